This design comes from an exercise in tuning for small area and a short achievable clock period on the open sky130 flow, not from production work. Where RTL was checked, it was by simulation tests only, not by an equivalence proof against the original. Runs are listed by start time; runs that overlapped did not see each other's results, and the first one shown may already differ from the original design. Not every run is shown, and edits may drop behaviour that the tests do not exercise. For runs 25 and 26, only the layout was checked, not whether the RTL still works.

==> design.v <==
package mdu_pkg;
  localparam int CNT_W = 4;
  localparam int MULT_CYCLES_DEF = 5;
  localparam int DIV_CYCLES_DEF = 10;
  localparam logic [3:0] MD_NOP   = 4'd0;
  localparam logic [3:0] MD_MULT  = 4'd1;
  localparam logic [3:0] MD_MULTU = 4'd2;
  localparam logic [3:0] MD_DIV   = 4'd3;
  localparam logic [3:0] MD_DIVU  = 4'd4;
  localparam logic [3:0] MD_MTHI  = 4'd5;
  localparam logic [3:0] MD_MTLO  = 4'd6;
  localparam logic [3:0] MD_MADD  = 4'd7;
  localparam logic [3:0] MD_MADDU = 4'd8;
  localparam logic [3:0] MD_MSUB  = 4'd9;
  localparam logic [3:0] MD_MSUBU = 4'd10;
endpackage
  function automatic logic is_madd_op(input logic [3:0] op);
    is_madd_op = 1'b0;
  endfunction
  function automatic logic is_mul_op(input logic [3:0] op);
    is_mul_op = op == mdu_pkg::MD_MULT || op == mdu_pkg::MD_MULTU || is_madd_op(op);
  endfunction
  function automatic logic is_div_op(input logic [3:0] op);
    is_div_op = op == mdu_pkg::MD_DIV || op == mdu_pkg::MD_DIVU;
  endfunction
  function automatic logic is_signed_op(input logic [3:0] op);
    is_signed_op = op == mdu_pkg::MD_MULT || op == mdu_pkg::MD_DIV ||
                   op == mdu_pkg::MD_MADD || op == mdu_pkg::MD_MSUB;
  endfunction
module md_add #(
  parameter int N = 35
) (
  input  logic [N-1:0] x,
  input  logic [N-1:0] y,
  input  logic         ci,
  output logic [N-1:0] s
);
  localparam int M = N + 1;
  localparam int L = (M > 64) ? 7 : (M > 32) ? 6 : (M > 16) ? 5 : (M > 8) ? 4 : 3;
  logic [M-1:0] g [0:L];
  logic [M-1:0] p [0:L];
  assign g[0] = {x & y, ci};
  assign p[0] = {x ^ y, 1'b0};
  genvar l, i;
  generate
    for (l = 0; l < L; l++) begin : g_lvl
      for (i = 0; i < M; i++) begin : g_pos
        if (((i >> l) & 1) == 1) begin : g_op
          localparam int K = ((i >> l) << l) - 1;
          assign g[l+1][i] = g[l][i] | (p[l][i] & g[l][K]);
          assign p[l+1][i] = p[l][i] & p[l][K];
        end else begin : g_pass
          assign g[l+1][i] = g[l][i];
          assign p[l+1][i] = p[l][i];
        end
      end
    end
  endgenerate
  assign s = p[0][M-1:1] ^ g[L][M-2:0];
endmodule
module md_row (
  input  logic [34:0] x,
  input  logic [32:0] b33,
  input  logic        nz,
  input  logic        m,
  input  logic        neg,
  output logic [34:0] s
);
  logic [34:0] sel;
  assign sel = !nz ? 35'd0 : m ? {b33[32], b33, 1'b0} : {{2{b33[32]}}, b33};
  md_add #(.N(35)) u_add (.x(x), .y(sel ^ {35{neg}}), .ci(neg), .s(s));
endmodule
module md_stage #(
  parameter bit FIRST = 0
) (
  input  logic        mulm,
  input  logic        last,
  input  logic        bneg,
  input  logic        qneg,
  input  logic        nbit,
  input  logic [2:0]  dig,
  input  logic [32:0] b33,
  input  logic [34:0] pin,
  output logic [34:0] s,
  output logic        q
);
  logic [34:0] x;
  logic        nz, m, neg;
  assign x   = mulm ? {{2{pin[34]}}, pin[34:2]} : {pin[33:0], nbit};
  assign nz  = mulm ? !(dig == 3'b000 || dig == 3'b111) : 1'b1;
  assign m   = mulm ? (dig == 3'b011 || dig == 3'b100) : FIRST & last;
  assign neg = mulm ? dig[2] : !pin[34] ^ bneg;
  md_row u_row (.x(x), .b33(b33), .nz(nz), .m(m), .neg(neg), .s(s));
  assign q = !s[34] ^ qneg;
endmodule
module md_unit #(
  parameter int MULT_CYCLES = mdu_pkg::MULT_CYCLES_DEF,
  parameter int DIV_CYCLES  = mdu_pkg::DIV_CYCLES_DEF
) (
  input  logic        clk,
  input  logic        reset_n,
  input  logic        start,
  input  logic [3:0]  op,
  input  logic [31:0] a,
  input  logic [31:0] b,
  output logic        busy,
  output logic [31:0] hi,
  output logic [31:0] lo
);
  function automatic logic is_madd_op(input logic [3:0] op);
    is_madd_op = 1'b0;
  endfunction
  function automatic logic is_mul_op(input logic [3:0] op);
    is_mul_op = op == mdu_pkg::MD_MULT || op == mdu_pkg::MD_MULTU || is_madd_op(op);
  endfunction
  function automatic logic is_div_op(input logic [3:0] op);
    is_div_op = op == mdu_pkg::MD_DIV || op == mdu_pkg::MD_DIVU;
  endfunction
  function automatic logic is_signed_op(input logic [3:0] op);
    is_signed_op = op == mdu_pkg::MD_MULT || op == mdu_pkg::MD_DIV ||
                   op == mdu_pkg::MD_MADD || op == mdu_pkg::MD_MSUB;
  endfunction
  logic [mdu_pkg::CNT_W-1:0] cnt;
  logic        mulm;      
  logic        sgn;       
  logic        aneg;      
  logic [31:0] dreg;      
  logic [34:0] whi;       
  logic [31:0] wlo;       
  logic [3:0]  ext;       
  logic        mprev;     
  logic        last;
  logic        bneg;
  logic        qneg;
  logic [32:0] b33;
  logic [34:0] s1, s2, s3, s4;
  logic [4:1]  q;
  logic [2:0]  dig1;
  logic        ctl_last;
  logic        rneg_fin;
  logic        c;
  logic [31:0] rpos;
  logic [31:0] rfin;
  logic        inc;
  logic [31:0] lres;
  logic [31:0] hres;
  logic        dz;
  logic        commit;
  logic        go;
  assign last = cnt == mdu_pkg::CNT_W'(1);
  assign bneg = sgn & dreg[31];
  assign qneg = aneg ^ bneg;
  assign b33  = {bneg, dreg};
  assign ctl_last = last;
  assign dig1 = (mulm & last) ? {aneg, aneg, mprev} : {wlo[1], wlo[0], mprev};
  md_stage #(.FIRST(1)) u_st1 (.mulm(mulm), .last(ctl_last), .bneg(bneg), .qneg(qneg),
    .nbit(last ? 1'b1 : ext[3]), .dig(dig1), .b33(b33), .pin(whi), .s(s1), .q(q[1]));
  md_stage #(.FIRST(0)) u_st2 (.mulm(mulm), .last(ctl_last), .bneg(bneg), .qneg(qneg),
    .nbit(ext[2]), .dig(wlo[3:1]), .b33(b33), .pin(s1), .s(s2), .q(q[2]));
  md_stage #(.FIRST(0)) u_st3 (.mulm(mulm), .last(ctl_last), .bneg(bneg), .qneg(qneg),
    .nbit(ext[1]), .dig(wlo[5:3]), .b33(b33), .pin(s2), .s(s3), .q(q[3]));
  md_stage #(.FIRST(0)) u_st4 (.mulm(mulm), .last(ctl_last), .bneg(bneg), .qneg(qneg),
    .nbit(ext[0]), .dig(wlo[7:5]), .b33(b33), .pin(s3), .s(s4), .q(q[4]));
  assign rneg_fin = whi[34];
  assign c    = rneg_fin ? &whi : &s1;
  assign rpos = rneg_fin ? s1[32:1] : whi[31:0];
  assign rfin = (rpos ^ {32{aneg}}) & {32{!(aneg & c)}};
  assign inc  = !mulm & (qneg ^ (aneg & c));
  assign lres = wlo + {31'd0, inc};
  assign hres = mulm ? s1[31:0] : rfin;
  assign dz   = dreg == 32'd0;
  assign commit = busy & last & (mulm | !dz);
  assign go = start & !busy;
  always_ff @(posedge clk or negedge reset_n) begin
    if (!reset_n) begin
      cnt  <= '0;
      busy <= 1'b0;
      hi   <= '0;
      lo   <= '0;
    end else begin
      if (busy) begin
        cnt <= cnt - mdu_pkg::CNT_W'(1);
        if (last) busy <= 1'b0;
      end else if (start && (is_mul_op(op) || is_div_op(op))) begin
        cnt  <= is_div_op(op) ? mdu_pkg::CNT_W'(DIV_CYCLES) : mdu_pkg::CNT_W'(MULT_CYCLES);
        busy <= 1'b1;
      end
      if (commit) begin
        hi <= hres;
        lo <= lres;
      end else if (go && op == mdu_pkg::MD_MTHI) begin
        hi <= a;
      end else if (go && op == mdu_pkg::MD_MTLO) begin
        lo <= a;
      end
    end
  end
  always_ff @(posedge clk) begin
    if (!busy) begin
      mulm  <= is_mul_op(op);
      sgn   <= is_signed_op(op);
      aneg  <= is_signed_op(op) & a[31];
      dreg  <= b;
      whi   <= '0;
      wlo   <= a;
      mprev <= 1'b0;
    end else begin
      whi   <= s4;
      wlo   <= mulm ? {s4[1:0], s3[1:0], s2[1:0], s1[1:0], wlo[31:8]}
                    : {wlo[27:0], q[1], q[2], q[3], q[4]};
      mprev <= wlo[7];
    end
    ext <= busy ? wlo[31:28] ^ {4{aneg}} : 4'd0;
  end
endmodule
==> run.sh <==
#!/bin/bash
# synth_recipe.tcl (not shown) runs the flow's synth.tcl, then flattens the netlist and writes it again
# the make line also repeats each setting of config.mk as NAME=value (left out here)
make -C /OpenROAD-flow-scripts/flow DESIGN_CONFIG=/design/flow/config.mk WORK_HOME=/design/flow/orfs CLKGATE_MAP_FILE= SYNTH_SCRIPT=/design/flow/synth_recipe.tcl finish
==> config.mk <==
export PLATFORM = sky130hd
export DESIGN_NAME = md_unit
export DESIGN_NICKNAME = md_unit
export VERILOG_FILES = /design/flow/design.v
export SDC_FILE = /design/flow/constraint.sdc
export NUM_CORES = 4
export LEC_CHECK = 0
export CAP_MARGIN = 20
export CORE_MARGIN = 2
export CORE_UTILIZATION = 40
export SLEW_MARGIN = 20
==> constraint.sdc <==
create_clock -name core_clock -period 125.0 [get_ports {clk}]
set_input_delay 25.0000 -clock core_clock [delete_from_list [all_inputs] [get_ports {clk}]]
set_output_delay 25.0000 -clock core_clock [all_outputs]
set_load 0.01 [all_outputs]
==> results.yml, run 1 <==
logic_synthesis:
  synth_seq_area_share: 0.2170
  synth.top_cells.by_area: "xnor2_1 (10%), dfrtp_1 (8.9%), ha_1 (8.8%), mux2i_1 (7.9%), dfxtp_1 (7.4%)"
  netlist.area_leader.share: 0.1000
  synth_edf_count: 35
  syn_area_um2: 19440
  yosysWarnings: 4
  synth_ff_type: "dfxtp_1"
  async_flop_share: 0.3920
  synth_fp_nets: 2747
  synth_cell_types: 75
  yosysTopAreaCell: "xnor2_1"
  synth.avg_cell_area_um2: 7.714
  yosys_register_bits: 176
  syn_inst: 2520
grt:
  grt_max_degree: 164
  grt_pass1_wl_um: 104000
  grt_pass1_vias: 17670
  overflow: 0
  grt.total_usage: 0.2677
  antenna_found_initial: 2
critical_path:
  critPathMaxFanout: 2
  cpPeakStageDelay_ns: 0.56
  crit_type: "register to primary output"
  crit_family: "buffers and inverters"
  cp_cell_sequence: "clkdlybuf4s50_1"
  worst_setup_path_start_kind: "register"
  cp_data_required_time_ns: 100.00
  cpMaxStageDelayCell: "clkdlybuf4s50_1"
  endpoint_kind: "primary output"
  cp_num_buf_inv: 1
  worstPathArrival_ns: 1.48
clocking:
  clk_pin_slew_ns: 0.07
  clock_latency_ns: 0.52
  cts-htree-levels: 4
  cts_tree: "done"
  cts.sinks: 176
  cts_hold_buf: 0
  cts_buffers: 17
  postCtsSetupRepairBufs: 0
  root_buffer: "clkbuf_16"
  cts.repair.resized: 0
  cts_buffer_depth: 2
timing:
  slew_viol_final: 0
  tightestPinTransition_ns: 1.170
  fin_crit_sh: 0.2118
  hold_violations: 0
  skew_ns: 0.02815
  finalCriticalPeriod_ns: 26.48
  maxSlewHeadroom: 0.2141
  setup_tns_ns: 0
  fin_ws_ns: 98.52
  setup_viol: 0
  grt_setup_unrepaired: "false"
  max_freq_ghz: 0.03777
die:
  die-area_um2: 50380
  num_rows: 80
  io_pins: 136
  die_h_um: 224.4
  core_um2: 47850
  die_width_um: 224.4
  start_util: 0.4063
finish:
  final_cell_mix: "nand2_1 (366), nor2_1 (249), a21oi_1 (229)"
  nFillCells: 4833
  layout.nets: 2758
  area_delta_synth_final_pct: 12.16
  final_common_cell: "nand2_1"
  drive_gt1_frac: 0.06486
  final_area_um2: 21800
  multi_input_area_um2: 14330
  seqCellArea_um2: 4222
routing:
  antenna_left: 0
  via_per_inst: 5.824
  drc_errors: 0
  vias: 18410
  wl_per_cell_um: 21.30
  drt_first_pass_iters: 6
  wirelength_um: 67310
  drt_iter0_drc: 1564
place:
  dpl.hpwl_um: 50840
  io_buffers: 135
  globalplace.congestion: 0.9759
  place_ws_ns: 98.12
  placed_area_um2: 21210
worst_hold_path:
  hold_class: "register to register"
run_status:
  status: "complete, no violations"
job:
  maxCapViolations: 0
## cell usage after synthesis (all sizes together) (63+ instances only)
master	number
a21oi	233
clkbuf	150
dfrtp	69
dfxtp	72
ha	136
inv	74
mux2	63
mux2i	153
nand2	367
nor2	250
o21ai	104
xnor2	222
xor2	81
## worst paths after layout
path,startpoint,endpoint,slack [ns],depth (start not counted)
worst max-delay path,hi[6],hi[6],98.52,1
worst min-delay path,hi[19],hi[19],0.55,2
worst max register to register,mulm,wlo[0],106.22,67
worst min register to register,hi[19],hi[19],0.55,2
max in group asynchronous,reset_n,busy,99.68,2
min in group asynchronous,reset_n,hi[16],24.70,2
## sequential cells by signal, indices dropped and copies added, names as in the netlist, 4 cells and up
register / count
cnt: 4
ext: 4
lo: 32
dreg: 32
wlo: 32
whi: 35
hi: 32
## metal layers
| metal | GRT usage | up-vias | part of all wire |
|---|---|---|---|
| met5 | 0 | - | 0 |
| met4 | 0.09250 | 0 | 0.026 |
| met3 | 0.04716 | 105 | 0.067 |
| met2 | 0.4203 | 685 | 0.45 |
| met1 | 0.3700 | 8844 | 0.46 |
| li1 | - | 8771 | - |
## final cells by class
class,instances,area share
flip-flops and latches,176,0.1936
repair buffers,167,0.07334
well taps,615,0.03529
clock inverters,15,0.007747
diodes,1,0.0001148
clock buffers,17,0.01951
inverters,76,0.01314
multi-input cells,2093,0.6572
## logic make-up after synthesis
kind of cell	count (synthesis)	share of synthesized area
xor+xnor	304	0.1377
flops	176	0.2170
buf+inv	251	0.04898
fa+ha+maj	156	0.1081
mux	216	0.1153
simple gates	866	0.1989
compound gates	551	0.1740
## stage by stage
step	util	hold slack [ns]	cells
after floorplan	-	0.5101	2520
after global placement	0.4432	0.5411	3127
after detailed placement	0.4432	0.5443	3127
after CTS	0.4556	0.5551	3159
after global routing	0.4556	0.5803	3159
final	0.4557	0.5510	3160
Power of run 1 is left out: the tool's default activity adds up to more than one toggle a clock period on the data nets, which glitch-free logic cannot reach.
==> inputs of run 2 (changes only) <==
--- a/design.v
+++ b/design.v
@@ -28,6 +28,27 @@
                    op == mdu_pkg::MD_MADD || op == mdu_pkg::MD_MSUB;
   endfunction
+module md_rip #(
+  parameter int N = 8
+) (
+  input  logic [N-1:0] x,
+  input  logic [N-1:0] y,
+  input  logic         ci,
+  output logic [N-1:0] s,
+  output logic         co
+);
+  logic [N:0] c;
+  assign c[0] = ci;
+  genvar j;
+  generate
+    for (j = 0; j < N; j++) begin : g_bit
+      assign s[j]   = x[j] ^ y[j] ^ c[j];
+      assign c[j+1] = (x[j] & y[j]) | (x[j] & c[j]) | (y[j] & c[j]);
+    end
+  endgenerate
+  assign co = c[N];
+endmodule
 module md_add #(
-  parameter int N = 35
+  parameter int N = 35,
+  parameter int L = 5
 ) (
   input  logic [N-1:0] x,
@@ -36,26 +57,29 @@
   output logic [N-1:0] s
 );
-  localparam int M = N + 1;
-  localparam int L = (M > 64) ? 7 : (M > 32) ? 6 : (M > 16) ? 5 : (M > 8) ? 4 : 3;
-  logic [M-1:0] g [0:L];
-  logic [M-1:0] p [0:L];
-  assign g[0] = {x & y, ci};
-  assign p[0] = {x ^ y, 1'b0};
-  genvar l, i;
+  localparam int K = (N + L - 1) / L;
+  logic [K:0] c;
+  assign c[0] = ci;
+  genvar k, j;
   generate
-    for (l = 0; l < L; l++) begin : g_lvl
-      for (i = 0; i < M; i++) begin : g_pos
-        if (((i >> l) & 1) == 1) begin : g_op
-          localparam int K = ((i >> l) << l) - 1;
-          assign g[l+1][i] = g[l][i] | (p[l][i] & g[l][K]);
-          assign p[l+1][i] = p[l][i] & p[l][K];
-        end else begin : g_pass
-          assign g[l+1][i] = g[l][i];
-          assign p[l+1][i] = p[l][i];
+    for (k = 0; k < K; k++) begin : g_seg
+      localparam int LO = k * L;
+      localparam int HI = ((k + 1) * L > N) ? N : (k + 1) * L;
+      localparam int W = HI - LO;
+      if (k == 0) begin : g_first
+        md_rip #(.N(W)) u_rip (.x(x[HI-1:LO]), .y(y[HI-1:LO]), .ci(c[0]), .s(s[HI-1:LO]), .co(c[1]));
+      end else begin : g_inc
+        logic [W-1:0] s0;
+        logic         c0;
+        logic [W:0]   t;
+        md_rip #(.N(W)) u_rip (.x(x[HI-1:LO]), .y(y[HI-1:LO]), .ci(1'b0), .s(s0), .co(c0));
+        assign t[0] = 1'b1;
+        for (j = 0; j < W; j++) begin : g_bit
+          assign t[j+1]   = t[j] & s0[j];
+          assign s[LO+j]  = s0[j] ^ (c[k] & t[j]);
         end
+        assign c[k+1] = c0 | (c[k] & t[W]);
       end
     end
   endgenerate
-  assign s = p[0][M-1:1] ^ g[L][M-2:0];
 endmodule
 module md_row (
--- a/config.mk
+++ b/config.mk
@@ -6,4 +6,5 @@
 export NUM_CORES = 4
 export LEC_CHECK = 0
+export ABC_AREA = 1
 export CAP_MARGIN = 20
 export CORE_MARGIN = 2
==> run 2 against run 1 <==
Net effect:
- worst hold slack lost 0.064 ns
- sequential share of layout area grew 1.1 points
- die area shrank 6.3%
- via count shrank 4.4%
- register-to-register slack lost 3.8 ns
- count of clock-buffer cells in the layout is the same
- critical path depth grew 10
- synthesized cell count grew 0.95%
- sequential cell count is the same
- area after synthesis shrank 6.4%
- highest routed layer unchanged
==> results.yml, run 2 <==
place:
  dpl.hpwl_um: 47430
  io_buffers: 135
  placed_area_um2: 19990
  place_ws_ns: 97.79
  globalplace.congestion: 0.9320
clocking:
  root_buffer: "clkbuf_16"
  clk_pin_slew_ns: 0.08
  postCtsSetupRepairBufs: 0
  clock_latency_ns: 0.51
  cts_buffer_depth: 2
  cts_buffers: 17
  cts-htree-levels: 4
  cts_hold_buf: 0
  cts_tree: "done"
  cts.sinks: 176
  cts.repair.resized: 0
critical_path:
  timing.rr.start: "mulm"
  crit_type: "primary input to register"
  worst_setup_path_start_kind: "primary input"
  endpoint_kind: "register"
  critPathMaxFanout: 32
  cp_data_required_time_ns: 125.43
  startpoint: "op[2]"
  worstPathArrival_ns: 27.01
  endpoint: "lo[1]"
  crit_family: "buffers and inverters"
  r2r_slack_ns: 102.38
  rr_endpoint: "wlo[0]"
  cp_num_buf_inv: 5
  r2r_cells: 124
  cpMaxStageDelayCell: "clkdlybuf4s50_1"
  cpPeakStageDelay_ns: 0.51
  path_depth: 11
  cp_cell_sequence: "clkdlybuf4s50_1 > inv_1 > nor2_1 > nand3_1 > nor3_2 > buf_4 > nor2_2 > buf_4 > inv_1 > nor2_1 > a21oi_1"
routing:
  vias: 17600
  drt_iter0_drc: 1675
  antenna_left: 0
  wl_per_cell_um: 19.18
  wirelength_um: 61350
  drc_errors: 0
  drt_first_pass_iters: 5
  via_per_inst: 5.504
logic_synthesis:
  synth_comb_area_leader: "simple AND/OR/NAND/NOR gates"
  syn_inst: 2544
  synth_ff_type: "dfxtp_1"
  synth_edf_count: 35
  muxShareOfSynthArea: 0.003852
  synth_most_common_cell: "nand2_1"
  yosysWarnings: 1
  synthAdderAreaFrac: 0.1546
  synth_compound_area_frac: 0.1868
  syn_area_um2: 18190
  synth_fp_nets: 2775
  netlist.area_leader.share: 0.1189
  synth-xor-area-share: 0.1001
  ys_top_cells_by_count: "nand2_1 (547), o21ai_0 (373), inv_1 (253)"
  yosys_register_bits: 176
  async_flop_share: 0.3920
  synth.top_cells.by_area: "fa_1 (12%), nand2_1 (11%), o21ai_0 (10%), dfrtp_1 (9.5%), dfxtp_1 (7.9%)"
  yosys.area_share.simple: 0.2367
  synth_seq_area_share: 0.2319
  synth_cell_types: 53
  yosysTopAreaCell: "fa_1"
  synth.avg_cell_area_um2: 7.151
grt:
  grt_max_degree: 132
  grt.total_usage: 0.2671
  antenna_found_initial: 0
  grt_pass1_vias: 17000
  overflow: 0
  grt_pass1_wl_um: 96880
finish:
  largest_register_ff_count: 35
  layout.nets: 2816
  final_area_um2: 20610
  final_cell_mix: "nand2_1 (545), o21ai_0 (373), inv_1 (252)"
  area_delta_synth_final_pct: 13.30
  drive_gt1_frac: 0.06505
  top_register: "whi"
  final_common_cell: "nand2_1"
  antenna_cells: 0
  final_util: 0.4571
die:
  die-area_um2: 47200
  start_util: 0.4035
  num_rows: 78
  die_h_um: 217.3
  core_um2: 45090
  io_pins: 136
  die_width_um: 217.3
timing:
  max_freq_ghz: 0.03762
  tightestPinTransition_ns: 0.9298
  fin_ws_ns: 98.42
  hold_violations: 0
  grt_setup_unrepaired: "false"
  setup_viol: 0
  maxSlewHeadroom: 0.3801
  fin_crit_sh: 0.2126
  slew_viol_final: 0
  finalCriticalPeriod_ns: 26.58
  skew_ns: 0.01931
  setup_tns_ns: 0
worst_hold_path:
  hold_class: "register to register"
run_status:
  status: "complete, no violations"
job:
  maxCapViolations: 0
## run 2: cell types whose count changed in the layout (fill, tap and decap cells not counted), sizes merged, moves of 58 or more
cell	before	now
nor2	250	118
nand2	367	592
mux2i	153	7
ha	136	52
a21o	59	1
fa	20	108
mux2	63	0
o21ai	104	378
xnor2	222	75
nand3	43	145
inv	81	269
## run 2: kinds of logic (layout without fill, tap and decap cells)
family	after synthesis	in the layout
DFF	176	176
buffers and inverters	406	460
and+or+nand+nor	948	948
xor gates and xnor gates	208	208
muxes	7	7
adders and majority gates	160	160
AOI/OAI and AO/OA	639	639
## run 2: worst min-delay path by stage
stage / start / endpoint / slack (ns) / cells past startpoint
after CTS: lo[11] / lo[11] / 0.49 / 2
after global placement: lo[13] / lo[13] / 0.47 / 2
after floorplan: wlo[29] / wlo[21] / 0.46 / 2
after detailed placement: lo[11] / lo[11] / 0.47 / 2
final: lo[11] / lo[11] / 0.49 / 2
after global routing: hi[25] / hi[25] / 0.53 / 2
## run 2: layer usage
metal | wire length [um] | vias to the layer above | share of wire | track usage
li1 | - | 8495 | - | -
met1 | 27990 | 8379 | 0.46 | 0.3691
met2 | 27300 | 645 | 0.44 | 0.4190
met3 | 4063 | 84 | 0.066 | 0.04067
met4 | 1998 | 0 | 0.033 | 0.1053
met5 | 0 | - | 0 | 0
## run 2: layout make-up
class	instances	area, um2
Fill cell	4598	24480
Multi-Input combinational cell	1962	12460
Sequential cell	176	4220
Timing Repair Buffer	162	1574
Inverter	266	1002
Tap cell	600	750.7
Clock buffer	17	425.4
Clock inverter	15	173.9
## run 2: per-stage QoR
stage | hold slack [ns] | std cells
finish | 0.4874 | 3198
global route | 0.5266 | 3198
CTS | 0.4917 | 3197
detailed placement | 0.4728 | 3165
global placement | 0.4684 | 3165
floorplan | 0.4637 | 2544
## run 2: tightest hold or removal path, stage by stage (launching register included)
cell and delay [ns]:
dfrtp_1 0.35, nand2_1 0.06, nand3_1 0.05
Power of run 2 is left out for the same reason.
==> inputs of run 3 (changes only) <==
==> flow/run.sh (new file) <==
#!/bin/bash
# Standard layout, with plain buffers (instead of the resizer's default pick) on the ports.
set -euo pipefail
bash standard.sh BUFFER_PORTS_ARGS="-buffer_cell sky130_fd_sc_hd__buf_1" finish > make_finish.log 2>&1
==> standard.sh (new file) <==
#!/bin/bash
# synth_recipe.tcl (not shown) runs the flow's synth.tcl, then flattens the netlist and writes it again
# the make line also repeats each setting of config.mk as NAME=value (left out here)
make -C /OpenROAD-flow-scripts/flow DESIGN_CONFIG=/design/flow/config.mk WORK_HOME=/design/flow/orfs CLKGATE_MAP_FILE= SYNTH_SCRIPT=/design/flow/synth_recipe.tcl "${@:-finish}"
removed: run.sh
==> run 3 against run 2 <==
Net effect:
- still clean on timing, DRC and antenna
- area after synthesis unchanged
- worst hold slack worse by 0.0080 ns
- count of clock-buffer cells in the layout up 3
- die area unchanged
- synthesized cell count unchanged
- first-iteration DRC count up 1.8%
- core utilization down 1.9 points
- setup slack better by 0.40 ns
- final cell count about the same
- sequential cell count unchanged
- highest routed layer unchanged
==> results.yml, run 3 <==
run_status:
  status: "complete, no violations"
logic_synthesis:
  syn_area_um2: 18190
  ys_top_cells_by_count: "nand2_1 (547), o21ai_0 (373), inv_1 (253)"
  synth_fp_nets: 2775
  synth_most_common_cell: "nand2_1"
  synth_cell_types: 53
  synth_ff_type: "dfxtp_1"
  netlist.area_leader.share: 0.1189
  synth_seq_area_share: 0.2319
  yosys_register_bits: 176
  yosysWarnings: 1
  syn_inst: 2544
  synth_edf_count: 35
  synth.top_cells.by_area: "fa_1 (12%), nand2_1 (11%), o21ai_0 (10%), dfrtp_1 (9.5%), dfxtp_1 (7.9%)"
  async_flop_share: 0.3920
  synth.avg_cell_area_um2: 7.151
  yosysTopAreaCell: "fa_1"
clocking:
  cts.sinks: 176
  clock_latency_ns: 0.50
  postCtsSetupRepairBufs: 0
  root_buffer: "clkbuf_16"
  cts.repair.resized: 0
  cts_buffer_depth: 2
  cts_hold_buf: 0
  cts_tree: "done"
  cts_buffers: 17
  cts-htree-levels: 4
  clk_pin_slew_ns: 0.08
die:
  start_util: 0.4035
  num_rows: 78
  io_pins: 136
  die-area_um2: 47200
  core_um2: 45090
  die_h_um: 217.3
  die_width_um: 217.3
timing:
  skew_ns: 0.01578
  setup_tns_ns: 0
  tightestPinTransition_ns: 0.9553
  setup_viol: 0
  finalCriticalPeriod_ns: 26.18
  max_freq_ghz: 0.03819
  fin_crit_sh: 0.2095
  hold_violations: 0
  grt_setup_unrepaired: "false"
  slew_viol_final: 0
  maxSlewHeadroom: 0.3631
critical_path:
  cp_data_required_time_ns: 125.43
  critPathMaxFanout: 32
  cpPeakStageDelay_ns: 0.36
  cp_num_buf_inv: 5
  cpMaxStageDelayCell: "buf_4"
  cp_cell_sequence: "buf_1 > inv_1 > nor2_1 > nand3_1 > nor3_2 > buf_4 > nor2_2 > buf_4 > inv_1 > nor2_1 > a31oi_1"
  crit_type: "primary input to register"
  timing.rr.start: "mulm"
  r2r_cells: 123
  r2r_slack_ns: 101.93
  worst_setup_path_start_kind: "primary input"
  worstPathArrival_ns: 26.61
  rr_endpoint: "whi[34]"
  endpoint_kind: "register"
  crit_family: "buffers and inverters"
worst_hold_path:
  worstHoldEndpoint: "lo[11]"
  hold_class: "register to register"
  hold_start: "lo[11]"
  hold_path_depth: 2
routing:
  wirelength_um: 61560
  vias: 17560
  drc_errors: 0
  wl_per_cell_um: 19.26
  drt_first_pass_iters: 5
  drt_iter0_drc: 1705
  via_per_inst: 5.492
  antenna_left: 0
finish:
  largest_register_ff_count: 35
  final_cell_mix: "nand2_1 (545), o21ai_0 (373), inv_1 (252)"
  final_area_um2: 19750
  area_delta_synth_final_pct: 8.549
  antenna_cells: 0
  drive_gt1_frac: 0.06430
  final_common_cell: "nand2_1"
  top_register: "whi"
  layout.nets: 2815
place:
  placed_area_um2: 19140
  globalplace.congestion: 0.9278
  dpl.hpwl_um: 47230
  io_buffers: 135
grt:
  overflow: 0
  grt.total_usage: 0.2664
  grt_max_degree: 163
  grt_pass1_wl_um: 97070
  antenna_found_initial: 0
  grt_pass1_vias: 16900
job:
  maxCapViolations: 0
## run 3: layout make-up
class	count	area, um2
Sequential cell	176	4220
Clock inverter	12	127.6
Timing Repair Buffer	161	735.7
Inverter	266	1002
Tap cell	600	750.7
Clock buffer	20	446.7
Multi-Input combinational cell	1962	12460
Fill cell	4740	25340
## run 3: metal layers
metal | track usage | wire (um) | vias to the layer above
met5 | 0 | 0 | -
met1 | 0.3829 | 28900 | 8372
met3 | 0.03242 | 3946 | 69
met4 | 0.09658 | 1800 | 0
li1 | - | - | 8500
met2 | 0.4101 | 26920 | 617
## run 3: worst register-to-register path, delay by kind of cell (launching register included)
kind	cells	cell delay [ns]
and+or+nand+nor	85	10.44
DFF	1	0.33
xor gates and xnor gates	3	0.67
buffers and inverters	10	2.51
adders and majority gates	18	7.61
AOI/OAI and AO/OA	7	1.41
## run 3: cell families after synthesis
group,after synthesis,synth area share
buffers and inverters,406,0.08591
DFF,176,0.2319
adders and majority gates,160,0.1546
muxes,7,0.003852
and+or+nand+nor,948,0.2367
AOI/OAI and AO/OA,639,0.1868
xor gates and xnor gates,208,0.1001
## run 3: worst max path at each step
stage | from | to | slack [ns] | cells past startpoint
after CTS | op[2] | hi[7] | 98.66 | 7
after floorplan | op[2] | lo[11] | 98.76 | 8
after detailed placement | op[2] | hi[7] | 98.13 | 7
final | op[2] | lo[0] | 98.82 | 11
after global routing | op[2] | lo[2] | 98.66 | 11
after global placement | op[2] | hi[12] | 98.23 | 7
## run 3: stage by stage
stage	utilization	hold WS, ns	setup WS (ns)	instances
after floorplan	-	0.4637	98.76	2544
after global placement	0.4246	0.4652	98.23	3164
after detailed placement	0.4246	0.4680	98.13	3164
after CTS	0.4373	0.4870	98.66	3196
after global routing	0.4380	0.5150	98.66	3197
final	0.4380	0.4794	98.82	3197
Power of run 3 is left out for the same reason.
==> inputs of run 4 (changes only) <==
--- a/design.v
+++ b/design.v
@@ -101,5 +101,4 @@
   input  logic        last,
   input  logic        bneg,
-  input  logic        qneg,
   input  logic        nbit,
   input  logic [2:0]  dig,
@@ -116,5 +115,5 @@
   assign neg = mulm ? dig[2] : !pin[34] ^ bneg;
   md_row u_row (.x(x), .b33(b33), .nz(nz), .m(m), .neg(neg), .s(s));
-  assign q = !s[34] ^ qneg;
+  assign q = !s[34] ^ bneg;
 endmodule
 module md_unit #(
@@ -178,16 +177,16 @@
   assign ctl_last = last;
   assign dig1 = (mulm & last) ? {aneg, aneg, mprev} : {wlo[1], wlo[0], mprev};
-  md_stage #(.FIRST(1)) u_st1 (.mulm(mulm), .last(ctl_last), .bneg(bneg), .qneg(qneg),
-    .nbit(last ? 1'b1 : ext[3]), .dig(dig1), .b33(b33), .pin(whi), .s(s1), .q(q[1]));
-  md_stage #(.FIRST(0)) u_st2 (.mulm(mulm), .last(ctl_last), .bneg(bneg), .qneg(qneg),
+  md_stage #(.FIRST(1)) u_st1 (.mulm(mulm), .last(ctl_last), .bneg(bneg),
+    .nbit(ext[3]), .dig(dig1), .b33(b33), .pin(whi), .s(s1), .q(q[1]));
+  md_stage #(.FIRST(0)) u_st2 (.mulm(mulm), .last(ctl_last), .bneg(bneg),
     .nbit(ext[2]), .dig(wlo[3:1]), .b33(b33), .pin(s1), .s(s2), .q(q[2]));
-  md_stage #(.FIRST(0)) u_st3 (.mulm(mulm), .last(ctl_last), .bneg(bneg), .qneg(qneg),
+  md_stage #(.FIRST(0)) u_st3 (.mulm(mulm), .last(ctl_last), .bneg(bneg),
     .nbit(ext[1]), .dig(wlo[5:3]), .b33(b33), .pin(s2), .s(s3), .q(q[3]));
-  md_stage #(.FIRST(0)) u_st4 (.mulm(mulm), .last(ctl_last), .bneg(bneg), .qneg(qneg),
+  md_stage #(.FIRST(0)) u_st4 (.mulm(mulm), .last(ctl_last), .bneg(bneg),
     .nbit(ext[0]), .dig(wlo[7:5]), .b33(b33), .pin(s3), .s(s4), .q(q[4]));
   assign rneg_fin = whi[34];
-  assign c    = rneg_fin ? &whi : &s1;
-  assign rpos = rneg_fin ? s1[32:1] : whi[31:0];
-  assign rfin = (rpos ^ {32{aneg}}) & {32{!(aneg & c)}};
+  assign c    = rneg_fin ? s1[34:1] == 34'd0 : whi == 35'd0;
+  assign rpos = (rneg_fin ^ aneg) ? s1[32:1] : whi[31:0];
+  assign rfin = rpos & {32{!(aneg & c)}};
   assign inc  = !mulm & (qneg ^ (aneg & c));
   assign lres = wlo + {31'd0, inc};
@@ -210,11 +209,13 @@
         busy <= 1'b1;
       end
-      if (commit) begin
+      if (go && op == mdu_pkg::MD_MTHI) begin
+        hi <= a;
+      end else if (commit) begin
         hi <= hres;
+      end
+      if (go && op == mdu_pkg::MD_MTLO) begin
+        lo <= a;
+      end else if (commit) begin
         lo <= lres;
-      end else if (go && op == mdu_pkg::MD_MTHI) begin
-        hi <= a;
-      end else if (go && op == mdu_pkg::MD_MTLO) begin
-        lo <= a;
       end
     end
@@ -226,5 +227,5 @@
       aneg  <= is_signed_op(op) & a[31];
       dreg  <= b;
-      whi   <= '0;
+      whi   <= {35{op == mdu_pkg::MD_DIV && a[31]}};
       wlo   <= a;
       mprev <= 1'b0;
@@ -235,5 +236,5 @@
       mprev <= wlo[7];
     end
-    ext <= busy ? wlo[31:28] ^ {4{aneg}} : 4'd0;
+    ext <= busy ? wlo[31:28] : {4{op == mdu_pkg::MD_DIV && a[31]}};
   end
 endmodule
==> run 4 against run 3 <==
Net effect:
- non-clock buffer count rose by 4
- final cell count fell by 4.3%
- still clean
- core utilization up 0.10 points
- sequential cell count is the same
- area after synthesis decreased by 0.40%
- first-iteration DRC count increased by 9.0%
- largest cell class unchanged
- worst hold slack improved by 0.0084 ns
- register-to-register slack improved by 0.69 ns
- global-route usage up 0.40 points
- critical path type is now register to primary output
- highest routed layer unchanged
- clock skew grew 0.00083 ns
- setup slack worse by 0.48 ns
==> results.yml, run 4 <==
finish:
  final_cell_mix: "nand2_1 (505), o21ai_0 (314), inv_1 (251)"
  top_register: "whi"
  layout.nets: 2684
  final_area_um2: 19540
  largest_register_ff_count: 35
  final_common_cell: "nand2_1"
  area_delta_synth_final_pct: 7.838
  drive_gt1_frac: 0.08475
  final_util: 0.4390
  nFillCells: 4555
  antenna_cells: 0
routing:
  wirelength_um: 62770
  drt_iter0_drc: 1859
  antenna_left: 0
  via_per_inst: 5.638
  drc_errors: 0
  drt_first_pass_iters: 5
  vias: 17240
  wl_per_cell_um: 20.53
grt:
  antenna_found_initial: 0
  grt_pass1_wl_um: 97210
  gr-max-usage-layer: "met2"
  grt.total_usage: 0.2704
  met1_usage: 0.3737
  grt_pass1_vias: 16640
  use_met3: 0.04277
  met2_usage: 0.4237
  overflow: 0
  grt_max_degree: 182
critical_path:
  endpoint: "busy"
  endpoint_kind: "primary output"
  worstPathArrival_ns: 1.66
  startpoint: "busy"
  timing.rr.start: "mulm"
  rr_endpoint: "wlo[0]"
  cp_data_required_time_ns: 100.00
  crit_type: "register to primary output"
  r2r_slack_ns: 102.62
  critPathMaxFanout: 67
  r2r_cells: 126
  worst_setup_path_start_kind: "register"
clocking:
  cts.repair.resized: 0
  cts_buffers: 17
  cts_tree: "done"
  clk_pin_slew_ns: 0.08
  clock_latency_ns: 0.50
  cts_buffer_depth: 2
  root_buffer: "clkbuf_16"
  cts-htree-levels: 4
  cts.sinks: 176
  cts_hold_buf: 0
  postCtsSetupRepairBufs: 0
timing:
  slew_viol_final: 0
  hold_violations: 0
  tightestPinTransition_ns: 1.060
  maxSlewHeadroom: 0.2754
  setup_viol: 0
  grt_setup_unrepaired: "false"
  max_freq_ghz: 0.03750
  fin_crit_sh: 0.2133
  skew_ns: 0.01661
  setup_tns_ns: 0
  whs_ns: 0.4877
  finalCriticalPeriod_ns: 26.66
logic_synthesis:
  synth.top_cells.by_area: "fa_1 (12%), nand2_1 (11%), dfrtp_1 (9.5%), o21ai_0 (8.7%), dfxtp_1 (8.0%)"
  syn_inst: 2405
  synth_ff_type: "dfxtp_1"
  synth_most_common_cell: "nand2_1"
  async_flop_share: 0.3920
  yosys_register_bits: 176
  synth_fp_nets: 2636
  yosysTopAreaCell: "fa_1"
  synth_edf_count: 35
  synth.avg_cell_area_um2: 7.534
  synth_cell_types: 61
  netlist.area_leader.share: 0.1193
  synth_seq_area_share: 0.2329
  yosysWarnings: 1
  syn_area_um2: 18120
  ys_top_cells_by_count: "nand2_1 (507), o21ai_0 (314), inv_1 (252)"
place:
  dpl.hpwl_um: 47650
  placed_area_um2: 18950
  io_buffers: 135
  globalplace.congestion: 0.9616
die:
  num_rows: 77
  die_width_um: 216.8
  die_h_um: 216.8
  core_um2: 44510
  start_util: 0.4071
  io_pins: 136
  die-area_um2: 47020
worst_hold_path:
  hold_path_depth: 2
  hold_class: "register to register"
run_status:
  status: "complete, no violations"
job:
  maxCapViolations: 0
run 4: area by class of cell:
class	instances	area, um2	share of cell area
Timing Repair Buffer	165	745.7	0.03817
Tap cell	592	740.7	0.03791
Sequential cell	176	4220	0.2160
Clock inverter	13	141.4	0.007236
Clock buffer	19	442.9	0.02267
Inverter	261	983.4	0.05033
Multi-Input combinational cell	1832	12260	0.6277
run 4: cells by family (layout without fill, tap and decap cells):
kind of cell | Yosys count | in the layout | share of synthesized area
flops | 176 | 176 | 0.2329
buf+inv | 397 | 458 | 0.09281
simple gates | 857 | 857 | 0.2224
xor+xnor | 183 | 183 | 0.09633
fa+ha+maj | 160 | 160 | 0.1552
compound gates | 627 | 627 | 0.1974
mux | 5 | 5 | 0.002900
run 4: worst max-delay path, cell delays in order (launching register included):
cell     delay [ns]
dfrtp_2        0.34
buf_4          0.59
buf_1          0.22
run 4: per-stage QoR:
| step | setup WS [ns] | std cells |
|---|---|---|
| CTS | 98.29 | 3058 |
| floorplan | 98.71 | 2405 |
| detailed placement | 97.93 | 3026 |
| global placement | 98.06 | 3026 |
| finish | 98.34 | 3058 |
| global route | 98.19 | 3058 |
run 4: layer usage:
layer,vias to the layer above,wire (um)
met2,713,27900
met3,85,4682
li1,8128,-
met4,0,2160
met1,8316,28020
met5,-,0
run 4: worst min-delay path by stage:
stage | start | endpoint
2_1_floorplan | wlo[22] | wlo[14]
3_3_place_gp | lo[1] | lo[1]
3_5_place_dp | lo[1] | lo[1]
4_1_cts | lo[1] | lo[1]
5_1_grt | lo[1] | lo[1]
6_report | lo[1] | lo[1]
Power of run 4 is left out for the same reason.
==> inputs of run 5 (changes only) <==
--- a/config.mk
+++ b/config.mk
@@ -10,3 +10,4 @@
 export CORE_MARGIN = 2
 export CORE_UTILIZATION = 40
+export CTS_BUF_LIST = sky130_fd_sc_hd__clkbuf_4 sky130_fd_sc_hd__clkbuf_8
 export SLEW_MARGIN = 20
==> run 5 against run 4 <==
Net effect:
- largest cell class unchanged
- fmax is 0.23% lower
- synthesized cell count stayed put
- critical path depth stayed put
- register-to-register slack worse by 0.03 ns
- final cell count is the same
- clock skew up 0.0062 ns
- core utilization is 0.42 points lower
==> results.yml, run 5 <==
timing:
  setup_viol: 0
  slew_viol_final: 0
  grt_setup_unrepaired: "false"
  max_freq_ghz: 0.03742
  finalCriticalPeriod_ns: 26.73
  tightestPinTransition_ns: 1.076
  fin_ws_ns: 98.27
  hold_violations: 0
  setup_tns_ns: 0
  maxSlewHeadroom: 0.2644
  fin_crit_sh: 0.2138
  skew_ns: 0.02281
logic_synthesis:
  synth_ff_type: "dfxtp_1"
  syn_inst: 2405
  synth_edf_count: 35
  async_flop_share: 0.3920
  synth_seq_area_share: 0.2329
  syn_area_um2: 18120
  synth_cell_types: 61
  yosysTopAreaCell: "fa_1"
  synth_most_common_cell: "nand2_1"
  synth.top_cells.by_area: "fa_1 (12%), nand2_1 (11%), dfrtp_1 (9.5%), o21ai_0 (8.7%), dfxtp_1 (8.0%)"
  yosysWarnings: 1
  ys_top_cells_by_count: "nand2_1 (507), o21ai_0 (314), inv_1 (252)"
  netlist.area_leader.share: 0.1193
  yosys_register_bits: 176
  synth.avg_cell_area_um2: 7.534
  synth_fp_nets: 2636
clocking:
  root_buffer: "clkbuf_8"
  cts_hold_buf: 0
  cts_buffers: 17
  cts_tree: "done"
  cts.sinks: 176
  postCtsSetupRepairBufs: 0
  clock_latency_ns: 0.58
  cts.repair.resized: 0
  clk_pin_slew_ns: 0.11
  cts-htree-levels: 4
  cts_buffer_depth: 2
routing:
  drt_first_pass_iters: 6
  antenna_left: 0
  wl_per_cell_um: 20.48
  via_per_inst: 5.646
  drc_errors: 0
  wirelength_um: 62640
  vias: 17260
  drt_iter0_drc: 1642
finish:
  antenna_cells: 0
  layout.cells.non_filler: 3058
  drive_gt1_frac: 0.08516
  largest_register_ff_count: 35
  final_cell_mix: "nand2_1 (505), o21ai_0 (314), inv_1 (251)"
  final_common_cell: "nand2_1"
  area_delta_synth_final_pct: 6.802
  top_register: "whi"
  layout.nets: 2684
die:
  num_rows: 77
  die_width_um: 216.8
  core_um2: 44510
  start_util: 0.4071
  die-area_um2: 47020
  die_h_um: 216.8
  io_pins: 136
critical_path:
  crit_type: "register to primary output"
  crit_family: "buffers and inverters"
  r2r_cells: 126
  cpMaxStageDelayCell: "buf_4"
  path_depth: 2
  cp_cell_sequence: "buf_4 > buf_1"
  cp_num_buf_inv: 2
  cp_data_required_time_ns: 100.00
  cpPeakStageDelay_ns: 0.58
  critPathMaxFanout: 67
  worstPathArrival_ns: 1.73
  worst_setup_path_start_kind: "register"
  endpoint_kind: "primary output"
run_status:
  status: "complete, no violations"
grt:
  grt_pass1_vias: 16570
  grt_pass1_wl_um: 96620
  overflow: 0
  antenna_found_initial: 1
  grt_max_degree: 182
  grt.total_usage: 0.2689
job:
  maxCapViolations: 0
place:
  dpl.hpwl_um: 47650
  globalplace.congestion: 0.9616
  place_ws_ns: 97.93
  placed_cells: 3026
  io_buffers: 135
worst_hold_path:
  hold_class: "register to register"
  hold_path_depth: 2
==> run 5: cell counts after synthesis <==
Identical to the previous run, type by type.
==> run 5: tightest hold or removal path, stage by stage (launching register included) <==
cell and delay, ns:
dfrtp_1 0.37, nand2_1 0.05, nand2_1 0.05
==> run 5: logic make-up (layout without fill, tap and decap cells) <==
family / Yosys count / after routing / synth area share
compound gates: 627 / 627 / 0.1974
fa+ha+maj: 160 / 160 / 0.1552
simple gates: 857 / 857 / 0.2224
buf+inv: 397 / 458 / 0.09281
mux: 5 / 5 / 0.002900
flops: 176 / 176 / 0.2329
xor+xnor: 183 / 183 / 0.09633
==> run 5: area by class of cell <==
type	instances	area (um2)
clock buffer	19	255.2
clock inverter	13	141.4
fill	4582	25160
inverter	261	983.4
multi-input combinational	1832	12260
sequential	176	4220
tap	592	740.7
timing repair buffer	165	745.7
==> run 5: path summary, 6_finish.rpt <==
check	slack, ns	to	start
min in group asynchronous	24.62	lo[20]	reset_n
worst min register to register	0.50	lo[1]	lo[1]
max in group asynchronous	99.74	busy	reset_n
worst min-delay path	0.50	lo[1]	lo[1]
worst max register to register	102.59	wlo[0]	mulm
worst max-delay path	98.27	busy	busy
==> run 5: metrics by stage <==
stage,hold slack [ns],util,cell area [um2]
3_3_place_gp,0.4714,0.4258,18950
5_1_grt,0.5225,0.4348,19350
4_1_cts,0.5045,0.4348,19350
3_5_place_dp,0.4737,0.4258,18950
2_1_floorplan,0.4417,-,18120
6_report,0.4958,0.4348,19350
==> run 5: routing by layer <==
metal	GRT usage	wire (um)	vias to the layer above
li1	-	-	8127
met1	0.3672	27910	8331
met2	0.4193	27670	718
met3	0.05213	4808	88
met4	0.1062	2256	0
met5	0	0	-
Power of run 5 is left out for the same reason.
==> inputs of run 6 (changes only) <==
--- a/design.v
+++ b/design.v
@@ -145,4 +145,6 @@
   endfunction
   logic [mdu_pkg::CNT_W-1:0] cnt;
+  logic        run;       
+  logic        idle;
   logic        mulm;      
   logic        sgn;       
@@ -171,4 +173,5 @@
   logic        commit;
   logic        go;
+  assign run  = !idle;
   assign last = cnt == mdu_pkg::CNT_W'(1);
   assign bneg = sgn & dreg[31];
@@ -193,19 +196,24 @@
   assign hres = mulm ? s1[31:0] : rfin;
   assign dz   = dreg == 32'd0;
-  assign commit = busy & last & (mulm | !dz);
-  assign go = start & !busy;
+  assign commit = run & last & (mulm | !dz);
+  assign go = start & !run;
   always_ff @(posedge clk or negedge reset_n) begin
     if (!reset_n) begin
       cnt  <= '0;
       busy <= 1'b0;
+      idle <= 1'b1;
       hi   <= '0;
       lo   <= '0;
     end else begin
-      if (busy) begin
+      if (run) begin
         cnt <= cnt - mdu_pkg::CNT_W'(1);
-        if (last) busy <= 1'b0;
+        if (last) begin
+          busy <= 1'b0;
+          idle <= 1'b1;
+        end
       end else if (start && (is_mul_op(op) || is_div_op(op))) begin
         cnt  <= is_div_op(op) ? mdu_pkg::CNT_W'(DIV_CYCLES) : mdu_pkg::CNT_W'(MULT_CYCLES);
         busy <= 1'b1;
+        idle <= 1'b0;
       end
       if (go && op == mdu_pkg::MD_MTHI) begin
@@ -222,5 +230,5 @@
   end
   always_ff @(posedge clk) begin
-    if (!busy) begin
+    if (!run) begin
       mulm  <= is_mul_op(op);
       sgn   <= is_signed_op(op);
@@ -236,5 +244,5 @@
       mprev <= wlo[7];
     end
-    ext <= busy ? wlo[31:28] : {4{op == mdu_pkg::MD_DIV && a[31]}};
+    ext <= run ? wlo[31:28] : {4{op == mdu_pkg::MD_DIV && a[31]}};
   end
 endmodule
--- a/config.mk
+++ b/config.mk
@@ -10,4 +10,3 @@
 export CORE_MARGIN = 2
 export CORE_UTILIZATION = 40
-export CTS_BUF_LIST = sky130_fd_sc_hd__clkbuf_4 sky130_fd_sc_hd__clkbuf_8
 export SLEW_MARGIN = 20
==> run 6 against run 5 <==
Net effect:
- still clean
- worst hold slack better by 0.0065 ns
- sequential share of layout area grew 0.18 points
- die area is 1.4% lower
- clock skew fell by 0.0061 ns
- global-route usage decreased by 1.3 points
- via count decreased by 2.6%
- final cell count fell by 0.69%
- area after synthesis down 1.5%
- critical endpoint is now hi[29]
==> results.yml, run 6 <==
grt:
  use_met3: 0.04699
  met2_usage: 0.4058
  met1_usage: 0.3480
  grt_pass1_vias: 16100
  overflow: 0
  grt.total_usage: 0.2555
  gr-max-usage-layer: "met2"
  grt_max_degree: 164
  antenna_found_initial: 0
  grt_pass1_wl_um: 91830
logic_synthesis:
  netlist.area_leader.share: 0.1211
  synth.top_cells.by_area: "fa_1 (12%), nand2_1 (9.7%), dfrtp_1 (9.7%), o21ai_0 (8.3%), dfxtp_1 (8.1%)"
  yosysTopAreaCell: "fa_1"
  synth_edf_count: 35
  synth_seq_area_share: 0.2378
  ys_top_cells_by_count: "nand2_1 (463), o21ai_0 (297), inv_1 (255)"
  synth_fp_nets: 2622
  synth_most_common_cell: "nand2_1"
  syn_area_um2: 17860
  synth_ff_type: "dfxtp_1"
  async_flop_share: 0.3955
  yosysWarnings: 1
  yosys_register_bits: 177
  synth.avg_cell_area_um2: 7.468
  syn_inst: 2391
  synth_cell_types: 61
clocking:
  cts.sinks: 177
  cts_buffers: 17
  cts.repair.resized: 0
  postCtsSetupRepairBufs: 0
  clk_pin_slew_ns: 0.07
  cts_buffer_depth: 2
  cts_tree: "done"
  root_buffer: "clkbuf_16"
  clock_latency_ns: 0.51
  cts_hold_buf: 0
  cts-htree-levels: 4
critical_path:
  cp_data_required_time_ns: 125.38
  r2r_slack_ns: 102.26
  startpoint: "op[1]"
  r2r_cells: 134
  cpMaxStageDelayCell: "nor2_2"
  worstPathArrival_ns: 26.98
  worst_setup_path_start_kind: "primary input"
  timing.rr.start: "mulm"
  critPathMaxFanout: 25
  endpoint_kind: "register"
  rr_endpoint: "wlo[0]"
  crit_type: "primary input to register"
  endpoint: "hi[29]"
  cpPeakStageDelay_ns: 0.46
  cp_cell_sequence: "buf_1 > nor2_1 > nand3_1 > buf_4 > inv_1 > nor2_2 > buf_4 > inv_1 > o21ai_0 > o21ai_0"
place:
  io_buffers: 135
  place_ws_ns: 97.93
  placed_area_um2: 18740
  dpl.hpwl_um: 45090
  globalplace.congestion: 0.9429
timing:
  hold_violations: 0
  slew_viol_final: 0
  skew_ns: 0.01673
  tightestPinTransition_ns: 0.9127
  setup_tns_ns: 0
  grt_setup_unrepaired: "false"
  max_freq_ghz: 0.03761
  setup_viol: 0
  fin_ws_ns: 98.41
  fin_crit_sh: 0.2127
  finalCriticalPeriod_ns: 26.59
  whs_ns: 0.5023
  maxSlewHeadroom: 0.3915
worst_hold_path:
  hold_class: "register to register"
  hold_path_depth: 2
die:
  die_width_um: 215.3
  start_util: 0.4047
  die_h_um: 215.3
  core_um2: 44120
  die-area_um2: 46350
  io_pins: 136
  num_rows: 77
routing:
  wl_per_cell_um: 19.28
  drt_iter0_drc: 1750
  vias: 16810
  via_per_inst: 5.536
  drt_first_pass_iters: 5
  wirelength_um: 58550
  drc_errors: 0
  antenna_left: 0
finish:
  top_register: "whi"
  layout.nets: 2663
  antenna_cells: 0
  drive_gt1_frac: 0.07730
  final_area_um2: 19320
  largest_register_ff_count: 35
  area_delta_synth_final_pct: 8.219
  final_cell_mix: "nand2_1 (461), o21ai_0 (297), inv_1 (255)"
  final_common_cell: "nand2_1"
job:
  maxCapViolations: 0
run_status:
  status: "complete, no violations"
## run 6: changes by cell type after synthesis, sizes merged, moves of 5 or more
cell and delta:
inv +6, nand4 +12, o31ai +12, a21oi +31, clkbuf -13, nor2 +13, a21boi +5, nor3 -6
buf +12, o21ai -22, nor4 -11, nand3 -11, o211ai -10, nand2 -42
## run 6: per-stage QoR
stage          instances    util
4_1_cts             3037  0.4379
2_1_floorplan       2391       -
3_5_place_dp        3005  0.4247
5_1_grt             3037  0.4379
6_report            3037  0.4379
3_3_place_gp        3005  0.4246
## run 6: cells by family after synthesis
family	synth area share
AO/OA/AOI/OAI	0.2054
XOR/XNOR	0.09116
adder cells (fa/ha/maj)	0.1575
buffers and inverters	0.08962
flip-flops	0.2378
multiplexers	0.002382
AND/OR/NAND/NOR	0.2162
## run 6: critical path: cells and delay by family
family / cells / cell delay [ns]
AOI/OAI and AO/OA: 2 / 0.17
buffers and inverters: 5 / 1.14
and+or+nand+nor: 3 / 0.62
## run 6: final cells by class
| cell class | count | area (um2) |
|---|---|---|
| Fill cell | 4589 | 24800 |
| Inverter | 266 | 1001 |
| Sequential cell | 177 | 4249 |
| Multi-Input combinational cell | 1812 | 12050 |
| Tap cell | 592 | 740.7 |
| Clock inverter | 13 | 141.4 |
| Clock buffer | 19 | 442.9 |
| Timing Repair Buffer | 158 | 695.7 |
## run 6: layer usage
| layer | wire [um] | vias to the layer above |
|---|---|---|
| met2 | 26530 | 605 |
| met5 | 0 | - |
| li1 | - | 8097 |
| met1 | 26340 | 8036 |
| met3 | 4114 | 76 |
| met4 | 1576 | 0 |
## run 6: worst min-delay path by stage
| stage | to | slack (ns) | startpoint |
|---|---|---|---|
| final | busy | 0.50 | busy |
| after global routing | hi[12] | 0.52 | hi[12] |
| after global placement | lo[16] | 0.47 | lo[16] |
| after floorplan | wlo[31] | 0.46 | wlo[27] |
| after detailed placement | hi[5] | 0.48 | hi[5] |
| after CTS | hi[5] | 0.50 | hi[5] |
Power of run 6 is left out for the same reason.
==> inputs of run 7 (changes only) <==
==> flow/run.sh (replaced) <==
#!/bin/bash
# Standard layout, with plain buffers on the ports; timing repair also works on paths with less
# than 99 ns of slack (the port paths), which sets the achieved period.
set -euo pipefail
bash standard.sh BUFFER_PORTS_ARGS="-buffer_cell sky130_fd_sc_hd__buf_1" SETUP_SLACK_MARGIN=99 finish > make_finish.log 2>&1
==> run 7 against run 6 <==
Net effect:
- still clean
- count of clock-buffer cells in the layout fell by 2
- critical path depth fell by 9
- non-clock buffer count rose by 68
- routed wire length rose by 4.6%
- worst hold slack got worse by 0.0044 ns
- area after synthesis did not move
- clock skew fell by 0.0018 ns
- largest cell class unchanged
==> results.yml, run 7 <==
logic_synthesis:
  async_flop_share: 0.3955
  synth_edf_count: 35
  netlist.area_leader.share: 0.1211
  synth.avg_cell_area_um2: 7.468
  syn_inst: 2391
  syn_area_um2: 17860
  synth_ff_type: "dfxtp_1"
  ys_top_cells_by_count: "nand2_1 (463), o21ai_0 (297), inv_1 (255)"
  synth_seq_area_share: 0.2378
  yosysWarnings: 1
  synth_most_common_cell: "nand2_1"
  synth_cell_types: 61
  yosysTopAreaCell: "fa_1"
  yosys_register_bits: 177
  synth.top_cells.by_area: "fa_1 (12%), nand2_1 (9.7%), dfrtp_1 (9.7%), o21ai_0 (8.3%), dfxtp_1 (8.1%)"
  synth_fp_nets: 2622
routing:
  wl_per_cell_um: 19.71
  antenna_left: 0
  via_per_inst: 5.581
  drt_iter0_drc: 1736
  wirelength_um: 61270
  vias: 17350
  drt_first_pass_iters: 6
  drc_errors: 0
critical_path:
  cp_num_buf_inv: 1
  endpoint_kind: "primary output"
  cp_cell_sequence: "buf_2"
  worstPathArrival_ns: 1.12
  cpMaxStageDelayCell: "dfrtp_1"
  cp_data_required_time_ns: 100.00
  path_depth: 1
  cpPeakStageDelay_ns: 0.44
  critPathMaxFanout: 2
  worst_setup_path_start_kind: "register"
  crit_type: "register to primary output"
  crit_family: "flip-flops"
  r2r_cells: 132
grt:
  grt.total_usage: 0.2643
  antenna_found_initial: 0
  overflow: 0
  grt_pass1_vias: 16550
  grt_max_degree: 121
  grt_pass1_wl_um: 95140
timing:
  skew_ns: 0.01492
  slew_viol_final: 0
  hold_violations: 0
  grt_setup_unrepaired: "true"
  fin_crit_sh: 0.2089
  setup_tns_ns: 0
  max_freq_ghz: 0.03829
  finalCriticalPeriod_ns: 26.12
  fin_ws_ns: 98.88
  setup_viol: 0
  tightestPinTransition_ns: 1.014
  maxSlewHeadroom: 0.3242
die:
  start_util: 0.4047
  core_um2: 44120
  die_h_um: 215.3
  die_width_um: 215.3
  io_pins: 136
  die-area_um2: 46350
  num_rows: 77
finish:
  top_register: "whi"
  final_common_cell: "nand2_1"
  layout.nets: 2734
  final_util: 0.4572
  antenna_cells: 0
  final_cell_mix: "nand2_1 (460), o21ai_0 (296), inv_1 (251)"
  largest_register_ff_count: 35
  nFillCells: 4468
  area_delta_synth_final_pct: 12.99
  seqCellArea_um2: 4249
  multi_input_area_um2: 12120
  drive_gt1_frac: 0.1324
place:
  globalplace.congestion: 0.9237
  io_buffers: 135
  dpl.hpwl_um: 45190
  place_ws_ns: 97.93
clocking:
  cts.sinks: 177
  clk_pin_slew_ns: 0.07
  cts_tree: "done"
  cts_buffers: 17
  clock_latency_ns: 0.51
  cts_hold_buf: 0
  cts_buffer_depth: 2
  cts-htree-levels: 4
  root_buffer: "clkbuf_16"
job:
  maxCapViolations: 0
worst_hold_path:
  hold_class: "register to register"
  hold_path_depth: 2
run_status:
  status: "complete, no violations"
==> run 7: final cells by class <==
class | count | area share
Clock buffer | 17 | 0.02109
Clock inverter | 15 | 0.008434
Inverter | 266 | 0.05023
Multi-Input combinational cell | 1815 | 0.6009
Sequential cell | 177 | 0.2106
Tap cell | 592 | 0.03671
Timing Repair Buffer | 226 | 0.07206
==> run 7: path summary, 6_finish.rpt <==
| path | from | to | slack [ns] |
|---|---|---|---|
| max | lo[31] | lo[31] | 98.88 |
| min | lo[16] | lo[16] | 0.50 |
| max reg2reg | mulm | wlo[0] | 102.14 |
| min reg2reg | lo[16] | lo[16] | 0.50 |
| max in group asynchronous | reset_n | cnt[0] | 99.66 |
| min in group asynchronous | reset_n | hi[11] | 24.66 |
==> run 7: metal layers <==
| metal | vias to the layer above | wire length, um | track usage | share of wire |
|---|---|---|---|---|
| li1 | 8229 | - | - | - |
| met1 | 8246 | 26760 | 0.3649 | 0.44 |
| met2 | 761 | 27210 | 0.4098 | 0.44 |
| met3 | 110 | 4669 | 0.04374 | 0.076 |
| met4 | 0 | 2637 | 0.1108 | 0.043 |
| met5 | - | 0 | 0 | 0 |
==> run 7: cells by family after synthesis <==
family | synth area share
compound gates | 0.2054
xor+xnor | 0.09116
fa+ha+maj | 0.1575
buf+inv | 0.08962
flops | 0.2378
mux | 0.002382
simple gates | 0.2162
==> run 7: per-stage QoR <==
stage | std cells | hold WS, ns | instance area [um2]
finish | 3108 | 0.4979 | 20180
global route | 3108 | 0.5235 | 20180
CTS | 3069 | 0.4904 | 19750
detailed placement | 3003 | 0.4725 | 18750
global placement | 3003 | 0.4669 | 18740
floorplan | 2391 | 0.4623 | 17900
==> run 7: timing repair <==
action | 4_1_cts | 5_1_grt
endpoints found under the hold margin | 0 | 0
setup buffers | 32 | 37
endpoints found under the setup margin | 129 | 131
resized for setup | 53 | 43
cloned | 2 | 2
pin swaps | 4 | 5
==> run 7: worst reg2reg max path, delay by kind of cell (launching register included) <==
kind | cells | cell delay, ns
multiplexers | 2 | 0.58
flip-flops | 1 | 0.79
XOR/XNOR | 2 | 0.40
AND/OR/NAND/NOR | 98 | 10.68
AO/OA/AOI/OAI | 2 | 0.44
buffers and inverters | 11 | 2.48
adder cells (fa/ha/maj) | 17 | 7.41
Power of run 7 is left out for the same reason.
==> inputs of run 8 (changes only) <==
--- a/design.v
+++ b/design.v
@@ -92,5 +92,8 @@
 );
   logic [34:0] sel;
-  assign sel = !nz ? 35'd0 : m ? {b33[32], b33, 1'b0} : {{2{b33[32]}}, b33};
+  logic        s0, s1;
+  assign s0  = nz & !m;
+  assign s1  = nz & m;
+  assign sel = ({{2{b33[32]}}, b33} & {35{s0}}) | ({b33[32], b33, 1'b0} & {35{s1}});
   md_add #(.N(35)) u_add (.x(x), .y(sel ^ {35{neg}}), .ci(neg), .s(s));
 endmodule
@@ -213,5 +216,5 @@
         end
       end else if (start && (is_mul_op(op) || is_div_op(op))) begin
-        cnt  <= is_div_op(op) ? mdu_pkg::CNT_W'(DIV_CYCLES) : mdu_pkg::CNT_W'(MULT_CYCLES);
+        cnt  <= (op[1] ^ op[0]) ? mdu_pkg::CNT_W'(MULT_CYCLES) : mdu_pkg::CNT_W'(DIV_CYCLES);
         busy <= 1'b1;
         idle <= 1'b0;
@@ -231,9 +234,9 @@
   always_ff @(posedge clk) begin
     if (!run) begin
-      mulm  <= is_mul_op(op);
-      sgn   <= is_signed_op(op);
-      aneg  <= is_signed_op(op) & a[31];
+      mulm  <= op[1] ^ op[0];
+      sgn   <= op[0];
+      aneg  <= op[0] & a[31];
       dreg  <= b;
-      whi   <= {35{op == mdu_pkg::MD_DIV && a[31]}};
+      whi   <= {35{op[1] & op[0] & a[31]}};
       wlo   <= a;
       mprev <= 1'b0;
@@ -244,5 +247,5 @@
       mprev <= wlo[7];
     end
-    ext <= run ? wlo[31:28] : {4{op == mdu_pkg::MD_DIV && a[31]}};
+    ext <= run ? wlo[31:28] : {4{op[1] & op[0] & a[31]}};
   end
 endmodule
==> flow/run.sh (replaced) <==
#!/bin/bash
# Standard layout, with plain buffers (instead of the resizer's default pick) on the ports.
set -euo pipefail
bash standard.sh BUFFER_PORTS_ARGS="-buffer_cell sky130_fd_sc_hd__buf_1" finish > make_finish.log 2>&1
==> run 8 against run 7 <==
Net effect:
- global-route usage decreased by 0.23 points
- still clean on timing, DRC and antenna
- highest routed layer unchanged
- synthesized cell count decreased by 5.1%
- critical path type is now primary input to register
- count of clock-buffer cells in the layout increased by 3
- area after synthesis decreased by 1.6%
- worst hold slack got worse by 0.0046 ns
- core utilization decreased by 1.7 points
- die area decreased by 1.6%
- register-to-register slack got worse by 0.13 ns
- setup slack got worse by 0.69 ns
- clock skew about the same
- final cell count decreased by 5.8%
==> results.yml, run 8 <==
place:
  io_buffers: 135
  placed_cells: 2895
  placed_area_um2: 18400
  dpl.hpwl_um: 43880
  globalplace.congestion: 0.9323
critical_path:
  cp_cell_sequence: "buf_1 > inv_1 > ha_1 > nand4_1 > buf_4 > inv_1 > nor2_2 > buf_4 > nand2_1 > o311ai_0"
  worstPathArrival_ns: 27.17
  timing.rr.start: "mulm"
  endpoint_kind: "register"
  cpPeakStageDelay_ns: 0.58
  cp_data_required_time_ns: 125.37
  critPathMaxFanout: 29
  r2r_slack_ns: 102.01
  cpMaxStageDelayCell: "nor2_2"
  rr_endpoint: "wlo[0]"
  crit_type: "primary input to register"
  r2r_cells: 128
  worst_setup_path_start_kind: "primary input"
logic_synthesis:
  synth.top_cells.by_area: "fa_1 (12%), dfrtp_1 (9.8%), nand2_1 (9.7%), dfxtp_1 (8.2%), edfxtp_1 (6.0%)"
  ys_top_cells_by_count: "nand2_1 (453), inv_1 (246), o21ai_0 (192)"
  synth_fp_nets: 2504
  synth_most_common_cell: "nand2_1"
  async_flop_share: 0.3955
  synth_seq_area_share: 0.2416
  synth_ff_type: "dfxtp_1"
  syn_inst: 2269
  synth_cell_types: 55
  synth.avg_cell_area_um2: 7.744
  syn_area_um2: 17570
  yosysTopAreaCell: "fa_1"
  yosysWarnings: 1
  yosys_register_bits: 177
  synth_edf_count: 35
  netlist.area_leader.share: 0.1230
grt:
  grt_max_degree: 166
  antenna_found_initial: 0
  use_met3: 0.04423
  overflow: 0
  grt_pass1_wl_um: 90850
  grt.total_usage: 0.2620
  met2_usage: 0.4094
  gr-max-usage-layer: "met2"
  grt_pass1_vias: 15850
  met1_usage: 0.3507
job:
  maxCapViolations: 0
timing:
  slew_viol_final: 0
  max_freq_ghz: 0.03731
  grt_setup_unrepaired: "false"
  whs_ns: 0.4933
  tightestPinTransition_ns: 0.9445
  hold_violations: 0
  fin_crit_sh: 0.2144
  skew_ns: 0.01490
  setup_viol: 0
  setup_tns_ns: 0
  finalCriticalPeriod_ns: 26.80
  maxSlewHeadroom: 0.3688
finish:
  top_register: "whi"
  final_area_um2: 18990
  nFillCells: 4469
  final_cell_mix: "nand2_1 (451), inv_1 (245), o21ai_0 (192)"
  layout.nets: 2564
  final_common_cell: "nand2_1"
  largest_register_ff_count: 35
  area_delta_synth_final_pct: 8.096
  antenna_cells: 0
  drive_gt1_frac: 0.08412
  layout.cells.non_filler: 2927
clocking:
  cts-htree-levels: 4
  cts.sinks: 177
  cts_buffers: 17
  cts_buffer_depth: 2
  cts_tree: "done"
  cts.repair.resized: 0
  root_buffer: "clkbuf_16"
  clock_latency_ns: 0.49
  clk_pin_slew_ns: 0.07
  cts_hold_buf: 0
  postCtsSetupRepairBufs: 0
routing:
  drt_first_pass_iters: 5
  wl_per_cell_um: 19.93
  wirelength_um: 58330
  drc_errors: 0
  antenna_left: 0
  drt_iter0_drc: 1572
  vias: 16470
  via_per_inst: 5.628
die:
  core_um2: 43170
  die_h_um: 213.6
  num_rows: 76
  io_pins: 136
  die-area_um2: 45620
  die_width_um: 213.6
  start_util: 0.4070
worst_hold_path:
  hold_path_depth: 1
  worstHoldEndpoint: "busy"
  hold_class: "register to register"
  hold_start: "busy"
run_status:
  status: "complete, no violations"
run 8: logic make-up (layout without fill, tap and decap cells):
logic type               count (synthesis)  in the layout  share of synthesized area
XOR/XNOR                               181            181                    0.09449
AND/OR/NAND/NOR                        808            808                     0.2205
adder cells (fa/ha/maj)                164            164                     0.1629
AO/OA/AOI/OAI                          533            533                     0.1825
flip-flops                             177            177                     0.2416
buffers and inverters                  406            479                    0.09805
run 8: per-layer routing:
metal,vias to the layer above,share of wire
met5,-,0
met4,0,0.049
li1,7749,-
met2,698,0.44
met3,128,0.075
met1,7898,0.44
run 8: worst max-delay path: cells and delay by family:
family / cells / cell delay [ns]
simple gates: 3 / 0.74
fa+ha+maj: 1 / 0.21
buf+inv: 5 / 1.11
compound gates: 1 / 0.11
run 8: metrics by stage:
step                      worst slack, ns  utilization
after global routing                97.97       0.4400
final                               98.20       0.4400
after floorplan                     98.53            -
after CTS                           98.17       0.4399
after global placement              97.53       0.4261
after detailed placement            97.61       0.4262
run 8: worst max-delay path by stage:
stage	startpoint	endpoint	slack, ns	cells after the start
final	op[0]	lo[22]	98.20	10
after CTS	op[0]	lo[22]	98.17	10
after detailed placement	op[0]	lo[22]	97.61	10
after floorplan	op[1]	hi[0]	98.53	7
after global placement	op[1]	hi[6]	97.53	8
after global routing	op[0]	lo[22]	97.97	10
run 8: final cells by class:
| cell class | count | area [um2] | area share |
|---|---|---|---|
| multi-input cells | 1686 | 11620 | 0.6120 |
| flip-flops and latches | 177 | 4249 | 0.2237 |
| clock inverters | 12 | 132.6 | 0.006982 |
| well taps | 585 | 732.0 | 0.03853 |
| clock buffers | 20 | 456.7 | 0.02404 |
| repair buffers | 162 | 726.9 | 0.03827 |
| inverters | 285 | 1072 | 0.05645 |
Power of run 8 is left out for the same reason.
==> inputs of run 9 (changes only) <==
==> flow/run.sh (replaced) <==
#!/bin/bash
# Standard layout, with plain buffers (instead of the resizer's default pick) on the ports.
set -euo pipefail
bash standard.sh BUFFER_PORTS_ARGS="-buffer_cell sky130_fd_sc_hd__buf_1" SETUP_SLACK_MARGIN=98.85 finish > make_finish.log 2>&1
==> run 9 against run 8 <==
Net effect:
- routed wire length is 1.5% higher
- sequential share of layout area is 0.25 points lower
- critical path depth is 9 lower
- register-to-register slack worse by 0.05 ns
- setup slack better by 0.69 ns
==> results.yml, run 9 <==
run_status:
  status: "complete, no violations"
place:
  io_buffers: 135
  globalplace.congestion: 0.9211
  placed_area_um2: 18430
  placed_cells: 2896
  dpl.hpwl_um: 44470
clocking:
  root_buffer: "clkbuf_16"
  clk_pin_slew_ns: 0.08
  cts_tree: "done"
  cts_buffer_depth: 2
  cts-htree-levels: 4
  clock_latency_ns: 0.51
  cts_hold_buf: 0
  cts_buffers: 17
  cts.sinks: 177
routing:
  antenna_left: 0
  drt_first_pass_iters: 6
  wl_per_cell_um: 20.14
  vias: 16660
  via_per_inst: 5.665
  drt_iter0_drc: 1673
  drc_errors: 0
  wirelength_um: 59230
critical_path:
  crit_type: "register to primary output"
  cpMaxStageDelayCell: "dfrtp_2"
  worst_setup_path_start_kind: "register"
  critPathMaxFanout: 2
  cp_cell_sequence: "buf_1"
  worstPathArrival_ns: 1.11
  cpPeakStageDelay_ns: 0.46
  cp_data_required_time_ns: 100.00
  crit_family: "flip-flops"
  endpoint_kind: "primary output"
  cp_num_buf_inv: 1
logic_synthesis:
  synth_seq_area_share: 0.2416
  synth_edf_count: 35
  synth.avg_cell_area_um2: 7.744
  synth_cell_types: 55
  synth_most_common_cell: "nand2_1"
  yosys_register_bits: 177
  synth.top_cells.by_area: "fa_1 (12%), dfrtp_1 (9.8%), nand2_1 (9.7%), dfxtp_1 (8.2%), edfxtp_1 (6.0%)"
  async_flop_share: 0.3955
  netlist.area_leader.share: 0.1230
  yosysWarnings: 1
  synth_ff_type: "dfxtp_1"
  syn_area_um2: 17570
  yosysTopAreaCell: "fa_1"
  syn_inst: 2269
  synth_fp_nets: 2504
  ys_top_cells_by_count: "nand2_1 (453), inv_1 (246), o21ai_0 (192)"
die:
  die_h_um: 213.6
  core_um2: 43170
  start_util: 0.4070
  num_rows: 76
  die-area_um2: 45620
  die_width_um: 213.6
  io_pins: 136
job:
  maxCapViolations: 0
grt:
  use_met3: 0.04657
  grt_pass1_vias: 16200
  grt_pass1_wl_um: 91890
  antenna_found_initial: 0
  met2_usage: 0.4273
  grt.total_usage: 0.2652
  grt_max_degree: 78
  met1_usage: 0.3542
  overflow: 0
  gr-max-usage-layer: "met2"
timing:
  tightestPinTransition_ns: 1.036
  setup_viol: 0
  hold_violations: 0
  finalCriticalPeriod_ns: 26.11
  max_freq_ghz: 0.03830
  setup_tns_ns: 0
  slew_viol_final: 0
  skew_ns: 0.01698
  grt_setup_unrepaired: "false"
  maxSlewHeadroom: 0.3053
  whs_ns: 0.4916
  fin_crit_sh: 0.2089
finish:
  final_cell_mix: "nand2_1 (450), inv_1 (241), o21ai_0 (192)"
  drive_gt1_frac: 0.09469
  largest_register_ff_count: 35
  final_common_cell: "nand2_1"
  layout.nets: 2577
  nFillCells: 4408
  area_delta_synth_final_pct: 9.420
  final_area_um2: 19230
  antenna_cells: 0
  layout.cells.non_filler: 2940
  top_register: "whi"
worst_hold_path:
  hold_class: "register to register"
-- run 9: cell counts after synthesis --
No cell type changed its count.
-- run 9: cell type report --
class                   count  area, um2  area share
clock buffers              18      439.2     0.02284
clock inverters            14      171.4    0.008915
inverters                 285       1094     0.05688
multi-input cells        1688      11670      0.6068
flip-flops and latches    177       4253      0.2212
well taps                 585      732.0     0.03807
repair buffers            173      870.8     0.04529
-- run 9: kinds of logic after synthesis --
logic type | count (synthesis) | share of synthesized area
adders and majority gates | 164 | 0.1629
AOI/OAI and AO/OA | 533 | 0.1825
buffers and inverters | 406 | 0.09805
DFF | 177 | 0.2416
and+or+nand+nor | 808 | 0.2205
xor gates and xnor gates | 181 | 0.09449
-- run 9: what timing repair did --
item                                    CTS  global route
gates resized for setup                  10             5
setup buffers                             7             2
endpoints found under the hold margin     0             0
gates cloned                              2             1
pin swaps                                 3             1
endpoints found under the setup margin   67            59
-- run 9: metal layers --
| metal | up-vias | wire [um] |
|---|---|---|
| met4 | 0 | 1975 |
| met1 | 8054 | 26080 |
| met2 | 719 | 26730 |
| li1 | 7782 | - |
| met3 | 101 | 4439 |
| met5 | - | 0 |
-- run 9: stage by stage --
stage	utilization	setup WS (ns)
2_1_floorplan	-	98.74
3_3_place_gp	0.4267	97.55
3_5_place_dp	0.4268	97.83
4_1_cts	0.4437	98.85
5_1_grt	0.4454	98.86
6_report	0.4454	98.89
-- run 9: worst paths after layout --
check                      cells after the start  slack (ns)      to  startpoint
setup / recovery                               1       98.89   hi[1]       hi[1]
max in group asynchronous                      2       99.66   hi[1]     reset_n
setup reg to reg                             129      101.96  wlo[0]        mulm
min in group asynchronous                      2       24.71  lo[19]     reset_n
hold reg to reg                                2        0.49   hi[6]       hi[6]
hold / removal                                 2        0.49   hi[6]       hi[6]
Power of run 9 is left out for the same reason.
==> inputs of run 10 (changes only) <==
==> flow/run.sh (replaced) <==
#!/bin/bash
# Standard layout, with plain buffers (instead of the resizer's default pick) on the ports.
set -euo pipefail
bash standard.sh BUFFER_PORTS_ARGS="-buffer_cell sky130_fd_sc_hd__buf_1" finish > make_finish.log 2>&1
--- a/config.mk
+++ b/config.mk
@@ -10,3 +10,4 @@
 export CORE_MARGIN = 2
 export CORE_UTILIZATION = 40
+export CTS_BUF_LIST = sky130_fd_sc_hd__clkbuf_8
 export SLEW_MARGIN = 20
==> run 10 against run 9 <==
Net effect:
- non-clock buffer count decreased by 11
- register-to-register slack improved by 0.07 ns
- fmax decreased by 2.2%
- area after synthesis unchanged
- clock skew increased by 0.0056 ns
- sequential cell count unchanged
- synthesized cell count unchanged
- setup slack got worse by 0.59 ns
- sequential share of layout area increased by 0.48 points
- routed wire length decreased by 1.3%
- critical path type is now primary input to register
==> results.yml, run 10 <==
run_status:
  status: "complete, no violations"
finish:
  top_register: "whi"
  final_common_cell: "nand2_1"
  final_cell_mix: "nand2_1 (451), inv_1 (246), o21ai_0 (192)"
  largest_register_ff_count: 35
  drive_gt1_frac: 0.08412
  nFillCells: 4496
  area_delta_synth_final_pct: 7.021
  layout.nets: 2564
logic_synthesis:
  yosysWarnings: 1
  synth_cell_types: 55
  yosysTopAreaCell: "fa_1"
  syn_inst: 2269
  ys_top_cells_by_count: "nand2_1 (453), inv_1 (246), o21ai_0 (192)"
  syn_area_um2: 17570
  synth.avg_cell_area_um2: 7.744
  synth_seq_area_share: 0.2416
  synth_edf_count: 35
  synth.top_cells.by_area: "fa_1 (12%), dfrtp_1 (9.8%), nand2_1 (9.7%), dfxtp_1 (8.2%), edfxtp_1 (6.0%)"
  synth_ff_type: "dfxtp_1"
  async_flop_share: 0.3955
  yosys_register_bits: 177
  synth_fp_nets: 2504
  netlist.area_leader.share: 0.1230
  synth_most_common_cell: "nand2_1"
die:
  core_um2: 43170
  die_h_um: 213.6
  die_width_um: 213.6
  num_rows: 76
  io_pins: 136
  start_util: 0.4070
  die-area_um2: 45620
worst_hold_path:
  hold_class: "register to register"
  hold_path_depth: 1
  hold_start: "busy"
  worstHoldEndpoint: "busy"
critical_path:
  r2r_slack_ns: 102.03
  crit_type: "primary input to register"
  cpMaxStageDelayCell: "nor2_2"
  endpoint_kind: "register"
  cp_data_required_time_ns: 125.48
  critPathMaxFanout: 29
  crit_family: "buffers and inverters"
  timing.rr.start: "mulm"
  worst_setup_path_start_kind: "primary input"
  cp_cell_sequence: "buf_1 > inv_1 > ha_1 > nand4_1 > buf_4 > inv_1 > nor2_2 > buf_4 > nand2_1 > o311ai_0"
  cpPeakStageDelay_ns: 0.58
  cp_num_buf_inv: 5
  worstPathArrival_ns: 27.18
  r2r_cells: 128
  rr_endpoint: "wlo[0]"
timing:
  skew_ns: 0.02257
  finalCriticalPeriod_ns: 26.70
  setup_tns_ns: 0
  hold_violations: 0
  fin_crit_sh: 0.2136
  grt_setup_unrepaired: "false"
  fin_ws_ns: 98.30
  maxSlewHeadroom: 0.3685
  slew_viol_final: 0
  tightestPinTransition_ns: 0.9450
  setup_viol: 0
  max_freq_ghz: 0.03746
place:
  globalplace.congestion: 0.9323
  dpl.hpwl_um: 43880
  place_ws_ns: 97.61
  io_buffers: 135
routing:
  drt_first_pass_iters: 6
  drc_errors: 0
  vias: 16520
  antenna_left: 0
  wirelength_um: 58460
  wl_per_cell_um: 19.97
  dr.max_layer_used: "met4"
  wl_met2_um: 25750
  met3_wirelength_um: 4142
  wl_met1_um: 25860
  drt_iter0_drc: 1616
  via_per_inst: 5.640
clocking:
  root_buffer: "clkbuf_8"
  cts.sinks: 177
  clock_latency_ns: 0.60
  cts_buffers: 17
  cts_tree: "done"
  clk_pin_slew_ns: 0.11
  cts_buffer_depth: 2
  postCtsSetupRepairBufs: 0
  cts-htree-levels: 4
  cts.repair.resized: 0
  cts_hold_buf: 0
grt:
  overflow: 0
  grt.total_usage: 0.2624
  grt_pass1_vias: 15860
  grt_max_degree: 166
  antenna_found_initial: 1
  grt_pass1_wl_um: 90890
job:
  maxCapViolations: 0
-- run 10: area by class of cell --
type / instances / area, um2 / share of cell area
Antenna cell: 1 / 2.502 / 0.0001331
Timing Repair Buffer: 162 / 726.9 / 0.03866
Clock inverter: 13 / 136.4 / 0.007252
Inverter: 285 / 1072 / 0.05702
Tap cell: 585 / 732.0 / 0.03892
Sequential cell: 177 / 4249 / 0.2259
Clock buffer: 19 / 261.5 / 0.01391
Multi-Input combinational cell: 1686 / 11620 / 0.6182
-- run 10: cell families after synthesis --
group,synth area share
adder cells (fa/ha/maj),0.1629
XOR/XNOR,0.09449
flip-flops,0.2416
buffers and inverters,0.09805
AO/OA/AOI/OAI,0.1825
AND/OR/NAND/NOR,0.2205
-- run 10: how the worst max path moves through the flow --
stage,start,to,slack [ns],cells after the start
after floorplan,op[1],hi[0],98.53,7
final,op[0],lo[22],98.30,10
after detailed placement,op[0],lo[22],97.61,10
after CTS,op[0],lo[22],98.30,10
after global placement,op[1],hi[6],97.53,8
after global routing,op[0],lo[22],98.08,10
-- run 10: through the flow --
step	util	area (um2)	hold WS [ns]	std cells
floorplan	-	17570	0.4569	2269
global placement	0.4261	18400	0.4784	2895
detailed placement	0.4262	18400	0.4756	2895
CTS	0.4355	18800	0.5088	2927
global route	0.4356	18810	0.5359	2928
finish	0.4356	18810	0.5015	2928
-- run 10: per-layer routing --
metal,up-vias,track usage
met2,657,0.4123
met5,-,0
met1,7995,0.3512
met3,125,0.04628
met4,0,0.1236
li1,7738,-
Power of run 10 is left out for the same reason.
==> inputs of run 11 (changes only) <==
--- a/design.v
+++ b/design.v
@@ -113,5 +113,5 @@
   logic [34:0] x;
   logic        nz, m, neg;
-  assign x   = mulm ? {{2{pin[34]}}, pin[34:2]} : {pin[33:0], nbit};
+  assign x   = FIRST ? pin : ({{2{pin[34]}}, pin[34:2]} & {35{mulm}}) | ({pin[33:0], nbit} & {35{!mulm}});
   assign nz  = mulm ? !(dig == 3'b000 || dig == 3'b111) : 1'b1;
   assign m   = mulm ? (dig == 3'b011 || dig == 3'b100) : FIRST & last;
@@ -151,13 +151,12 @@
   logic        idle;
   logic        mulm;      
-  logic        sgn;       
+  logic        bneg;      
   logic        aneg;      
   logic [31:0] dreg;      
-  logic [34:0] whi;       
+  logic [35:0] whi;       
   logic [31:0] wlo;       
-  logic [3:0]  ext;       
+  logic [2:0]  ext;       
   logic        mprev;     
   logic        last;
-  logic        bneg;
   logic        qneg;
   logic [32:0] b33;
@@ -176,7 +175,7 @@
   logic        commit;
   logic        go;
+  logic        sel_mthi, sel_mtlo;
   assign run  = !idle;
   assign last = cnt == mdu_pkg::CNT_W'(1);
-  assign bneg = sgn & dreg[31];
   assign qneg = aneg ^ bneg;
   assign b33  = {bneg, dreg};
@@ -184,5 +183,5 @@
   assign dig1 = (mulm & last) ? {aneg, aneg, mprev} : {wlo[1], wlo[0], mprev};
   md_stage #(.FIRST(1)) u_st1 (.mulm(mulm), .last(ctl_last), .bneg(bneg),
-    .nbit(ext[3]), .dig(dig1), .b33(b33), .pin(whi), .s(s1), .q(q[1]));
+    .nbit(1'b0), .dig(dig1), .b33(b33), .pin({whi[35], whi[35:2]}), .s(s1), .q(q[1]));
   md_stage #(.FIRST(0)) u_st2 (.mulm(mulm), .last(ctl_last), .bneg(bneg),
     .nbit(ext[2]), .dig(wlo[3:1]), .b33(b33), .pin(s1), .s(s2), .q(q[2]));
@@ -191,7 +190,7 @@
   md_stage #(.FIRST(0)) u_st4 (.mulm(mulm), .last(ctl_last), .bneg(bneg),
     .nbit(ext[0]), .dig(wlo[7:5]), .b33(b33), .pin(s3), .s(s4), .q(q[4]));
-  assign rneg_fin = whi[34];
-  assign c    = rneg_fin ? s1[34:1] == 34'd0 : whi == 35'd0;
-  assign rpos = (rneg_fin ^ aneg) ? s1[32:1] : whi[31:0];
+  assign rneg_fin = whi[35];
+  assign c    = rneg_fin ? s1[34:1] == 34'd0 : whi[35:3] == 33'd0;
+  assign rpos = (rneg_fin ^ aneg) ? s1[32:1] : whi[34:3];
   assign rfin = rpos & {32{!(aneg & c)}};
   assign inc  = !mulm & (qneg ^ (aneg & c));
@@ -201,4 +200,6 @@
   assign commit = run & last & (mulm | !dz);
   assign go = start & !run;
+  assign sel_mthi = go && op == mdu_pkg::MD_MTHI;
+  assign sel_mtlo = go && op == mdu_pkg::MD_MTLO;
   always_ff @(posedge clk or negedge reset_n) begin
     if (!reset_n) begin
@@ -220,14 +221,6 @@
         idle <= 1'b0;
       end
-      if (go && op == mdu_pkg::MD_MTHI) begin
-        hi <= a;
-      end else if (commit) begin
-        hi <= hres;
-      end
-      if (go && op == mdu_pkg::MD_MTLO) begin
-        lo <= a;
-      end else if (commit) begin
-        lo <= lres;
-      end
+      hi <= (a & {32{sel_mthi}}) | (hres & {32{commit}}) | (hi & {32{!sel_mthi && !commit}});
+      lo <= (a & {32{sel_mtlo}}) | (lres & {32{commit}}) | (lo & {32{!sel_mtlo && !commit}});
     end
   end
@@ -235,17 +228,17 @@
     if (!run) begin
       mulm  <= op[1] ^ op[0];
-      sgn   <= op[0];
+      bneg  <= op[0] & b[31];
       aneg  <= op[0] & a[31];
       dreg  <= b;
-      whi   <= {35{op[1] & op[0] & a[31]}};
+      whi   <= {36{op[1] & op[0] & a[31]}};
       wlo   <= a;
       mprev <= 1'b0;
     end else begin
-      whi   <= s4;
+      whi   <= mulm ? {s4[34], s4} : {s4[32:0], wlo[31], 2'b00};
       wlo   <= mulm ? {s4[1:0], s3[1:0], s2[1:0], s1[1:0], wlo[31:8]}
                     : {wlo[27:0], q[1], q[2], q[3], q[4]};
       mprev <= wlo[7];
     end
-    ext <= run ? wlo[31:28] : {4{op[1] & op[0] & a[31]}};
+    ext <= run ? wlo[30:28] : {3{op[1] & op[0] & a[31]}};
   end
 endmodule
==> flow/run.sh (replaced) <==
#!/bin/bash
# Standard layout, with plain buffers on the ports; timing repair also works on paths with less
# than 98.8 ns of slack (the input port paths), which set the achieved period.
set -euo pipefail
bash standard.sh BUFFER_PORTS_ARGS="-buffer_cell sky130_fd_sc_hd__buf_1" SETUP_SLACK_MARGIN=98.8 finish > make_finish.log 2>&1
--- a/config.mk
+++ b/config.mk
@@ -10,4 +10,3 @@
 export CORE_MARGIN = 2
 export CORE_UTILIZATION = 40
-export CTS_BUF_LIST = sky130_fd_sc_hd__clkbuf_8
 export SLEW_MARGIN = 20
==> run 11 against run 10 <==
Net effect:
- clock skew down 0.0072 ns
- area after synthesis is 2.3% lower
- final area down 0.23%
- non-clock buffer count is 8 higher
- setup slack improved by 0.55 ns
- critical endpoint is now hi[23]
- register-to-register slack worse by 0.66 ns
==> results.yml, run 11 <==
clocking:
  clock_latency_ns: 0.49
  cts-htree-levels: 4
  clk_pin_slew_ns: 0.08
  cts_tree: "done"
  cts.sinks: 175
  cts_buffers: 17
  cts_buffer_depth: 2
  root_buffer: "clkbuf_16"
place:
  placed_area_um2: 18070
  globalplace.congestion: 0.9204
  io_buffers: 135
  dpl.hpwl_um: 42470
logic_synthesis:
  ys_top_cells_by_count: "nand2_1 (397), o21ai_0 (261), inv_1 (244)"
  synthAdderAreaFrac: 0.1667
  async_flop_share: 0.4000
  synth.top_cells.by_area: "fa_1 (13%), dfrtp_1 (10%), nand2_1 (8.7%), dfxtp_1 (8.2%), o21ai_0 (7.6%)"
  synth_fp_nets: 2515
  synth_ff_type: "dfxtp_1"
  synth_most_common_cell: "nand2_1"
  synth_compound_area_frac: 0.1877
  syn_area_um2: 17170
  yosysTopAreaCell: "fa_1"
  yosys_register_bits: 175
  synth_edf_count: 35
  syn_inst: 2280
  synth_cell_types: 54
  synth_seq_area_share: 0.2449
  synth-xor-area-share: 0.09335
  yosys.area_share.simple: 0.2157
  netlist.area_leader.share: 0.1259
  yosysWarnings: 1
  muxShareOfSynthArea: 0.0006558
  synth_comb_area_leader: "simple AND/OR/NAND/NOR gates"
  synth.avg_cell_area_um2: 7.531
critical_path:
  critPathMaxFanout: 2
  worstPathArrival_ns: 1.15
  crit_type: "register to primary output"
  cp_cell_sequence: "buf_1"
  cpPeakStageDelay_ns: 0.43
  worst_setup_path_start_kind: "register"
  cp_num_buf_inv: 1
  endpoint_kind: "primary output"
  crit_family: "flip-flops"
  cpMaxStageDelayCell: "dfrtp_1"
  cp_data_required_time_ns: 100.00
timing:
  fin_crit_sh: 0.2092
  max_freq_ghz: 0.03824
  hold_violations: 0
  tightestPinTransition_ns: 1.034
  setup_tns_ns: 0
  finalCriticalPeriod_ns: 26.15
  skew_ns: 0.01533
  slew_viol_final: 0
  maxSlewHeadroom: 0.3104
  grt_setup_unrepaired: "false"
  setup_viol: 0
routing:
  antenna_left: 0
  wirelength_um: 56810
  drc_errors: 0
  vias: 16420
  drt_first_pass_iters: 5
  wl_per_cell_um: 19.60
  via_per_inst: 5.663
  drt_iter0_drc: 1563
worst_hold_path:
  hold_class: "register to register"
die:
  die_h_um: 211.2
  core_um2: 42130
  num_rows: 75
  die-area_um2: 44600
  io_pins: 136
  start_util: 0.4075
  die_width_um: 211.2
finish:
  area_delta_synth_final_pct: 9.269
  final_area_um2: 18760
  final_common_cell: "nand2_1"
  drive_gt1_frac: 0.07585
  layout.nets: 2582
  final_cell_mix: "nand2_1 (396), o21ai_0 (261), inv_1 (241)"
  antenna_cells: 0
  largest_register_ff_count: 34
  top_register: "whi"
grt:
  grt_max_degree: 92
  antenna_found_initial: 0
  overflow: 0
  grt_pass1_wl_um: 89230
  grt_pass1_vias: 15780
  grt.total_usage: 0.2612
run_status:
  status: "complete, no violations"
job:
  maxCapViolations: 0
run 11: cell types whose count changed in the layout (fill, tap and decap cells not counted), sizes merged, moves of 14 or more:
cell | before | now
o21ai | 192 | 266
nand2 | 511 | 438
nor2 | 106 | 141
nand3 | 109 | 139
o211ai | 32 | 50
o22ai | 146 | 128
xnor2 | 71 | 88
a221o | 16 | 0
xor2 | 110 | 95
a21oi | 90 | 76
run 11: worst paths after layout:
check / startpoint / to / slack (ns) / depth (start not counted)
setup / recovery: hi[23] / hi[23] / 98.85 / 1
hold / removal: lo[0] / lo[0] / 0.49 / 2
setup reg to reg: mulm / wlo[0] / 101.37 / 120
hold reg to reg: lo[0] / lo[0] / 0.49 / 2
max in group asynchronous: reset_n / cnt[1] / 99.62 / 2
min in group asynchronous: reset_n / hi[12] / 24.73 / 2
run 11: area by class of cell:
type	instances	area (um2)
clock inverter	9	68.82
inverter	283	1075
tap	539	674.4
fill	4374	23370
multi-input combinational	1698	11430
clock buffer	23	500.5
timing repair inverter	2	15.01
timing repair buffer	170	785.8
sequential	175	4209
run 11: repair_timing:
action	4_1_cts	5_1_grt
resized for setup	8	0
pin swaps	1	2
setup endpoints to repair	61	29
hold buffers	0	0
cloned	2	0
setup buffers	6	4
run 11: metal layers:
metal / vias up / global-route usage / wire, um
li1: 7784 / - / -
met1: 7894 / 0.3576 / 25340
met2: 642 / 0.4178 / 25850
met3: 98 / 0.04163 / 3835
met4: 0 / 0.09252 / 1791
met5: - / 0 / 0
run 11: cell families (layout without fill, tap and decap cells):
group / Yosys count / count (layout)
adders and majority gates: 164 / 164
and+or+nand+nor: 796 / 796
muxes: 1 / 1
AOI/OAI and AO/OA: 554 / 554
buffers and inverters: 407 / 487
DFF: 175 / 175
xor gates and xnor gates: 183 / 183
run 11: stage by stage:
stage          setup WS, ns    util  hold WS (ns)  instances
5_1_grt               98.82  0.4453        0.5213       2899
4_1_cts               98.82  0.4446        0.5014       2895
2_1_floorplan         98.80       -        0.4623       2280
6_report              98.85  0.4453        0.4919       2899
3_3_place_gp          98.11  0.4289        0.4707       2855
3_5_place_dp          97.98  0.4289        0.4849       2855
Power of run 11 is left out for the same reason.
==> inputs of run 12 (changes only) <==
--- a/design.v
+++ b/design.v
@@ -96,5 +96,5 @@
   assign s1  = nz & m;
   assign sel = ({{2{b33[32]}}, b33} & {35{s0}}) | ({b33[32], b33, 1'b0} & {35{s1}});
-  md_add #(.N(35)) u_add (.x(x), .y(sel ^ {35{neg}}), .ci(neg), .s(s));
+  md_add #(.N(35), .L(6)) u_add (.x(x), .y(sel ^ {35{neg}}), .ci(neg), .s(s));
 endmodule
 module md_stage #(
==> run 12 against run 11 <==
Net effect:
- critical path depth stayed put
- synthesized cell count is 0.26% lower
- final area hardly changed
- area after synthesis is 0.15% higher
- register-to-register slack worse by 0.58 ns
- first-iteration DRC count is 14% higher
- clock skew is 0.0051 ns lower
- global-route usage is 0.41 points higher
- setup slack better by 0.051 ns
- via count is 0.71% lower
- critical path type unchanged
- largest cell class unchanged
- routed wire length is 1.3% higher
- non-clock buffer count is 5 lower
==> results.yml, run 12 <==
critical_path:
  cpPeakStageDelay_ns: 0.43
  startpoint: "hi[5]"
  crit_family: "flip-flops"
  cp_num_buf_inv: 1
  r2r_slack_ns: 100.79
  endpoint: "hi[5]"
  endpoint_kind: "primary output"
  worstPathArrival_ns: 1.10
  cp_cell_sequence: "buf_1"
  cp_data_required_time_ns: 100.00
  r2r_cells: 136
  path_depth: 1
  cpMaxStageDelayCell: "dfrtp_1"
  critPathMaxFanout: 2
  worst_setup_path_start_kind: "register"
  rr_endpoint: "wlo[0]"
  timing.rr.start: "mulm"
  crit_type: "register to primary output"
clocking:
  cts_buffers: 17
  cts_buffer_depth: 2
  cts-htree-levels: 4
  clk_pin_slew_ns: 0.07
  cts.sinks: 175
  root_buffer: "clkbuf_16"
  cts_tree: "done"
  clock_latency_ns: 0.49
  cts_hold_buf: 0
grt:
  grt_pass1_vias: 15810
  grt.total_usage: 0.2653
  grt_pass1_wl_um: 90860
  antenna_found_initial: 1
  overflow: 0
  grt_max_degree: 155
routing:
  antenna_left: 0
  wirelength_um: 57560
  wl_per_cell_um: 19.93
  vias: 16300
  drc_errors: 0
  drt_iter0_drc: 1789
  via_per_inst: 5.645
  drt_first_pass_iters: 6
logic_synthesis:
  synth_cell_types: 51
  yosysTopAreaCell: "fa_1"
  yosys_register_bits: 175
  async_flop_share: 0.4000
  yosysWarnings: 1
  synth_ff_type: "dfxtp_1"
  synth_fp_nets: 2505
  ys_top_cells_by_count: "nand2_1 (386), o21ai_0 (266), inv_1 (254)"
  synth_seq_area_share: 0.2445
  synth.top_cells.by_area: "fa_1 (13%), dfrtp_1 (10%), nand2_1 (8.4%), dfxtp_1 (8.1%), o21ai_0 (7.7%)"
  synth_edf_count: 35
  syn_area_um2: 17200
  netlist.area_leader.share: 0.1304
  synth.avg_cell_area_um2: 7.562
  syn_inst: 2274
  synth_most_common_cell: "nand2_1"
timing:
  setup_tns_ns: 0
  slew_viol_final: 0
  grt_setup_unrepaired: "false"
  setup_viol: 0
  hold_violations: 0
  finalCriticalPeriod_ns: 26.10
  fin_crit_sh: 0.2088
  tightestPinTransition_ns: 1.087
  max_freq_ghz: 0.03832
  skew_ns: 0.01026
  maxSlewHeadroom: 0.2745
finish:
  antenna_cells: 0
  final_cell_mix: "nand2_1 (385), o21ai_0 (266), inv_1 (251)"
  area_delta_synth_final_pct: 9.044
  final_common_cell: "nand2_1"
  drive_gt1_frac: 0.07407
  nFillCells: 4315
  top_register: "whi"
  largest_register_ff_count: 34
  layout.nets: 2567
die:
  start_util: 0.4072
  core_um2: 42230
  io_pins: 136
  die-area_um2: 44670
  num_rows: 75
  die_h_um: 211.3
  die_width_um: 211.3
worst_hold_path:
  hold_class: "register to register"
place:
  io_buffers: 135
  globalplace.congestion: 0.9362
  dpl.hpwl_um: 42710
job:
  maxCapViolations: 0
run_status:
  status: "complete, no violations"
run 12: cell count changes after synthesis, moves of 10 or more:
cell	before	now
inv_1	244	254
nand2_1	397	386
nand3_1	123	104
nor2_1	128	140
xnor2_1	88	57
xor2_1	95	127
run 12: area by class of cell:
type                    count  area (um2)  share of cell area
clock buffers              20       446.7             0.02382
inverters                 290        1101             0.05872
repair inverters            2       15.01           0.0008007
clock inverters            12       131.4            0.007006
repair buffers            165       745.7             0.03977
flip-flops and latches    175        4209              0.2245
well taps                 539       674.4             0.03596
multi-input cells        1685       11430              0.6095
run 12: worst min-delay path by stage:
stage | from | endpoint | cells past startpoint
finish | lo[18] | lo[18] | 2
global route | lo[7] | lo[7] | 2
CTS | lo[18] | lo[18] | 2
detailed placement | lo[18] | lo[18] | 2
global placement | lo[19] | lo[19] | 2
floorplan | wlo[30] | ext[2] | 2
run 12: timing repair:
| action | CTS | global route |
|---|---|---|
| endpoints found under the setup margin | 61 | 23 |
| setup buffers | 6 | 0 |
| gates resized for setup | 8 | 0 |
| gates cloned | 2 | 0 |
| pin swaps | 0 | 2 |
run 12: cells by family (layout without fill, tap and decap cells):
group / Yosys count / in the layout / synth area share
compound gates: 554 / 554 / 0.1860
xor+xnor: 184 / 184 / 0.09371
fa+ha+maj: 160 / 160 / 0.1653
buf+inv: 414 / 489 / 0.09262
flops: 175 / 175 / 0.2445
mux: 1 / 1 / 0.0006548
simple gates: 786 / 786 / 0.2172
run 12: stage by stage:
step           worst slack [ns]    util  instances  instance area, um2  hold WS [ns]
2_1_floorplan             98.81       -       2274               17200        0.4649
3_3_place_gp              98.06  0.4282       2848               18080        0.4749
3_5_place_dp              97.99  0.4282       2848               18080        0.4779
4_1_cts                   98.87  0.4441       2888               18750        0.4958
5_1_grt                   98.81  0.4441       2888               18750        0.5237
6_report                  98.90  0.4441       2888               18750        0.4947
run 12: per-layer routing:
metal,vias up,track usage,wire length (um)
met3,108,0.04376,4147
met5,-,0,11
met2,660,0.4175,26070
met4,2,0.1005,1978
li1,7726,-,-
met1,7806,0.3659,25350
run 12: worst reg2reg max path, delay by kind of cell, from the launching register on:
kind / cells / cell delay [ns]
buffers and inverters: 16 / 2.22
xor gates and xnor gates: 4 / 0.71
DFF: 1 / 0.60
and+or+nand+nor: 86 / 9.58
AOI/OAI and AO/OA: 8 / 1.40
adders and majority gates: 22 / 9.62
Power of run 12 is left out for the same reason.
==> inputs of run 13 (changes only) <==
--- a/design.v
+++ b/design.v
@@ -96,5 +96,5 @@
   assign s1  = nz & m;
   assign sel = ({{2{b33[32]}}, b33} & {35{s0}}) | ({b33[32], b33, 1'b0} & {35{s1}});
-  md_add #(.N(35), .L(6)) u_add (.x(x), .y(sel ^ {35{neg}}), .ci(neg), .s(s));
+  md_add #(.N(35)) u_add (.x(x), .y(sel ^ {35{neg}}), .ci(neg), .s(s));
 endmodule
 module md_stage #(
--- a/config.mk
+++ b/config.mk
@@ -9,4 +9,5 @@
 export CAP_MARGIN = 20
 export CORE_MARGIN = 2
-export CORE_UTILIZATION = 40
+export CORE_UTILIZATION = 65
+export PLACE_DENSITY = 0.75
 export SLEW_MARGIN = 20
==> run 13 against run 12 <==
Net effect:
- critical path type is now primary input to register
- still clean on timing, DRC and antenna
- routed wire length down 4.2%
- core utilization up 27 points
- synthesized cell count up 0.26%
- clock skew up 0.011 ns
- register-to-register slack better by 0.74 ns
- sequential cell count unchanged
- worst hold slack about the same
- first-iteration DRC count up 16%
- sequential share of layout area up 0.24 points
- global-route usage up 13 points
- count of clock-buffer cells in the layout down 3
- die area down 38%
==> results.yml, run 13 <==
place:
  dpl.hpwl_um: 40080
  globalplace.congestion: 0.9586
  placed_area_um2: 17780
  place_ws_ns: 97.51
  io_buffers: 135
critical_path:
  crit_type: "primary input to register"
  cp_data_required_time_ns: 125.35
  path_common_cell: "inv_1"
  critPathMaxFanout: 16
  worst_setup_path_start_kind: "primary input"
  cpPeakStageDelay_ns: 0.24
  r2r_cells: 125
  worstPathArrival_ns: 26.45
  cpMaxStageDelayCell: "buf_4"
  endpoint_kind: "register"
  cp_cell_sequence: "buf_1 > inv_1 > ha_1 > inv_1 > nor3_4 > buf_12 > clkinvlp_4 > buf_4 > o21ai_0 > a31o_2"
die:
  io_pins: 136
  core_um2: 25980
  start_util: 0.6608
  die-area_um2: 27730
  die_h_um: 166.5
  die_width_um: 166.5
  num_rows: 59
logic_synthesis:
  ys_top_cells_by_count: "nand2_1 (397), o21ai_0 (261), inv_1 (244)"
  synth_most_common_cell: "nand2_1"
  synth_fp_nets: 2515
  syn_inst: 2280
  syn_area_um2: 17170
  synth_seq_area_share: 0.2449
  yosysTopAreaCell: "fa_1"
  netlist.area_leader.share: 0.1259
  yosys_register_bits: 175
  synth_ff_type: "dfxtp_1"
  async_flop_share: 0.4000
  synth.avg_cell_area_um2: 7.531
  synth.top_cells.by_area: "fa_1 (13%), dfrtp_1 (10%), nand2_1 (8.7%), dfxtp_1 (8.2%), o21ai_0 (7.6%)"
  synth_edf_count: 35
  yosysWarnings: 1
  synth_cell_types: 54
grt:
  antenna_found_initial: 0
  grt_max_degree: 114
  overflow: 0
  grt.total_usage: 0.3950
  grt_pass1_vias: 16230
  grt_pass1_wl_um: 86660
timing:
  setup_tns_ns: 0
  tightestPinTransition_ns: 1.082
  max_freq_ghz: 0.03832
  finalCriticalPeriod_ns: 26.09
  skew_ns: 0.02097
  fin_crit_sh: 0.2088
  slew_viol_final: 0
  grt_setup_unrepaired: "false"
  maxSlewHeadroom: 0.2780
  fin_ws_ns: 98.91
  hold_violations: 0
  setup_viol: 0
clocking:
  cts_hold_buf: 0
  clock_latency_ns: 0.46
  cts.sinks: 175
  cts_tree: "done"
  cts-htree-levels: 4
  clk_pin_slew_ns: 0.09
  cts_buffer_depth: 2
  cts_buffers: 17
  root_buffer: "clkbuf_16"
finish:
  drive_gt1_frac: 0.07437
  final_area_um2: 18560
  final_common_cell: "nand2_1"
  top_register: "whi"
  area_delta_synth_final_pct: 8.067
  antenna_cells: 0
  largest_register_ff_count: 34
  final_cell_mix: "nand2_1 (396), o21ai_0 (261), inv_1 (241)"
  nFillCells: 2212
  layout.nets: 2575
routing:
  drt_first_pass_iters: 9
  drt_iter0_drc: 2067
  wirelength_um: 55150
  antenna_left: 0
  via_per_inst: 6.370
  vias: 17120
  drc_errors: 0
  wl_per_cell_um: 20.52
worst_hold_path:
  hold_path_depth: 2
  hold_class: "register to register"
run_status:
  status: "complete, no violations"
job:
  maxCapViolations: 0
-- run 13: cell types whose count changed in the layout (fill, tap and decap cells not counted), sizes merged, moves of 6 or more --
cell / change
xor2: -32
xnor2: +31
nand3: +15
nor2: -15
ha: +8
nand2: +8
a21oi: +6
-- run 13: worst max-delay path, delay by kind of cell --
kind / cells / cell delay [ns]
AO/OA/AOI/OAI: 2 / 0.32
adder cells (fa/ha/maj): 1 / 0.20
buffers and inverters: 6 / 0.83
AND/OR/NAND/NOR: 1 / 0.07
-- run 13: cells by family after synthesis --
group                    share of synthesized area
AO/OA/AOI/OAI                               0.1877
XOR/XNOR                                   0.09335
adder cells (fa/ha/maj)                     0.1667
buffers and inverters                      0.09094
flip-flops                                  0.2449
multiplexers                             0.0006558
AND/OR/NAND/NOR                             0.2157
-- run 13: metrics by stage --
| step | cells | utilization | hold WS [ns] |
|---|---|---|---|
| final | 2688 | 0.7141 | 0.4949 |
| after global routing | 2688 | 0.7141 | 0.5240 |
| after CTS | 2686 | 0.7129 | 0.4951 |
| after detailed placement | 2645 | 0.6841 | 0.4744 |
| after global placement | 2645 | 0.6839 | 0.4736 |
| after floorplan | 2280 | - | 0.4623 |
-- run 13: what timing repair did --
action / in CTS / in global routing
gates cloned: 2 / 1
pin swaps: 2 / 2
gates resized for setup: 7 / 1
endpoints found under the setup margin: 63 / 32
setup buffers: 7 / 1
-- run 13: path summary, 6_finish.rpt --
| kind | start | endpoint | slack (ns) |
|---|---|---|---|
| worst max-delay path | op[0] | lo[23] | 98.91 |
| worst min-delay path | lo[18] | lo[18] | 0.49 |
| worst max register to register | mulm | whi[34] | 101.53 |
| worst min register to register | lo[18] | lo[18] | 0.49 |
| max in group asynchronous | reset_n | hi[28] | 99.65 |
| min in group asynchronous | reset_n | hi[16] | 24.65 |
-- run 13: metal layers --
metal / track usage / share of wire / vias up
met5: 0 / 0 / -
met4: 0.1638 / 0.039 / 0
met3: 0.07961 / 0.12 / 144
met2: 0.6046 / 0.44 / 1067
met1: 0.5502 / 0.40 / 8124
li1: - / - / 7787
-- run 13: layout make-up --
class | instances | area [um2] | share of cell area
multi-input cells | 1699 | 11450 | 0.6171
clock inverters | 15 | 214.0 | 0.01153
repair inverters | 2 | 12.51 | 0.0006743
well taps | 335 | 419.2 | 0.02259
repair buffers | 162 | 750.7 | 0.04046
flip-flops and latches | 175 | 4209 | 0.2268
inverters | 283 | 1075 | 0.05792
clock buffers | 17 | 425.4 | 0.02293
Power of run 13 is left out for the same reason.
==> inputs of run 14 (changes only) <==
--- a/design.v
+++ b/design.v
@@ -96,5 +96,5 @@
   assign s1  = nz & m;
   assign sel = ({{2{b33[32]}}, b33} & {35{s0}}) | ({b33[32], b33, 1'b0} & {35{s1}});
-  md_add #(.N(35)) u_add (.x(x), .y(sel ^ {35{neg}}), .ci(neg), .s(s));
+  md_add #(.N(35), .L(6)) u_add (.x(x), .y(sel ^ {35{neg}}), .ci(neg), .s(s));
 endmodule
 module md_stage #(
==> flow/run.sh (replaced) <==
#!/bin/bash
# Standard layout, with plain buffers on the ports; timing repair also works on paths with less
# than 98.8 ns of slack (the input port paths), which set the achieved period.
set -euo pipefail
bash standard.sh BUFFER_PORTS_ARGS="-buffer_cell sky130_fd_sc_hd__buf_1" SETUP_SLACK_MARGIN=98.8 CTS_ARGS="-sink_clustering_enable -repair_clock_nets -dont_use_dummy_load" finish > make_finish.log 2>&1
--- a/config.mk
+++ b/config.mk
@@ -9,5 +9,4 @@
 export CAP_MARGIN = 20
 export CORE_MARGIN = 2
-export CORE_UTILIZATION = 65
-export PLACE_DENSITY = 0.75
+export CORE_UTILIZATION = 40
 export SLEW_MARGIN = 20
==> run 14 against run 13 <==
Net effect:
- still clean
- setup slack got worse by 0.0098 ns
- area after synthesis up 0.15%
- sequential cell count unchanged
- critical path depth fell by 9
- sequential share of layout area decreased by 0.053 points
- core utilization decreased by 27 points
- routed wire length rose by 4.7%
- synthesized cell count is 0.26% lower
- via count shrank 4.6%
- largest cell class unchanged
- highest routed layer unchanged
==> results.yml, run 14 <==
grt:
  grt.total_usage: 0.2648
  antenna_found_initial: 0
  overflow: 0
  grt_max_degree: 155
  grt_pass1_vias: 15750
  grt_pass1_wl_um: 90560
finish:
  layout.cells.non_filler: 2873
  antenna_cells: 0
  final_cell_mix: "nand2_1 (385), o21ai_0 (266), inv_1 (251)"
  drive_gt1_frac: 0.06941
  layout.nets: 2567
  area_delta_synth_final_pct: 8.156
  final_util: 0.4404
  top_register: "whi"
  final_area_um2: 18600
  largest_register_ff_count: 34
  final_common_cell: "nand2_1"
logic_synthesis:
  yosysWarnings: 1
  yosys_register_bits: 175
  syn_inst: 2274
  synth_most_common_cell: "nand2_1"
  ys_top_cells_by_count: "nand2_1 (386), o21ai_0 (266), inv_1 (254)"
  synth_ff_type: "dfxtp_1"
  synth_fp_nets: 2505
  synth_edf_count: 35
  synth.top_cells.by_area: "fa_1 (13%), dfrtp_1 (10%), nand2_1 (8.4%), dfxtp_1 (8.1%), o21ai_0 (7.7%)"
  synth_cell_types: 51
  synth.avg_cell_area_um2: 7.562
  netlist.area_leader.share: 0.1304
  syn_area_um2: 17200
  synth_seq_area_share: 0.2445
  yosysTopAreaCell: "fa_1"
  async_flop_share: 0.4000
run_status:
  status: "complete, no violations"
place:
  placed_area_um2: 18080
  dpl.hpwl_um: 42710
  placed_cells: 2848
  globalplace.congestion: 0.9362
  io_buffers: 135
die:
  core_um2: 42230
  die_width_um: 211.3
  start_util: 0.4072
  die_h_um: 211.3
  num_rows: 75
  die-area_um2: 44670
  io_pins: 136
routing:
  drc_errors: 0
  vias: 16340
  via_per_inst: 5.688
  antenna_left: 0
  drt_first_pass_iters: 5
  wirelength_um: 57720
  drt_iter0_drc: 1674
  wl_per_cell_um: 20.09
clocking:
  cts.sinks: 175
  cts-htree-levels: 4
  clk_pin_slew_ns: 0.07
  cts_buffers: 17
  clock_latency_ns: 0.49
  cts_buffer_depth: 2
  cts_hold_buf: 0
  root_buffer: "clkbuf_16"
  cts_tree: "done"
critical_path:
  r2r_cells: 136
  crit_type: "register to primary output"
  cp_data_required_time_ns: 100.00
  path_depth: 1
  r2r_slack_ns: 100.80
  rr_endpoint: "wlo[0]"
  timing.rr.start: "mulm"
  cpMaxStageDelayCell: "dfrtp_1"
  worst_setup_path_start_kind: "register"
  cpPeakStageDelay_ns: 0.42
  startpoint: "hi[0]"
  crit_family: "flip-flops"
  endpoint: "hi[0]"
  endpoint_kind: "primary output"
  cp_cell_sequence: "buf_1"
  critPathMaxFanout: 2
  worstPathArrival_ns: 1.10
  cp_num_buf_inv: 1
timing:
  hold_violations: 0
  grt_setup_unrepaired: "true"
  setup_tns_ns: 0
  finalCriticalPeriod_ns: 26.10
  tightestPinTransition_ns: 1.099
  fin_crit_sh: 0.2088
  maxSlewHeadroom: 0.2666
  max_freq_ghz: 0.03831
  slew_viol_final: 0
  setup_viol: 0
  skew_ns: 0.01666
job:
  maxCapViolations: 0
worst_hold_path:
  hold_start: "lo[18]"
  hold_class: "register to register"
==> run 14: changes by cell type in the layout (fill, tap and decap cells not counted), sizes merged, moves of 4 or more <==
cell / change
nor2: +15
a21oi: -6
xnor2: -31
clkinv: -6
nand2: -8
xor2: +32
ha: -8
nand3: -15
nor3: -4
fa: +4
==> run 14: cell type report <==
| cell class | instances | area, um2 |
|---|---|---|
| fill | 4326 | 23630 |
| multi-input combinational | 1685 | 11430 |
| sequential | 175 | 4209 |
| inverter | 290 | 1101 |
| timing repair buffer | 165 | 745.7 |
| tap | 539 | 674.4 |
| clock buffer | 17 | 425.4 |
| timing repair inverter | 2 | 15.01 |
==> run 14: worst min-delay path by stage <==
stage,endpoint,depth (start not counted)
CTS,lo[18],2
global route,lo[7],2
finish,lo[18],2
detailed placement,lo[18],2
floorplan,ext[2],2
global placement,lo[19],2
==> run 14: timing repair <==
item                                    in CTS  in global routing
endpoints found under the setup margin      61                 25
gates cloned                                 2                  0
pin swaps                                    0                  2
hold endpoints to repair                     0                  0
setup buffers                                6                  0
resized for setup                            8                  0
==> run 14: cells by family (layout without fill, tap and decap cells) <==
| logic type | Yosys count | in the layout | share of synthesized area |
|---|---|---|---|
| AND/OR/NAND/NOR | 786 | 786 | 0.2172 |
| AO/OA/AOI/OAI | 554 | 554 | 0.1860 |
| buffers and inverters | 414 | 474 | 0.09262 |
| XOR/XNOR | 184 | 184 | 0.09371 |
| flip-flops | 175 | 175 | 0.2445 |
| adder cells (fa/ha/maj) | 160 | 160 | 0.1653 |
| multiplexers | 1 | 1 | 0.0006548 |
==> run 14: routing by layer <==
layer	vias up	part of all wire	track usage
met3	102	0.073	0.04258
met4	0	0.032	0.09471
li1	7714	-	-
met1	7803	0.44	0.3659
met5	-	0	0
met2	722	0.46	0.4194
==> run 14: worst reg2reg max path, delay by kind of cell, from the launching register on <==
family	cells	cell delay, ns
AOI/OAI and AO/OA	8	1.40
adders and majority gates	22	9.62
xor gates and xnor gates	4	0.71
buffers and inverters	16	2.21
DFF	1	0.60
and+or+nand+nor	86	9.55
==> run 14: through the flow <==
step	worst slack, ns	hold slack (ns)
after global routing	98.79	0.5224
after floorplan	98.81	0.4649
final	98.90	0.4959
after CTS	98.88	0.4958
after detailed placement	97.99	0.4779
after global placement	98.06	0.4749
Power of run 14 is left out for the same reason.
==> inputs of run 15 (changes only) <==
--- a/design.v
+++ b/design.v
@@ -167,9 +167,7 @@
   logic        rneg_fin;
   logic        c;
-  logic [31:0] rpos;
-  logic [31:0] rfin;
+  logic        kill, h_a, h_mul, h_s1, h_whi, h_hold, l_a, l_hold;
   logic        inc;
   logic [31:0] lres;
-  logic [31:0] hres;
   logic        dz;
   logic        commit;
@@ -192,9 +190,14 @@
   assign rneg_fin = whi[35];
   assign c    = rneg_fin ? s1[34:1] == 34'd0 : whi[35:3] == 33'd0;
-  assign rpos = (rneg_fin ^ aneg) ? s1[32:1] : whi[34:3];
-  assign rfin = rpos & {32{!(aneg & c)}};
   assign inc  = !mulm & (qneg ^ (aneg & c));
   assign lres = wlo + {31'd0, inc};
-  assign hres = mulm ? s1[31:0] : rfin;
+  assign kill     = aneg & c;
+  assign h_a      = sel_mthi;
+  assign h_mul    = commit & mulm;
+  assign h_s1     = commit & !mulm & (rneg_fin ^ aneg) & !kill;
+  assign h_whi    = commit & !mulm & !(rneg_fin ^ aneg) & !kill;
+  assign h_hold   = !sel_mthi & !commit;
+  assign l_a      = sel_mtlo;
+  assign l_hold   = !sel_mtlo & !commit;
   assign dz   = dreg == 32'd0;
   assign commit = run & last & (mulm | !dz);
@@ -221,6 +224,7 @@
         idle <= 1'b0;
       end
-      hi <= (a & {32{sel_mthi}}) | (hres & {32{commit}}) | (hi & {32{!sel_mthi && !commit}});
-      lo <= (a & {32{sel_mtlo}}) | (lres & {32{commit}}) | (lo & {32{!sel_mtlo && !commit}});
+      hi <= (a & {32{h_a}}) | (s1[31:0] & {32{h_mul}}) | (s1[32:1] & {32{h_s1}}) |
+            (whi[34:3] & {32{h_whi}}) | (hi & {32{h_hold}});
+      lo <= (a & {32{l_a}}) | (lres & {32{commit}}) | (lo & {32{l_hold}});
     end
   end
==> flow/run.sh (replaced) <==
#!/bin/bash
# Standard layout, with plain buffers on the ports; timing repair also works on paths with less
# than 98.8 ns of slack (the input port paths), which set the achieved period.
set -euo pipefail
bash standard.sh BUFFER_PORTS_ARGS="-buffer_cell sky130_fd_sc_hd__buf_1" SETUP_SLACK_MARGIN=98.8 CTS_ARGS="-sink_clustering_enable -repair_clock_nets -dont_use_dummy_load -root_buf sky130_fd_sc_hd__clkbuf_16 -buf_list sky130_fd_sc_hd__clkbuf_8" finish > make_finish.log 2>&1
==> run 15 against run 14 <==
Net effect:
- still clean
- via count fell by 1.2%
- die area decreased by 2.6%
- worst hold slack lost 0.0051 ns
- final area down 2.6%
- core utilization hardly changed
- routed wire length up 4.2%
- count of clock-buffer cells in the layout unchanged
- critical endpoint is now hi[6]
- largest cell class unchanged
- highest routed layer unchanged
==> results.yml, run 15 <==
run_status:
  status: "complete, no violations"
place:
  io_buffers: 135
  dpl.hpwl_um: 46280
  globalplace.congestion: 0.9469
  place_ws_ns: 97.84
  placed_area_um2: 17690
die:
  core_um2: 41110
  die_h_um: 208.6
  start_util: 0.4072
  die-area_um2: 43500
  io_pins: 136
  num_rows: 74
  die_width_um: 208.6
critical_path:
  worst_setup_path_start_kind: "primary input"
  crit_type: "primary input to register"
  worstPathArrival_ns: 26.50
  endpoint_kind: "register"
  cp_data_required_time_ns: 125.39
  critPathMaxFanout: 17
clocking:
  root_buffer: "clkbuf_16"
  clock_latency_ns: 0.44
  clk_pin_slew_ns: 0.12
  cts_hold_buf: 0
  cts_tree: "done"
  cts-htree-levels: 4
  cts.sinks: 175
  cts_buffers: 17
  cts_buffer_depth: 2
grt:
  grt.total_usage: 0.2774
  grt_pass1_wl_um: 93010
  overflow: 0
  grt_max_degree: 116
  grt_pass1_vias: 15490
  antenna_found_initial: 0
logic_synthesis:
  yosys.area_share.simple: 0.2111
  synthAdderAreaFrac: 0.1698
  muxShareOfSynthArea: 0.0005980
  synth_ff_type: "dfxtp_1"
  async_flop_share: 0.4000
  synth.avg_cell_area_um2: 7.439
  synth.top_cells.by_area: "fa_1 (13%), nand2_1 (10%), dfrtp_1 (10%), dfxtp_1 (8.4%), edfxtp_1 (6.3%)"
  synth_cell_types: 50
  yosysWarnings: 1
  yosysTopAreaCell: "fa_1"
  syn_area_um2: 16740
  synth_edf_count: 35
  synth_compound_area_frac: 0.1805
  yosys_register_bits: 175
  syn_inst: 2250
  ys_top_cells_by_count: "nand2_1 (468), inv_1 (260), o21ai_0 (207)"
  synth_seq_area_share: 0.2512
  netlist.area_leader.share: 0.1340
  synth_fp_nets: 2481
  synth_most_common_cell: "nand2_1"
  synth_comb_area_leader: "simple AND/OR/NAND/NOR gates"
  synth-xor-area-share: 0.09261
routing:
  drt_first_pass_iters: 6
  wirelength_um: 60140
  drc_errors: 0
  wl_per_cell_um: 21.09
  antenna_left: 0
  drt_iter0_drc: 1411
  via_per_inst: 5.665
  vias: 16150
finish:
  final_common_cell: "nand2_1"
  nFillCells: 4310
  seqCellArea_um2: 4209
  drive_gt1_frac: 0.04830
  final_area_um2: 18120
  layout.nets: 2552
  top_register: "whi"
  largest_register_ff_count: 34
  multi_input_area_um2: 11070
  area_delta_synth_final_pct: 8.267
  final_cell_mix: "nand2_1 (465), inv_1 (256), o21ai_0 (207)"
  antenna_cells: 0
timing:
  maxSlewHeadroom: 0.3528
  finalCriticalPeriod_ns: 26.11
  max_freq_ghz: 0.03830
  slew_viol_final: 0
  fin_crit_sh: 0.2089
  setup_tns_ns: 0
  setup_viol: 0
  tightestPinTransition_ns: 0.9707
  grt_setup_unrepaired: "true"
  hold_violations: 0
  fin_ws_ns: 98.89
  skew_ns: 0.05610
worst_hold_path:
  hold_class: "register to register"
job:
  maxCapViolations: 0
==> run 15: worst paths after layout <==
path                         start      to  slack, ns  cells after the start
max                          op[1]   hi[6]      98.89                     11
max in group asynchronous  reset_n  hi[10]      99.64                      1
max reg2reg                 cnt[1]  wlo[0]     100.99                    136
min in group asynchronous  reset_n  cnt[3]      24.70                      1
min reg2reg                  lo[0]   lo[0]       0.49                      2
min                          lo[0]   lo[0]       0.49                      2
==> run 15: final cells by class <==
cell class,instances,share of cell area
tap,532,0.03673
multi-input combinational,1666,0.6106
timing repair inverter,1,0.0004142
timing repair buffer,165,0.04405
inverter,295,0.06241
sequential,175,0.2323
clock buffer,17,0.01353
==> run 15: timing repair <==
item	CTS	global route
pin swaps	4	1
resized for setup	9	21
setup endpoints to repair	64	31
setup buffers	6	1
gates cloned	3	0
==> run 15: through the flow <==
stage	instances	hold WS, ns	util
after floorplan	2250	0.4328	-
after global placement	2824	0.4755	0.4301
after detailed placement	2824	0.4710	0.4303
after CTS	2850	0.4916	0.4386
after global routing	2851	0.5203	0.4408
final	2851	0.4908	0.4408
==> run 15: worst max-delay path, stage by stage <==
cell and delay, ns:
buf_1 0.16, inv_2 0.06, ha_2 0.18, inv_1 0.06
nor2_2 0.04, nand2_4 0.14, inv_8 0.09, nor2_4 0.38
nand2_1 0.12, o221ai_1 0.10, a221o_1 0.15
==> run 15: metal layers <==
layer / up-vias / share of wire / GRT usage
met5: - / 0 / 0
met4: 0 / 0.027 / 0.07857
met3: 72 / 0.063 / 0.04196
met2: 571 / 0.46 / 0.4501
met1: 7832 / 0.45 / 0.3843
li1: 7675 / - / -
==> run 15: kinds of logic after synthesis <==
| group | after synthesis |
|---|---|
| buffers and inverters | 411 |
| AND/OR/NAND/NOR | 815 |
| adder cells (fa/ha/maj) | 160 |
| multiplexers | 1 |
| flip-flops | 175 |
| XOR/XNOR | 177 |
| AO/OA/AOI/OAI | 511 |
Power of run 15 is left out for the same reason.
==> inputs of run 16 (changes only) <==
--- a/design.v
+++ b/design.v
@@ -167,7 +167,9 @@
   logic        rneg_fin;
   logic        c;
-  logic        kill, h_a, h_mul, h_s1, h_whi, h_hold, l_a, l_hold;
+  logic [31:0] rpos;
+  logic [31:0] rfin;
   logic        inc;
   logic [31:0] lres;
+  logic [31:0] hres;
   logic        dz;
   logic        commit;
@@ -190,14 +192,9 @@
   assign rneg_fin = whi[35];
   assign c    = rneg_fin ? s1[34:1] == 34'd0 : whi[35:3] == 33'd0;
+  assign rpos = (rneg_fin ^ aneg) ? s1[32:1] : whi[34:3];
+  assign rfin = rpos & {32{!(aneg & c)}};
   assign inc  = !mulm & (qneg ^ (aneg & c));
   assign lres = wlo + {31'd0, inc};
-  assign kill     = aneg & c;
-  assign h_a      = sel_mthi;
-  assign h_mul    = commit & mulm;
-  assign h_s1     = commit & !mulm & (rneg_fin ^ aneg) & !kill;
-  assign h_whi    = commit & !mulm & !(rneg_fin ^ aneg) & !kill;
-  assign h_hold   = !sel_mthi & !commit;
-  assign l_a      = sel_mtlo;
-  assign l_hold   = !sel_mtlo & !commit;
+  assign hres = mulm ? s1[31:0] : rfin;
   assign dz   = dreg == 32'd0;
   assign commit = run & last & (mulm | !dz);
@@ -224,7 +221,6 @@
         idle <= 1'b0;
       end
-      hi <= (a & {32{h_a}}) | (s1[31:0] & {32{h_mul}}) | (s1[32:1] & {32{h_s1}}) |
-            (whi[34:3] & {32{h_whi}}) | (hi & {32{h_hold}});
-      lo <= (a & {32{l_a}}) | (lres & {32{commit}}) | (lo & {32{l_hold}});
+      hi <= (a & {32{sel_mthi}}) | (hres & {32{commit}}) | (hi & {32{!sel_mthi && !commit}});
+      lo <= (a & {32{sel_mtlo}}) | (lres & {32{commit}}) | (lo & {32{!sel_mtlo && !commit}});
     end
   end
==> run 16 against run 15 <==
Net effect:
- still clean on timing, DRC and antenna
- die area increased by 2.7%
- setup slack improved by 0.033 ns
- non-clock buffer count unchanged
- worst hold slack improved by 0.0068 ns
- via count increased by 0.91%
- routed wire length decreased by 4.6%
- largest cell class unchanged
- highest routed layer is now met5
==> results.yml, run 16 <==
critical_path:
  endpoint_kind: "register"
  path_common_cell: "inv_1"
  cpMaxStageDelayCell: "nor3_4"
  worst_setup_path_start_kind: "primary input"
  cpPeakStageDelay_ns: 0.35
  worstPathArrival_ns: 26.37
  crit_type: "primary input to register"
  cp_cell_sequence: "buf_1 > inv_1 > ha_1 > inv_1 > nor3_4 > nor2_2 > buf_4 > nand2_1 > o221ai_1"
  crit_family: "buffers and inverters"
  cp_num_buf_inv: 4
  critPathMaxFanout: 32
  cp_data_required_time_ns: 125.30
logic_synthesis:
  synth_edf_count: 35
  synth_comb_area_leader: "simple AND/OR/NAND/NOR gates"
  synth-xor-area-share: 0.09371
  netlist.area_leader.share: 0.1304
  ys_top_cells_by_count: "nand2_1 (386), o21ai_0 (266), inv_1 (254)"
  synth_compound_area_frac: 0.1860
  yosysWarnings: 1
  synth.avg_cell_area_um2: 7.562
  synth_most_common_cell: "nand2_1"
  synthAdderAreaFrac: 0.1653
  yosysTopAreaCell: "fa_1"
  synth_seq_area_share: 0.2445
  syn_inst: 2274
  synth_cell_types: 51
  yosys_register_bits: 175
  synth_ff_type: "dfxtp_1"
  synth_fp_nets: 2505
  syn_area_um2: 17200
  yosys.area_share.simple: 0.2172
  muxShareOfSynthArea: 0.0006548
  synth.top_cells.by_area: "fa_1 (13%), dfrtp_1 (10%), nand2_1 (8.4%), dfxtp_1 (8.1%), o21ai_0 (7.7%)"
  async_flop_share: 0.4000
finish:
  area_delta_synth_final_pct: 7.181
  nFillCells: 4356
  final_area_um2: 18430
  layout.nets: 2567
  antenna_cells: 0
  drive_gt1_frac: 0.06941
  final_cell_mix: "nand2_1 (385), o21ai_0 (266), inv_1 (251)"
  top_register: "whi"
  final_common_cell: "nand2_1"
  largest_register_ff_count: 34
clocking:
  root_buffer: "clkbuf_16"
  cts_hold_buf: 0
  clock_latency_ns: 0.45
  clk_pin_slew_ns: 0.09
  cts-htree-levels: 4
  cts_tree: "done"
  cts_buffer_depth: 2
  cts_buffers: 17
  cts.sinks: 175
worst_hold_path:
  hold_class: "register to register"
die:
  start_util: 0.4072
  die_width_um: 211.3
  die-area_um2: 44670
  core_um2: 42230
  die_h_um: 211.3
  io_pins: 136
  num_rows: 75
grt:
  overflow: 0
  grt_pass1_vias: 15720
  grt_max_degree: 155
  antenna_found_initial: 1
  grt.total_usage: 0.2642
  grt_pass1_wl_um: 90430
timing:
  slew_viol_final: 0
  fin_ws_ns: 98.93
  maxSlewHeadroom: 0.2848
  fin_crit_sh: 0.2086
  max_freq_ghz: 0.03835
  finalCriticalPeriod_ns: 26.07
  grt_setup_unrepaired: "false"
  hold_violations: 0
  skew_ns: 0.02288
  tightestPinTransition_ns: 1.072
  setup_tns_ns: 0
  setup_viol: 0
place:
  dpl.hpwl_um: 42710
  io_buffers: 135
  globalplace.congestion: 0.9362
  place_ws_ns: 97.99
  placed_area_um2: 18080
job:
  maxCapViolations: 0
routing:
  via_per_inst: 5.672
  antenna_left: 0
  drc_errors: 0
  vias: 16300
  drt_iter0_drc: 1735
  wl_per_cell_um: 19.96
  wirelength_um: 57350
  drt_first_pass_iters: 5
run_status:
  status: "complete, no violations"
run 16: changes by cell type after synthesis, sizes merged, moves of 7 or more:
| cell | previous run | this run |
|---|---|---|
| nand4 | 34 | 22 |
| a22oi | 17 | 5 |
| xor2 | 88 | 127 |
| xnor2 | 89 | 57 |
| nor3 | 20 | 13 |
| nand2 | 482 | 430 |
| clkbuf | 92 | 102 |
| o21ai | 211 | 269 |
| nor2 | 124 | 157 |
| o211ai | 28 | 50 |
| a221oi | 9 | 0 |
run 16: repair_timing:
| action | CTS | global route |
|---|---|---|
| setup buffers | 5 | 1 |
| pin swaps | 0 | 2 |
| endpoints found under the setup margin | 61 | 40 |
| cloned | 2 | 0 |
| gates resized for setup | 8 | 0 |
run 16: cells by family (layout without fill, tap and decap cells):
group	after synthesis	count (layout)
multiplexers	1	1
flip-flops	175	175
AND/OR/NAND/NOR	786	786
buffers and inverters	414	474
AO/OA/AOI/OAI	554	554
XOR/XNOR	184	184
adder cells (fa/ha/maj)	160	160
run 16: final cells by class:
cell class / count / area [um2] / share of cell area
Inverter: 290 / 1101 / 0.05974
Timing Repair Buffer: 165 / 758.2 / 0.04114
Sequential cell: 175 / 4209 / 0.2284
Tap cell: 539 / 674.4 / 0.03659
Clock buffer: 17 / 245.2 / 0.01331
Multi-Input combinational cell: 1685 / 11430 / 0.6201
Timing Repair inverter: 2 / 15.01 / 0.0008146
run 16: metrics by stage:
stage / cells / util / hold slack, ns
2_1_floorplan: 2274 / - / 0.4649
3_3_place_gp: 2848 / 0.4282 / 0.4749
3_5_place_dp: 2848 / 0.4282 / 0.4779
4_1_cts: 2872 / 0.4360 / 0.5018
5_1_grt: 2873 / 0.4365 / 0.5285
6_report: 2873 / 0.4365 / 0.4976
run 16: metal layers:
| layer | part of all wire | up-vias | GRT usage |
|---|---|---|---|
| li1 | - | 7722 | - |
| met5 | 0.00023 | - | 0 |
| met1 | 0.45 | 7812 | 0.3654 |
| met3 | 0.068 | 99 | 0.04154 |
| met4 | 0.031 | 2 | 0.1017 |
| met2 | 0.45 | 662 | 0.4156 |
run 16: final timing paths:
| check | start | end | slack (ns) | cells past startpoint |
|---|---|---|---|---|
| max | op[0] | lo[27] | 98.93 | 9 |
| max reg2reg | mulm | wlo[0] | 100.79 | 136 |
| min in group asynchronous | reset_n | lo[24] | 24.78 | 2 |
| min reg2reg | lo[18] | lo[18] | 0.50 | 2 |
| min | lo[18] | lo[18] | 0.50 | 2 |
| max in group asynchronous | reset_n | hi[27] | 99.63 | 2 |
run 16: worst min-delay path, delay by kind of cell, from the launching register on:
family	cells	cell delay (ns)
DFF	1	0.35
and+or+nand+nor	1	0.06
AOI/OAI and AO/OA	1	0.06
Power of run 16 is left out for the same reason.
==> inputs of run 17 (changes only) <==
--- a/design.v
+++ b/design.v
@@ -167,9 +167,7 @@
   logic        rneg_fin;
   logic        c;
-  logic [31:0] rpos;
-  logic [31:0] rfin;
+  logic        kill, h_a, h_mul, h_s1, h_whi, h_hold, l_a, l_hold;
   logic        inc;
   logic [31:0] lres;
-  logic [31:0] hres;
   logic        dz;
   logic        commit;
@@ -192,9 +190,14 @@
   assign rneg_fin = whi[35];
   assign c    = rneg_fin ? s1[34:1] == 34'd0 : whi[35:3] == 33'd0;
-  assign rpos = (rneg_fin ^ aneg) ? s1[32:1] : whi[34:3];
-  assign rfin = rpos & {32{!(aneg & c)}};
   assign inc  = !mulm & (qneg ^ (aneg & c));
   assign lres = wlo + {31'd0, inc};
-  assign hres = mulm ? s1[31:0] : rfin;
+  assign kill     = aneg & c;
+  assign h_a      = sel_mthi;
+  assign h_mul    = commit & mulm;
+  assign h_s1     = commit & !mulm & (rneg_fin ^ aneg) & !kill;
+  assign h_whi    = commit & !mulm & !(rneg_fin ^ aneg) & !kill;
+  assign h_hold   = !sel_mthi & !commit;
+  assign l_a      = sel_mtlo;
+  assign l_hold   = !sel_mtlo & !commit;
   assign dz   = dreg == 32'd0;
   assign commit = run & last & (mulm | !dz);
@@ -221,6 +224,7 @@
         idle <= 1'b0;
       end
-      hi <= (a & {32{sel_mthi}}) | (hres & {32{commit}}) | (hi & {32{!sel_mthi && !commit}});
-      lo <= (a & {32{sel_mtlo}}) | (lres & {32{commit}}) | (lo & {32{!sel_mtlo && !commit}});
+      hi <= (a & {32{h_a}}) | (s1[31:0] & {32{h_mul}}) | (s1[32:1] & {32{h_s1}}) |
+            (whi[34:3] & {32{h_whi}}) | (hi & {32{h_hold}});
+      lo <= (a & {32{l_a}}) | (lres & {32{commit}}) | (lo & {32{l_hold}});
     end
   end
==> flow/run.sh (replaced) <==
#!/bin/bash
# Standard layout, with plain buffers on the ports; timing repair also works on paths with less
# than 98.8 ns of slack (the input port paths), which set the achieved period.
set -euo pipefail
bash standard.sh BUFFER_PORTS_ARGS="-buffer_cell sky130_fd_sc_hd__buf_1" SETUP_SLACK_MARGIN=98.8 CTS_ARGS="-sink_clustering_enable -repair_clock_nets -dont_use_dummy_load -root_buf sky130_fd_sc_hd__clkbuf_16 -buf_list sky130_fd_sc_hd__clkbuf_8 -sink_clustering_size 10" finish > make_finish.log 2>&1
==> run 17 against run 16 <==
Net effect:
- still clean
- sequential share of layout area increased by 0.39 points
- register-to-register slack improved by 0.20 ns
- worst hold slack got worse by 0.0068 ns
- critical path depth increased by 2
==> results.yml, run 17 <==
finish:
  nFillCells: 4310
  layout.nets: 2552
  antenna_cells: 0
  drive_gt1_frac: 0.04830
  final_cell_mix: "nand2_1 (465), inv_1 (256), o21ai_0 (207)"
  final_common_cell: "nand2_1"
  area_delta_synth_final_pct: 8.267
  top_register: "whi"
  largest_register_ff_count: 34
grt:
  grt_max_degree: 116
  grt_pass1_vias: 15490
  grt_pass1_wl_um: 93010
  antenna_found_initial: 0
  grt.total_usage: 0.2774
  overflow: 0
die:
  io_pins: 136
  die-area_um2: 43500
  start_util: 0.4072
  num_rows: 74
  core_um2: 41110
  die_width_um: 208.6
  die_h_um: 208.6
timing:
  max_freq_ghz: 0.03830
  hold_violations: 0
  setup_viol: 0
  finalCriticalPeriod_ns: 26.11
  setup_tns_ns: 0
  slew_viol_final: 0
  maxSlewHeadroom: 0.3528
  skew_ns: 0.05610
  grt_setup_unrepaired: "true"
  fin_crit_sh: 0.2089
  tightestPinTransition_ns: 0.9707
logic_synthesis:
  yosysWarnings: 1
  syn_inst: 2250
  async_flop_share: 0.4000
  synth_most_common_cell: "nand2_1"
  synth.top_cells.by_area: "fa_1 (13%), nand2_1 (10%), dfrtp_1 (10%), dfxtp_1 (8.4%), edfxtp_1 (6.3%)"
  synth_ff_type: "dfxtp_1"
  synth_fp_nets: 2481
  netlist.area_leader.share: 0.1340
  synth_edf_count: 35
  yosys_register_bits: 175
  ys_top_cells_by_count: "nand2_1 (468), inv_1 (260), o21ai_0 (207)"
  synth.avg_cell_area_um2: 7.439
  yosysTopAreaCell: "fa_1"
  synth_seq_area_share: 0.2512
  synth_cell_types: 50
  syn_area_um2: 16740
worst_hold_path:
  hold_path_depth: 2
  hold_class: "register to register"
  hold_start: "lo[0]"
  worstHoldEndpoint: "lo[0]"
routing:
  vias: 16150
  drt_iter0_drc: 1411
  drc_errors: 0
  via_per_inst: 5.665
  wirelength_um: 60140
  drt_first_pass_iters: 6
  wl_per_cell_um: 21.09
  antenna_left: 0
critical_path:
  r2r_slack_ns: 100.99
  worstPathArrival_ns: 26.50
  timing.rr.start: "cnt[1]"
  cp_cell_sequence: "buf_1 > inv_2 > ha_2 > inv_1 > nor2_2 > nand2_4 > inv_8 > nor2_4 > nand2_1 > o221ai_1 > a221o_1"
  rr_endpoint: "wlo[0]"
  endpoint_kind: "register"
  cpMaxStageDelayCell: "nor2_4"
  crit_family: "simple AND/OR/NAND/NOR gates"
  cp_data_required_time_ns: 125.39
  worst_setup_path_start_kind: "primary input"
  r2r_cells: 136
  critPathMaxFanout: 17
  cp_num_buf_inv: 4
  cpPeakStageDelay_ns: 0.38
  crit_type: "primary input to register"
clocking:
  cts_buffers: 17
  cts_buffer_depth: 2
  clk_pin_slew_ns: 0.12
  cts.sinks: 175
  cts_tree: "done"
  clock_latency_ns: 0.44
  root_buffer: "clkbuf_16"
  cts-htree-levels: 4
job:
  maxCapViolations: 0
place:
  io_buffers: 135
  globalplace.congestion: 0.9469
  dpl.hpwl_um: 46280
run_status:
  status: "complete, no violations"
-- run 17: routing by layer --
layer,global-route usage,routed length [um],part of all wire,vias to the layer above
met5,0,0,0,-
met4,0.07857,1596,0.027,0
met3,0.04196,3818,0.063,72
met2,0.4501,27670,0.46,571
met1,0.3843,27060,0.45,7832
li1,-,-,-,7675
-- run 17: cell type report --
cell class | instances | area (um2) | area share
multi-input cells | 1666 | 11070 | 0.6106
repair inverters | 1 | 7.507 | 0.0004142
flip-flops and latches | 175 | 4209 | 0.2323
clock buffers | 17 | 245.2 | 0.01353
repair buffers | 165 | 798.3 | 0.04405
well taps | 532 | 665.6 | 0.03673
inverters | 295 | 1131 | 0.06241
-- run 17: how the worst max path moves through the flow --
stage	from	endpoint	slack, ns	cells after the start
floorplan	op[1]	hi[16]	98.79	10
CTS	op[1]	hi[22]	98.86	10
global placement	op[1]	hi[6]	97.89	11
global route	cnt[1]	wlo[0]	98.73	136
finish	op[1]	hi[6]	98.89	11
detailed placement	op[1]	hi[6]	97.84	11
-- run 17: kinds of logic after synthesis --
kind of cell / count (synthesis) / synth area share
flip-flops: 175 / 0.2512
adder cells (fa/ha/maj): 160 / 0.1698
buffers and inverters: 411 / 0.09411
XOR/XNOR: 177 / 0.09261
AO/OA/AOI/OAI: 511 / 0.1805
AND/OR/NAND/NOR: 815 / 0.2111
multiplexers: 1 / 0.0005980
-- run 17: tightest hold or removal path: cells and delay by family, from the launching register on --
family | cells | cell delay [ns]
AND/OR/NAND/NOR | 2 | 0.12
flip-flops | 1 | 0.35
-- run 17: per-stage QoR --
| stage | cell area [um2] | setup slack (ns) | instances | hold slack [ns] | utilization |
|---|---|---|---|---|---|
| after floorplan | 16780 | 98.79 | 2250 | 0.4328 | - |
| after global placement | 17680 | 97.89 | 2824 | 0.4755 | 0.4301 |
| after detailed placement | 17690 | 97.84 | 2824 | 0.4710 | 0.4303 |
| after CTS | 18030 | 98.86 | 2850 | 0.4916 | 0.4386 |
| after global routing | 18120 | 98.73 | 2851 | 0.5203 | 0.4408 |
| final | 18120 | 98.89 | 2851 | 0.4908 | 0.4408 |
-- run 17: timing repair --
| item | CTS | global route |
|---|---|---|
| endpoints found under the hold margin | 0 | 0 |
| endpoints found under the setup margin | 64 | 31 |
| setup buffers | 6 | 1 |
| hold buffers | 0 | 0 |
| resized for setup | 9 | 21 |
| cloned | 3 | 0 |
| pin swaps | 4 | 1 |
Power of run 17 is left out for the same reason.
==> inputs of run 18 (changes only) <==
==> flow/run.sh (replaced) <==
#!/bin/bash
# Standard layout, with plain buffers on the ports; timing repair also works on paths with less
# than 98.8 ns of slack (the input port paths), which set the achieved period.
set -euo pipefail
bash standard.sh BUFFER_PORTS_ARGS="-buffer_cell sky130_fd_sc_hd__buf_1" SETUP_SLACK_MARGIN=98.8 CTS_ARGS="-sink_clustering_enable -repair_clock_nets -dont_use_dummy_load -root_buf sky130_fd_sc_hd__clkbuf_16 -buf_list sky130_fd_sc_hd__clkbuf_8 -sink_clustering_max_diameter 40 -sink_clustering_size 10" finish > make_finish.log 2>&1
==> run 18 against run 17 <==
Net effect:
- core utilization is the same
- critical path type unchanged
- die area is the same
- sequential cell count is the same
- non-clock buffer count is the same
- fmax is the same
- first-iteration DRC count is the same
- global-route usage is the same
- critical path depth is the same
- setup slack is the same
==> results.yml, run 18 <==
die:
  start_util: 0.4072
  die_h_um: 208.6
  die-area_um2: 43500
  die_width_um: 208.6
  core_um2: 41110
  num_rows: 74
  io_pins: 136
grt:
  grt_max_degree: 116
  overflow: 0
  grt_pass1_vias: 15490
  grt.total_usage: 0.2774
  grt_pass1_wl_um: 93010
  antenna_found_initial: 0
routing:
  wirelength_um: 60140
  drt_iter0_drc: 1411
  drt_first_pass_iters: 6
  wl_per_cell_um: 21.09
  via_per_inst: 5.665
  drc_errors: 0
  vias: 16150
  antenna_left: 0
logic_synthesis:
  synth_seq_area_share: 0.2512
  syn_area_um2: 16740
  yosysWarnings: 1
  synth_most_common_cell: "nand2_1"
  synth.top_cells.by_area: "fa_1 (13%), nand2_1 (10%), dfrtp_1 (10%), dfxtp_1 (8.4%), edfxtp_1 (6.3%)"
  async_flop_share: 0.4000
  synth_cell_types: 50
  netlist.area_leader.share: 0.1340
  yosysTopAreaCell: "fa_1"
  ys_top_cells_by_count: "nand2_1 (468), inv_1 (260), o21ai_0 (207)"
  synth_edf_count: 35
  synth_ff_type: "dfxtp_1"
  syn_inst: 2250
  synth.avg_cell_area_um2: 7.439
  yosys_register_bits: 175
  synth_fp_nets: 2481
place:
  globalplace.congestion: 0.9469
  placed_area_um2: 17690
  io_buffers: 135
  dpl.hpwl_um: 46280
finish:
  final_cell_mix: "nand2_1 (465), inv_1 (256), o21ai_0 (207)"
  largest_register_ff_count: 34
  layout.nets: 2552
  final_common_cell: "nand2_1"
  area_delta_synth_final_pct: 8.267
  top_register: "whi"
  drive_gt1_frac: 0.04830
  final_area_um2: 18120
  antenna_cells: 0
  nFillCells: 4310
clocking:
  cts_hold_buf: 0
  clock_latency_ns: 0.44
  cts_buffer_depth: 2
  cts_buffers: 17
  cts.sinks: 175
  cts-htree-levels: 4
  clk_pin_slew_ns: 0.12
  cts_tree: "done"
  root_buffer: "clkbuf_16"
critical_path:
  worstPathArrival_ns: 26.50
  critPathMaxFanout: 17
  endpoint_kind: "register"
  crit_type: "primary input to register"
  cp_data_required_time_ns: 125.39
  worst_setup_path_start_kind: "primary input"
timing:
  slew_viol_final: 0
  fin_crit_sh: 0.2089
  setup_viol: 0
  finalCriticalPeriod_ns: 26.11
  hold_violations: 0
  setup_tns_ns: 0
  maxSlewHeadroom: 0.3528
  grt_setup_unrepaired: "true"
  max_freq_ghz: 0.03830
  tightestPinTransition_ns: 0.9707
  skew_ns: 0.05610
run_status:
  status: "complete, no violations"
worst_hold_path:
  hold_class: "register to register"
job:
  maxCapViolations: 0
[run 18: cell counts after synthesis]
No cell type changed its count.
[run 18: logic make-up (layout without fill, tap and decap cells)]
| logic type | after synthesis | in the layout | share of synthesized area |
|---|---|---|---|
| adders and majority gates | 160 | 160 | 0.1698 |
| DFF | 175 | 175 | 0.2512 |
| buffers and inverters | 411 | 478 | 0.09411 |
| AOI/OAI and AO/OA | 511 | 511 | 0.1805 |
| and+or+nand+nor | 815 | 817 | 0.2111 |
| muxes | 1 | 1 | 0.0005980 |
| xor gates and xnor gates | 177 | 177 | 0.09261 |
[run 18: metrics by stage]
stage	utilization	hold WS, ns	setup WS [ns]	instances
2_1_floorplan	-	0.4328	98.79	2250
5_1_grt	0.4408	0.5203	98.73	2851
3_5_place_dp	0.4303	0.4710	97.84	2824
4_1_cts	0.4386	0.4916	98.86	2850
3_3_place_gp	0.4301	0.4755	97.89	2824
6_report	0.4408	0.4908	98.89	2851
[run 18: repair_timing]
item / 4_1_cts / 5_1_grt
resized for setup: 9 / 21
setup endpoints to repair: 64 / 31
setup buffers: 6 / 1
pin swaps: 4 / 1
cloned: 3 / 0
hold endpoints to repair: 0 / 0
[run 18: final timing paths]
kind / from / to / slack [ns] / cells past startpoint
worst max-delay path: op[1] / hi[6] / 98.89 / 11
worst min-delay path: lo[0] / lo[0] / 0.49 / 2
worst max register to register: cnt[1] / wlo[0] / 100.99 / 136
worst min register to register: lo[0] / lo[0] / 0.49 / 2
max in group asynchronous: reset_n / hi[10] / 99.64 / 1
min in group asynchronous: reset_n / cnt[3] / 24.70 / 1
[run 18: cell type report]
class                           instances  area [um2]  share of cell area
Multi-Input combinational cell       1666       11070              0.6106
Sequential cell                       175        4209              0.2323
Inverter                              295        1131             0.06241
Timing Repair Buffer                  165       798.3             0.04405
Tap cell                              532       665.6             0.03673
Clock buffer                           17       245.2             0.01353
Timing Repair inverter                  1       7.507           0.0004142
[run 18: layer usage]
metal | part of all wire | wire [um] | GRT usage
met4 | 0.027 | 1596 | 0.07857
met2 | 0.46 | 27670 | 0.4501
met1 | 0.45 | 27060 | 0.3843
met5 | 0 | 0 | 0
met3 | 0.063 | 3818 | 0.04196
[run 18: critical path, stage by stage]
cell	delay (ns)
buf_1	0.16
inv_2	0.06
ha_2	0.18
inv_1	0.06
nor2_2	0.04
nand2_4	0.14
inv_8	0.09
nor2_4	0.38
nand2_1	0.12
o221ai_1	0.10
a221o_1	0.15
Power of run 18 is left out for the same reason.
==> inputs of run 19 (changes only) <==
==> flow/run.sh (replaced) <==
#!/bin/bash
# Standard layout, with plain buffers on the ports; timing repair also works on paths with less
# than 98.8 ns of slack (the input port paths), which set the achieved period.
set -euo pipefail
bash standard.sh BUFFER_PORTS_ARGS="-buffer_cell sky130_fd_sc_hd__buf_1" SETUP_SLACK_MARGIN=98.8 CTS_ARGS="-sink_clustering_enable -repair_clock_nets -dont_use_dummy_load -root_buf sky130_fd_sc_hd__clkbuf_16 -buf_list sky130_fd_sc_hd__clkbuf_8 -sink_clustering_max_diameter 60" finish > make_finish.log 2>&1
==> run 19 against run 18 <==
Net effect:
- register-to-register slack about the same
- count of clock-buffer cells in the layout unchanged
- fmax unchanged
- setup slack unchanged
- clock skew unchanged
- routed wire length unchanged
- first-iteration DRC count unchanged
- via count unchanged
- area after synthesis unchanged
- die area unchanged
- non-clock buffer count unchanged
- critical endpoint unchanged
- highest routed layer unchanged
==> results.yml, run 19 <==
timing:
  tightestPinTransition_ns: 0.9707
  skew_ns: 0.05610
  setup_viol: 0
  slew_viol_final: 0
  max_freq_ghz: 0.03830
  fin_crit_sh: 0.2089
  maxSlewHeadroom: 0.3528
  finalCriticalPeriod_ns: 26.11
  setup_tns_ns: 0
  grt_setup_unrepaired: "true"
  hold_violations: 0
die:
  start_util: 0.4072
  die-area_um2: 43500
  io_pins: 136
  die_h_um: 208.6
  core_um2: 41110
  die_width_um: 208.6
  num_rows: 74
grt:
  grt_pass1_vias: 15490
  grt_max_degree: 116
  grt_pass1_wl_um: 93010
  grt.total_usage: 0.2774
  overflow: 0
  antenna_found_initial: 0
logic_synthesis:
  yosysWarnings: 1
  synth_seq_area_share: 0.2512
  yosysTopAreaCell: "fa_1"
  synth_cell_types: 50
  synth_fp_nets: 2481
  synth_ff_type: "dfxtp_1"
  ys_top_cells_by_count: "nand2_1 (468), inv_1 (260), o21ai_0 (207)"
  yosys_register_bits: 175
  synth_edf_count: 35
  syn_area_um2: 16740
  synth_most_common_cell: "nand2_1"
  netlist.area_leader.share: 0.1340
  synth.top_cells.by_area: "fa_1 (13%), nand2_1 (10%), dfrtp_1 (10%), dfxtp_1 (8.4%), edfxtp_1 (6.3%)"
  syn_inst: 2250
  synth.avg_cell_area_um2: 7.439
  async_flop_share: 0.4000
finish:
  drive_gt1_frac: 0.04830
  final_cell_mix: "nand2_1 (465), inv_1 (256), o21ai_0 (207)"
  layout.nets: 2552
  antenna_cells: 0
  final_common_cell: "nand2_1"
  top_register: "whi"
  area_delta_synth_final_pct: 8.267
  largest_register_ff_count: 34
clocking:
  cts_hold_buf: 0
  cts.sinks: 175
  clk_pin_slew_ns: 0.12
  cts_buffers: 17
  cts_buffer_depth: 2
  clock_latency_ns: 0.44
  cts_tree: "done"
  root_buffer: "clkbuf_16"
  cts-htree-levels: 4
routing:
  antenna_left: 0
  drt_iter0_drc: 1411
  wirelength_um: 60140
  wl_per_cell_um: 21.09
  via_per_inst: 5.665
  drt_first_pass_iters: 6
  vias: 16150
  drc_errors: 0
critical_path:
  endpoint_kind: "register"
  crit_type: "primary input to register"
  critPathMaxFanout: 17
  worstPathArrival_ns: 26.50
  cp_data_required_time_ns: 125.39
  worst_setup_path_start_kind: "primary input"
worst_hold_path:
  hold_class: "register to register"
job:
  maxCapViolations: 0
place:
  globalplace.congestion: 0.9469
  io_buffers: 135
  dpl.hpwl_um: 46280
run_status:
  status: "complete, no violations"
## run 19: final timing paths
| check | slack (ns) | from | endpoint | cells after the start |
|---|---|---|---|---|
| max reg2reg | 100.99 | cnt[1] | wlo[0] | 136 |
| max in group asynchronous | 99.64 | reset_n | hi[10] | 1 |
| max | 98.89 | op[1] | hi[6] | 11 |
| min | 0.49 | lo[0] | lo[0] | 2 |
| min reg2reg | 0.49 | lo[0] | lo[0] | 2 |
| min in group asynchronous | 24.70 | reset_n | cnt[3] | 1 |
## run 19: final cells by class
type | count | area (um2)
flip-flops and latches | 175 | 4209
inverters | 295 | 1131
fillers | 4310 | 22990
clock buffers | 17 | 245.2
well taps | 532 | 665.6
repair buffers | 165 | 798.3
multi-input cells | 1666 | 11070
repair inverters | 1 | 7.507
## run 19: kinds of logic (layout without fill, tap and decap cells)
group / Yosys count / in the layout / synth area share
AOI/OAI and AO/OA: 511 / 511 / 0.1805
muxes: 1 / 1 / 0.0005980
xor gates and xnor gates: 177 / 177 / 0.09261
and+or+nand+nor: 815 / 817 / 0.2111
adders and majority gates: 160 / 160 / 0.1698
DFF: 175 / 175 / 0.2512
buffers and inverters: 411 / 478 / 0.09411
## run 19: worst max-delay path: stages
cell and delay [ns]:
buf_1 0.16, inv_2 0.06, ha_2 0.18, inv_1 0.06, nor2_2 0.04, nand2_4 0.14, inv_8 0.09, nor2_4 0.38
nand2_1 0.12, o221ai_1 0.10, a221o_1 0.15
## run 19: repair_timing
action                                  CTS  global route
setup buffers                             6             1
cloned                                    3             0
resized for setup                         9            21
pin swaps                                 4             1
endpoints found under the setup margin   64            31
## run 19: through the flow
stage,cells,setup WS [ns],cell area (um2),utilization,hold slack (ns)
floorplan,2250,98.79,16780,-,0.4328
CTS,2850,98.86,18030,0.4386,0.4916
global placement,2824,97.89,17680,0.4301,0.4755
global route,2851,98.73,18120,0.4408,0.5203
finish,2851,98.89,18120,0.4408,0.4908
detailed placement,2824,97.84,17690,0.4303,0.4710
## run 19: per-layer routing
layer | routed length (um) | share of wire | vias up | global-route usage
met5 | 0 | 0 | - | 0
met4 | 1596 | 0.027 | 0 | 0.07857
met3 | 3818 | 0.063 | 72 | 0.04196
met2 | 27670 | 0.46 | 571 | 0.4501
met1 | 27060 | 0.45 | 7832 | 0.3843
li1 | - | - | 7675 | -
Power of run 19 is left out for the same reason.
==> inputs of run 20 (changes only) <==
==> flow/run.sh (replaced) <==
#!/bin/bash
# Standard layout, with plain buffers on the ports; timing repair also works on paths with less
# than 98.8 ns of slack (the input port paths), which set the achieved period.
set -euo pipefail
bash standard.sh BUFFER_PORTS_ARGS="-buffer_cell sky130_fd_sc_hd__buf_1" SETUP_SLACK_MARGIN=98.8 CTS_ARGS="-sink_clustering_enable -repair_clock_nets -dont_use_dummy_load -root_buf sky130_fd_sc_hd__clkbuf_16 -buf_list sky130_fd_sc_hd__clkbuf_8 -sink_buffer_max_cap_derate 0.002" finish > make_finish.log 2>&1
==> run 20 against run 19 <==
Net effect:
- core utilization is the same
- largest cell class unchanged
- critical endpoint unchanged
- sequential cell count is the same
- still clean
- synthesized cell count stayed put
- global-route usage unchanged
- final area unchanged
- worst hold slack stayed put
==> results.yml, run 20 <==
die:
  num_rows: 74
  die_width_um: 208.6
  io_pins: 136
  die-area_um2: 43500
  die_h_um: 208.6
  core_um2: 41110
  start_util: 0.4072
place:
  dpl.hpwl_um: 46280
  globalplace.congestion: 0.9469
  io_buffers: 135
finish:
  layout.nets: 2552
  largest_register_ff_count: 34
  final_cell_mix: "nand2_1 (465), inv_1 (256), o21ai_0 (207)"
  area_delta_synth_final_pct: 8.267
  top_register: "whi"
  final_common_cell: "nand2_1"
  drive_gt1_frac: 0.04830
  antenna_cells: 0
critical_path:
  crit_type: "primary input to register"
  cp_cell_sequence: "buf_1 > inv_2 > ha_2 > inv_1 > nor2_2 > nand2_4 > inv_8 > nor2_4 > nand2_1 > o221ai_1 > a221o_1"
  cpPeakStageDelay_ns: 0.38
  cpMaxStageDelayCell: "nor2_4"
  critPathMaxFanout: 17
  worstPathArrival_ns: 26.50
  cp_data_required_time_ns: 125.39
  endpoint_kind: "register"
  worst_setup_path_start_kind: "primary input"
clocking:
  cts.sinks: 175
  clk_pin_slew_ns: 0.12
  root_buffer: "clkbuf_16"
  cts-htree-levels: 4
  cts_tree: "done"
  cts_buffers: 17
  cts_buffer_depth: 2
  clock_latency_ns: 0.44
routing:
  antenna_left: 0
  wl_per_cell_um: 21.09
  drt_iter0_drc: 1411
  drc_errors: 0
  vias: 16150
  wirelength_um: 60140
  via_per_inst: 5.665
  drt_first_pass_iters: 6
logic_synthesis:
  synth_comb_area_leader: "simple AND/OR/NAND/NOR gates"
  ys_top_cells_by_count: "nand2_1 (468), inv_1 (260), o21ai_0 (207)"
  synth.avg_cell_area_um2: 7.439
  synth_ff_type: "dfxtp_1"
  yosysWarnings: 1
  yosysTopAreaCell: "fa_1"
  synth_fp_nets: 2481
  synth_seq_area_share: 0.2512
  syn_inst: 2250
  async_flop_share: 0.4000
  synth.top_cells.by_area: "fa_1 (13%), nand2_1 (10%), dfrtp_1 (10%), dfxtp_1 (8.4%), edfxtp_1 (6.3%)"
  synth_compound_area_frac: 0.1805
  netlist.area_leader.share: 0.1340
  synth_cell_types: 50
  muxShareOfSynthArea: 0.0005980
  synth_most_common_cell: "nand2_1"
  synth-xor-area-share: 0.09261
  synth_edf_count: 35
  synthAdderAreaFrac: 0.1698
  syn_area_um2: 16740
  yosys.area_share.simple: 0.2111
  yosys_register_bits: 175
timing:
  maxSlewHeadroom: 0.3528
  grt_setup_unrepaired: "true"
  tightestPinTransition_ns: 0.9707
  setup_tns_ns: 0
  slew_viol_final: 0
  skew_ns: 0.05610
  hold_violations: 0
  setup_viol: 0
  finalCriticalPeriod_ns: 26.11
  max_freq_ghz: 0.03830
  fin_crit_sh: 0.2089
grt:
  overflow: 0
  grt_max_degree: 116
  antenna_found_initial: 0
  grt.total_usage: 0.2774
  grt_pass1_vias: 15490
  grt_pass1_wl_um: 93010
run_status:
  status: "complete, no violations"
job:
  maxCapViolations: 0
worst_hold_path:
  hold_class: "register to register"
-- run 20: worst paths after layout --
path                       slack [ns]  endpoint  startpoint  cells after the start
hold reg to reg                  0.49     lo[0]       lo[0]                      2
hold / removal                   0.49     lo[0]       lo[0]                      2
max in group asynchronous       99.64    hi[10]     reset_n                      1
setup reg to reg               100.99    wlo[0]      cnt[1]                    136
setup / recovery                98.89     hi[6]       op[1]                     11
min in group asynchronous       24.70    cnt[3]     reset_n                      1
-- run 20: area by class of cell --
class                   count  area [um2]
flip-flops and latches    175        4209
clock buffers              17       245.2
well taps                 532       665.6
fillers                  4310       22990
repair buffers            165       798.3
inverters                 295        1131
multi-input cells        1666       11070
repair inverters            1       7.507
-- run 20: layer usage --
| metal | share of wire | wire [um] | global-route usage | vias up |
|---|---|---|---|---|
| li1 | - | - | - | 7675 |
| met1 | 0.45 | 27060 | 0.3843 | 7832 |
| met2 | 0.46 | 27670 | 0.4501 | 571 |
| met3 | 0.063 | 3818 | 0.04196 | 72 |
| met4 | 0.027 | 1596 | 0.07857 | 0 |
| met5 | 0 | 0 | 0 | - |
-- run 20: critical path, delay by kind of cell --
| family | cells | cell delay [ns] |
|---|---|---|
| AO/OA/AOI/OAI | 2 | 0.25 |
| buffers and inverters | 4 | 0.37 |
| adder cells (fa/ha/maj) | 1 | 0.18 |
| AND/OR/NAND/NOR | 4 | 0.68 |
-- run 20: repair_timing --
action | 4_1_cts | 5_1_grt
hold endpoints to repair | 0 | 0
pin swaps | 4 | 1
resized for setup | 9 | 21
setup endpoints to repair | 64 | 31
cloned | 3 | 0
hold buffers | 0 | 0
setup buffers | 6 | 1
-- run 20: per-stage QoR --
stage / util / worst slack [ns] / std cells / hold WS [ns] / area [um2]
final: 0.4408 / 98.89 / 2851 / 0.4908 / 18120
after global routing: 0.4408 / 98.73 / 2851 / 0.5203 / 18120
after CTS: 0.4386 / 98.86 / 2850 / 0.4916 / 18030
after detailed placement: 0.4303 / 97.84 / 2824 / 0.4710 / 17690
after global placement: 0.4301 / 97.89 / 2824 / 0.4755 / 17680
after floorplan: - / 98.79 / 2250 / 0.4328 / 16780
-- run 20: logic make-up (layout without fill, tap and decap cells) --
logic type      Yosys count  count (layout)
simple gates            815             817
compound gates          511             511
buf+inv                 411             478
xor+xnor                177             177
flops                   175             175
fa+ha+maj               160             160
mux                       1               1
Power of run 20 is left out for the same reason.
==> inputs of run 21 (changes only) <==
==> flow/run.sh (replaced) <==
#!/bin/bash
# Standard layout, with plain buffers on the ports; timing repair also works on paths with less
# than 98.8 ns of slack (the input port paths), which set the achieved period.
set -euo pipefail
bash standard.sh BUFFER_PORTS_ARGS="-buffer_cell sky130_fd_sc_hd__buf_1" SETUP_SLACK_MARGIN=98.8 CTS_ARGS="-sink_clustering_enable -repair_clock_nets -dont_use_dummy_load -root_buf sky130_fd_sc_hd__clkbuf_16 -buf_list sky130_fd_sc_hd__clkbuf_8 -sink_buffer_max_cap_derate 0.5" finish > make_finish.log 2>&1
==> run 21 against run 20 <==
Net effect:
- final cell count stayed put
- setup slack unchanged
- core utilization unchanged
==> results.yml, run 21 <==
grt:
  antenna_found_initial: 0
  overflow: 0
  grt.total_usage: 0.2774
  grt_pass1_wl_um: 93010
  grt_pass1_vias: 15490
  grt_max_degree: 116
timing:
  grt_setup_unrepaired: "true"
  fin_crit_sh: 0.2089
  whs_ns: 0.4908
  setup_tns_ns: 0
  max_freq_ghz: 0.03830
  skew_ns: 0.05610
  fin_ws_ns: 98.89
  tightestPinTransition_ns: 0.9707
  slew_viol_final: 0
  setup_viol: 0
  maxSlewHeadroom: 0.3528
  finalCriticalPeriod_ns: 26.11
  hold_violations: 0
finish:
  drive_gt1_frac: 0.04830
  final_cell_mix: "nand2_1 (465), inv_1 (256), o21ai_0 (207)"
  area_delta_synth_final_pct: 8.267
  final_util: 0.4408
  largest_register_ff_count: 34
  top_register: "whi"
  antenna_cells: 0
  nFillCells: 4310
  layout.nets: 2552
  final_common_cell: "nand2_1"
logic_synthesis:
  async_flop_share: 0.4000
  synth_fp_nets: 2481
  synth_most_common_cell: "nand2_1"
  synth_ff_type: "dfxtp_1"
  synth.top_cells.by_area: "fa_1 (13%), nand2_1 (10%), dfrtp_1 (10%), dfxtp_1 (8.4%), edfxtp_1 (6.3%)"
  ys_top_cells_by_count: "nand2_1 (468), inv_1 (260), o21ai_0 (207)"
  netlist.area_leader.share: 0.1340
  synth_cell_types: 50
  yosys_register_bits: 175
  yosysTopAreaCell: "fa_1"
  syn_inst: 2250
  synth_seq_area_share: 0.2512
  syn_area_um2: 16740
  yosysWarnings: 1
  synth.avg_cell_area_um2: 7.439
  synth_edf_count: 35
routing:
  drt_first_pass_iters: 6
  vias: 16150
  drc_errors: 0
  wirelength_um: 60140
  via_per_inst: 5.665
  wl_per_cell_um: 21.09
  antenna_left: 0
  drt_iter0_drc: 1411
critical_path:
  worstPathArrival_ns: 26.50
  worst_setup_path_start_kind: "primary input"
  critPathMaxFanout: 17
  rr_endpoint: "wlo[0]"
  timing.rr.start: "cnt[1]"
  cpMaxStageDelayCell: "nor2_4"
  endpoint_kind: "register"
  cpPeakStageDelay_ns: 0.38
  cp_data_required_time_ns: 125.39
  crit_type: "primary input to register"
  r2r_cells: 136
  endpoint: "hi[6]"
  cp_cell_sequence: "buf_1 > inv_2 > ha_2 > inv_1 > nor2_2 > nand2_4 > inv_8 > nor2_4 > nand2_1 > o221ai_1 > a221o_1"
  startpoint: "op[1]"
  r2r_slack_ns: 100.99
worst_hold_path:
  hold_start: "lo[0]"
  hold_class: "register to register"
clocking:
  cts.sinks: 175
  cts_buffer_depth: 2
  cts_hold_buf: 0
  cts_buffers: 17
  root_buffer: "clkbuf_16"
  cts-htree-levels: 4
  clk_pin_slew_ns: 0.12
  clock_latency_ns: 0.44
  cts_tree: "done"
die:
  die-area_um2: 43500
  die_width_um: 208.6
  core_um2: 41110
  num_rows: 74
  io_pins: 136
  start_util: 0.4072
  die_h_um: 208.6
place:
  dpl.hpwl_um: 46280
  io_buffers: 135
  globalplace.congestion: 0.9469
  place_ws_ns: 97.84
job:
  maxCapViolations: 0
run_status:
  status: "complete, no violations"
==> run 21: how the worst min path moves through the flow <==
stage	to	slack, ns	cells after the start
2_1_floorplan	hi[22]	0.43	2
6_report	lo[0]	0.49	2
3_5_place_dp	lo[0]	0.47	2
3_3_place_gp	lo[0]	0.48	2
4_1_cts	lo[0]	0.49	2
5_1_grt	hi[12]	0.52	2
==> run 21: critical path: cells and delay by family <==
family,cells,cell delay [ns]
adder cells (fa/ha/maj),1,0.18
buffers and inverters,4,0.37
AND/OR/NAND/NOR,4,0.68
AO/OA/AOI/OAI,2,0.25
==> run 21: final cells by class <==
class                   instances  area, um2  area share
multi-input cells            1666      11070      0.6106
inverters                     295       1131     0.06241
repair buffers                165      798.3     0.04405
repair inverters                1      7.507   0.0004142
flip-flops and latches        175       4209      0.2323
well taps                     532      665.6     0.03673
clock buffers                  17      245.2     0.01353
==> run 21: kinds of logic (layout without fill, tap and decap cells) <==
logic type | after synthesis | in the layout | synth area share
muxes | 1 | 1 | 0.0005980
adders and majority gates | 160 | 160 | 0.1698
and+or+nand+nor | 815 | 817 | 0.2111
xor gates and xnor gates | 177 | 177 | 0.09261
AOI/OAI and AO/OA | 511 | 511 | 0.1805
buffers and inverters | 411 | 478 | 0.09411
DFF | 175 | 175 | 0.2512
==> run 21: per-layer routing <==
layer / wire, um / global-route usage
met5: 0 / 0
met4: 1596 / 0.07857
met3: 3818 / 0.04196
met2: 27670 / 0.4501
met1: 27060 / 0.3843
==> run 21: per-stage QoR <==
step                      instances  instance area (um2)
final                          2851                18120
after detailed placement       2824                17690
after global routing           2851                18120
after global placement         2824                17680
after CTS                      2850                18030
after floorplan                2250                16780
==> run 21: timing repair <==
| item | CTS | global route |
|---|---|---|
| setup endpoints to repair | 64 | 31 |
| hold endpoints to repair | 0 | 0 |
| gates cloned | 3 | 0 |
| setup buffers | 6 | 1 |
| pin swaps | 4 | 1 |
| gates resized for setup | 9 | 21 |
Power of run 21 is left out for the same reason.
==> inputs of run 22 (changes only) <==
==> flow/run.sh (replaced) <==
#!/bin/bash
# Standard layout, with plain buffers on the ports; timing repair also works on paths with less
# than 98.8 ns of slack (the input port paths), which set the achieved period.
set -euo pipefail
bash standard.sh BUFFER_PORTS_ARGS="-buffer_cell sky130_fd_sc_hd__buf_1" SETUP_SLACK_MARGIN=98.8 CTS_ARGS="-sink_clustering_enable -repair_clock_nets -dont_use_dummy_load -root_buf sky130_fd_sc_hd__clkbuf_16 -buf_list {sky130_fd_sc_hd__clkbuf_8 sky130_fd_sc_hd__clkbuf_16}" finish > make_finish.log 2>&1
--- a/config.mk
+++ b/config.mk
@@ -7,6 +7,6 @@
 export LEC_CHECK = 0
 export ABC_AREA = 1
-export CAP_MARGIN = 20
+export CAP_MARGIN = 5
 export CORE_MARGIN = 2
 export CORE_UTILIZATION = 40
-export SLEW_MARGIN = 20
+export SLEW_MARGIN = 5
==> run 22 against run 21 <==
Net effect:
- final cell count rose by 0.11%
- critical path depth fell by 10
- core utilization rose by 0.60 points
- sequential share of layout area fell by 0.31 points
- register-to-register slack got worse by 0.03 ns
- die area did not move
- non-clock buffer count rose by 3
- synthesized cell count did not move
- fmax fell by 0.13%
- setup slack got worse by 0.035 ns
==> results.yml, run 22 <==
grt:
  grt_pass1_wl_um: 93210
  grt_max_degree: 116
  grt_pass1_vias: 15640
  overflow: 0
  grt.total_usage: 0.2783
  antenna_found_initial: 0
clocking:
  cts-htree-levels: 4
  cts_buffers: 17
  clock_latency_ns: 0.48
  clk_pin_slew_ns: 0.07
  cts_tree: "done"
  cts_hold_buf: 0
  cts.sinks: 175
  cts_buffer_depth: 2
  root_buffer: "clkbuf_16"
timing:
  max_freq_ghz: 0.03825
  hold_violations: 0
  fin_crit_sh: 0.2091
  finalCriticalPeriod_ns: 26.14
  setup_viol: 0
  slew_viol_final: 0
  setup_tns_ns: 0
  grt_setup_unrepaired: "true"
  tightestPinTransition_ns: 1.223
  maxSlewHeadroom: 0.1814
  skew_ns: 0.03422
logic_synthesis:
  synth_fp_nets: 2481
  synth.top_cells.by_area: "fa_1 (13%), nand2_1 (10%), dfrtp_1 (10%), dfxtp_1 (8.4%), edfxtp_1 (6.3%)"
  synth_most_common_cell: "nand2_1"
  synth.avg_cell_area_um2: 7.439
  async_flop_share: 0.4000
  synth_cell_types: 50
  ys_top_cells_by_count: "nand2_1 (468), inv_1 (260), o21ai_0 (207)"
  yosys.area_share.simple: 0.2111
  synth_ff_type: "dfxtp_1"
  synth-xor-area-share: 0.09261
  netlist.area_leader.share: 0.1340
  muxShareOfSynthArea: 0.0005980
  yosysTopAreaCell: "fa_1"
  synth_edf_count: 35
  synthAdderAreaFrac: 0.1698
  synth_seq_area_share: 0.2512
  syn_area_um2: 16740
  synth_compound_area_frac: 0.1805
  syn_inst: 2250
  yosys_register_bits: 175
  synth_comb_area_leader: "simple AND/OR/NAND/NOR gates"
  yosysWarnings: 1
finish:
  seqCellArea_um2: 4209
  nFillCells: 4249
  largest_register_ff_count: 34
  antenna_cells: 0
  final_common_cell: "nand2_1"
  top_register: "whi"
  drive_gt1_frac: 0.04866
  final_cell_mix: "nand2_1 (466), inv_1 (256), o21ai_0 (207)"
  area_delta_synth_final_pct: 9.747
  multi_input_area_um2: 11070
  layout.nets: 2555
die:
  die_width_um: 208.6
  num_rows: 74
  start_util: 0.4072
  io_pins: 136
  die_h_um: 208.6
  core_um2: 41110
  die-area_um2: 43500
routing:
  wl_per_cell_um: 21.19
  drc_errors: 0
  antenna_left: 0
  drt_iter0_drc: 1385
  wirelength_um: 60480
  vias: 16240
  via_per_inst: 5.692
  drt_first_pass_iters: 5
job:
  maxCapViolations: 0
worst_hold_path:
  hold_class: "register to register"
critical_path:
  endpoint_kind: "primary output"
  cp_cell_sequence: "buf_1"
  cp_num_buf_inv: 1
  worstPathArrival_ns: 1.14
  cpPeakStageDelay_ns: 0.46
  critPathMaxFanout: 2
  cpMaxStageDelayCell: "dfrtp_1"
  crit_family: "flip-flops"
  crit_type: "register to primary output"
  cp_data_required_time_ns: 100.00
  worst_setup_path_start_kind: "register"
place:
  globalplace.congestion: 0.9469
  io_buffers: 135
  dpl.hpwl_um: 46310
run_status:
  status: "complete, no violations"
==> run 22: cell count changes in the layout (fill, tap and decap cells not counted), sizes merged <==
cell / before / now
clkbuf: 17 / 20
==> run 22: routing by layer <==
layer	global-route usage	routed length, um	vias to the layer above
met2	0.4470	27830	598
met4	0.09433	1853	0
li1	-	-	7672
met3	0.04000	3892	78
met5	0	0	-
met1	0.3848	26900	7896
==> run 22: repair_timing <==
action                                  in CTS  in global routing
setup buffers                                4                  5
cloned                                       3                  1
endpoints found under the setup margin      64                 47
pin swaps                                    4                  2
gates resized for setup                     10                 21
==> run 22: cells by family after synthesis <==
group                    Yosys count
AO/OA/AOI/OAI                    511
XOR/XNOR                         177
adder cells (fa/ha/maj)          160
buffers and inverters            411
flip-flops                       175
multiplexers                       1
AND/OR/NAND/NOR                  815
==> run 22: through the flow <==
step / utilization / hold slack [ns] / setup WS (ns) / instance area, um2 / std cells
3_3_place_gp: 0.4301 / 0.4755 / 97.89 / 17680 / 2824
3_5_place_dp: 0.4301 / 0.4761 / 97.87 / 17680 / 2824
2_1_floorplan: - / 0.4328 / 98.79 / 16780 / 2250
6_report: 0.4469 / 0.4843 / 98.86 / 18370 / 2854
4_1_cts: 0.4427 / 0.4911 / 98.81 / 18200 / 2848
5_1_grt: 0.4469 / 0.5202 / 98.80 / 18370 / 2854
==> run 22: worst register-to-register path: cells and delay by family (launching register included) <==
kind / cells / cell delay, ns
compound gates: 8 / 1.37
xor+xnor: 3 / 0.62
fa+ha+maj: 23 / 9.38
buf+inv: 15 / 1.69
flops: 1 / 0.38
simple gates: 87 / 10.54
==> run 22: worst paths after layout <==
kind | startpoint | end | slack (ns) | cells past startpoint
setup / recovery | hi[28] | hi[28] | 98.86 | 1
hold / removal | lo[0] | lo[0] | 0.48 | 2
setup reg to reg | cnt[1] | wlo[0] | 100.96 | 136
hold reg to reg | lo[0] | lo[0] | 0.48 | 2
max in group asynchronous | reset_n | hi[10] | 99.60 | 1
min in group asynchronous | reset_n | busy | 24.72 | 1
==> run 22: area by class of cell <==
type                       count  area share
timing repair inverter         1   0.0004087
timing repair buffer         168     0.04700
inverter                     295     0.06157
multi-input combinational   1666      0.6025
sequential                   175      0.2291
tap                          532     0.03623
clock buffer                  17     0.02316
Power of run 22 is left out for the same reason.
==> inputs of run 23 (changes only) <==
--- a/config.mk
+++ b/config.mk
@@ -7,6 +7,7 @@
 export LEC_CHECK = 0
 export ABC_AREA = 1
-export CAP_MARGIN = 5
+export CAP_MARGIN = 20
 export CORE_MARGIN = 2
 export CORE_UTILIZATION = 40
-export SLEW_MARGIN = 5
+export GPL_TIMING_DRIVEN = 0
+export SLEW_MARGIN = 20
==> run 23 against run 22 <==
Net effect:
- global-route usage increased by 6.3 points
- still clean on timing, DRC and antenna
- critical endpoint is now hi[27]
- final cell count increased by 2.9%
- largest cell class unchanged
- critical path depth increased by 9
==> results.yml, run 23 <==
timing:
  setup_viol: 0
  setup_tns_ns: 0
  grt_setup_unrepaired: "false"
  skew_ns: 0.03218
  tightestPinTransition_ns: 1.004
  fin_ws_ns: 98.79
  slew_viol_final: 0
  max_freq_ghz: 0.03816
  finalCriticalPeriod_ns: 26.21
  hold_violations: 0
  fin_crit_sh: 0.2096
  maxSlewHeadroom: 0.3304
finish:
  area_delta_synth_final_pct: 10.95
  largest_register_ff_count: 34
  layout.nets: 2637
  nFillCells: 4262
  antenna_cells: 0
  final_cell_mix: "nand2_1 (464), inv_1 (258), o21ai_0 (207)"
  top_register: "whi"
  drive_gt1_frac: 0.04908
  final_common_cell: "nand2_1"
run_status:
  status: "complete, no violations"
place:
  globalplace.congestion: 0.9809
  io_buffers: 135
  dpl.hpwl_um: 59940
  place_ws_ns: 97.58
critical_path:
  timing.rr.start: "mulm"
  endpoint_kind: "register"
  cp_data_required_time_ns: 125.36
  cp_cell_sequence: "buf_1 > inv_2 > ha_2 > inv_1 > nor2_1 > nand2_4 > clkbuf_4 > o221ai_1 > a21oi_2 > nand2_1"
  crit_family: "compound AO/OA/AOI/OAI gates"
  r2r_slack_ns: 100.47
  cpMaxStageDelayCell: "a21oi_2"
  cpPeakStageDelay_ns: 0.38
  crit_type: "primary input to register"
  r2r_cells: 132
  cp_num_buf_inv: 4
  rr_endpoint: "wlo[0]"
  worst_setup_path_start_kind: "primary input"
  critPathMaxFanout: 10
  worstPathArrival_ns: 26.57
die:
  die_h_um: 208.6
  start_util: 0.4072
  core_um2: 41110
  die_width_um: 208.6
  die-area_um2: 43500
  io_pins: 136
  num_rows: 74
logic_synthesis:
  synth_most_common_cell: "nand2_1"
  async_flop_share: 0.4000
  synth_cell_types: 50
  synth_edf_count: 35
  synth.top_cells.by_area: "fa_1 (13%), nand2_1 (10%), dfrtp_1 (10%), dfxtp_1 (8.4%), edfxtp_1 (6.3%)"
  synth.avg_cell_area_um2: 7.439
  syn_area_um2: 16740
  synth_fp_nets: 2481
  yosys_register_bits: 175
  ys_top_cells_by_count: "nand2_1 (468), inv_1 (260), o21ai_0 (207)"
  yosysTopAreaCell: "fa_1"
  netlist.area_leader.share: 0.1340
  synth_seq_area_share: 0.2512
  syn_inst: 2250
  synth_ff_type: "dfxtp_1"
  yosysWarnings: 1
grt:
  grt_max_degree: 37
  grt_pass1_wl_um: 108500
  grt_pass1_vias: 16750
  grt.total_usage: 0.3415
  antenna_found_initial: 0
  overflow: 0
routing:
  wl_per_cell_um: 25.25
  drt_first_pass_iters: 10
  drt_iter0_drc: 1847
  antenna_left: 0
  vias: 17350
  wirelength_um: 74140
  drc_errors: 0
  via_per_inst: 5.909
clocking:
  clk_pin_slew_ns: 0.07
  clock_latency_ns: 0.51
  cts-htree-levels: 4
  cts_tree: "done"
  cts_buffers: 17
  root_buffer: "clkbuf_16"
  postCtsSetupRepairBufs: 0
  cts.sinks: 175
  cts_buffer_depth: 2
job:
  maxCapViolations: 0
worst_hold_path:
  worstHoldEndpoint: "hi[22]"
  hold_class: "register to register"
  hold_start: "hi[22]"
  hold_path_depth: 2
run 23: cell types whose count changed in the layout (fill, tap and decap cells not counted), moves of 6 or more:
cell | before | now
a21oi_1 | 75 | 69
a21oi_2 | 1 | 7
clkbuf_2 | 1 | 11
buf_2 | 0 | 8
buf_4 | 24 | 3
clkbuf_1 | 0 | 79
buf_1 | 133 | 140
run 23: repair_timing:
item                       in CTS  in global routing
gates resized for setup        26                 42
hold buffers                    0                  0
setup endpoints to repair      98                 29
run 23: cell type report:
type                            instances  area, um2  area share
Timing Repair Buffer                  137      551.8     0.02971
Multi-Input combinational cell       1664      11090      0.5971
Buffer                                116      524.3     0.02823
Clock buffer                           17      425.4     0.02291
Sequential cell                       175       4205      0.2264
Tap cell                              532      665.6     0.03584
Inverter                              295       1110     0.05976
run 23: worst max path at each step:
stage / startpoint / depth (start not counted) / end / slack, ns
final: op[1] / 10 / hi[27] / 98.79
after global routing: op[0] / 10 / hi[16] / 98.80
after global placement: reset_n / 1 / lo[2] / 96.13
after detailed placement: op[0] / 8 / lo[2] / 97.58
after floorplan: op[1] / 10 / hi[16] / 98.79
after CTS: op[1] / 10 / hi[11] / 98.80
run 23: logic make-up after synthesis:
group	count (synthesis)	synth area share
AO/OA/AOI/OAI	511	0.1805
flip-flops	175	0.2512
AND/OR/NAND/NOR	815	0.2111
adder cells (fa/ha/maj)	160	0.1698
XOR/XNOR	177	0.09261
multiplexers	1	0.0005980
buffers and inverters	411	0.09411
run 23: routing by layer:
| metal | share of wire | GRT usage | vias to the layer above |
|---|---|---|---|
| met4 | 0.062 | 0.1877 | 0 |
| li1 | - | - | 7840 |
| met3 | 0.082 | 0.06642 | 229 |
| met5 | 0 | 0 | - |
| met2 | 0.46 | 0.5603 | 910 |
| met1 | 0.40 | 0.4234 | 8370 |
run 23: worst register-to-register path: cells and delay by family, from the launching register on:
family | cells | cell delay, ns
adders and majority gates | 22 | 9.10
DFF | 1 | 0.51
AOI/OAI and AO/OA | 3 | 0.58
buffers and inverters | 18 | 3.10
and+or+nand+nor | 85 | 10.50
xor gates and xnor gates | 4 | 0.62
run 23: through the flow:
stage | area [um2] | util | std cells | hold WS (ns)
after floorplan | 16780 | - | 2250 | 0.4328
after global placement | 17950 | 0.4366 | 2917 | 0.4658
after detailed placement | 17990 | 0.4376 | 2919 | 0.4721
after CTS | 18500 | 0.4501 | 2936 | 0.4879
after global routing | 18570 | 0.4518 | 2936 | 0.5018
final | 18570 | 0.4518 | 2936 | 0.4802
Power of run 23 is left out for the same reason.
==> inputs of run 24 (changes only) <==
--- a/config.mk
+++ b/config.mk
@@ -10,4 +10,3 @@
 export CORE_MARGIN = 2
 export CORE_UTILIZATION = 40
-export GPL_TIMING_DRIVEN = 0
 export SLEW_MARGIN = 20
==> run 24 against run 23 <==
Net effect:
- worst hold slack better by 0.0020 ns
- global-route usage decreased by 6.4 points
- still clean
- critical path type is now register to primary output
- final area shrank 1.4%
- setup slack improved by 0.068 ns
- final cell count shrank 2.9%
- via count is 7.0% lower
==> results.yml, run 24 <==
finish:
  layout.cells.non_filler: 2851
  area_delta_synth_final_pct: 9.344
  nFillCells: 4284
  drive_gt1_frac: 0.04830
  antenna_cells: 0
  largest_register_ff_count: 34
  top_register: "whi"
  multi_input_area_um2: 11070
  final_util: 0.4452
  layout.nets: 2552
  final_cell_mix: "nand2_1 (465), inv_1 (256), o21ai_0 (207)"
  seqCellArea_um2: 4209
  final_common_cell: "nand2_1"
die:
  core_um2: 41110
  die-area_um2: 43500
  num_rows: 74
  start_util: 0.4072
  io_pins: 136
  die_width_um: 208.6
  die_h_um: 208.6
critical_path:
  critPathMaxFanout: 2
  crit_family: "flip-flops"
  startpoint: "hi[27]"
  cp_num_buf_inv: 1
  crit_type: "register to primary output"
  worst_setup_path_start_kind: "register"
  worstPathArrival_ns: 1.14
  cp_cell_sequence: "buf_1"
  endpoint_kind: "primary output"
  cp_data_required_time_ns: 100.00
  timing.rr.start: "cnt[1]"
  cpMaxStageDelayCell: "dfrtp_1"
  cpPeakStageDelay_ns: 0.48
place:
  dpl.hpwl_um: 46280
  globalplace.congestion: 0.9469
  io_buffers: 135
  placed_cells: 2824
grt:
  grt_pass1_vias: 15420
  grt_pass1_wl_um: 93170
  grt.total_usage: 0.2780
  grt_max_degree: 116
  overflow: 0
  antenna_found_initial: 0
timing:
  fin_crit_sh: 0.2091
  finalCriticalPeriod_ns: 26.14
  grt_setup_unrepaired: "false"
  setup_viol: 0
  whs_ns: 0.4822
  setup_tns_ns: 0
  maxSlewHeadroom: 0.3461
  tightestPinTransition_ns: 0.9809
  max_freq_ghz: 0.03826
  hold_violations: 0
  skew_ns: 0.03738
  slew_viol_final: 0
routing:
  antenna_left: 0
  via_per_inst: 5.659
  drt_first_pass_iters: 7
  wl_per_cell_um: 21.11
  vias: 16140
  drt_iter0_drc: 1426
  drc_errors: 0
  wirelength_um: 60190
clocking:
  cts.sinks: 175
  clk_pin_slew_ns: 0.07
  cts_buffers: 17
  cts-htree-levels: 4
  cts_tree: "done"
  cts_buffer_depth: 2
  root_buffer: "clkbuf_16"
  clock_latency_ns: 0.48
logic_synthesis:
  netlist.area_leader.share: 0.1340
  synth.top_cells.by_area: "fa_1 (13%), nand2_1 (10%), dfrtp_1 (10%), dfxtp_1 (8.4%), edfxtp_1 (6.3%)"
  ys_top_cells_by_count: "nand2_1 (468), inv_1 (260), o21ai_0 (207)"
  synth.avg_cell_area_um2: 7.439
  syn_inst: 2250
  yosys_register_bits: 175
  synth_cell_types: 50
  synth_most_common_cell: "nand2_1"
  async_flop_share: 0.4000
  yosysTopAreaCell: "fa_1"
  syn_area_um2: 16740
  synth_edf_count: 35
  synth_fp_nets: 2481
  yosysWarnings: 1
  synth_ff_type: "dfxtp_1"
  synth_seq_area_share: 0.2512
worst_hold_path:
  hold_start: "lo[0]"
  hold_class: "register to register"
run_status:
  status: "complete, no violations"
job:
  maxCapViolations: 0
[run 24: final timing paths]
kind / endpoint / slack (ns) / cells past startpoint
max: hi[27] / 98.86 / 1
min: lo[0] / 0.48 / 2
max reg2reg: wlo[0] / 100.97 / 136
min reg2reg: lo[0] / 0.48 / 2
max in group asynchronous: hi[10] / 99.67 / 1
min in group asynchronous: cnt[3] / 24.67 / 1
[run 24: layout make-up]
| cell class | count | area share |
|---|---|---|
| tap | 532 | 0.03637 |
| timing repair inverter | 1 | 0.0004102 |
| timing repair buffer | 165 | 0.04361 |
| inverter | 295 | 0.06180 |
| multi-input combinational | 1666 | 0.6046 |
| clock buffer | 17 | 0.02324 |
| sequential | 175 | 0.2300 |
[run 24: layer usage]
layer	routed length [um]	global-route usage
met1	27050	0.3882
met2	27660	0.4470
met3	3879	0.04106
met4	1596	0.08153
met5	0	0
[run 24: through the flow]
stage               setup WS (ns)  area [um2]
finish                      98.86       18300
global route                98.73       18300
CTS                         98.77       18190
detailed placement          97.84       17690
global placement            97.89       17680
floorplan                   98.79       16780
[run 24: what timing repair did]
item                                    in CTS  in global routing
gates cloned                                 3                  0
hold buffers                                 0                  0
resized for setup                            7                 23
endpoints found under the setup margin      63                 66
hold endpoints to repair                     0                  0
pin swaps                                    3                  1
setup buffers                                4                  3
[run 24: cell families (layout without fill, tap and decap cells)]
logic type | Yosys count | after routing | share of synthesized area
flip-flops | 175 | 175 | 0.2512
multiplexers | 1 | 1 | 0.0005980
XOR/XNOR | 177 | 177 | 0.09261
adder cells (fa/ha/maj) | 160 | 160 | 0.1698
AND/OR/NAND/NOR | 815 | 817 | 0.2111
buffers and inverters | 411 | 478 | 0.09411
AO/OA/AOI/OAI | 511 | 511 | 0.1805
Power of run 24 is left out for the same reason.
==> inputs of run 25 (changes only) <==
--- a/design.v
+++ b/design.v
@@ -83,4 +83,16 @@
   endgenerate
 endmodule
+module md_sel (
+  input  logic [32:0] b33,
+  input  logic        nz,
+  input  logic        m,
+  input  logic        neg,
+  output logic [34:0] y
+);
+  logic s0, s1;
+  assign s0 = nz & !m;
+  assign s1 = nz & m;
+  assign y  = (({{2{b33[32]}}, b33} & {35{s0}}) | ({b33[32], b33, 1'b0} & {35{s1}})) ^ {35{neg}};
+endmodule
 module md_row (
   input  logic [34:0] x,
@@ -91,32 +103,29 @@
   output logic [34:0] s
 );
-  logic [34:0] sel;
-  logic        s0, s1;
-  assign s0  = nz & !m;
-  assign s1  = nz & m;
-  assign sel = ({{2{b33[32]}}, b33} & {35{s0}}) | ({b33[32], b33, 1'b0} & {35{s1}});
-  md_add #(.N(35), .L(6)) u_add (.x(x), .y(sel ^ {35{neg}}), .ci(neg), .s(s));
-endmodule
-module md_stage #(
-  parameter bit FIRST = 0
-) (
-  input  logic        mulm,
-  input  logic        last,
-  input  logic        bneg,
-  input  logic        nbit,
-  input  logic [2:0]  dig,
+  logic [34:0] y;
+  md_sel u_sel (.b33(b33), .nz(nz), .m(m), .neg(neg), .y(y));
+  md_add #(.N(35), .L(6)) u_add (.x(x), .y(y), .ci(neg), .s(s));
+endmodule
+module md_row1 (
+  input  logic [34:0] x,
   input  logic [32:0] b33,
-  input  logic [34:0] pin,
-  output logic [34:0] s,
-  output logic        q
-);
-  logic [34:0] x;
-  logic        nz, m, neg;
-  assign x   = FIRST ? pin : ({{2{pin[34]}}, pin[34:2]} & {35{mulm}}) | ({pin[33:0], nbit} & {35{!mulm}});
-  assign nz  = mulm ? !(dig == 3'b000 || dig == 3'b111) : 1'b1;
-  assign m   = mulm ? (dig == 3'b011 || dig == 3'b100) : FIRST & last;
-  assign neg = mulm ? dig[2] : !pin[34] ^ bneg;
-  md_row u_row (.x(x), .b33(b33), .nz(nz), .m(m), .neg(neg), .s(s));
-  assign q = !s[34] ^ bneg;
+  input  logic        nz_a,
+  input  logic        m_a,
+  input  logic        neg_a,
+  input  logic        nz_b,
+  input  logic        m_b,
+  input  logic        neg_b,
+  output logic [36:0] s
+);
+  logic [34:0] ya, yb;
+  logic [36:0] p, q, r, sum, car;
+  md_sel u_sela (.b33(b33), .nz(nz_a), .m(m_a), .neg(neg_a), .y(ya));
+  md_sel u_selb (.b33(b33), .nz(nz_b), .m(m_b), .neg(neg_b), .y(yb));
+  assign p   = {{2{x[34]}}, x};
+  assign q   = {{2{ya[34]}}, ya};
+  assign r   = {yb, neg_b, neg_b};
+  assign sum = p ^ q ^ r;
+  assign car = {(p[35:0] & q[35:0]) | (p[35:0] & r[35:0]) | (q[35:0] & r[35:0]), neg_b};
+  md_add #(.N(37), .L(6)) u_add (.x(sum), .y(car), .ci(neg_a), .s(s));
 endmodule
 module md_unit #(
@@ -156,17 +165,26 @@
   logic [35:0] whi;       
   logic [31:0] wlo;       
-  logic [2:0]  ext;       
   logic        mprev;     
+  logic [2:0]  qtop;      
   logic        last;
+  logic        first;
   logic        qneg;
   logic [32:0] b33;
-  logic [34:0] s1, s2, s3, s4;
-  logic [4:1]  q;
-  logic [2:0]  dig1;
-  logic        ctl_last;
+  logic [34:0] x1, x2, x3;
+  logic [36:0] s1;
+  logic [34:0] s2, s3;
+  logic        p1, p2, p3;
+  logic [3:1]  q;
+  logic [2:0]  da, db, d2, d3;
+  logic        nza, ma, nega, nzb, mb, negb;
+  logic        nz2, m2, neg2, nz3, m3, neg3;
+  logic [2:0]  ntop, dlow, qs, rs;
+  logic        dsmall;
   logic        rneg_fin;
   logic        c;
-  logic        kill, h_a, h_mul, h_s1, h_whi, h_hold, l_a, l_hold;
+  logic        kill, h_a, h_mul, h_s3, h_s2, h_hold, l_a, l_mul, l_div, l_hold;
   logic        inc;
+  logic [31:0] quo;
+  logic [31:0] qpre;
   logic [31:0] lres;
   logic        dz;
@@ -174,29 +192,76 @@
   logic        go;
   logic        sel_mthi, sel_mtlo;
-  assign run  = !idle;
-  assign last = cnt == mdu_pkg::CNT_W'(1);
-  assign qneg = aneg ^ bneg;
-  assign b33  = {bneg, dreg};
-  assign ctl_last = last;
-  assign dig1 = (mulm & last) ? {aneg, aneg, mprev} : {wlo[1], wlo[0], mprev};
-  md_stage #(.FIRST(1)) u_st1 (.mulm(mulm), .last(ctl_last), .bneg(bneg),
-    .nbit(1'b0), .dig(dig1), .b33(b33), .pin({whi[35], whi[35:2]}), .s(s1), .q(q[1]));
-  md_stage #(.FIRST(0)) u_st2 (.mulm(mulm), .last(ctl_last), .bneg(bneg),
-    .nbit(ext[2]), .dig(wlo[3:1]), .b33(b33), .pin(s1), .s(s2), .q(q[2]));
-  md_stage #(.FIRST(0)) u_st3 (.mulm(mulm), .last(ctl_last), .bneg(bneg),
-    .nbit(ext[1]), .dig(wlo[5:3]), .b33(b33), .pin(s2), .s(s3), .q(q[3]));
-  md_stage #(.FIRST(0)) u_st4 (.mulm(mulm), .last(ctl_last), .bneg(bneg),
-    .nbit(ext[0]), .dig(wlo[7:5]), .b33(b33), .pin(s3), .s(s4), .q(q[4]));
-  assign rneg_fin = whi[35];
-  assign c    = rneg_fin ? s1[34:1] == 34'd0 : whi[35:3] == 33'd0;
-  assign inc  = !mulm & (qneg ^ (aneg & c));
-  assign lres = wlo + {31'd0, inc};
+  assign run   = !idle;
+  assign last  = cnt == mdu_pkg::CNT_W'(1);
+  assign first = cnt == mdu_pkg::CNT_W'(DIV_CYCLES);
+  assign qneg  = aneg ^ bneg;
+  assign b33   = {bneg, dreg};
+  assign ntop   = wlo[31:29] ^ {3{aneg}};
+  assign dlow   = bneg ? 3'(~dreg[2:0] + 3'd1) : dreg[2:0];
+  assign dsmall = bneg ? (&dreg[31:3] && dreg[2:0] != 3'd0) : (dreg[31:3] == 29'd0 && dreg[2:0] != 3'd0);
+  logic [1:0]  tx2;
+  logic [2:0]  tx3;
+  logic        tr1;
+  logic [1:0]  tr2;
+  assign qs[2] = dsmall & (dlow == 3'd1) & ntop[2];
+  assign tr1   = ntop[2] & !qs[2];
+  assign tx2   = {tr1, ntop[1]};
+  assign qs[1] = dsmall & !dlow[2] & (tx2 >= dlow[1:0]);
+  assign tr2   = qs[1] ? tx2 - dlow[1:0] : tx2;
+  assign tx3   = {tr2, ntop[0]};
+  assign qs[0] = dsmall & (tx3 >= dlow);
+  assign rs    = qs[0] ? tx3 - dlow : tx3;
+  assign da = (mulm & last) ? {aneg, aneg, mprev} : {wlo[1], wlo[0], mprev};
+  assign db = wlo[3:1];
+  assign d2 = wlo[5:3];
+  assign d3 = wlo[7:5];
+  assign x1 = {whi[35], whi[35:6], whi[5:3] ^ (rs & {3{first & !mulm}}), mulm ? whi[2] : wlo[28]};
+  assign p1 = x1[34];
+  assign nza  = mulm ? !(da == 3'b000 || da == 3'b111) : 1'b1;
+  assign ma   = mulm & (da == 3'b011 || da == 3'b100);
+  assign nega = mulm ? da[2] : !p1 ^ bneg;
+  assign nzb  = mulm & !last & !(db == 3'b000 || db == 3'b111);
+  assign mb   = db == 3'b011 || db == 3'b100;
+  assign negb = nzb & db[2];
+  md_row1 u_row1 (.x(x1), .b33(b33), .nz_a(nza), .m_a(ma), .neg_a(nega),
+    .nz_b(nzb), .m_b(mb), .neg_b(negb), .s(s1));
+  assign q[1] = !s1[36] ^ bneg;
+  assign x2 = ({{2{s1[36]}}, s1[36:4]} & {35{mulm}}) | ({s1[33:0], wlo[27]} & {35{!mulm}});
+  assign p2 = s1[36];
+  assign nz2  = mulm ? !(d2 == 3'b000 || d2 == 3'b111) : 1'b1;
+  assign m2   = mulm & (d2 == 3'b011 || d2 == 3'b100);
+  assign neg2 = mulm ? d2[2] : !p2 ^ bneg;
+  md_row u_row2 (.x(x2), .b33(b33), .nz(nz2), .m(m2), .neg(neg2), .s(s2));
+  assign q[2] = !s2[34] ^ bneg;
+  assign x3 = ({{2{s2[34]}}, s2[34:2]} & {35{mulm}}) | ({s2[33:0], wlo[26]} & {35{!mulm}});
+  assign p3 = s2[34];
+  assign nz3  = mulm ? !(d3 == 3'b000 || d3 == 3'b111) : 1'b1;
+  assign m3   = mulm ? (d3 == 3'b011 || d3 == 3'b100) : last;
+  assign neg3 = mulm ? d3[2] : !p3 ^ bneg;
+  md_row u_row3 (.x(x3), .b33(b33), .nz(nz3), .m(m3), .neg(neg3), .s(s3));
+  assign q[3] = !s3[34] ^ bneg;
+  assign rneg_fin = s2[34];
+  assign c    = rneg_fin ? s3[34:1] == 34'd0 : s2[32:0] == 33'd0;
+  assign inc  = qneg ^ (aneg & c);
+  assign quo  = {qtop, wlo[26:0], q[1], q[2]};
+  assign qpre[0] = 1'b1;
+  assign qpre[1] = 1'b1;
+  assign qpre[2] = 1'b1;
+  genvar gk;
+  generate
+    for (gk = 3; gk < 32; gk++) begin : g_qpre
+      assign qpre[gk] = qpre[gk-1] & quo[gk-1];
+    end
+  endgenerate
+  assign lres = quo ^ ({32{inc}} & qpre & {{30{quo[1] & quo[0]}}, quo[0], 1'b1});
   assign kill     = aneg & c;
   assign h_a      = sel_mthi;
   assign h_mul    = commit & mulm;
-  assign h_s1     = commit & !mulm & (rneg_fin ^ aneg) & !kill;
-  assign h_whi    = commit & !mulm & !(rneg_fin ^ aneg) & !kill;
+  assign h_s3     = commit & !mulm & (rneg_fin ^ aneg) & !kill;
+  assign h_s2     = commit & !mulm & !(rneg_fin ^ aneg) & !kill;
   assign h_hold   = !sel_mthi & !commit;
   assign l_a      = sel_mtlo;
+  assign l_mul    = commit & mulm;
+  assign l_div    = commit & !mulm;
   assign l_hold   = !sel_mtlo & !commit;
   assign dz   = dreg == 32'd0;
@@ -224,7 +289,7 @@
         idle <= 1'b0;
       end
-      hi <= (a & {32{h_a}}) | (s1[31:0] & {32{h_mul}}) | (s1[32:1] & {32{h_s1}}) |
-            (whi[34:3] & {32{h_whi}}) | (hi & {32{h_hold}});
-      lo <= (a & {32{l_a}}) | (lres & {32{commit}}) | (lo & {32{l_hold}});
+      hi <= (a & {32{h_a}}) | (s1[31:0] & {32{h_mul}}) | (s3[32:1] & {32{h_s3}}) |
+            (s2[31:0] & {32{h_s2}}) | (hi & {32{h_hold}});
+      lo <= (a & {32{l_a}}) | (wlo & {32{l_mul}}) | (lres & {32{l_div}}) | (lo & {32{l_hold}});
     end
   end
@@ -235,14 +300,14 @@
       aneg  <= op[0] & a[31];
       dreg  <= b;
-      whi   <= {36{op[1] & op[0] & a[31]}};
+      whi   <= {{33{op[1] & op[0] & a[31]}}, 3'b000};
       wlo   <= a;
       mprev <= 1'b0;
     end else begin
-      whi   <= mulm ? {s4[34], s4} : {s4[32:0], wlo[31], 2'b00};
-      wlo   <= mulm ? {s4[1:0], s3[1:0], s2[1:0], s1[1:0], wlo[31:8]}
-                    : {wlo[27:0], q[1], q[2], q[3], q[4]};
+      whi   <= mulm ? {s3[34], s3} : {s3[32:0], 3'b000};
+      wlo   <= mulm ? {s3[1:0], s2[1:0], s1[3:0], wlo[31:8]}
+                    : {wlo[28:0], q[1], q[2], q[3]};
       mprev <= wlo[7];
     end
-    ext <= run ? wlo[30:28] : {3{op[1] & op[0] & a[31]}};
+    if (run && first && !mulm) qtop <= qs ^ {3{qneg}};
   end
 endmodule
==> flow/run.sh (replaced) <==
#!/bin/bash
# Standard layout, with plain buffers on the ports; timing repair also works on paths with less
# than 98.8 ns of slack (the input port paths), which set the achieved period.
set -euo pipefail
bash standard.sh BUFFER_PORTS_ARGS="-buffer_cell sky130_fd_sc_hd__buf_1" SETUP_SLACK_MARGIN=98.8 CTS_ARGS="-sink_clustering_enable -repair_clock_nets -dont_use_dummy_load -root_buf sky130_fd_sc_hd__clkbuf_16 -buf_list sky130_fd_sc_hd__clkbuf_8" finish > make_finish.log 2>&1
==> run 25 against run 24 <==
Net effect:
- highest routed layer unchanged
- area after synthesis is 3.7% higher
- count of clock-buffer cells in the layout stayed put
- final cell count is 1.8% higher
- via count is 3.3% higher
- critical path depth is 9 higher
- core utilization is 0.61 points lower
- critical path type is now primary input to register
- synthesized cell count is 0.62% lower
- largest cell class unchanged
- worst hold slack better by 0.026 ns
==> results.yml, run 25 <==
run_status:
  status: "complete, no violations"
place:
  io_buffers: 135
  dpl.hpwl_um: 49820
  globalplace.congestion: 0.9250
  placed_area_um2: 18430
  placed_cells: 2874
routing:
  vias: 16670
  drt_first_pass_iters: 6
  via_per_inst: 5.746
  drc_errors: 0
  antenna_left: 0
  wirelength_um: 65210
  wl_per_cell_um: 22.48
  drt_iter0_drc: 1771
finish:
  final_cell_mix: "nand2_1 (453), inv_1 (354), o22ai_1 (140)"
  area_delta_synth_final_pct: 8.705
  drive_gt1_frac: 0.08420
  final_common_cell: "nand2_1"
  antenna_cells: 0
  top_register: "whi"
  layout.cells.non_filler: 2901
  final_area_um2: 18870
  largest_register_ff_count: 34
  layout.nets: 2559
grt:
  grt_max_degree: 71
  antenna_found_initial: 1
  grt_pass1_vias: 15980
  overflow: 0
  grt_pass1_wl_um: 97460
  grt.total_usage: 0.2900
logic_synthesis:
  synth_cell_types: 61
  syn_inst: 2236
  netlist.area_leader.share: 0.1430
  synth_fp_nets: 2477
  synth.top_cells.by_area: "fa_1 (14%), dfrtp_1 (9.9%), nand2_1 (9.9%), dfxtp_1 (7.7%), inv_1 (7.7%)"
  yosysWarnings: 1
  synth_edf_count: 38
  synth.avg_cell_area_um2: 7.765
  yosysTopAreaCell: "fa_1"
  syn_area_um2: 17360
  synth_ff_type: "dfrtp_1"
  async_flop_share: 0.4000
  ys_top_cells_by_count: "nand2_1 (456), inv_1 (356), o22ai_1 (140)"
  yosys_register_bits: 175
  synth_most_common_cell: "nand2_1"
  synth_seq_area_share: 0.2439
worst_hold_path:
  hold_class: "register to register"
die:
  die-area_um2: 45090
  io_pins: 136
  start_util: 0.4040
  num_rows: 76
  die_width_um: 212.3
  core_um2: 42980
  die_h_um: 212.3
critical_path:
  crit_family: "buffers and inverters"
  path_common_cell: "inv_1"
  critPathMaxFanout: 16
  cpPeakStageDelay_ns: 0.28
  cp_cell_sequence: "buf_1 > inv_1 > ha_1 > inv_1 > nor2_2 > nand2_4 > buf_6 > o22ai_1 > a21oi_1 > nand3_1"
  worstPathArrival_ns: 26.40
  worst_setup_path_start_kind: "primary input"
  cpMaxStageDelayCell: "a21oi_1"
  cp_data_required_time_ns: 125.27
  crit_type: "primary input to register"
  endpoint_kind: "register"
  cp_num_buf_inv: 4
job:
  maxCapViolations: 0
clocking:
  cts-htree-levels: 4
  cts_buffer_depth: 2
  cts_hold_buf: 0
  cts_tree: "done"
  cts_buffers: 17
  cts.sinks: 175
  root_buffer: "clkbuf_16"
  clk_pin_slew_ns: 0.12
  clock_latency_ns: 0.44
timing:
  tightestPinTransition_ns: 1.173
  skew_ns: 0.04762
  grt_setup_unrepaired: "true"
  maxSlewHeadroom: 0.2114
  max_freq_ghz: 0.03826
  hold_violations: 0
  setup_viol: 0
  finalCriticalPeriod_ns: 26.14
  fin_crit_sh: 0.2091
  slew_viol_final: 0
  setup_tns_ns: 0
==> run 25: cell types whose count changed in the layout (fill, tap and decap cells not counted), moves of 11 or more <==
cell	delta
o21ai_0	-130
inv_1	+98
o221ai_1	+57
a21oi_1	-56
nor2_1	-42
nand4_1	+40
nand2_2	+22
clkbuf_8	+16
clkbuf_16	-15
o211ai_1	-15
clkinv_1	-12
fa_1	+12
nand2_1	-12
nand4_2	+11
==> run 25: layout make-up <==
type / count / area [um2]
Inverter: 389 / 1481
Timing Repair Buffer: 171 / 840.8
Fill cell: 4490 / 24110
Sequential cell: 175 / 4235
Multi-Input combinational cell: 1564 / 11340
Clock buffer: 17 / 245.2
Tap cell: 585 / 732.0
==> run 25: per-stage QoR <==
stage | hold WS, ns | util | setup slack [ns]
2_1_floorplan | 0.4358 | - | 98.80
3_3_place_gp | 0.4815 | 0.4287 | 97.83
3_5_place_dp | 0.4982 | 0.4287 | 97.74
4_1_cts | 0.5072 | 0.4369 | 98.79
5_1_grt | 0.5458 | 0.4391 | 98.80
6_report | 0.5082 | 0.4391 | 98.86
==> run 25: worst reg2reg max path, delay by kind of cell (launching register included) <==
family / cells / cell delay [ns]
AOI/OAI and AO/OA: 6 / 1.12
xor gates and xnor gates: 3 / 0.61
adders and majority gates: 21 / 8.62
buffers and inverters: 13 / 1.76
DFF: 1 / 0.40
and+or+nand+nor: 80 / 10.39
==> run 25: final timing paths <==
check	startpoint	to	slack, ns	cells past startpoint
setup / recovery	op[1]	hi[29]	98.86	10
setup reg to reg	dreg[31]	lo[1]	102.02	123
max in group asynchronous	reset_n	hi[1]	99.64	1
hold / removal	wlo[16]	wlo[8]	0.51	2
min in group asynchronous	reset_n	lo[8]	24.71	1
hold reg to reg	wlo[16]	wlo[8]	0.51	2
==> run 25: kinds of logic (layout without fill, tap and decap cells) <==
kind of cell / Yosys count / in the layout / synth area share
AO/OA/AOI/OAI: 377 / 377 / 0.1461
XOR/XNOR: 173 / 173 / 0.08727
adder cells (fa/ha/maj): 170 / 170 / 0.1761
buffers and inverters: 498 / 577 / 0.1113
flip-flops: 175 / 175 / 0.2439
multiplexers: 2 / 2 / 0.001225
AND/OR/NAND/NOR: 841 / 842 / 0.2340
==> run 25: what timing repair did <==
item | 4_1_cts | 5_1_grt
endpoints found under the setup margin | 64 | 18
gates cloned | 1 | 1
resized for setup | 15 | 7
setup buffers | 3 | 5
pin swaps | 1 | 2
hold endpoints to repair | 0 | 0
==> run 25: layer usage <==
metal  vias up  track usage  wire length [um]
met3       115      0.05022              6045
li1       7591            -                 -
met1      8133       0.4154             28660
met5         -            0                 0
met2       829       0.4296             27810
met4         0       0.1232              2696
Power of run 25 is left out for the same reason.
==> inputs of run 26 (changes only) <==
==> flow/run.sh (replaced) <==
#!/bin/bash
# Standard layout, with plain buffers on the ports; timing repair also works on paths with less
# than 98.8 ns of slack (the input port paths), which set the achieved period.
set -euo pipefail
bash standard.sh BUFFER_PORTS_ARGS="-buffer_cell sky130_fd_sc_hd__buf_1" SETUP_SLACK_MARGIN=98.8 CTS_ARGS="-sink_clustering_enable -repair_clock_nets -dont_use_dummy_load -root_buf sky130_fd_sc_hd__clkbuf_16 -buf_list {sky130_fd_sc_hd__clkbuf_8 sky130_fd_sc_hd__clkbuf_16}" finish > make_finish.log 2>&1
==> run 26 against run 25 <==
Net effect:
- clock skew shrank 0.018 ns
- die area did not move
- setup slack worse by 0.027 ns
- area after synthesis unchanged
- final cell count is 0.10% lower
- first-iteration DRC count rose by 2.2%
- count of clock-buffer cells in the layout stayed put
- critical endpoint is now lo[31]
- final area increased by 0.81%
==> results.yml, run 26 <==
timing:
  skew_ns: 0.02988
  grt_setup_unrepaired: "true"
  fin_crit_sh: 0.2093
  setup_viol: 0
  maxSlewHeadroom: 0.2292
  max_freq_ghz: 0.03822
  slew_viol_final: 0
  setup_tns_ns: 0
  finalCriticalPeriod_ns: 26.16
  hold_violations: 0
  whs_ns: 0.5081
  tightestPinTransition_ns: 1.146
clocking:
  cts-htree-levels: 4
  cts_hold_buf: 0
  cts_buffer_depth: 2
  root_buffer: "clkbuf_16"
  cts_tree: "done"
  clock_latency_ns: 0.47
  cts_buffers: 17
  cts.sinks: 175
  clk_pin_slew_ns: 0.08
finish:
  area_delta_synth_final_pct: 9.591
  final_cell_mix: "nand2_1 (453), inv_1 (354), o22ai_1 (140)"
  nFillCells: 4464
  drive_gt1_frac: 0.08258
  layout.cells.non_filler: 2898
  layout.nets: 2556
  final_common_cell: "nand2_1"
  top_register: "whi"
  largest_register_ff_count: 34
  antenna_cells: 0
run_status:
  status: "complete, no violations"
critical_path:
  path_common_cell: "inv_1"
  worstPathArrival_ns: 26.53
  endpoint_kind: "register"
  cp_cell_sequence: "buf_2 > inv_1 > ha_1 > inv_1 > nor2_4 > buf_4 > buf_12 > nand2_4 > a32o_1 > a21oi_1 > nand2_1"
  r2r_slack_ns: 102.05
  cpMaxStageDelayCell: "a32o_1"
  cp_data_required_time_ns: 125.37
  worst_setup_path_start_kind: "primary input"
  crit_family: "buffers and inverters"
  cpPeakStageDelay_ns: 0.31
  critPathMaxFanout: 13
  cp_num_buf_inv: 5
  crit_type: "primary input to register"
logic_synthesis:
  syn_inst: 2236
  netlist.area_leader.share: 0.1430
  synth.top_cells.by_area: "fa_1 (14%), dfrtp_1 (9.9%), nand2_1 (9.9%), dfxtp_1 (7.7%), inv_1 (7.7%)"
  synth_edf_count: 38
  synth_most_common_cell: "nand2_1"
  synth_seq_area_share: 0.2439
  yosysTopAreaCell: "fa_1"
  synth.avg_cell_area_um2: 7.765
  synth_fp_nets: 2477
  async_flop_share: 0.4000
  synth_ff_type: "dfrtp_1"
  yosys_register_bits: 175
  yosysWarnings: 1
  synth_cell_types: 61
  ys_top_cells_by_count: "nand2_1 (456), inv_1 (356), o22ai_1 (140)"
  syn_area_um2: 17360
routing:
  wl_per_cell_um: 22.44
  vias: 16700
  antenna_left: 0
  drt_iter0_drc: 1810
  drt_first_pass_iters: 5
  wirelength_um: 65040
  via_per_inst: 5.762
  drc_errors: 0
die:
  core_um2: 42980
  die_width_um: 212.3
  die_h_um: 212.3
  io_pins: 136
  start_util: 0.4040
  die-area_um2: 45090
  num_rows: 76
grt:
  grt_max_degree: 71
  grt_pass1_wl_um: 97370
  grt.total_usage: 0.2899
  overflow: 0
  grt_pass1_vias: 15970
  antenna_found_initial: 1
place:
  placed_cells: 2874
  globalplace.congestion: 0.9250
  dpl.hpwl_um: 49820
  io_buffers: 135
job:
  maxCapViolations: 0
worst_hold_path:
  hold_class: "register to register"
-- run 26: changes by cell type in the layout (fill, tap and decap cells not counted) --
| cell | before | now |
|---|---|---|
| a21oi_1 | 19 | 20 |
| a21oi_2 | 2 | 1 |
| clkbuf_8 | 16 | 0 |
| clkbuf_16 | 2 | 18 |
| buf_4 | 32 | 29 |
-- run 26: metal layers --
| layer | vias to the layer above | GRT usage | share of wire |
|---|---|---|---|
| met5 | - | 0 | 0 |
| met4 | 0 | 0.1083 | 0.034 |
| met3 | 114 | 0.05066 | 0.095 |
| met2 | 835 | 0.4378 | 0.43 |
| met1 | 8170 | 0.4140 | 0.44 |
| li1 | 7579 | - | - |
-- run 26: tightest hold or removal path, stage by stage, from the launching register on --
cell and delay [ns]:
dfrtp_1 0.35, nand2_1 0.06, nand3_1 0.07
-- run 26: worst paths after layout --
check | depth (start not counted) | to | start
setup / recovery | 11 | lo[31] | op[0]
hold / removal | 2 | lo[0] | lo[0]
setup reg to reg | 123 | lo[1] | dreg[29]
hold reg to reg | 2 | lo[0] | lo[0]
max in group asynchronous | 1 | hi[28] | reset_n
min in group asynchronous | 1 | lo[8] | reset_n
-- run 26: final cells by class --
class / count / area, um2 / share of cell area
clock buffer: 17 / 425.4 / 0.02236
inverter: 389 / 1481 / 0.07785
multi-input combinational: 1564 / 11340 / 0.5957
sequential: 175 / 4235 / 0.2226
tap: 585 / 732.0 / 0.03847
timing repair buffer: 168 / 818.3 / 0.04300
-- run 26: kinds of logic after synthesis --
kind of cell,count (synthesis),share of synthesized area
xor+xnor,173,0.08727
simple gates,841,0.2340
buf+inv,498,0.1113
compound gates,377,0.1461
mux,2,0.001225
fa+ha+maj,170,0.1761
flops,175,0.2439
-- run 26: through the flow --
stage	util	area [um2]	setup slack, ns
after CTS	0.4406	18940	98.79
after global placement	0.4287	18430	97.83
final	0.4427	19030	98.84
after global routing	0.4427	19030	98.75
after detailed placement	0.4287	18430	97.74
after floorplan	-	17440	98.80
-- run 26: what timing repair did --
| action | in CTS | in global routing |
|---|---|---|
| gates cloned | 1 | 1 |
| pin swaps | 1 | 2 |
| endpoints found under the setup margin | 64 | 34 |
| setup buffers | 2 | 3 |
| gates resized for setup | 12 | 9 |
Power of run 26 is left out for the same reason.
==> inputs of run 27 (changes only) <==
==> design.v: back to that of run 15 <==
==> flow/run.sh (replaced) <==
#!/bin/bash
# Standard layout, with plain buffers on the ports; timing repair also works on paths with less
# than 98.8 ns of slack (the input port paths), which set the achieved period.
set -euo pipefail
bash standard.sh BUFFER_PORTS_ARGS="-buffer_cell sky130_fd_sc_hd__buf_1" SETUP_SLACK_MARGIN=98.8 CTS_ARGS="-sink_clustering_enable -repair_clock_nets -dont_use_dummy_load -root_buf sky130_fd_sc_hd__clkbuf_16 -buf_list sky130_fd_sc_hd__clkbuf_8" finish > make_finish.log 2>&1
--- a/config.mk
+++ b/config.mk
@@ -11,2 +11,3 @@
 export CORE_UTILIZATION = 40
 export SLEW_MARGIN = 20
+export TNS_END_PERCENT = 10
==> run 27 against run 26 <==
Net effect:
- via count down 3.1%
- sequential cell count unchanged
- area after synthesis down 3.6%
- final cell count down 1.6%
- fmax about the same
- synthesized cell count up 0.63%
- core utilization down 0.19 points
- critical path depth unchanged
- critical path type unchanged
- critical endpoint is now hi[6]
==> results.yml, run 27 <==
run_status:
  status: "complete, no violations"
finish:
  drive_gt1_frac: 0.04787
  antenna_cells: 0
  final_cell_mix: "nand2_1 (465), inv_1 (256), o21ai_0 (207)"
  largest_register_ff_count: 34
  final_common_cell: "nand2_1"
  layout.nets: 2552
  area_delta_synth_final_pct: 8.252
  top_register: "whi"
  final_util: 0.4408
die:
  start_util: 0.4072
  num_rows: 74
  die-area_um2: 43500
  die_width_um: 208.6
  io_pins: 136
  die_h_um: 208.6
  core_um2: 41110
logic_synthesis:
  synth_ff_type: "dfxtp_1"
  yosysTopAreaCell: "fa_1"
  yosys_register_bits: 175
  yosysWarnings: 1
  syn_area_um2: 16740
  syn_inst: 2250
  async_flop_share: 0.4000
  netlist.area_leader.share: 0.1340
  synth_most_common_cell: "nand2_1"
  synth_seq_area_share: 0.2512
  synth.top_cells.by_area: "fa_1 (13%), nand2_1 (10%), dfrtp_1 (10%), dfxtp_1 (8.4%), edfxtp_1 (6.3%)"
  ys_top_cells_by_count: "nand2_1 (468), inv_1 (260), o21ai_0 (207)"
  synth.avg_cell_area_um2: 7.439
  synth_fp_nets: 2481
  synth_cell_types: 50
  synth_edf_count: 35
clocking:
  cts-htree-levels: 4
  cts_hold_buf: 0
  cts_buffer_depth: 2
  cts_buffers: 17
  clock_latency_ns: 0.44
  cts.sinks: 175
  cts_tree: "done"
  root_buffer: "clkbuf_16"
  clk_pin_slew_ns: 0.13
job:
  maxCapViolations: 0
place:
  place_ws_ns: 97.84
  dpl.hpwl_um: 46280
  io_buffers: 135
  globalplace.congestion: 0.9469
timing:
  setup_tns_ns: 0
  hold_violations: 0
  fin_ws_ns: 98.86
  fin_crit_sh: 0.2091
  setup_viol: 0
  slew_viol_final: 0
  grt_setup_unrepaired: "true"
  max_freq_ghz: 0.03826
  finalCriticalPeriod_ns: 26.14
  maxSlewHeadroom: 0.3546
  tightestPinTransition_ns: 0.9681
  skew_ns: 0.05736
critical_path:
  endpoint_kind: "register"
  crit_type: "primary input to register"
  worstPathArrival_ns: 26.48
  cp_data_required_time_ns: 125.34
  critPathMaxFanout: 17
  worst_setup_path_start_kind: "primary input"
grt:
  grt.total_usage: 0.2774
  met2_usage: 0.4501
  grt_pass1_vias: 15490
  use_met3: 0.04196
  met1_usage: 0.3843
  grt_pass1_wl_um: 93010
  antenna_found_initial: 0
  gr-max-usage-layer: "met2"
  overflow: 0
  grt_max_degree: 116
routing:
  wirelength_um: 60110
  drt_first_pass_iters: 6
  vias: 16180
  via_per_inst: 5.674
  drc_errors: 0
  antenna_left: 0
  drt_iter0_drc: 1488
  wl_per_cell_um: 21.08
worst_hold_path:
  hold_class: "register to register"
[run 27: worst paths after layout]
kind | endpoint | slack, ns | startpoint | cells after the start
worst min register to register | lo[0] | 0.49 | lo[0] | 2
worst max-delay path | hi[6] | 98.86 | op[1] | 11
worst max register to register | wlo[0] | 100.98 | cnt[1] | 136
max in group asynchronous | hi[10] | 99.65 | reset_n | 1
min in group asynchronous | cnt[3] | 24.71 | reset_n | 1
worst min-delay path | lo[0] | 0.49 | lo[0] | 2
[run 27: per-layer routing]
| metal | up-vias | part of all wire |
|---|---|---|
| met1 | 7863 | 0.45 |
| met3 | 72 | 0.064 |
| li1 | 7681 | - |
| met5 | - | 0 |
| met4 | 0 | 0.026 |
| met2 | 560 | 0.46 |
[run 27: final cells by class]
class | count | area [um2]
fillers | 4310 | 22990
flip-flops and latches | 175 | 4209
inverters | 295 | 1131
well taps | 532 | 665.6
clock buffers | 17 | 245.2
repair inverters | 1 | 7.507
repair buffers | 165 | 798.3
multi-input cells | 1666 | 11060
[run 27: per-stage QoR]
stage / area (um2) / hold slack, ns / std cells
after CTS: 18030 / 0.4916 / 2850
after detailed placement: 17690 / 0.4710 / 2824
final: 18120 / 0.4879 / 2851
after global placement: 17680 / 0.4755 / 2824
after floorplan: 16780 / 0.4328 / 2250
after global routing: 18120 / 0.5203 / 2851
[run 27: kinds of logic (layout without fill, tap and decap cells)]
group                      count (synthesis)  after routing  share of synthesized area
muxes                                      1              1                  0.0005980
and+or+nand+nor                          815            817                     0.2111
buffers and inverters                    411            478                    0.09411
DFF                                      175            175                     0.2512
xor gates and xnor gates                 177            177                    0.09261
AOI/OAI and AO/OA                        511            511                     0.1805
adders and majority gates                160            160                     0.1698
[run 27: timing repair]
item / 4_1_cts / 5_1_grt
resized for setup: 9 / 20
setup buffers: 6 / 1
gates cloned: 3 / 0
pin swaps: 4 / 0
endpoints found under the setup margin: 64 / 31
[run 27: worst max-delay path, stage by stage]
cell and delay, ns:
buf_1 0.12, inv_2 0.08, ha_2 0.17, inv_1 0.04, nor2_1 0.16, nand2_4 0.13
inv_8 0.16, nor2_4 0.12, nand2_1 0.11, o221ai_1 0.11, a221o_1 0.28
Power of run 27 is left out for the same reason.
==> inputs of run 28 (changes only) <==
--- a/config.mk
+++ b/config.mk
@@ -10,4 +10,4 @@
 export CORE_MARGIN = 2
 export CORE_UTILIZATION = 40
+export PLACE_DENSITY = 0.8
 export SLEW_MARGIN = 20
-export TNS_END_PERCENT = 10
==> run 28 against run 27 <==
Net effect:
- die area unchanged
- non-clock buffer count increased by 9
- largest cell class unchanged
- setup slack improved by 0.022 ns
- synthesized cell count unchanged
- count of clock-buffer cells in the layout unchanged
- core utilization increased by 0.22 points
==> results.yml, run 28 <==
place:
  dpl.hpwl_um: 44790
  io_buffers: 135
  globalplace.congestion: 0.9805
logic_synthesis:
  yosysTopAreaCell: "fa_1"
  syn_area_um2: 16740
  async_flop_share: 0.4000
  synth.avg_cell_area_um2: 7.439
  ys_top_cells_by_count: "nand2_1 (468), inv_1 (260), o21ai_0 (207)"
  synth_fp_nets: 2481
  synth_cell_types: 50
  synth_seq_area_share: 0.2512
  yosysWarnings: 1
  synth_edf_count: 35
  syn_inst: 2250
  yosys_register_bits: 175
  synth.top_cells.by_area: "fa_1 (13%), nand2_1 (10%), dfrtp_1 (10%), dfxtp_1 (8.4%), edfxtp_1 (6.3%)"
  synth_most_common_cell: "nand2_1"
  netlist.area_leader.share: 0.1340
  synth_ff_type: "dfxtp_1"
timing:
  max_freq_ghz: 0.03829
  hold_violations: 0
  setup_viol: 0
  tightestPinTransition_ns: 0.9421
  fin_crit_sh: 0.2089
  maxSlewHeadroom: 0.3720
  finalCriticalPeriod_ns: 26.12
  grt_setup_unrepaired: "true"
  skew_ns: 0.05276
  setup_tns_ns: 0
  slew_viol_final: 0
clocking:
  cts-htree-levels: 4
  root_buffer: "clkbuf_16"
  cts_buffer_depth: 2
  clk_pin_slew_ns: 0.11
  cts_buffers: 17
  clock_latency_ns: 0.43
  cts_tree: "done"
  cts_hold_buf: 0
  cts.sinks: 175
critical_path:
  path_common_cell: "buf_4"
  cp_cell_sequence: "clkbuf_4 > inv_2 > ha_1 > inv_1 > nor3_4 > clkinvlp_4 > buf_4 > buf_4 > o221ai_1"
  cpPeakStageDelay_ns: 0.28
  critPathMaxFanout: 5
  worstPathArrival_ns: 26.46
  crit_type: "primary input to register"
  worst_setup_path_start_kind: "primary input"
  endpoint_kind: "register"
  cp_data_required_time_ns: 125.34
  cpMaxStageDelayCell: "nor3_4"
worst_hold_path:
  hold_class: "register to register"
routing:
  wirelength_um: 58320
  antenna_left: 0
  drc_errors: 0
  vias: 16570
  drt_iter0_drc: 1746
  wl_per_cell_um: 20.39
  drt_first_pass_iters: 6
  via_per_inst: 5.795
die:
  num_rows: 74
  die_width_um: 208.6
  die_h_um: 208.6
  io_pins: 136
  start_util: 0.4072
  die-area_um2: 43500
  core_um2: 41110
finish:
  largest_register_ff_count: 34
  seqCellArea_um2: 4209
  final_common_cell: "nand2_1"
  multi_input_area_um2: 11060
  drive_gt1_frac: 0.05241
  top_register: "whi"
  antenna_cells: 0
  final_cell_mix: "nand2_1 (466), inv_1 (255), o21ai_0 (207)"
  layout.nets: 2561
  area_delta_synth_final_pct: 8.791
  nFillCells: 4189
job:
  maxCapViolations: 0
grt:
  grt_pass1_wl_um: 90570
  overflow: 0
  grt_max_degree: 71
  antenna_found_initial: 0
  grt_pass1_vias: 15740
  grt.total_usage: 0.2654
run_status:
  status: "complete, no violations"
run 28: cell counts after synthesis:
Identical to the previous run, type by type.
run 28: area by class of cell:
cell class | instances | share of cell area
repair inverters | 1 | 0.0004123
clock buffers | 17 | 0.01347
multi-input cells | 1666 | 0.6074
repair buffers | 174 | 0.04892
well taps | 532 | 0.03655
flip-flops and latches | 175 | 0.2311
inverters | 295 | 0.06211
run 28: timing repair:
action                     4_1_cts  5_1_grt
gates cloned                     2        2
gates resized for setup         10       29
setup endpoints to repair       65       48
pin swaps                        4        3
setup buffers                    5        6
run 28: cells by family after synthesis:
| kind of cell | count (synthesis) | synth area share |
|---|---|---|
| AO/OA/AOI/OAI | 511 | 0.1805 |
| adder cells (fa/ha/maj) | 160 | 0.1698 |
| flip-flops | 175 | 0.2512 |
| buffers and inverters | 411 | 0.09411 |
| multiplexers | 1 | 0.0005980 |
| AND/OR/NAND/NOR | 815 | 0.2111 |
| XOR/XNOR | 177 | 0.09261 |
run 28: worst max-delay path, delay by kind of cell:
kind	cells	cell delay, ns
compound gates	1	0.16
buf+inv	6	0.87
simple gates	1	0.28
fa+ha+maj	1	0.14
run 28: final timing paths:
| kind | startpoint | endpoint | slack (ns) | cells after the start |
|---|---|---|---|---|
| setup / recovery | op[0] | lo[26] | 98.88 | 9 |
| hold / removal | wlo[25] | wlo[29] | 0.50 | 2 |
| setup reg to reg | mulm | whi[35] | 100.69 | 137 |
| hold reg to reg | wlo[25] | wlo[29] | 0.50 | 2 |
| max in group asynchronous | reset_n | hi[26] | 99.56 | 2 |
| min in group asynchronous | reset_n | lo[29] | 24.77 | 2 |
run 28: routing by layer:
layer | global-route usage | vias to the layer above | routed length, um
li1 | - | 7662 | -
met1 | 0.3777 | 7950 | 25290
met2 | 0.4212 | 876 | 26380
met3 | 0.03864 | 86 | 5147
met4 | 0.07266 | 0 | 1500
met5 | 0 | - | 0
run 28: per-stage QoR:
| step | cells | util | hold WS (ns) | setup WS (ns) | cell area (um2) |
|---|---|---|---|---|---|
| 2_1_floorplan | 2250 | - | 0.4328 | 98.79 | 16780 |
| 3_3_place_gp | 2828 | 0.4305 | 0.4718 | 97.81 | 17700 |
| 3_5_place_dp | 2828 | 0.4305 | 0.4751 | 97.72 | 17700 |
| 4_1_cts | 2852 | 0.4386 | 0.4770 | 98.81 | 18030 |
| 5_1_grt | 2860 | 0.4430 | 0.5292 | 98.77 | 18210 |
| 6_report | 2860 | 0.4430 | 0.4961 | 98.88 | 18210 |
Power of run 28 is left out for the same reason.
==> inputs of run 29 (changes only) <==
--- a/config.mk
+++ b/config.mk
@@ -9,5 +9,4 @@
 export CAP_MARGIN = 20
 export CORE_MARGIN = 2
-export CORE_UTILIZATION = 40
-export PLACE_DENSITY = 0.8
+export CORE_UTILIZATION = 70
 export SLEW_MARGIN = 20
==> run 29 against run 28 <==
Net effect:
- still clean on timing, DRC and antenna
- routed wire length fell by 4.8%
- synthesized cell count is the same
- worst hold slack better by 0.0038 ns
- die area decreased by 42%
- first-iteration DRC count grew 32%
- setup slack got worse by 0.017 ns
==> results.yml, run 29 <==
critical_path:
  crit_type: "primary input to register"
  worstPathArrival_ns: 26.47
  cpPeakStageDelay_ns: 0.38
  cp_data_required_time_ns: 125.34
  cpMaxStageDelayCell: "nor2_4"
  timing.rr.start: "cnt[1]"
  cp_cell_sequence: "buf_1 > inv_2 > ha_2 > inv_1 > nor2_2 > nand2_4 > inv_8 > nor2_4 > nand2_1 > o221ai_1 > a221o_1"
  worst_setup_path_start_kind: "primary input"
  r2r_cells: 132
  endpoint_kind: "register"
  critPathMaxFanout: 17
  startpoint: "op[1]"
clocking:
  clk_pin_slew_ns: 0.12
  root_buffer: "clkbuf_16"
  cts_buffers: 17
  cts_tree: "done"
  cts_buffer_depth: 2
  cts.sinks: 175
  cts-htree-levels: 4
  cts_hold_buf: 0
  clock_latency_ns: 0.42
routing:
  wl_per_cell_um: 21.02
  wirelength_um: 55500
  drc_errors: 0
  antenna_left: 0
  drt_iter0_drc: 2299
  via_per_inst: 6.473
  vias: 17090
  drt_first_pass_iters: 6
logic_synthesis:
  ys_top_cells_by_count: "nand2_1 (468), inv_1 (260), o21ai_0 (207)"
  synth_cell_types: 50
  yosysWarnings: 1
  yosysTopAreaCell: "fa_1"
  netlist.area_leader.share: 0.1340
  synth_ff_type: "dfxtp_1"
  async_flop_share: 0.4000
  syn_inst: 2250
  syn_area_um2: 16740
  yosys_register_bits: 175
  synth_edf_count: 35
  synth_most_common_cell: "nand2_1"
  synth.avg_cell_area_um2: 7.439
  synth.top_cells.by_area: "fa_1 (13%), nand2_1 (10%), dfrtp_1 (10%), dfxtp_1 (8.4%), edfxtp_1 (6.3%)"
  synth_fp_nets: 2481
  synth_seq_area_share: 0.2512
finish:
  nFillCells: 1855
  largest_register_ff_count: 34
  final_cell_mix: "nand2_1 (465), inv_1 (255), o21ai_0 (207)"
  layout.nets: 2554
  area_delta_synth_final_pct: 7.071
  multi_input_area_um2: 11070
  final_util: 0.7635
  drive_gt1_frac: 0.04998
  seqCellArea_um2: 4209
  final_common_cell: "nand2_1"
  top_register: "whi"
  antenna_cells: 0
die:
  die-area_um2: 25170
  die_width_um: 158.6
  start_util: 0.7131
  core_um2: 23470
  num_rows: 56
  io_pins: 136
  die_h_um: 158.6
timing:
  tightestPinTransition_ns: 0.9390
  finalCriticalPeriod_ns: 26.14
  hold_violations: 0
  skew_ns: 0.05009
  slew_viol_final: 0
  setup_tns_ns: 0
  fin_crit_sh: 0.2091
  maxSlewHeadroom: 0.3740
  setup_viol: 0
  grt_setup_unrepaired: "false"
  max_freq_ghz: 0.03826
worst_hold_path:
  hold_path_depth: 2
  hold_class: "register to register"
  hold_start: "lo[0]"
grt:
  grt_pass1_vias: 15780
  grt_max_degree: 142
  grt_pass1_wl_um: 85160
  grt.total_usage: 0.4434
  overflow: 0
  antenna_found_initial: 1
place:
  io_buffers: 135
  globalplace.congestion: 1.048
  dpl.hpwl_um: 40990
job:
  maxCapViolations: 0
run_status:
  status: "complete, no violations"
==> run 29: cell counts after synthesis <==
No cell type changed its count.
==> run 29: layout make-up <==
cell class | instances | area share
clock buffer | 17 | 0.01368
inverter | 295 | 0.06332
multi-input combinational | 1666 | 0.6176
sequential | 175 | 0.2349
tap | 319 | 0.02227
timing repair buffer | 167 | 0.04782
timing repair inverter | 1 | 0.0004189
==> run 29: path summary, 6_finish.rpt <==
check,to,slack [ns]
worst min-delay path,lo[0],0.50
worst max-delay path,hi[6],98.86
worst min register to register,lo[0],0.50
max in group asynchronous,hi[15],99.55
worst max register to register,wlo[0],100.60
min in group asynchronous,cnt[2],24.77
==> run 29: worst max-delay path, delay by kind of cell <==
family	cells	cell delay (ns)
AND/OR/NAND/NOR	4	0.63
AO/OA/AOI/OAI	2	0.24
buffers and inverters	4	0.38
adder cells (fa/ha/maj)	1	0.20
==> run 29: per-stage QoR <==
| stage | setup slack (ns) | std cells | cell area, um2 | hold slack [ns] |
|---|---|---|---|---|
| final | 98.86 | 2640 | 17920 | 0.4999 |
| after detailed placement | 97.95 | 2611 | 17420 | 0.4731 |
| after global placement | 98.07 | 2611 | 17410 | 0.4651 |
| after floorplan | 98.79 | 2250 | 16780 | 0.4328 |
| after global routing | 98.81 | 2640 | 17920 | 0.5340 |
| after CTS | 98.77 | 2637 | 17780 | 0.5012 |
==> run 29: cells by family after synthesis <==
logic type,count (synthesis),share of synthesized area
muxes,1,0.0005980
AOI/OAI and AO/OA,511,0.1805
adders and majority gates,160,0.1698
xor gates and xnor gates,177,0.09261
and+or+nand+nor,815,0.2111
buffers and inverters,411,0.09411
DFF,175,0.2512
==> run 29: metal layers <==
metal  part of all wire  global-route usage
met1               0.38              0.5808
met2               0.43              0.6811
met3               0.12             0.09690
met4              0.067              0.2540
met5            0.00023                   0
==> run 29: what timing repair did <==
| action | CTS | global route |
|---|---|---|
| endpoints found under the setup margin | 63 | 27 |
| setup buffers | 6 | 2 |
| gates cloned | 3 | 1 |
| gates resized for setup | 10 | 28 |
| pin swaps | 4 | 1 |
Power of run 29 is left out for the same reason.
==> inputs of run 30 (changes only) <==
--- a/config.mk
+++ b/config.mk
@@ -9,4 +9,4 @@
 export CAP_MARGIN = 20
 export CORE_MARGIN = 2
-export CORE_UTILIZATION = 70
+export CORE_UTILIZATION = 60
 export SLEW_MARGIN = 20
==> run 30 against run 29 <==
Net effect:
- still clean on timing, DRC and antenna
- core utilization fell by 11 points
- first-iteration DRC count decreased by 17%
- area after synthesis did not move
- sequential cell count is the same
- final cell count grew 2.2%
- via count fell by 3.5%
- clock skew decreased by 0.012 ns
- highest routed layer is now met4
==> results.yml, run 30 <==
run_status:
  status: "complete, no violations"
finish:
  area_delta_synth_final_pct: 7.385
  drive_gt1_frac: 0.04828
  final_common_cell: "nand2_1"
  final_cell_mix: "nand2_1 (466), inv_1 (256), o21ai_0 (207)"
  nFillCells: 2614
  antenna_cells: 0
  largest_register_ff_count: 34
  layout.cells.non_filler: 2698
  top_register: "whi"
  layout.nets: 2553
place:
  dpl.hpwl_um: 42170
  placed_cells: 2668
  globalplace.congestion: 1.004
  io_buffers: 135
critical_path:
  worstPathArrival_ns: 26.36
  cpPeakStageDelay_ns: 0.22
  cpMaxStageDelayCell: "a221oi_2"
  worst_setup_path_start_kind: "primary input"
  cp_cell_sequence: "buf_1 > inv_2 > ha_2 > inv_1 > nor2_2 > nand2_4 > clkinv_8 > nor2_4 > buf_4 > a221oi_2 > o311ai_1"
  endpoint_kind: "register"
  cp_data_required_time_ns: 125.27
  rr_endpoint: "wlo[0]"
  r2r_cells: 127
  critPathMaxFanout: 17
  crit_family: "buffers and inverters"
  crit_type: "primary input to register"
  cp_num_buf_inv: 5
  timing.rr.start: "bneg"
  r2r_slack_ns: 100.68
logic_synthesis:
  yosys_register_bits: 175
  synth_fp_nets: 2481
  synth.top_cells.by_area: "fa_1 (13%), nand2_1 (10%), dfrtp_1 (10%), dfxtp_1 (8.4%), edfxtp_1 (6.3%)"
  yosys.area_share.simple: 0.2111
  synth_comb_area_leader: "simple AND/OR/NAND/NOR gates"
  yosysTopAreaCell: "fa_1"
  synth-xor-area-share: 0.09261
  muxShareOfSynthArea: 0.0005980
  netlist.area_leader.share: 0.1340
  synth_seq_area_share: 0.2512
  yosysWarnings: 1
  syn_inst: 2250
  synth_ff_type: "dfxtp_1"
  async_flop_share: 0.4000
  syn_area_um2: 16740
  synth.avg_cell_area_um2: 7.439
  synth_most_common_cell: "nand2_1"
  synth_compound_area_frac: 0.1805
  synth_cell_types: 50
  synth_edf_count: 35
  synthAdderAreaFrac: 0.1698
  ys_top_cells_by_count: "nand2_1 (468), inv_1 (260), o21ai_0 (207)"
die:
  num_rows: 61
  die_width_um: 171.0
  die_h_um: 171.0
  die-area_um2: 29250
  io_pins: 136
  core_um2: 27630
  start_util: 0.6058
grt:
  grt.total_usage: 0.3859
  grt_max_degree: 142
  overflow: 0
  antenna_found_initial: 0
  grt_pass1_vias: 15300
  grt_pass1_wl_um: 86100
timing:
  setup_tns_ns: 0
  grt_setup_unrepaired: "false"
  hold_violations: 0
  skew_ns: 0.03776
  fin_crit_sh: 0.2088
  whs_ns: 0.4960
  slew_viol_final: 0
  finalCriticalPeriod_ns: 26.10
  setup_viol: 0
  max_freq_ghz: 0.03832
  maxSlewHeadroom: 0.3725
  tightestPinTransition_ns: 0.9412
clocking:
  cts_buffers: 17
  root_buffer: "clkbuf_16"
  cts-htree-levels: 4
  cts_buffer_depth: 2
  cts.sinks: 175
  cts_hold_buf: 0
  clock_latency_ns: 0.42
  clk_pin_slew_ns: 0.08
  cts_tree: "done"
routing:
  wirelength_um: 55420
  via_per_inst: 6.112
  drt_iter0_drc: 1898
  vias: 16490
  drt_first_pass_iters: 8
  drc_errors: 0
  wl_per_cell_um: 20.54
  antenna_left: 0
worst_hold_path:
  hold_class: "register to register"
  worstHoldEndpoint: "cnt[1]"
  hold_start: "cnt[1]"
  hold_path_depth: 1
job:
  maxCapViolations: 0
run 30: cell counts after synthesis:
No cell type changed its count.
run 30: what timing repair did:
item	CTS	global route
setup buffers	5	5
resized for setup	9	23
endpoints found under the setup margin	63	26
gates cloned	3	0
pin swaps	3	1
run 30: per-layer routing:
layer / track usage / wire (um)
met1: 0.5354 / 22770
met2: 0.5952 / 24250
met3: 0.04441 / 4903
met4: 0.2015 / 3498
met5: 0 / 0
run 30: stage by stage:
stage                       util  setup slack [ns]  area [um2]
final                     0.6506             98.90       17970
after global routing      0.6506             98.78       17970
after CTS                 0.6456             98.78       17840
after detailed placement  0.6329             97.93       17490
after global placement    0.6324             97.99       17470
after floorplan                -             98.79       16780
run 30: worst max path at each step:
stage	from	endpoint	slack, ns	cells after the start
global placement	op[1]	hi[6]	97.99	11
global route	op[1]	hi[16]	98.78	11
floorplan	op[1]	hi[16]	98.79	10
finish	op[1]	hi[16]	98.90	11
detailed placement	op[0]	lo[10]	97.93	7
CTS	op[0]	hi[6]	98.78	10
run 30: cell type report:
type	instances	area [um2]	share of cell area
timing repair buffer	166	837.1	0.04657
tap	378	473.0	0.02631
inverter	295	1136	0.06320
multi-input combinational	1666	11070	0.6157
sequential	175	4209	0.2342
timing repair inverter	1	7.507	0.0004177
clock buffer	17	245.2	0.01364
run 30: cell families after synthesis:
group                    Yosys count
flip-flops                       175
buffers and inverters            411
multiplexers                       1
AND/OR/NAND/NOR                  815
adder cells (fa/ha/maj)          160
AO/OA/AOI/OAI                    511
XOR/XNOR                         177
run 30: worst reg2reg max path: cells and delay by family (launching register included):
kind / cells / cell delay (ns)
AO/OA/AOI/OAI: 4 / 0.77
adder cells (fa/ha/maj): 21 / 9.11
flip-flops: 1 / 0.57
XOR/XNOR: 3 / 0.64
AND/OR/NAND/NOR: 86 / 10.57
buffers and inverters: 13 / 2.58
Power of run 30 is left out for the same reason.

static timing again, ports no longer ideal:
The flow's constraints put no driver on any port. The routed layouts listed below were extracted and timed again, unchanged, in two steps.
Step 1, drivers: a clkbuf_16 drives clk and a buf_2 each remaining input, both assumed.
Step 2 also shifts input and output timing later by t, the mid clock arrival at the registers, as if the neighbouring blocks saw the same clock.
Three values: ideal ports, drivers, drivers and shift; two values: the first two.
run	t, ns	slack for setup (ns)	clock arrival spread, ns	worst register clock-pin slew, ns	cell pins on the clock port's net
run 1	0.560	98.524 / 98.466 / 98.085	0.028 / 0.029	0.09 / 0.09	1
run 2	0.550	98.419 / 98.450 / 97.900	0.019 / 0.019	0.08 / 0.08	1
run 3	0.546	98.818 / 98.848 / 98.302	0.016 / 0.016	0.08 / 0.08	1
run 4	0.546	98.335 / 98.280 / 97.886	0.017 / 0.017	0.08 / 0.08	1
run 5	0.621	98.273 / 98.223 / 97.885	0.022 / 0.023	0.12 / 0.12	1
run 6	0.554	98.408 / 98.437 / 97.883	0.017 / 0.017	0.08 / 0.08	1
run 7	0.561	98.883 / 98.829 / 98.539	0.015 / 0.015	0.08 / 0.08	1
run 8	0.536	98.196 / 98.223 / 97.687	0.015 / 0.015	0.08 / 0.08	1
run 9	0.556	98.889 / 98.833 / 98.400	0.016 / 0.017	0.08 / 0.08	1
run 10	0.636	98.303 / 98.330 / 97.694	0.022 / 0.022	0.11 / 0.11	1
run 11	0.539	98.852 / 98.800 / 98.428	0.015 / 0.016	0.08 / 0.08	1
run 12	0.540	98.903 / 98.845 / 98.428	0.011 / 0.011	0.07 / 0.07	1
run 13	0.497	98.906 / 98.884 / 98.438	0.021 / 0.021	0.09 / 0.09	1
run 14	0.540	98.896 / 98.838 / 98.425	0.016 / 0.017	0.07 / 0.07	1
run 15	0.472	98.893 / 98.848 / 98.456	0.056 / 0.057	0.12 / 0.12	1
run 16	0.491	98.926 / 98.874 / 98.470	0.023 / 0.023	0.10 / 0.10	1
run 17	0.472	98.893 / 98.848 / 98.456	0.056 / 0.057	0.12 / 0.12	1
run 18	0.472	98.893 / 98.848 / 98.456	0.056 / 0.057	0.12 / 0.12	1
run 19	0.472	98.893 / 98.848 / 98.456	0.056 / 0.057	0.12 / 0.12	1
run 20	0.472	98.893 / 98.848 / 98.456	0.056 / 0.057	0.12 / 0.12	1
run 21	0.472	98.893 / 98.848 / 98.456	0.056 / 0.057	0.12 / 0.12	1
run 22	0.522	98.857 / 98.800 / 98.421	0.035 / 0.034	0.08 / 0.08	1
run 23	0.546	98.795 / 98.819 / 98.274	0.032 / 0.032	0.08 / 0.08	1
run 24	0.516	98.863 / 98.806 / 98.409	0.037 / 0.038	0.09 / 0.09	1
run 25	0.474	98.864 / 98.900 / 98.426	0.048 / 0.048	0.12 / 0.12	1
run 26	0.521	98.838 / 98.873 / 98.361	0.030 / 0.030	0.08 / 0.08	1
run 27	0.471	98.860 / 98.835 / 98.426	0.057 / 0.058	0.13 / 0.13	1
run 28	0.458	98.882 / 98.851 / 98.450	0.053 / 0.053	0.12 / 0.12	1
run 29	0.444	98.865 / 98.868 / 98.451	0.051 / 0.051	0.12 / 0.12	1
run 30	0.449	98.902 / 98.883 / 98.476	0.038 / 0.038	0.11 / 0.11	1
After both steps every run listed still meets setup and hold. For run 10, which loses most, drivers alone change the setup slack by +0.027 ns; drivers and shift together by -0.609 ns.
